What follows belongs to an exercise in optimizing a design on an open flow for small area and a short achievable clock period; a production flow would make more cautious choices. The RTL was checked by simulation tests, not by an equivalence proof against the original design. The runs stand in the order in which they began. Some may have run side by side, so a run need not build on the results above it, and the first need not be the original design. Not every run is shown, and edits may drop behaviour that the tests do not exercise. Power is estimated from default activity; no workload was simulated.

==> design.v <==
`timescale 1ns/10ps
package postadd_pkg;
    localparam int L1_LIMB_BITS = 1 + 16;
    typedef logic [4*L1_LIMB_BITS-1:0] poly_l1_t;
    localparam int L3_LIMB_BITS = 8 + 16;
    typedef logic [4*L3_LIMB_BITS-1:0] poly_l3_t;
    typedef enum logic [2:0] {
        OP_HOLD         = 3'b000,
        OP_LOAD         = 3'b001,
        OP_ADD          = 3'b010,
        OP_IN_MINUS_REG = 3'b011,
        OP_REG_MINUS_IN = 3'b100,
        OP_P_MINUS_REG  = 3'b101
    } acc_op_t;
endpackage
`timescale 1ns/10ps
module poly_adder_l3 (
    input  postadd_pkg::poly_l3_t x,
    input  postadd_pkg::poly_l3_t y,
    input  logic                  sub,
    output postadd_pkg::poly_l3_t z
);
    localparam int LB = 16;
    localparam int CW = 8;
    localparam int W3 = postadd_pkg::L3_LIMB_BITS;
    for (genvar i = 0; i < 4; i++) begin : g_limb
        logic [LB-1:0] x_val;
        logic [LB-1:0] y_val;
        logic [CW-1:0] x_carry;
        logic [CW-1:0] y_carry;
        logic [LB:0]   v_sum;
        logic [LB:0]   v_diff;
        logic [CW-1:0] c_sum;
        logic [CW-1:0] c_diff;
        assign x_val   = x[i*W3 +: LB];
        assign y_val   = y[i*W3 +: LB];
        assign x_carry = x[i*W3+LB +: CW];
        assign y_carry = y[i*W3+LB +: CW];
        assign v_sum  = {1'b0, x_val} + {1'b0, y_val};
        assign v_diff = {1'b0, x_val} - {1'b0, y_val};
        assign c_sum  = x_carry + y_carry + CW'(v_sum[LB]);
        assign c_diff = x_carry - y_carry - CW'(v_diff[LB]);
        assign z[i*W3 +: LB]    = sub ? v_diff[LB-1:0] : v_sum[LB-1:0];
        assign z[i*W3+LB +: CW] = sub ? c_diff : c_sum;
    end
endmodule
`timescale 1ns/10ps
module mode_decode_stage (
    input  logic                  clk,
    input  logic                  rstn,
    input  postadd_pkg::poly_l1_t in_l1,
    input  logic [2:0]            mode1,
    input  logic [2:0]            mode2,
    input  logic [2:0]            mode3,
    input  logic [1:0]            addr2,
    input  logic [1:0]            addr3,
    input  logic [1:0]            outsel,
    output postadd_pkg::poly_l3_t ctrl_operand,
    output postadd_pkg::acc_op_t  ctrl_op1,
    output postadd_pkg::acc_op_t  ctrl_op2,
    output postadd_pkg::acc_op_t  ctrl_op3,
    output logic [1:0]            ctrl_addr2,
    output logic [1:0]            ctrl_addr3,
    output logic [1:0]            ctrl_outsel
);
    localparam int LB = 16;
    localparam int CW = 8;
    localparam int W1 = postadd_pkg::L1_LIMB_BITS;
    localparam int W3 = postadd_pkg::L3_LIMB_BITS;
    postadd_pkg::poly_l3_t widened;
    always_comb begin
        widened = '0;
        for (int i = 0; i < 4; i++) begin
            widened[i*W3 +: LB]    = in_l1[i*W1 +: LB];
            widened[i*W3+LB +: CW] = CW'(in_l1[i*W1+LB]);
        end
    end
    postadd_pkg::acc_op_t dec1;
    postadd_pkg::acc_op_t dec2;
    postadd_pkg::acc_op_t dec3;
    assign dec1 = (mode1 <= 3'b101) ? postadd_pkg::acc_op_t'(mode1) : postadd_pkg::OP_HOLD;
    assign dec2 = (mode2 <= 3'b101) ? postadd_pkg::acc_op_t'(mode2) : postadd_pkg::OP_HOLD;
    assign dec3 = (mode3 <= 3'b101) ? postadd_pkg::acc_op_t'(mode3) : postadd_pkg::OP_HOLD;
    always_ff @(posedge clk) begin
        if (!rstn) begin
            ctrl_operand <= '0;
            ctrl_op1     <= postadd_pkg::OP_HOLD;
            ctrl_op2     <= postadd_pkg::OP_HOLD;
            ctrl_op3     <= postadd_pkg::OP_HOLD;
            ctrl_addr2   <= '0;
            ctrl_addr3   <= '0;
            ctrl_outsel  <= '0;
        end else begin
            ctrl_operand <= widened;
            ctrl_op1     <= dec1;
            ctrl_op2     <= dec2;
            ctrl_op3     <= dec3;
            ctrl_addr2   <= addr2;
            ctrl_addr3   <= addr3;
            ctrl_outsel  <= outsel;
        end
    end
endmodule
`timescale 1ns/10ps
module postadder (
    input  logic                  clk,
    input  logic                  rstn,
    input  postadd_pkg::poly_l3_t ctrl_operand,
    input  postadd_pkg::acc_op_t  ctrl_op1,
    input  postadd_pkg::acc_op_t  ctrl_op2,
    input  postadd_pkg::acc_op_t  ctrl_op3,
    input  logic [1:0]            ctrl_addr2,
    input  logic [1:0]            ctrl_addr3,
    input  logic [1:0]            ctrl_outsel,
    output postadd_pkg::poly_l3_t dout
);
    localparam int LB    = 16;
    localparam int DEPTH = 4;
    localparam logic [64-1:0] MOD = 64'hFFFF_FFFF_FFFF_FFC5;
    postadd_pkg::poly_l3_t reg1;
    postadd_pkg::poly_l3_t file2 [DEPTH];
    postadd_pkg::poly_l3_t file3 [DEPTH];
    postadd_pkg::poly_l3_t dly [3];
    logic [1:0]            dly_outsel;
    postadd_pkg::acc_op_t  op [3];
    postadd_pkg::poly_l3_t g [3];
    postadd_pkg::poly_l3_t acc_out [3];
    postadd_pkg::poly_l3_t poly_p;
    localparam int LW = postadd_pkg::L3_LIMB_BITS;
    for (genvar i = 0; i < 4; i++) begin : g_mod
        assign poly_p[i*LW +: LW] = {8'(0), MOD[i*LB +: LB]};
    end
    assign op[0] = ctrl_op1;
    assign op[1] = ctrl_op2;
    assign op[2] = ctrl_op3;
    assign g[0] = reg1;
    assign g[1] = file2[ctrl_addr2];
    assign g[2] = file3[ctrl_addr3];
    for (genvar l = 0; l < 3; l++) begin : g_lane
        postadd_pkg::poly_l3_t a_in;
        postadd_pkg::poly_l3_t b_in;
        logic                  sub;
        always_comb begin
            case (op[l])
                postadd_pkg::OP_ADD,
                postadd_pkg::OP_IN_MINUS_REG: a_in = ctrl_operand;
                postadd_pkg::OP_REG_MINUS_IN: a_in = g[l];
                postadd_pkg::OP_P_MINUS_REG:  a_in = poly_p;
                default:                      a_in = '0;
            endcase
        end
        assign b_in = (op[l] == postadd_pkg::OP_LOAD || op[l] == postadd_pkg::OP_REG_MINUS_IN)
                    ? ctrl_operand : g[l];
        assign sub = (op[l] == postadd_pkg::OP_IN_MINUS_REG) ||
                     (op[l] == postadd_pkg::OP_REG_MINUS_IN) ||
                     (op[l] == postadd_pkg::OP_P_MINUS_REG);
        poly_adder_l3 i_acc (
            .x   (a_in),
            .y   (b_in),
            .sub (sub),
            .z   (acc_out[l])
        );
    end
    always_ff @(posedge clk) begin
        if (!rstn) begin
            reg1 <= '0;
            for (int k = 0; k < DEPTH; k++) begin
                file2[k] <= '0;
                file3[k] <= '0;
            end
            for (int k = 0; k < 3; k++) begin
                dly[k] <= '0;
            end
            dly_outsel <= '0;
            dout       <= '0;
        end else begin
            reg1               <= acc_out[0];
            file2[ctrl_addr2]  <= acc_out[1];
            file3[ctrl_addr3]  <= acc_out[2];
            for (int k = 0; k < 3; k++) begin
                dly[k] <= acc_out[k];
            end
            dly_outsel <= ctrl_outsel;
            case (dly_outsel)
                2'b00:   dout <= dly[0];
                2'b01:   dout <= dly[1];
                2'b10:   dout <= dly[2];
                default: dout <= '0;
            endcase
        end
    end
endmodule
`timescale 1ns/10ps
module carry_resolver (
    input  logic                        clk,
    input  logic                        rstn,
    input  postadd_pkg::poly_l3_t       din,
    output logic [72-1:0]     result
);
    localparam int RW = 72;
    localparam int LB = 16;
    localparam int CW = 8;
    localparam int W3 = postadd_pkg::L3_LIMB_BITS;
    logic [RW-1:0] sum;
    logic [CW-1:0] carry_i;
    always_comb begin
        sum = '0;
        carry_i = '0;
        for (int i = 0; i < 4; i++) begin
            carry_i = din[i*W3+LB +: CW];
            sum = sum + ({{(RW-CW){carry_i[CW-1]}}, carry_i} << (LB*(i+1)));
            sum = sum + (RW'(din[i*W3 +: LB]) << (LB*i));
        end
    end
    always_ff @(posedge clk) begin
        if (!rstn) begin
            result <= '0;
        end else begin
            result <= sum;
        end
    end
endmodule
`timescale 1ns/10ps
module postadd_top (
    input  logic                      clk,
    input  logic                      rstn,
    input  logic [64-1:0]    in_val,
    input  logic [4-1:0]    in_carry,
    input  logic [2:0]                mode1,
    input  logic [2:0]                mode2,
    input  logic [2:0]                mode3,
    input  logic [1:0]                addr2,
    input  logic [1:0]                addr3,
    input  logic [1:0]                outsel,
    output logic [72-1:0]   result
);
    localparam int LB = 16;
    postadd_pkg::poly_l1_t in_l1;
    postadd_pkg::poly_l3_t acc_dout;
    postadd_pkg::poly_l3_t ctrl_operand;
    postadd_pkg::acc_op_t  ctrl_op1;
    postadd_pkg::acc_op_t  ctrl_op2;
    postadd_pkg::acc_op_t  ctrl_op3;
    logic [1:0]            ctrl_addr2;
    logic [1:0]            ctrl_addr3;
    logic [1:0]            ctrl_outsel;
    for (genvar i = 0; i < 4; i++) begin : g_pack
        assign in_l1[i*(LB+1) +: LB] = in_val[i*LB +: LB];
        assign in_l1[i*(LB+1)+LB]    = in_carry[i];
    end
    mode_decode_stage i_decode (
        .clk    (clk),
        .rstn   (rstn),
        .in_l1  (in_l1),
        .mode1  (mode1),
        .mode2  (mode2),
        .mode3  (mode3),
        .addr2  (addr2),
        .addr3  (addr3),
        .outsel (outsel),
        .ctrl_operand (ctrl_operand),
        .ctrl_op1     (ctrl_op1),
        .ctrl_op2     (ctrl_op2),
        .ctrl_op3     (ctrl_op3),
        .ctrl_addr2   (ctrl_addr2),
        .ctrl_addr3   (ctrl_addr3),
        .ctrl_outsel  (ctrl_outsel)
    );
    postadder i_postadder (
        .clk  (clk),
        .rstn (rstn),
        .ctrl_operand (ctrl_operand),
        .ctrl_op1     (ctrl_op1),
        .ctrl_op2     (ctrl_op2),
        .ctrl_op3     (ctrl_op3),
        .ctrl_addr2   (ctrl_addr2),
        .ctrl_addr3   (ctrl_addr3),
        .ctrl_outsel  (ctrl_outsel),
        .dout (acc_dout)
    );
    carry_resolver i_resolver (
        .clk    (clk),
        .rstn   (rstn),
        .din    (acc_dout),
        .result (result)
    );
endmodule
==> run.sh <==
#!/bin/bash
# synth_recipe.tcl (not shown) runs the flow's synth.tcl, then flattens the netlist and writes it again
# the make line also repeats each setting of config.mk as NAME=value (left out here)
make -C /OpenROAD-flow-scripts/flow DESIGN_CONFIG=/design/flow/config.mk WORK_HOME=/design/flow/orfs CLKGATE_MAP_FILE= SYNTH_SCRIPT=/design/flow/synth_recipe.tcl finish
==> config.mk <==
export PLATFORM = sky130hd
export DESIGN_NAME = postadd_top
export DESIGN_NICKNAME = postadd_top
export VERILOG_FILES = /design/flow/design.v
export SDC_FILE = /design/flow/constraint.sdc
export NUM_CORES = 4
export LEC_CHECK = 0
export CAP_MARGIN = 20
export CORE_MARGIN = 2
export CORE_UTILIZATION = 40
export SLEW_MARGIN = 20
==> constraint.sdc <==
create_clock -name core_clock -period 7.0 [get_ports {clk}]
set_input_delay 1.4000 -clock core_clock [delete_from_list [all_inputs] [get_ports {clk}]]
set_output_delay 1.4000 -clock core_clock [all_outputs]
set_load 0.01 [all_outputs]
==> run summary, run 1 <==
- Postcts setup bufs: 0
- Core area: 209000 um2
- Post-route ant nets: 0
- Hold slack: roughly 0.43 ns
- Least-Margin Pin Slew: between 1 and 1.5 ns
- Syn avg cell area: roughly 9.5 um2
- Seq/Total Area, Yosys: 40.3%
- Crit path top cell by count: a21oi_1
- Slew Limit Fails: 0
- Post-layout min period: about 6.6 ns
- # setup viols final: 0
- FP Rows: roughly 170
- Number of vias per cell: 5.66
- Worst Setup Start Kind: register
- Lkg Pwr: ~39 nW
- Register-to-Register Setup Slack: about 0.37 ns
- CP endpoint kind: register
- Skew final: between 0.03 and 0.04 ns
- Relative slew margins: a little under a quarter
- Register clock-pin slew on the reported worst setup and hold paths: roughly 0.060 ns
- Final Hold Fails: 0
- First-pass GRT wire length: 410000 um
- Final HPWL DP: 194000 um
- Top_reg_cell synth: edfxtp_1
- Power per cell area: approximately 240 nW/um2
- Commonest non-fill, non-tap cell in the layout: nor2_1
- Die H: ~460 um
- Worst path bufs/invs: 3
- Status: no timing/DRC/antenna violations
- Maximum root-to-sink buffer count: 3
- Top-area cell type share of the netlist area: 27.4%
- Initial DRC count: a little over 6k
- Initial antenna violation count: 6
- Simple-gate share of the synthesized area: 14.6%
- Post-synthesis cell count: between 8k and 9k
- Initial DRT Pass Iterations: 7
- Num ports: around 160
- Clk latency of the worst-skew pair: between 0.8 and 0.9 ns
- Period utilization: about 95%
- Placer Congestion: a little over 0.9
- Total Wirelength: between 200000 and 300000 um
- End of the critical path: i_postadder.file3[3][70]
- Nets@finish: around 9.7k
- WP depth: 24
- Port buffer count: 156
- Avg WL per Cell: 23.5 um
- Crit path max-delay cell type: a2111oi_0
- Yosys top cell by area: edfxtp_1
- Post-synthesis xor/xnor area fraction: between 2 and 3%
- Worst VDD drop: between 0.2 and 0.3 mV
- Area Overhead vs Synth: 11.5%
- Vias in the first global route: between 60k and 70k
- RSZ-0062 raised after global routing: no
- Total CTS buffers: between 150 and 200
- #FFs+latches synth: 1309
- CTS Root Cell: clkbuf_16
- Commonest non-fill, non-tap cells in the layout: nor2_1 (1279), edfxtp_1 (768), a21oi_1 (725)
- Post-synthesis mux area share: 9.77%
- Compound-gate portion of the synthesized area: 13.9%
- DR vias: approximately 66k
- CTS tree: built
- Setup TNS: 0 ns
- DR DRC count: 0
- Crit path from: i_decode.ctrl_op3[2]
- Post-synth EDFFs: about 770
- Arrival time worst endpoint: slightly above 7 ns
- Worst Path Required: around 7.5 ns
- Worst r2r src: i_decode.ctrl_op3[2]
- Hold Crit Class: reg -> reg
- Share of layout cells above drive strength 1: 10.0%
- Main combinational cell family by area after synthesis: simple AND/OR/NAND/NOR gates
- Adder-cell share of the synthesized area: between 10% and 20%
- Critical path peak fanout: 15
- Pin count of the biggest net entering global routing: ~110
- Die width: approximately 460 um
- Clk sinks: around 1.3k
- Total congestion overflow: 0
- Cell variety after synth: between 80 and 90
- Die area: around 210000 um2
- Total power: between 20 and 25 mW
- Overall Global Routing Usage: roughly a quarter
- Synth warnings: 10
- H-tree levels: 4
- Synth area leaders: edfxtp_1 (27%), dfxtp_1 (13%), ha_1 (10%), nor2_1 (5.7%), mux4_2 (5.1%)
- Max-cap violations: 0
- Asr flop ratio synth: 0%
- Crit path max-delay family: compound AO/OA/AOI/OAI gates
- Worst path cell trace: inv_1 > ha_2 > buf_4 > a21oi_1 > ha_1 > nand2b_1 > a21oi_1 > o21bai_1 > a2111oi_0 > nor3_1 > o41ai_1 > a21oi_1 > o21bai_1 > fa_1 > inv_1 > fa_1 > nand2b_1 > a21oi_1 > o21bai_1 > a21oi_1 > xor2_1 > nor2_1 > a21oi_1 > nor2_1
- Initial core utilization: 40.2%
- Setup CP Type: reg -> reg
- CP max stage delay: around 0.74 ns
- Fmax: ~150 MHz
- Post-Syn Area: approximately 84000 um2
- Reg2Reg Depth: 24
- Worst reg2reg endpoint: i_postadder.file3[3][70]
-- logic make-up (layout without fill, tap and decap cells) --
| logic type | after synthesis | in the layout |
|---|---|---|
| simple gates | 2726 | 2726 |
| xor+xnor | 284 | 284 |
| compound gates | 1923 | 1923 |
| fa+ha+maj | 800 | 800 |
| other cells | 0 | 3 |
| mux | 556 | 556 |
| flops | 1309 | 1309 |
| buf+inv | 1209 | 1293 |
-- cells in the mapped netlist, types with 17 or more instances --
library cell,count
a2111oi_0,21
a211oi_1,75
a21o_1,92
a21oi_1,726
a22oi_1,30
a31oi_1,36
and2_1,259
and3_1,38
buf_1,64
buf_2,17
clkbuf_1,403
dfxtp_1,541
edfxtp_1,768
fa_1,120
ha_1,680
inv_1,713
mux2_2,196
mux2i_1,168
mux4_2,192
nand2_1,560
nand2b_1,96
nand3_1,58
nand4_1,28
nor2_1,1282
nor2b_1,66
nor3_1,145
nor3b_1,29
nor4_1,24
o211ai_1,36
o21a_1,57
o21ai_0,500
o21bai_1,104
o31ai_1,41
or2_2,29
or3_1,76
xnor2_1,201
xor2_1,81
-- metrics by stage --
stage	instances	worst slack [ns]	cell area, um2	util (%)
6_report	11699	0.368	93800	44.8
5_1_grt	11697	0.00122	93800	44.8
4_1_cts	11696	0.452	93700	44.8
3_5_place_dp	11417	0.519	88700	42.4
3_3_place_gp	11417	0.528	88700	42.4
2_1_floorplan	8807	1.05	84100	-
-- worst min path at each step --
stage / startpoint / end / cells past startpoint
floorplan: i_decode.ctrl_outsel[0] / i_postadder.dly_outsel[0] / 1
global placement: i_postadder.dout[2] / i_resolver.result[2] / 1
global route: i_postadder.dout[15] / i_resolver.result[15] / 1
detailed placement: i_postadder.dout[13] / i_resolver.result[13] / 1
finish: i_postadder.dout[15] / i_resolver.result[15] / 1
CTS: i_postadder.dout[15] / i_resolver.result[15] / 1
-- flip-flops by register name (all words and copies together), names as in the netlist, 3 cells and up --
name and cells:
i_decode.ctrl_op3 3, i_decode.ctrl_op2 3, i_decode.ctrl_op1 3, i_postadder.dly 192, i_postadder.reg1 96, i_decode.ctrl_operand 68
i_postadder.file2 384, i_postadder.file3 384, i_postadder.dout 96, i_resolver.result 72
-- per-layer routing --
| metal | up-vias | GRT usage [%] | share of wire [%] |
|---|---|---|---|
| met5 | - | 0 | 0 |
| met4 | 0 | 12.0 | 5.3 |
| met3 | 482 | 4.62 | 7.6 |
| met2 | 2598 | 39.4 | 44 |
| met1 | 32492 | 33.0 | 43 |
| li1 | 30665 | - | - |
-- layout make-up --
class | count | area (um2)
Fill cell | 20039 | 116000
Antenna cell | 3 | 7.51
Inverter | 721 | 2710
Timing Repair Buffer | 293 | 2770
Tap cell | 2805 | 3510
Clock buffer | 209 | 4340
Sequential cell | 1309 | 33900
Clock inverter | 70 | 662
Multi-Input combinational cell | 6289 | 45800
-- power by group --
group / leakage [nW] / switching [mW] / internal, mW
logic: 23.8 / 2.99 / 1.85
clock network: 2.44 / 3.40 / 4.62
registers: 12.5 / 0.429 / 8.88
total: 38.8 / 6.82 / 15.3
-- what timing repair did --
item / in CTS / in global routing
hold buffers: 0 / 0
gates resized for setup: 0 / 1
setup endpoints to repair: 0 / 1
==> run 2, diff against run 1 <==
==> design.v (replaced) <==
`timescale 1ns/10ps
package postadd_pkg;
    localparam int L1_LIMB_BITS = 1 + 16;
    typedef logic [4*L1_LIMB_BITS-1:0] poly_l1_t;
    localparam int L3_LIMB_BITS = 8 + 16;
    typedef logic [4*L3_LIMB_BITS-1:0] poly_l3_t;
    typedef enum logic [2:0] {
        OP_HOLD         = 3'b000,
        OP_LOAD         = 3'b001,
        OP_ADD          = 3'b010,
        OP_IN_MINUS_REG = 3'b011,
        OP_REG_MINUS_IN = 3'b100,
        OP_P_MINUS_REG  = 3'b101
    } acc_op_t;
endpackage
`timescale 1ns/10ps
`timescale 1ns/10ps
`timescale 1ns/10ps
`timescale 1ns/10ps
`timescale 1ns/10ps
module postadd_top (
    input  logic                      clk,
    input  logic                      rstn,
    input  logic [64-1:0]    in_val,
    input  logic [4-1:0]    in_carry,
    input  logic [2:0]                mode1,
    input  logic [2:0]                mode2,
    input  logic [2:0]                mode3,
    input  logic [1:0]                addr2,
    input  logic [1:0]                addr3,
    input  logic [1:0]                outsel,
    output logic [72-1:0]   result
);
    localparam int RW = 72;
    localparam int IW = 66;                
    localparam logic [RW-1:0] MOD = RW'(64'hFFFF_FFFF_FFFF_FFC5);
    logic [4:0] dec [3];
    logic [2:0] mode [3];
    assign mode[0] = mode1;
    assign mode[1] = mode2;
    assign mode[2] = mode3;
    for (genvar l = 0; l < 3; l++) begin : g_dec
        always_comb begin
            case (mode[l])
                3'd1:    dec[l] = 5'b10000;
                3'd2:    dec[l] = 5'b10010;
                3'd3:    dec[l] = 5'b10011;
                3'd4:    dec[l] = 5'b11010;
                3'd5:    dec[l] = 5'b00111;
                default: dec[l] = 5'b00010;
            endcase
        end
    end
    logic [IW-1:0] op_i;
    logic [4:0]    ctl [3];
    logic [1:0]    a2_q, a3_q, os_q;
    logic          rst_q;
    always_ff @(posedge clk) begin
        rst_q  <= !rstn;
        op_i   <= IW'(in_val) + {in_carry[3], 15'b0, in_carry[2], 15'b0,
                                 in_carry[1], 15'b0, in_carry[0], 16'b0};
        ctl[0] <= rstn ? dec[0] : '0;
        ctl[1] <= rstn ? dec[1] : '0;
        ctl[2] <= rstn ? dec[2] : '0;
        a2_q   <= addr2;
        a3_q   <= addr3;
        os_q   <= outsel;
    end
    logic [RW-1:0] reg1;
    logic [RW-1:0] file2 [4];
    logic [RW-1:0] file3 [4];
    logic [RW-1:0] g [3];
    logic [RW-1:0] n [3];
    assign g[0] = reg1;
    assign g[1] = file2[a2_q];
    assign g[2] = file3[a3_q];
    for (genvar l = 0; l < 3; l++) begin : g_lane
        logic [RW-1:0] a, b;
        logic use_i, inv_i, use_p, use_g, inv_g;
        assign {use_i, inv_i, use_p, use_g, inv_g} = ctl[l];
        assign a = (({RW{use_i}} & RW'(op_i)) ^ {RW{inv_i}}) | ({RW{use_p}} & MOD);
        assign b = ({RW{use_g}} & g[l]) ^ {RW{inv_g}};
        assign n[l] = a + b + RW'(inv_i | inv_g);
    end
    always_ff @(posedge clk) begin
        reg1 <= n[0];
        for (int e = 0; e < 4; e++) begin
            if (rst_q || a2_q == e) file2[e] <= n[1];
            if (rst_q || a3_q == e) file3[e] <= n[2];
        end
    end
    logic [1:0] os_q2, a2_q2, a3_q2;
    logic [RW-1:0] rd;
    always_ff @(posedge clk) begin
        os_q2 <= (!rstn || rst_q) ? 2'd3 : os_q;
        a2_q2 <= a2_q;
        a3_q2 <= a3_q;
    end
    always_ff @(posedge clk) begin
        if (!rstn) begin
            rd <= '0;
        end else begin
            case (os_q2)
                2'd0:    rd <= reg1;
                2'd1:    rd <= file2[a2_q2];
                2'd2:    rd <= file3[a3_q2];
                default: rd <= '0;
            endcase
        end
    end
    always_ff @(posedge clk) begin
        if (!rstn) result <= '0;
        else       result <= rd;
    end
endmodule
==> run 2 against run 1 <==
Cell count is 41% lower. Area after synthesis down 36%. Count of clock-buffer cells in the layout shrank 85. Utilization grew 0.30 points. Routed wire length shrank 41%. Clock skew is 0.0036 ns higher. Sequential power is 19% lower. Die area down 35%. First-iteration DRC count shrank 38%. Register-to-register slack better by 1.0 ns.
==> run summary, run 2 <==
- Least-Margin Pin Slew: 1.09 ns
- Final HPWL DP: approximately 120000 um
- Worst path bufs/invs: 0
- Count leader, synth: edfxtp_1
- Post-synth EDFFs: around 580
- DR DRC count: 0
- Post-synthesis mux area share: a little over an eighth
- Fmax: 178 MHz
- Nets@finish: 5309
- Top_reg_cell synth: edfxtp_1
- Synth area leaders: edfxtp_1 (32%), mux4_2 (12%), dfxtp_1 (11%), xnor2_1 (6.3%), ha_1 (5.0%)
- CTS tree: built
- Initial antenna violation count: 3
- Crit path max-delay cell type: a2111oi_0
- Hold Crit Class: reg -> reg
- Synth top cells by count: edfxtp_1 (576), a21oi_1 (539), nand2_1 (461), xnor2_1 (386), nor2_1 (326)
- Overall Global Routing Usage: a little under a quarter
- Cell variety after synth: 87
- Worst path cell trace: mux4_2 > nand2_1 > xor2_1 > fa_1 > fa_1 > and2b_1 > o211ai_1 > a31o_2 > o211ai_1 > and2_1 > a31oi_1 > o21ai_0 > a2111oi_0 > a2111oi_0
- Adder-cell share of the synthesized area: ~5.2%
- Lkg Pwr: around 23 nW
- Worst slack, placed: around 1.4 ns
- # resized after CTS: 0
- CP endpoint kind: register
- Skew final: 0.0372 ns
- Postcts setup bufs: 0
- Area Overhead vs Synth: 11.5%
- Commonest non-fill, non-tap cell in the layout: edfxtp_1
- Status: no timing/DRC/antenna violations
- CP max stage delay: 0.91 ns
- Maximum root-to-sink buffer count: 3
- #FFs+latches synth: a little under 900
- Avg WL per Cell: around 24 um
- Hold-fix buffers, CTS: 0
- CTS Root Cell: clkbuf_16
- Share of layout cells above drive strength 1: between 10% and 20%
- Total Wirelength: between 150000 and 200000 um
- Vias in the first global route: a little under 40k
- Top flop regs: file2: 288 flops, file3: 288 flops
- Max-cap violations: 0
- First-pass GRT wire length: ~240000 um
- Filler Cell Count: approximately 13k
- Pin count of the biggest net entering global routing: just under 90
- Asr flop ratio synth: 0%
- Slew Limit Fails: 0
- Placer Congestion: 0.924
- Top-area cell type share of the netlist area: between 30% and 40%
- RSZ-0062 raised after global routing: no
- Initial DRC count: ~3.8k
- FP Rows: about 130
- Num ports: 157
- Final Hold Fails: 0
- Register clock-pin slew on the reported worst setup and hold paths: roughly 0.060 ns
- Power per cell area: approximately 280 nW/um2
- Die width: about 370 um
- Core area: between 100000 and 150000 um2
- Number of vias per cell: between 5 and 6
- Post-Syn Area: 54100 um2
- Simple-gate share of the synthesized area: about an eighth
- Main combinational cell family by area after synthesis: compound AO/OA/AOI/OAI gates
- Port buffer count: roughly 160
- Period utilization: around 80%
- Final instance area: between 60000 and 70000 um2
- Die area: roughly 140000 um2
- Slack of the critical path: roughly 1.4 ns
- # setup viols final: 0
- Worst Path Required: between 7 and 8 ns
- Total CTS buffers: 95
- Compound-gate portion of the synthesized area: 14.9%
- Highest Signal Layer: met4
- Clk latency of the worst-skew pair: 0.72 ns
- Worst VDD drop: about 0.18 mV
- Post-route ant nets: 0
- Relative slew margins: 27.3%
- Syn avg cell area: ~11 um2
- Synth warnings: 8
- Critical path peak fanout: 20
- Total congestion overflow: 0
- Met1 wire length: about 76000 um
- Metal2 WL: between 70000 and 80000 um
- Area after DPL: approximately 57000 um2
- Post-synthesis cell count: 5036
- Seq/Total Area, Yosys: a little over two fifths
- Arrival time worst endpoint: ~6.0 ns
- Metal3 WL: between 10000 and 15000 um
- Commonest non-fill, non-tap cells in the layout: edfxtp_1 (576), a21oi_1 (539), nand2_1 (461)
- H-tree levels: 3
- Post-synthesis xor/xnor area fraction: 7.64%
- Yosys top cell by area: edfxtp_1
- Clk sinks: ~890
- Setup TNS: 0 ns
- Post-layout min period: roughly 5.6 ns
- Initial DRT Pass Iterations: 5
- Setup CP Type: reg -> reg
- Worst Setup Start Kind: register
- Initial core utilization: 40.4%
- Die H: ~370 um
- Crit path max-delay family: compound AO/OA/AOI/OAI gates
- DR vias: between 40k and 50k
==> run 2: cell types whose count changed after synthesis, moves of 192 or more <==
cell	before	now
dfxtp_1	541	310
edfxtp_1	768	576
ha_1	680	217
inv_1	713	78
mux2_2	196	1
nor2_1	1282	326
o21ai_0	500	137
==> run 2: power by group <==
| group | leakage, nW | internal [mW] | switching, mW | total (mW) |
|---|---|---|---|---|
| clock network | 1.49 | 2.78 | 2.19 | 4.98 |
| registers | 8.57 | 6.93 | 0.585 | 7.51 |
| logic | 13.4 | 1.79 | 2.36 | 4.16 |
==> run 2: cell families after synthesis <==
kind of cell	count (synthesis)
buffers and inverters	430
DFF	886
muxes	364
adders and majority gates	223
and+or+nand+nor	1394
AOI/OAI and AO/OA	1267
xor gates and xnor gates	472
==> run 2: path summary, 6_finish.rpt <==
kind                               from            to  slack (ns)  cells after the start
worst max register to register  a3_q[1]  file3[2][42]        1.38                     14
worst max-delay path            a3_q[1]  file3[2][42]        1.38                     14
worst min-delay path             rd[36]    result[36]        0.43                      1
worst min register to register   rd[36]    result[36]        0.43                      1
==> run 2: worst reg2reg max path, cell delays in order (launching register included) <==
cell and delay, ns:
dfxtp_4 0.62, mux4_2 0.58, nand2_1 0.09, xor2_1 0.09, fa_1 0.47, fa_1 0.48
and2b_1 0.24, o211ai_1 0.13, a31o_2 0.30, o211ai_1 0.30, and2_1 0.21, a31oi_1 0.18
o21ai_0 0.48, a2111oi_0 0.18, a2111oi_0 0.91
==> run 2: final cells by class <==
cell class	count	area (um2)	area share [%]
flip-flops and latches	886	23600	39.1
multi-input cells	3720	29100	48.2
clock buffers	124	2630	4.37
well taps	1768	2210	3.67
diodes	2	5.00	0.00830
repair buffers	220	2120	3.52
inverters	78	294	0.487
clock inverters	53	409	0.678
==> run 2: routing by layer <==
| layer | GRT usage, % | up-vias |
|---|---|---|
| met3 | 2.88 | 169 |
| li1 | - | 18706 |
| met5 | 0 | - |
| met4 | 6.07 | 0 |
| met2 | 36.2 | 1194 |
| met1 | 34.1 | 20014 |
==> run 2: metrics by stage <==
stage | utilization [%] | std cells | hold WS, ns | total power, mW
after CTS | 45.1 | 6849 | 0.429 | 16.7
after global placement | 42.8 | 6672 | 0.415 | 11.6
after detailed placement | 42.8 | 6672 | 0.418 | 11.7
after floorplan | - | 5036 | 0.377 | 10.4
after global routing | 45.1 | 6849 | 0.445 | 17.4
final | 45.1 | 6851 | 0.427 | 16.6
==> run 3, diff against run 2 <==
==> design.v (replaced) <==
`timescale 1ns/10ps
package postadd_pkg;
    localparam int L1_LIMB_BITS = 1 + 16;
    typedef logic [4*L1_LIMB_BITS-1:0] poly_l1_t;
    localparam int L3_LIMB_BITS = 8 + 16;
    typedef logic [4*L3_LIMB_BITS-1:0] poly_l3_t;
    typedef enum logic [2:0] {
        OP_HOLD         = 3'b000,
        OP_LOAD         = 3'b001,
        OP_ADD          = 3'b010,
        OP_IN_MINUS_REG = 3'b011,
        OP_REG_MINUS_IN = 3'b100,
        OP_P_MINUS_REG  = 3'b101
    } acc_op_t;
endpackage
`timescale 1ns/10ps
module pa_aoi (input logic gh, input logic th, input logic gl, output logic y);
  assign y = ~(gh | (th & gl));
endmodule
module pa_oai (input logic gh, input logic th, input logic gl, output logic y);
  assign y = ~(gh & (th | gl));
endmodule
module pa_nand (input logic a, input logic b, output logic y);
  assign y = ~(a & b);
endmodule
module pa_nor (input logic a, input logic b, output logic y);
  assign y = ~(a | b);
endmodule
module pa_inv (input logic a, output logic y);
  assign y = ~a;
endmodule
module padd (input logic [71:0] a, input logic [71:0] b, input logic ci, output logic [71:0] s);
  logic [72:0] g0, t0;
  logic [71:0] p0;
  assign g0 = {a & b, ci};
  assign t0 = {a | b, 1'b0};
  assign p0 = a ^ b;
  logic gn0;
  pa_aoi u_gn0 (.gh(g0[1]), .th(t0[1]), .gl(g0[0]), .y(gn0));
  logic gn1;
  logic tn2;
  pa_aoi u_gn1 (.gh(g0[3]), .th(t0[3]), .gl(g0[2]), .y(gn1));
  pa_nand u_tn2 (.a(t0[3]), .b(t0[2]), .y(tn2));
  logic gn3;
  logic tn4;
  pa_aoi u_gn3 (.gh(g0[5]), .th(t0[5]), .gl(g0[4]), .y(gn3));
  pa_nand u_tn4 (.a(t0[5]), .b(t0[4]), .y(tn4));
  logic gn5;
  logic tn6;
  pa_aoi u_gn5 (.gh(g0[7]), .th(t0[7]), .gl(g0[6]), .y(gn5));
  pa_nand u_tn6 (.a(t0[7]), .b(t0[6]), .y(tn6));
  logic gn7;
  logic tn8;
  pa_aoi u_gn7 (.gh(g0[9]), .th(t0[9]), .gl(g0[8]), .y(gn7));
  pa_nand u_tn8 (.a(t0[9]), .b(t0[8]), .y(tn8));
  logic gn9;
  logic tn10;
  pa_aoi u_gn9 (.gh(g0[11]), .th(t0[11]), .gl(g0[10]), .y(gn9));
  pa_nand u_tn10 (.a(t0[11]), .b(t0[10]), .y(tn10));
  logic gn11;
  logic tn12;
  pa_aoi u_gn11 (.gh(g0[13]), .th(t0[13]), .gl(g0[12]), .y(gn11));
  pa_nand u_tn12 (.a(t0[13]), .b(t0[12]), .y(tn12));
  logic gn13;
  logic tn14;
  pa_aoi u_gn13 (.gh(g0[15]), .th(t0[15]), .gl(g0[14]), .y(gn13));
  pa_nand u_tn14 (.a(t0[15]), .b(t0[14]), .y(tn14));
  logic gn15;
  logic tn16;
  pa_aoi u_gn15 (.gh(g0[17]), .th(t0[17]), .gl(g0[16]), .y(gn15));
  pa_nand u_tn16 (.a(t0[17]), .b(t0[16]), .y(tn16));
  logic gn17;
  logic tn18;
  pa_aoi u_gn17 (.gh(g0[19]), .th(t0[19]), .gl(g0[18]), .y(gn17));
  pa_nand u_tn18 (.a(t0[19]), .b(t0[18]), .y(tn18));
  logic gn19;
  logic tn20;
  pa_aoi u_gn19 (.gh(g0[21]), .th(t0[21]), .gl(g0[20]), .y(gn19));
  pa_nand u_tn20 (.a(t0[21]), .b(t0[20]), .y(tn20));
  logic gn21;
  logic tn22;
  pa_aoi u_gn21 (.gh(g0[23]), .th(t0[23]), .gl(g0[22]), .y(gn21));
  pa_nand u_tn22 (.a(t0[23]), .b(t0[22]), .y(tn22));
  logic gn23;
  logic tn24;
  pa_aoi u_gn23 (.gh(g0[25]), .th(t0[25]), .gl(g0[24]), .y(gn23));
  pa_nand u_tn24 (.a(t0[25]), .b(t0[24]), .y(tn24));
  logic gn25;
  logic tn26;
  pa_aoi u_gn25 (.gh(g0[27]), .th(t0[27]), .gl(g0[26]), .y(gn25));
  pa_nand u_tn26 (.a(t0[27]), .b(t0[26]), .y(tn26));
  logic gn27;
  logic tn28;
  pa_aoi u_gn27 (.gh(g0[29]), .th(t0[29]), .gl(g0[28]), .y(gn27));
  pa_nand u_tn28 (.a(t0[29]), .b(t0[28]), .y(tn28));
  logic gn29;
  logic tn30;
  pa_aoi u_gn29 (.gh(g0[31]), .th(t0[31]), .gl(g0[30]), .y(gn29));
  pa_nand u_tn30 (.a(t0[31]), .b(t0[30]), .y(tn30));
  logic gn31;
  logic tn32;
  pa_aoi u_gn31 (.gh(g0[33]), .th(t0[33]), .gl(g0[32]), .y(gn31));
  pa_nand u_tn32 (.a(t0[33]), .b(t0[32]), .y(tn32));
  logic gn33;
  logic tn34;
  pa_aoi u_gn33 (.gh(g0[35]), .th(t0[35]), .gl(g0[34]), .y(gn33));
  pa_nand u_tn34 (.a(t0[35]), .b(t0[34]), .y(tn34));
  logic gn35;
  logic tn36;
  pa_aoi u_gn35 (.gh(g0[37]), .th(t0[37]), .gl(g0[36]), .y(gn35));
  pa_nand u_tn36 (.a(t0[37]), .b(t0[36]), .y(tn36));
  logic gn37;
  logic tn38;
  pa_aoi u_gn37 (.gh(g0[39]), .th(t0[39]), .gl(g0[38]), .y(gn37));
  pa_nand u_tn38 (.a(t0[39]), .b(t0[38]), .y(tn38));
  logic gn39;
  logic tn40;
  pa_aoi u_gn39 (.gh(g0[41]), .th(t0[41]), .gl(g0[40]), .y(gn39));
  pa_nand u_tn40 (.a(t0[41]), .b(t0[40]), .y(tn40));
  logic gn41;
  logic tn42;
  pa_aoi u_gn41 (.gh(g0[43]), .th(t0[43]), .gl(g0[42]), .y(gn41));
  pa_nand u_tn42 (.a(t0[43]), .b(t0[42]), .y(tn42));
  logic gn43;
  logic tn44;
  pa_aoi u_gn43 (.gh(g0[45]), .th(t0[45]), .gl(g0[44]), .y(gn43));
  pa_nand u_tn44 (.a(t0[45]), .b(t0[44]), .y(tn44));
  logic gn45;
  logic tn46;
  pa_aoi u_gn45 (.gh(g0[47]), .th(t0[47]), .gl(g0[46]), .y(gn45));
  pa_nand u_tn46 (.a(t0[47]), .b(t0[46]), .y(tn46));
  logic gn47;
  logic tn48;
  pa_aoi u_gn47 (.gh(g0[49]), .th(t0[49]), .gl(g0[48]), .y(gn47));
  pa_nand u_tn48 (.a(t0[49]), .b(t0[48]), .y(tn48));
  logic gn49;
  logic tn50;
  pa_aoi u_gn49 (.gh(g0[51]), .th(t0[51]), .gl(g0[50]), .y(gn49));
  pa_nand u_tn50 (.a(t0[51]), .b(t0[50]), .y(tn50));
  logic gn51;
  logic tn52;
  pa_aoi u_gn51 (.gh(g0[53]), .th(t0[53]), .gl(g0[52]), .y(gn51));
  pa_nand u_tn52 (.a(t0[53]), .b(t0[52]), .y(tn52));
  logic gn53;
  logic tn54;
  pa_aoi u_gn53 (.gh(g0[55]), .th(t0[55]), .gl(g0[54]), .y(gn53));
  pa_nand u_tn54 (.a(t0[55]), .b(t0[54]), .y(tn54));
  logic gn55;
  logic tn56;
  pa_aoi u_gn55 (.gh(g0[57]), .th(t0[57]), .gl(g0[56]), .y(gn55));
  pa_nand u_tn56 (.a(t0[57]), .b(t0[56]), .y(tn56));
  logic gn57;
  logic tn58;
  pa_aoi u_gn57 (.gh(g0[59]), .th(t0[59]), .gl(g0[58]), .y(gn57));
  pa_nand u_tn58 (.a(t0[59]), .b(t0[58]), .y(tn58));
  logic gn59;
  logic tn60;
  pa_aoi u_gn59 (.gh(g0[61]), .th(t0[61]), .gl(g0[60]), .y(gn59));
  pa_nand u_tn60 (.a(t0[61]), .b(t0[60]), .y(tn60));
  logic gn61;
  logic tn62;
  pa_aoi u_gn61 (.gh(g0[63]), .th(t0[63]), .gl(g0[62]), .y(gn61));
  pa_nand u_tn62 (.a(t0[63]), .b(t0[62]), .y(tn62));
  logic gn63;
  logic tn64;
  pa_aoi u_gn63 (.gh(g0[65]), .th(t0[65]), .gl(g0[64]), .y(gn63));
  pa_nand u_tn64 (.a(t0[65]), .b(t0[64]), .y(tn64));
  logic gn65;
  logic tn66;
  pa_aoi u_gn65 (.gh(g0[67]), .th(t0[67]), .gl(g0[66]), .y(gn65));
  pa_nand u_tn66 (.a(t0[67]), .b(t0[66]), .y(tn66));
  logic gn67;
  logic tn68;
  pa_aoi u_gn67 (.gh(g0[69]), .th(t0[69]), .gl(g0[68]), .y(gn67));
  pa_nand u_tn68 (.a(t0[69]), .b(t0[68]), .y(tn68));
  logic gn69;
  logic tn70;
  pa_aoi u_gn69 (.gh(g0[71]), .th(t0[71]), .gl(g0[70]), .y(gn69));
  pa_nand u_tn70 (.a(t0[71]), .b(t0[70]), .y(tn70));
  logic gn71;
  pa_oai u_gn71 (.gh(gn1), .th(tn2), .gl(gn0), .y(gn71));
  logic gn72;
  logic tn73;
  pa_oai u_gn72 (.gh(gn5), .th(tn6), .gl(gn3), .y(gn72));
  pa_nor u_tn73 (.a(tn6), .b(tn4), .y(tn73));
  logic gn74;
  logic tn75;
  pa_oai u_gn74 (.gh(gn9), .th(tn10), .gl(gn7), .y(gn74));
  pa_nor u_tn75 (.a(tn10), .b(tn8), .y(tn75));
  logic gn76;
  logic tn77;
  pa_oai u_gn76 (.gh(gn13), .th(tn14), .gl(gn11), .y(gn76));
  pa_nor u_tn77 (.a(tn14), .b(tn12), .y(tn77));
  logic gn78;
  logic tn79;
  pa_oai u_gn78 (.gh(gn17), .th(tn18), .gl(gn15), .y(gn78));
  pa_nor u_tn79 (.a(tn18), .b(tn16), .y(tn79));
  logic gn80;
  logic tn81;
  pa_oai u_gn80 (.gh(gn21), .th(tn22), .gl(gn19), .y(gn80));
  pa_nor u_tn81 (.a(tn22), .b(tn20), .y(tn81));
  logic gn82;
  logic tn83;
  pa_oai u_gn82 (.gh(gn25), .th(tn26), .gl(gn23), .y(gn82));
  pa_nor u_tn83 (.a(tn26), .b(tn24), .y(tn83));
  logic gn84;
  logic tn85;
  pa_oai u_gn84 (.gh(gn29), .th(tn30), .gl(gn27), .y(gn84));
  pa_nor u_tn85 (.a(tn30), .b(tn28), .y(tn85));
  logic gn86;
  logic tn87;
  pa_oai u_gn86 (.gh(gn33), .th(tn34), .gl(gn31), .y(gn86));
  pa_nor u_tn87 (.a(tn34), .b(tn32), .y(tn87));
  logic gn88;
  logic tn89;
  pa_oai u_gn88 (.gh(gn37), .th(tn38), .gl(gn35), .y(gn88));
  pa_nor u_tn89 (.a(tn38), .b(tn36), .y(tn89));
  logic gn90;
  logic tn91;
  pa_oai u_gn90 (.gh(gn41), .th(tn42), .gl(gn39), .y(gn90));
  pa_nor u_tn91 (.a(tn42), .b(tn40), .y(tn91));
  logic gn92;
  logic tn93;
  pa_oai u_gn92 (.gh(gn45), .th(tn46), .gl(gn43), .y(gn92));
  pa_nor u_tn93 (.a(tn46), .b(tn44), .y(tn93));
  logic gn94;
  logic tn95;
  pa_oai u_gn94 (.gh(gn49), .th(tn50), .gl(gn47), .y(gn94));
  pa_nor u_tn95 (.a(tn50), .b(tn48), .y(tn95));
  logic gn96;
  logic tn97;
  pa_oai u_gn96 (.gh(gn53), .th(tn54), .gl(gn51), .y(gn96));
  pa_nor u_tn97 (.a(tn54), .b(tn52), .y(tn97));
  logic gn98;
  logic tn99;
  pa_oai u_gn98 (.gh(gn57), .th(tn58), .gl(gn55), .y(gn98));
  pa_nor u_tn99 (.a(tn58), .b(tn56), .y(tn99));
  logic gn100;
  logic tn101;
  pa_oai u_gn100 (.gh(gn61), .th(tn62), .gl(gn59), .y(gn100));
  pa_nor u_tn101 (.a(tn62), .b(tn60), .y(tn101));
  logic gn102;
  logic tn103;
  pa_oai u_gn102 (.gh(gn65), .th(tn66), .gl(gn63), .y(gn102));
  pa_nor u_tn103 (.a(tn66), .b(tn64), .y(tn103));
  logic gn104;
  logic tn105;
  pa_oai u_gn104 (.gh(gn69), .th(tn70), .gl(gn67), .y(gn104));
  pa_nor u_tn105 (.a(tn70), .b(tn68), .y(tn105));
  logic gn106;
  pa_aoi u_gn106 (.gh(gn72), .th(tn73), .gl(gn71), .y(gn106));
  logic gn107;
  logic tn108;
  pa_aoi u_gn107 (.gh(gn76), .th(tn77), .gl(gn74), .y(gn107));
  pa_nand u_tn108 (.a(tn77), .b(tn75), .y(tn108));
  logic gn109;
  logic tn110;
  pa_aoi u_gn109 (.gh(gn80), .th(tn81), .gl(gn78), .y(gn109));
  pa_nand u_tn110 (.a(tn81), .b(tn79), .y(tn110));
  logic gn111;
  logic tn112;
  pa_aoi u_gn111 (.gh(gn84), .th(tn85), .gl(gn82), .y(gn111));
  pa_nand u_tn112 (.a(tn85), .b(tn83), .y(tn112));
  logic gn113;
  logic tn114;
  pa_aoi u_gn113 (.gh(gn88), .th(tn89), .gl(gn86), .y(gn113));
  pa_nand u_tn114 (.a(tn89), .b(tn87), .y(tn114));
  logic gn115;
  logic tn116;
  pa_aoi u_gn115 (.gh(gn92), .th(tn93), .gl(gn90), .y(gn115));
  pa_nand u_tn116 (.a(tn93), .b(tn91), .y(tn116));
  logic gn117;
  logic tn118;
  pa_aoi u_gn117 (.gh(gn96), .th(tn97), .gl(gn94), .y(gn117));
  pa_nand u_tn118 (.a(tn97), .b(tn95), .y(tn118));
  logic gn119;
  logic tn120;
  pa_aoi u_gn119 (.gh(gn100), .th(tn101), .gl(gn98), .y(gn119));
  pa_nand u_tn120 (.a(tn101), .b(tn99), .y(tn120));
  logic gn121;
  logic tn122;
  pa_aoi u_gn121 (.gh(gn104), .th(tn105), .gl(gn102), .y(gn121));
  pa_nand u_tn122 (.a(tn105), .b(tn103), .y(tn122));
  logic gn123;
  pa_oai u_gn123 (.gh(gn107), .th(tn108), .gl(gn106), .y(gn123));
  logic gn124;
  logic tn125;
  pa_oai u_gn124 (.gh(gn111), .th(tn112), .gl(gn109), .y(gn124));
  pa_nor u_tn125 (.a(tn112), .b(tn110), .y(tn125));
  logic gn126;
  logic tn127;
  pa_oai u_gn126 (.gh(gn115), .th(tn116), .gl(gn113), .y(gn126));
  pa_nor u_tn127 (.a(tn116), .b(tn114), .y(tn127));
  logic gn128;
  logic tn129;
  pa_oai u_gn128 (.gh(gn119), .th(tn120), .gl(gn117), .y(gn128));
  pa_nor u_tn129 (.a(tn120), .b(tn118), .y(tn129));
  logic gn130;
  pa_aoi u_gn130 (.gh(gn124), .th(tn125), .gl(gn123), .y(gn130));
  logic gn131;
  logic tn132;
  pa_aoi u_gn131 (.gh(gn128), .th(tn129), .gl(gn126), .y(gn131));
  pa_nand u_tn132 (.a(tn129), .b(tn127), .y(tn132));
  logic gn133;
  pa_oai u_gn133 (.gh(gn131), .th(tn132), .gl(gn130), .y(gn133));
  logic iv134;
  pa_inv u_iv134 (.a(gn130), .y(iv134));
  logic gn135;
  pa_aoi u_gn135 (.gh(gn126), .th(tn127), .gl(iv134), .y(gn135));
  logic iv136;
  pa_inv u_iv136 (.a(gn123), .y(iv136));
  logic gn137;
  pa_oai u_gn137 (.gh(gn109), .th(tn110), .gl(iv136), .y(gn137));
  logic gn138;
  pa_oai u_gn138 (.gh(gn113), .th(tn114), .gl(gn130), .y(gn138));
  logic gn139;
  pa_oai u_gn139 (.gh(gn117), .th(tn118), .gl(gn135), .y(gn139));
  logic iv140;
  pa_inv u_iv140 (.a(gn133), .y(iv140));
  logic gn141;
  pa_oai u_gn141 (.gh(gn121), .th(tn122), .gl(iv140), .y(gn141));
  logic iv142;
  pa_inv u_iv142 (.a(gn106), .y(iv142));
  logic gn143;
  pa_aoi u_gn143 (.gh(gn74), .th(tn75), .gl(iv142), .y(gn143));
  logic gn144;
  pa_aoi u_gn144 (.gh(gn78), .th(tn79), .gl(gn123), .y(gn144));
  logic gn145;
  pa_aoi u_gn145 (.gh(gn82), .th(tn83), .gl(gn137), .y(gn145));
  logic iv146;
  pa_inv u_iv146 (.a(gn130), .y(iv146));
  logic gn147;
  pa_aoi u_gn147 (.gh(gn86), .th(tn87), .gl(iv146), .y(gn147));
  logic gn148;
  pa_aoi u_gn148 (.gh(gn90), .th(tn91), .gl(gn138), .y(gn148));
  logic iv149;
  pa_inv u_iv149 (.a(gn135), .y(iv149));
  logic gn150;
  pa_aoi u_gn150 (.gh(gn94), .th(tn95), .gl(iv149), .y(gn150));
  logic gn151;
  pa_aoi u_gn151 (.gh(gn98), .th(tn99), .gl(gn139), .y(gn151));
  logic gn152;
  pa_aoi u_gn152 (.gh(gn102), .th(tn103), .gl(gn133), .y(gn152));
  logic iv153;
  pa_inv u_iv153 (.a(gn71), .y(iv153));
  logic gn154;
  pa_oai u_gn154 (.gh(gn3), .th(tn4), .gl(iv153), .y(gn154));
  logic gn155;
  pa_oai u_gn155 (.gh(gn7), .th(tn8), .gl(gn106), .y(gn155));
  logic gn156;
  pa_oai u_gn156 (.gh(gn11), .th(tn12), .gl(gn143), .y(gn156));
  logic iv157;
  pa_inv u_iv157 (.a(gn123), .y(iv157));
  logic gn158;
  pa_oai u_gn158 (.gh(gn15), .th(tn16), .gl(iv157), .y(gn158));
  logic gn159;
  pa_oai u_gn159 (.gh(gn19), .th(tn20), .gl(gn144), .y(gn159));
  logic iv160;
  pa_inv u_iv160 (.a(gn137), .y(iv160));
  logic gn161;
  pa_oai u_gn161 (.gh(gn23), .th(tn24), .gl(iv160), .y(gn161));
  logic gn162;
  pa_oai u_gn162 (.gh(gn27), .th(tn28), .gl(gn145), .y(gn162));
  logic gn163;
  pa_oai u_gn163 (.gh(gn31), .th(tn32), .gl(gn130), .y(gn163));
  logic gn164;
  pa_oai u_gn164 (.gh(gn35), .th(tn36), .gl(gn147), .y(gn164));
  logic iv165;
  pa_inv u_iv165 (.a(gn138), .y(iv165));
  logic gn166;
  pa_oai u_gn166 (.gh(gn39), .th(tn40), .gl(iv165), .y(gn166));
  logic gn167;
  pa_oai u_gn167 (.gh(gn43), .th(tn44), .gl(gn148), .y(gn167));
  logic gn168;
  pa_oai u_gn168 (.gh(gn47), .th(tn48), .gl(gn135), .y(gn168));
  logic gn169;
  pa_oai u_gn169 (.gh(gn51), .th(tn52), .gl(gn150), .y(gn169));
  logic iv170;
  pa_inv u_iv170 (.a(gn139), .y(iv170));
  logic gn171;
  pa_oai u_gn171 (.gh(gn55), .th(tn56), .gl(iv170), .y(gn171));
  logic gn172;
  pa_oai u_gn172 (.gh(gn59), .th(tn60), .gl(gn151), .y(gn172));
  logic iv173;
  pa_inv u_iv173 (.a(gn133), .y(iv173));
  logic gn174;
  pa_oai u_gn174 (.gh(gn63), .th(tn64), .gl(iv173), .y(gn174));
  logic gn175;
  pa_oai u_gn175 (.gh(gn67), .th(tn68), .gl(gn152), .y(gn175));
  logic iv176;
  pa_inv u_iv176 (.a(gn0), .y(iv176));
  logic gn177;
  pa_aoi u_gn177 (.gh(g0[2]), .th(t0[2]), .gl(iv176), .y(gn177));
  logic gn178;
  pa_aoi u_gn178 (.gh(g0[4]), .th(t0[4]), .gl(gn71), .y(gn178));
  logic gn179;
  pa_aoi u_gn179 (.gh(g0[6]), .th(t0[6]), .gl(gn154), .y(gn179));
  logic iv180;
  pa_inv u_iv180 (.a(gn106), .y(iv180));
  logic gn181;
  pa_aoi u_gn181 (.gh(g0[8]), .th(t0[8]), .gl(iv180), .y(gn181));
  logic gn182;
  pa_aoi u_gn182 (.gh(g0[10]), .th(t0[10]), .gl(gn155), .y(gn182));
  logic iv183;
  pa_inv u_iv183 (.a(gn143), .y(iv183));
  logic gn184;
  pa_aoi u_gn184 (.gh(g0[12]), .th(t0[12]), .gl(iv183), .y(gn184));
  logic gn185;
  pa_aoi u_gn185 (.gh(g0[14]), .th(t0[14]), .gl(gn156), .y(gn185));
  logic gn186;
  pa_aoi u_gn186 (.gh(g0[16]), .th(t0[16]), .gl(gn123), .y(gn186));
  logic gn187;
  pa_aoi u_gn187 (.gh(g0[18]), .th(t0[18]), .gl(gn158), .y(gn187));
  logic iv188;
  pa_inv u_iv188 (.a(gn144), .y(iv188));
  logic gn189;
  pa_aoi u_gn189 (.gh(g0[20]), .th(t0[20]), .gl(iv188), .y(gn189));
  logic gn190;
  pa_aoi u_gn190 (.gh(g0[22]), .th(t0[22]), .gl(gn159), .y(gn190));
  logic gn191;
  pa_aoi u_gn191 (.gh(g0[24]), .th(t0[24]), .gl(gn137), .y(gn191));
  logic gn192;
  pa_aoi u_gn192 (.gh(g0[26]), .th(t0[26]), .gl(gn161), .y(gn192));
  logic iv193;
  pa_inv u_iv193 (.a(gn145), .y(iv193));
  logic gn194;
  pa_aoi u_gn194 (.gh(g0[28]), .th(t0[28]), .gl(iv193), .y(gn194));
  logic gn195;
  pa_aoi u_gn195 (.gh(g0[30]), .th(t0[30]), .gl(gn162), .y(gn195));
  logic iv196;
  pa_inv u_iv196 (.a(gn130), .y(iv196));
  logic gn197;
  pa_aoi u_gn197 (.gh(g0[32]), .th(t0[32]), .gl(iv196), .y(gn197));
  logic gn198;
  pa_aoi u_gn198 (.gh(g0[34]), .th(t0[34]), .gl(gn163), .y(gn198));
  logic iv199;
  pa_inv u_iv199 (.a(gn147), .y(iv199));
  logic gn200;
  pa_aoi u_gn200 (.gh(g0[36]), .th(t0[36]), .gl(iv199), .y(gn200));
  logic gn201;
  pa_aoi u_gn201 (.gh(g0[38]), .th(t0[38]), .gl(gn164), .y(gn201));
  logic gn202;
  pa_aoi u_gn202 (.gh(g0[40]), .th(t0[40]), .gl(gn138), .y(gn202));
  logic gn203;
  pa_aoi u_gn203 (.gh(g0[42]), .th(t0[42]), .gl(gn166), .y(gn203));
  logic iv204;
  pa_inv u_iv204 (.a(gn148), .y(iv204));
  logic gn205;
  pa_aoi u_gn205 (.gh(g0[44]), .th(t0[44]), .gl(iv204), .y(gn205));
  logic gn206;
  pa_aoi u_gn206 (.gh(g0[46]), .th(t0[46]), .gl(gn167), .y(gn206));
  logic iv207;
  pa_inv u_iv207 (.a(gn135), .y(iv207));
  logic gn208;
  pa_aoi u_gn208 (.gh(g0[48]), .th(t0[48]), .gl(iv207), .y(gn208));
  logic gn209;
  pa_aoi u_gn209 (.gh(g0[50]), .th(t0[50]), .gl(gn168), .y(gn209));
  logic iv210;
  pa_inv u_iv210 (.a(gn150), .y(iv210));
  logic gn211;
  pa_aoi u_gn211 (.gh(g0[52]), .th(t0[52]), .gl(iv210), .y(gn211));
  logic gn212;
  pa_aoi u_gn212 (.gh(g0[54]), .th(t0[54]), .gl(gn169), .y(gn212));
  logic gn213;
  pa_aoi u_gn213 (.gh(g0[56]), .th(t0[56]), .gl(gn139), .y(gn213));
  logic gn214;
  pa_aoi u_gn214 (.gh(g0[58]), .th(t0[58]), .gl(gn171), .y(gn214));
  logic iv215;
  pa_inv u_iv215 (.a(gn151), .y(iv215));
  logic gn216;
  pa_aoi u_gn216 (.gh(g0[60]), .th(t0[60]), .gl(iv215), .y(gn216));
  logic gn217;
  pa_aoi u_gn217 (.gh(g0[62]), .th(t0[62]), .gl(gn172), .y(gn217));
  logic gn218;
  pa_aoi u_gn218 (.gh(g0[64]), .th(t0[64]), .gl(gn133), .y(gn218));
  logic gn219;
  pa_aoi u_gn219 (.gh(g0[66]), .th(t0[66]), .gl(gn174), .y(gn219));
  logic iv220;
  pa_inv u_iv220 (.a(gn152), .y(iv220));
  logic gn221;
  pa_aoi u_gn221 (.gh(g0[68]), .th(t0[68]), .gl(iv220), .y(gn221));
  logic gn222;
  pa_aoi u_gn222 (.gh(g0[70]), .th(t0[70]), .gl(gn175), .y(gn222));
  logic gn223;
  pa_aoi u_gn223 (.gh(g0[72]), .th(t0[72]), .gl(gn141), .y(gn223));
  logic [71:0] c;
  assign c[0] = g0[0];
  assign c[1] = ~gn0;
  assign c[2] = ~gn177;
  assign c[3] = gn71;
  assign c[4] = ~gn178;
  assign c[5] = gn154;
  assign c[6] = ~gn179;
  assign c[7] = ~gn106;
  assign c[8] = ~gn181;
  assign c[9] = gn155;
  assign c[10] = ~gn182;
  assign c[11] = ~gn143;
  assign c[12] = ~gn184;
  assign c[13] = gn156;
  assign c[14] = ~gn185;
  assign c[15] = gn123;
  assign c[16] = ~gn186;
  assign c[17] = gn158;
  assign c[18] = ~gn187;
  assign c[19] = ~gn144;
  assign c[20] = ~gn189;
  assign c[21] = gn159;
  assign c[22] = ~gn190;
  assign c[23] = gn137;
  assign c[24] = ~gn191;
  assign c[25] = gn161;
  assign c[26] = ~gn192;
  assign c[27] = ~gn145;
  assign c[28] = ~gn194;
  assign c[29] = gn162;
  assign c[30] = ~gn195;
  assign c[31] = ~gn130;
  assign c[32] = ~gn197;
  assign c[33] = gn163;
  assign c[34] = ~gn198;
  assign c[35] = ~gn147;
  assign c[36] = ~gn200;
  assign c[37] = gn164;
  assign c[38] = ~gn201;
  assign c[39] = gn138;
  assign c[40] = ~gn202;
  assign c[41] = gn166;
  assign c[42] = ~gn203;
  assign c[43] = ~gn148;
  assign c[44] = ~gn205;
  assign c[45] = gn167;
  assign c[46] = ~gn206;
  assign c[47] = ~gn135;
  assign c[48] = ~gn208;
  assign c[49] = gn168;
  assign c[50] = ~gn209;
  assign c[51] = ~gn150;
  assign c[52] = ~gn211;
  assign c[53] = gn169;
  assign c[54] = ~gn212;
  assign c[55] = gn139;
  assign c[56] = ~gn213;
  assign c[57] = gn171;
  assign c[58] = ~gn214;
  assign c[59] = ~gn151;
  assign c[60] = ~gn216;
  assign c[61] = gn172;
  assign c[62] = ~gn217;
  assign c[63] = gn133;
  assign c[64] = ~gn218;
  assign c[65] = gn174;
  assign c[66] = ~gn219;
  assign c[67] = ~gn152;
  assign c[68] = ~gn221;
  assign c[69] = gn175;
  assign c[70] = ~gn222;
  assign c[71] = gn141;
  assign s = p0 ^ c;
endmodule
`timescale 1ns/10ps
`timescale 1ns/10ps
`timescale 1ns/10ps
`timescale 1ns/10ps
module postadd_top (
    input  logic                      clk,
    input  logic                      rstn,
    input  logic [64-1:0]    in_val,
    input  logic [4-1:0]    in_carry,
    input  logic [2:0]                mode1,
    input  logic [2:0]                mode2,
    input  logic [2:0]                mode3,
    input  logic [1:0]                addr2,
    input  logic [1:0]                addr3,
    input  logic [1:0]                outsel,
    output logic [72-1:0]   result
);
    localparam int RW = 72;
    localparam int IW = 66;                
    localparam logic [RW-1:0] MOD = RW'(64'hFFFF_FFFF_FFFF_FFC5);
    logic [IW-1:0] op_sum;
    logic [1:0]    kin [4];
    logic          blk_co [4];
    assign op_sum[15:0] = in_val[15:0];
    assign kin[1] = {1'b0, in_carry[0]};
    for (genvar j = 1; j < 4; j++) begin : g_blk
        logic [15:0] v;
        assign v = in_val[16*j +: 16];
        always_comb begin
            case (kin[j])
                2'd1:    op_sum[16*j +: 16] = v + 16'd1;
                2'd2:    op_sum[16*j +: 16] = v + 16'd2;
                default: op_sum[16*j +: 16] = v;
            endcase
        end
        assign blk_co[j] = kin[j][1] ? (&v[15:1]) : (kin[j][0] & (&v));
        if (j < 3) begin : g_next
            assign kin[j+1] = {1'b0, in_carry[j]} + {1'b0, blk_co[j]};
        end
    end
    assign op_sum[65:64] = {1'b0, in_carry[3]} + {1'b0, blk_co[3]};
    logic [4:0] dec [3];
    logic [2:0] mode [3];
    assign mode[0] = mode1;
    assign mode[1] = mode2;
    assign mode[2] = mode3;
    for (genvar l = 0; l < 3; l++) begin : g_dec
        always_comb begin
            case (mode[l])
                3'd1:    dec[l] = 5'b10000;
                3'd2:    dec[l] = 5'b10010;
                3'd3:    dec[l] = 5'b10011;
                3'd4:    dec[l] = 5'b11010;
                3'd5:    dec[l] = 5'b00111;
                default: dec[l] = 5'b00010;
            endcase
        end
    end
    logic [IW-1:0] op_i;
    logic [4:0]    ctl [3];
    logic [3:0]    a2_oh, a3_oh;           
    logic [2:0]    os_oh;                  
    logic          rst_q;
    always_ff @(posedge clk) begin
        rst_q  <= !rstn;
        op_i   <= op_sum;
        ctl[0] <= rstn ? dec[0] : '0;
        ctl[1] <= rstn ? dec[1] : '0;
        ctl[2] <= rstn ? dec[2] : '0;
        a2_oh  <= 4'b0001 << addr2;
        a3_oh  <= 4'b0001 << addr3;
        os_oh  <= rstn ? 3'(4'b0001 << outsel) : 3'b000;
    end
    logic [RW-1:0] reg1;
    logic [RW-1:0] file2 [4];
    logic [RW-1:0] file3 [4];
    logic [RW-1:0] g [3];
    logic [RW-1:0] n [3];
    always_comb begin
        g[0] = reg1;
        g[1] = '0;
        g[2] = '0;
        for (int e = 0; e < 4; e++) begin
            g[1] = g[1] | ({RW{a2_oh[e]}} & file2[e]);
            g[2] = g[2] | ({RW{a3_oh[e]}} & file3[e]);
        end
    end
    for (genvar l = 0; l < 3; l++) begin : g_lane
        logic [RW-1:0] a, b;
        logic use_i, inv_i, use_p, use_g, inv_g;
        assign {use_i, inv_i, use_p, use_g, inv_g} = ctl[l];
        assign a = (({RW{use_i}} & RW'(op_i)) ^ {RW{inv_i}}) | ({RW{use_p}} & MOD);
        assign b = ({RW{use_g}} & g[l]) ^ {RW{inv_g}};
        padd i_add (.a(a), .b(b), .ci(inv_i | inv_g), .s(n[l]));
    end
    always_ff @(posedge clk) begin
        reg1 <= n[0];
        for (int e = 0; e < 4; e++) begin
            if (rst_q || a2_oh[e]) file2[e] <= n[1];
            if (rst_q || a3_oh[e]) file3[e] <= n[2];
        end
    end
    logic [RW-1:0] d1, d2;
    logic [2:0]    os_en;
    logic          z2;
    assign os_en = os_oh & {3{rstn}};
    always_ff @(posedge clk) begin
        d1     <= ({RW{os_en[0]}} & n[0]) | ({RW{os_en[1]}} & n[1]) | ({RW{os_en[2]}} & n[2]);
        d2     <= d1;
        z2     <= !rstn;
        result <= (rstn && !z2) ? d2 : '0;
    end
endmodule
--- a/config.mk
+++ b/config.mk
@@ -8,4 +8,7 @@
 export CAP_MARGIN = 20
 export CORE_MARGIN = 2
 export CORE_UTILIZATION = 40
+export SETUP_SLACK_MARGIN = 4
 export SLEW_MARGIN = 20
+export SYNTH_HIERARCHICAL = 1
+export SYNTH_MINIMUM_KEEP_SIZE = 0
==> run 3 against run 2 <==
Clock power grew 24%. Sequential share of layout area shrank 3.6 points. Global-route usage grew 1.5 points. Routed wire length grew 6.5%. Worst hold slack lost 0.11 ns. Critical endpoint is now file3[0][46]. Largest cell class unchanged. Largest power group unchanged.
==> run summary, run 3 <==
- Status: no timing/DRC/antenna violations
- Crit path from: a3_oh[2]
- Post-synthesis cell count: 5080
- Placer Congestion: ~0.84
- Register-to-Register Setup Slack: 3.10 ns
- Fmax: 257 MHz
- Asr flop ratio synth: 0%
- Post-synth EDFFs: approximately 580
- Vias in the first global route: ~39k
- Area Overhead vs Synth: 34.8%
- First-pass GRT wire length: ~250000 um
- FP Rows: about 130
- Total power: 18.0 mW
- Area after DPL: 56200 um2
- Filler Cell Count: 10.9k
- Total congestion overflow: 0
- DR DRC count: 0
- Register clock-pin slew on the reported worst setup and hold paths: around 0.07 ns
- Combinational cell fraction of total power: between 20% and 30%
- Commonest non-fill, non-tap cell in the layout: inv_1
- Initial antenna violation count: 11
- Yosys top cell by area: edfxtp_1
- Sequential fraction of design power: between 40% and 50%
- Number of vias per cell: approximately 5.4
- Setup TNS: 0 ns
- Initial DRT Pass Iterations: 5
- Port buffer count: around 160
- Power per cell area: roughly 260 nW/um2
- Critical path peak fanout: 8
- Clk latency of the worst-skew pair: around 0.75 ns
- Die width: 365 um
- Skew final: ~0.051 ns
- H-tree levels: 3
- Worst Hold Launch: d1[36]
- Share of layout cells above drive strength 1: between 30% and 40%
- Commonest non-fill, non-tap cells in the layout: inv_1 (646), edfxtp_1 (576), ha_1 (399)
- Hold Crit Class: reg -> reg
- Int Pwr: roughly 13 mW
- DR vias: about 41k
- Maximum root-to-sink buffer count: 3
- Avg WL per Cell: approximately 23 um
- Clk sinks: 957
- Post-Syn Area: about 52000 um2
- Die area: 134000 um2
- Initial DRC count: roughly 3.5k
- Post-layout min period: 3.90 ns
- CP endpoint kind: register
- Synth area leaders: edfxtp_1 (33%), dfxtp_1 (15%), ha_1 (11%), xnor2_1 (6.5%), inv_1 (5.2%)
- Lkg Pwr: roughly 30 nW
- CTS tree: built
- Worst r2r src: a3_oh[2]
- Final HPWL DP: ~90000 um
- Final Hold Fails: 0
- Sw frac: 29.1%
- Slew Limit Fails: 0
- Setup CP Type: reg -> reg
- Total CTS buffers: 109
- Count leader, synth: inv_1
- Clock power frac: around 34%
- Least-Margin Pin Slew: 1.14 ns
- Pin count of the biggest net entering global routing: 61
- Initial core utilization: around two fifths
- Top-area cell type share of the netlist area: 33.1%
- Core area: approximately 130000 um2
- Final instance area: 70400 um2
- Top_reg_cell synth: edfxtp_1
- Nets@finish: 6148
- Post-layout util: between 50 and 60%
- Total Wirelength: between 150000 and 200000 um
- CTS Root Cell: clkbuf_16
- Top flop regs: file2: 288 flops, file3: 288 flops
- #FFs+latches synth: around 960
- Overall Global Routing Usage: about a quarter
- Relative slew margins: 24.0%
- Worst VDD drop: 0.207 mV
- Worst Setup Start Kind: register
- Synth top cells by count: inv_1 (729), edfxtp_1 (576), ha_1 (442), nand2_1 (397), xnor2_1 (385)
- Switching pwr: between 5 and 6 mW
- Hold-fix buffers, CTS: 0
- Cell variety after synth: between 60 and 70
- Max-cap violations: 0
- RSZ-0062 raised after global routing: yes
- Syn avg cell area: 10.3 um2
- Seq/Total Area, Yosys: between 40% and 50%
- Num ports: 157
- Post-route ant nets: 0
- Synth warnings: 26
- Die H: between 300 and 400 um
- Arrival time worst endpoint: roughly 4.5 ns
- Period utilization: about 56%
- # setup viols final: 0
- Worst Path Required: about 7.6 ns
[run 3: final timing paths]
kind / depth (start not counted) / endpoint
setup reg to reg: 21 / file3[0][46]
hold reg to reg: 0 / d2[36]
setup / recovery: 21 / file3[0][46]
hold / removal: 0 / d2[36]
[run 3: layout make-up]
class | count | area [um2] | area share, %
Antenna cell | 7 | 17.5 | 0.0249
Clock buffer | 133 | 3000 | 4.26
Clock inverter | 72 | 913 | 1.30
Inverter | 730 | 2800 | 3.98
Multi-Input combinational cell | 3137 | 28800 | 40.9
Sequential cell | 957 | 25000 | 35.5
Tap cell | 1742 | 2180 | 3.10
Timing Repair Buffer | 686 | 7720 | 11.0
[run 3: cells by family after synthesis]
logic type,Yosys count,share of synthesized area [%]
AOI/OAI and AO/OA,1369,18.7
xor gates and xnor gates,468,7.93
adders and majority gates,442,10.6
buffers and inverters,990,7.17
DFF,957,47.7
muxes,3,0.0623
and+or+nand+nor,851,7.84
[run 3: modules after synthesis, one instance, submodules excluded]
module       cell area [um2]  flops+latches  copies in the design
postadd_top            38500            957                     1
pa_oai                  5.00              0                   132
padd                    3220              0                     3
pa_aoi                  8.76              0                   273
pa_nor                  3.75              0                    60
pa_inv                  3.75              0                    72
pa_nand                 3.75              0                   132
[run 3: layer usage]
metal | track usage, % | vias to the layer above | share of wire [%]
met5 | 0 | - | 0.014
met4 | 7.93 | 4 | 3.3
met3 | 3.77 | 305 | 8.0
met2 | 40.5 | 1598 | 46
met1 | 33.4 | 20210 | 42
li1 | - | 18478 | -
[run 3: power groups by stage]
stage | sequential [mW] | clock [mW] | combinational [mW]
floorplan | 7.54 | 0 | 2.20
global placement | 7.69 | 0 | 2.79
detailed placement | 7.73 | 0 | 2.85
CTS | 7.55 | 6.30 | 3.65
global route | 7.63 | 6.52 | 4.61
finish | 7.54 | 6.20 | 4.28
[run 3: per-stage QoR]
stage / hold slack [ns] / instances / setup slack (ns)
4_1_cts: 0.321 / 7273 / 3.24
5_1_grt: 0.330 / 7459 / 3.01
6_report: 0.321 / 7464 / 3.10
2_1_floorplan: 0.310 / 5080 / 3.26
3_5_place_dp: 0.312 / 6769 / 1.12
3_3_place_gp: 0.313 / 6769 / 1.25
[run 3: worst max-delay path, cell delays in order (launching register included)]
cell,delay [ns]
dfxtp_4,0.41
buf_6,0.15
buf_12,0.14
a22o_1,0.21
o21ai_2,0.13
xnor2_1,0.18
inv_1,0.11
ha_1,0.22
inv_1,0.12
nand2_1,0.16
nor2_4,0.15
nand2_2,0.10
nor2_4,0.14
a21oi_4,0.07
buf_12,0.15
buf_12,0.13
o21ai_4,0.24
a21oi_4,0.12
o21ai_4,0.25
a21oi_2,0.11
xnor2_2,0.29
buf_4,0.19
[run 3: repair_timing]
action                                  4_1_cts  5_1_grt
pin swaps                                   214      276
endpoints found under the setup margin      816      679
cloned                                       25        6
setup buffers                               274      178
resized for setup                           804      525
==> run 4, diff against run 3 <==
==> design.v (replaced) <==
`timescale 1ns/10ps
package postadd_pkg;
    localparam int L1_LIMB_BITS = 1 + 16;
    typedef logic [4*L1_LIMB_BITS-1:0] poly_l1_t;
    localparam int L3_LIMB_BITS = 8 + 16;
    typedef logic [4*L3_LIMB_BITS-1:0] poly_l3_t;
    typedef enum logic [2:0] {
        OP_HOLD         = 3'b000,
        OP_LOAD         = 3'b001,
        OP_ADD          = 3'b010,
        OP_IN_MINUS_REG = 3'b011,
        OP_REG_MINUS_IN = 3'b100,
        OP_P_MINUS_REG  = 3'b101
    } acc_op_t;
endpackage
`timescale 1ns/10ps
module pa_aoi (input logic gh, input logic th, input logic gl, output logic y);
  assign y = ~(gh | (th & gl));
endmodule
module pa_oai (input logic gh, input logic th, input logic gl, output logic y);
  assign y = ~(gh & (th | gl));
endmodule
module pa_nand (input logic a, input logic b, output logic y);
  assign y = ~(a & b);
endmodule
module pa_nor (input logic a, input logic b, output logic y);
  assign y = ~(a | b);
endmodule
module pa_inv (input logic a, output logic y);
  assign y = ~a;
endmodule
module padd (input logic [71:0] gb, input logic [71:0] tb, input logic ci, output logic [71:0] c);
  logic [72:0] g0, t0;
  assign g0 = {gb, ~ci};
  assign t0 = {tb, 1'b1};
  logic gn0;
  pa_oai u_gn0 (.gh(g0[1]), .th(t0[1]), .gl(g0[0]), .y(gn0));
  logic gn1;
  logic tn2;
  pa_oai u_gn1 (.gh(g0[3]), .th(t0[3]), .gl(g0[2]), .y(gn1));
  pa_nor u_tn2 (.a(t0[3]), .b(t0[2]), .y(tn2));
  logic gn3;
  logic tn4;
  pa_oai u_gn3 (.gh(g0[5]), .th(t0[5]), .gl(g0[4]), .y(gn3));
  pa_nor u_tn4 (.a(t0[5]), .b(t0[4]), .y(tn4));
  logic gn5;
  logic tn6;
  pa_oai u_gn5 (.gh(g0[7]), .th(t0[7]), .gl(g0[6]), .y(gn5));
  pa_nor u_tn6 (.a(t0[7]), .b(t0[6]), .y(tn6));
  logic gn7;
  logic tn8;
  pa_oai u_gn7 (.gh(g0[9]), .th(t0[9]), .gl(g0[8]), .y(gn7));
  pa_nor u_tn8 (.a(t0[9]), .b(t0[8]), .y(tn8));
  logic gn9;
  logic tn10;
  pa_oai u_gn9 (.gh(g0[11]), .th(t0[11]), .gl(g0[10]), .y(gn9));
  pa_nor u_tn10 (.a(t0[11]), .b(t0[10]), .y(tn10));
  logic gn11;
  logic tn12;
  pa_oai u_gn11 (.gh(g0[13]), .th(t0[13]), .gl(g0[12]), .y(gn11));
  pa_nor u_tn12 (.a(t0[13]), .b(t0[12]), .y(tn12));
  logic gn13;
  logic tn14;
  pa_oai u_gn13 (.gh(g0[15]), .th(t0[15]), .gl(g0[14]), .y(gn13));
  pa_nor u_tn14 (.a(t0[15]), .b(t0[14]), .y(tn14));
  logic gn15;
  logic tn16;
  pa_oai u_gn15 (.gh(g0[17]), .th(t0[17]), .gl(g0[16]), .y(gn15));
  pa_nor u_tn16 (.a(t0[17]), .b(t0[16]), .y(tn16));
  logic gn17;
  logic tn18;
  pa_oai u_gn17 (.gh(g0[19]), .th(t0[19]), .gl(g0[18]), .y(gn17));
  pa_nor u_tn18 (.a(t0[19]), .b(t0[18]), .y(tn18));
  logic gn19;
  logic tn20;
  pa_oai u_gn19 (.gh(g0[21]), .th(t0[21]), .gl(g0[20]), .y(gn19));
  pa_nor u_tn20 (.a(t0[21]), .b(t0[20]), .y(tn20));
  logic gn21;
  logic tn22;
  pa_oai u_gn21 (.gh(g0[23]), .th(t0[23]), .gl(g0[22]), .y(gn21));
  pa_nor u_tn22 (.a(t0[23]), .b(t0[22]), .y(tn22));
  logic gn23;
  logic tn24;
  pa_oai u_gn23 (.gh(g0[25]), .th(t0[25]), .gl(g0[24]), .y(gn23));
  pa_nor u_tn24 (.a(t0[25]), .b(t0[24]), .y(tn24));
  logic gn25;
  logic tn26;
  pa_oai u_gn25 (.gh(g0[27]), .th(t0[27]), .gl(g0[26]), .y(gn25));
  pa_nor u_tn26 (.a(t0[27]), .b(t0[26]), .y(tn26));
  logic gn27;
  logic tn28;
  pa_oai u_gn27 (.gh(g0[29]), .th(t0[29]), .gl(g0[28]), .y(gn27));
  pa_nor u_tn28 (.a(t0[29]), .b(t0[28]), .y(tn28));
  logic gn29;
  logic tn30;
  pa_oai u_gn29 (.gh(g0[31]), .th(t0[31]), .gl(g0[30]), .y(gn29));
  pa_nor u_tn30 (.a(t0[31]), .b(t0[30]), .y(tn30));
  logic gn31;
  logic tn32;
  pa_oai u_gn31 (.gh(g0[33]), .th(t0[33]), .gl(g0[32]), .y(gn31));
  pa_nor u_tn32 (.a(t0[33]), .b(t0[32]), .y(tn32));
  logic gn33;
  logic tn34;
  pa_oai u_gn33 (.gh(g0[35]), .th(t0[35]), .gl(g0[34]), .y(gn33));
  pa_nor u_tn34 (.a(t0[35]), .b(t0[34]), .y(tn34));
  logic gn35;
  logic tn36;
  pa_oai u_gn35 (.gh(g0[37]), .th(t0[37]), .gl(g0[36]), .y(gn35));
  pa_nor u_tn36 (.a(t0[37]), .b(t0[36]), .y(tn36));
  logic gn37;
  logic tn38;
  pa_oai u_gn37 (.gh(g0[39]), .th(t0[39]), .gl(g0[38]), .y(gn37));
  pa_nor u_tn38 (.a(t0[39]), .b(t0[38]), .y(tn38));
  logic gn39;
  logic tn40;
  pa_oai u_gn39 (.gh(g0[41]), .th(t0[41]), .gl(g0[40]), .y(gn39));
  pa_nor u_tn40 (.a(t0[41]), .b(t0[40]), .y(tn40));
  logic gn41;
  logic tn42;
  pa_oai u_gn41 (.gh(g0[43]), .th(t0[43]), .gl(g0[42]), .y(gn41));
  pa_nor u_tn42 (.a(t0[43]), .b(t0[42]), .y(tn42));
  logic gn43;
  logic tn44;
  pa_oai u_gn43 (.gh(g0[45]), .th(t0[45]), .gl(g0[44]), .y(gn43));
  pa_nor u_tn44 (.a(t0[45]), .b(t0[44]), .y(tn44));
  logic gn45;
  logic tn46;
  pa_oai u_gn45 (.gh(g0[47]), .th(t0[47]), .gl(g0[46]), .y(gn45));
  pa_nor u_tn46 (.a(t0[47]), .b(t0[46]), .y(tn46));
  logic gn47;
  logic tn48;
  pa_oai u_gn47 (.gh(g0[49]), .th(t0[49]), .gl(g0[48]), .y(gn47));
  pa_nor u_tn48 (.a(t0[49]), .b(t0[48]), .y(tn48));
  logic gn49;
  logic tn50;
  pa_oai u_gn49 (.gh(g0[51]), .th(t0[51]), .gl(g0[50]), .y(gn49));
  pa_nor u_tn50 (.a(t0[51]), .b(t0[50]), .y(tn50));
  logic gn51;
  logic tn52;
  pa_oai u_gn51 (.gh(g0[53]), .th(t0[53]), .gl(g0[52]), .y(gn51));
  pa_nor u_tn52 (.a(t0[53]), .b(t0[52]), .y(tn52));
  logic gn53;
  logic tn54;
  pa_oai u_gn53 (.gh(g0[55]), .th(t0[55]), .gl(g0[54]), .y(gn53));
  pa_nor u_tn54 (.a(t0[55]), .b(t0[54]), .y(tn54));
  logic gn55;
  logic tn56;
  pa_oai u_gn55 (.gh(g0[57]), .th(t0[57]), .gl(g0[56]), .y(gn55));
  pa_nor u_tn56 (.a(t0[57]), .b(t0[56]), .y(tn56));
  logic gn57;
  logic tn58;
  pa_oai u_gn57 (.gh(g0[59]), .th(t0[59]), .gl(g0[58]), .y(gn57));
  pa_nor u_tn58 (.a(t0[59]), .b(t0[58]), .y(tn58));
  logic gn59;
  logic tn60;
  pa_oai u_gn59 (.gh(g0[61]), .th(t0[61]), .gl(g0[60]), .y(gn59));
  pa_nor u_tn60 (.a(t0[61]), .b(t0[60]), .y(tn60));
  logic gn61;
  logic tn62;
  pa_oai u_gn61 (.gh(g0[63]), .th(t0[63]), .gl(g0[62]), .y(gn61));
  pa_nor u_tn62 (.a(t0[63]), .b(t0[62]), .y(tn62));
  logic gn63;
  logic tn64;
  pa_oai u_gn63 (.gh(g0[65]), .th(t0[65]), .gl(g0[64]), .y(gn63));
  pa_nor u_tn64 (.a(t0[65]), .b(t0[64]), .y(tn64));
  logic gn65;
  logic tn66;
  pa_oai u_gn65 (.gh(g0[67]), .th(t0[67]), .gl(g0[66]), .y(gn65));
  pa_nor u_tn66 (.a(t0[67]), .b(t0[66]), .y(tn66));
  logic gn67;
  logic tn68;
  pa_oai u_gn67 (.gh(g0[69]), .th(t0[69]), .gl(g0[68]), .y(gn67));
  pa_nor u_tn68 (.a(t0[69]), .b(t0[68]), .y(tn68));
  logic gn69;
  logic tn70;
  pa_oai u_gn69 (.gh(g0[71]), .th(t0[71]), .gl(g0[70]), .y(gn69));
  pa_nor u_tn70 (.a(t0[71]), .b(t0[70]), .y(tn70));
  logic gn71;
  pa_aoi u_gn71 (.gh(gn1), .th(tn2), .gl(gn0), .y(gn71));
  logic gn72;
  logic tn73;
  pa_aoi u_gn72 (.gh(gn5), .th(tn6), .gl(gn3), .y(gn72));
  pa_nand u_tn73 (.a(tn6), .b(tn4), .y(tn73));
  logic gn74;
  logic tn75;
  pa_aoi u_gn74 (.gh(gn9), .th(tn10), .gl(gn7), .y(gn74));
  pa_nand u_tn75 (.a(tn10), .b(tn8), .y(tn75));
  logic gn76;
  logic tn77;
  pa_aoi u_gn76 (.gh(gn13), .th(tn14), .gl(gn11), .y(gn76));
  pa_nand u_tn77 (.a(tn14), .b(tn12), .y(tn77));
  logic gn78;
  logic tn79;
  pa_aoi u_gn78 (.gh(gn17), .th(tn18), .gl(gn15), .y(gn78));
  pa_nand u_tn79 (.a(tn18), .b(tn16), .y(tn79));
  logic gn80;
  logic tn81;
  pa_aoi u_gn80 (.gh(gn21), .th(tn22), .gl(gn19), .y(gn80));
  pa_nand u_tn81 (.a(tn22), .b(tn20), .y(tn81));
  logic gn82;
  logic tn83;
  pa_aoi u_gn82 (.gh(gn25), .th(tn26), .gl(gn23), .y(gn82));
  pa_nand u_tn83 (.a(tn26), .b(tn24), .y(tn83));
  logic gn84;
  logic tn85;
  pa_aoi u_gn84 (.gh(gn29), .th(tn30), .gl(gn27), .y(gn84));
  pa_nand u_tn85 (.a(tn30), .b(tn28), .y(tn85));
  logic gn86;
  logic tn87;
  pa_aoi u_gn86 (.gh(gn33), .th(tn34), .gl(gn31), .y(gn86));
  pa_nand u_tn87 (.a(tn34), .b(tn32), .y(tn87));
  logic gn88;
  logic tn89;
  pa_aoi u_gn88 (.gh(gn37), .th(tn38), .gl(gn35), .y(gn88));
  pa_nand u_tn89 (.a(tn38), .b(tn36), .y(tn89));
  logic gn90;
  logic tn91;
  pa_aoi u_gn90 (.gh(gn41), .th(tn42), .gl(gn39), .y(gn90));
  pa_nand u_tn91 (.a(tn42), .b(tn40), .y(tn91));
  logic gn92;
  logic tn93;
  pa_aoi u_gn92 (.gh(gn45), .th(tn46), .gl(gn43), .y(gn92));
  pa_nand u_tn93 (.a(tn46), .b(tn44), .y(tn93));
  logic gn94;
  logic tn95;
  pa_aoi u_gn94 (.gh(gn49), .th(tn50), .gl(gn47), .y(gn94));
  pa_nand u_tn95 (.a(tn50), .b(tn48), .y(tn95));
  logic gn96;
  logic tn97;
  pa_aoi u_gn96 (.gh(gn53), .th(tn54), .gl(gn51), .y(gn96));
  pa_nand u_tn97 (.a(tn54), .b(tn52), .y(tn97));
  logic gn98;
  logic tn99;
  pa_aoi u_gn98 (.gh(gn57), .th(tn58), .gl(gn55), .y(gn98));
  pa_nand u_tn99 (.a(tn58), .b(tn56), .y(tn99));
  logic gn100;
  logic tn101;
  pa_aoi u_gn100 (.gh(gn61), .th(tn62), .gl(gn59), .y(gn100));
  pa_nand u_tn101 (.a(tn62), .b(tn60), .y(tn101));
  logic gn102;
  logic tn103;
  pa_aoi u_gn102 (.gh(gn65), .th(tn66), .gl(gn63), .y(gn102));
  pa_nand u_tn103 (.a(tn66), .b(tn64), .y(tn103));
  logic gn104;
  logic tn105;
  pa_aoi u_gn104 (.gh(gn69), .th(tn70), .gl(gn67), .y(gn104));
  pa_nand u_tn105 (.a(tn70), .b(tn68), .y(tn105));
  logic gn106;
  pa_oai u_gn106 (.gh(gn72), .th(tn73), .gl(gn71), .y(gn106));
  logic gn107;
  logic tn108;
  pa_oai u_gn107 (.gh(gn76), .th(tn77), .gl(gn74), .y(gn107));
  pa_nor u_tn108 (.a(tn77), .b(tn75), .y(tn108));
  logic gn109;
  logic tn110;
  pa_oai u_gn109 (.gh(gn80), .th(tn81), .gl(gn78), .y(gn109));
  pa_nor u_tn110 (.a(tn81), .b(tn79), .y(tn110));
  logic gn111;
  logic tn112;
  pa_oai u_gn111 (.gh(gn84), .th(tn85), .gl(gn82), .y(gn111));
  pa_nor u_tn112 (.a(tn85), .b(tn83), .y(tn112));
  logic gn113;
  logic tn114;
  pa_oai u_gn113 (.gh(gn88), .th(tn89), .gl(gn86), .y(gn113));
  pa_nor u_tn114 (.a(tn89), .b(tn87), .y(tn114));
  logic gn115;
  logic tn116;
  pa_oai u_gn115 (.gh(gn92), .th(tn93), .gl(gn90), .y(gn115));
  pa_nor u_tn116 (.a(tn93), .b(tn91), .y(tn116));
  logic gn117;
  logic tn118;
  pa_oai u_gn117 (.gh(gn96), .th(tn97), .gl(gn94), .y(gn117));
  pa_nor u_tn118 (.a(tn97), .b(tn95), .y(tn118));
  logic gn119;
  logic tn120;
  pa_oai u_gn119 (.gh(gn100), .th(tn101), .gl(gn98), .y(gn119));
  pa_nor u_tn120 (.a(tn101), .b(tn99), .y(tn120));
  logic gn121;
  logic tn122;
  pa_oai u_gn121 (.gh(gn104), .th(tn105), .gl(gn102), .y(gn121));
  pa_nor u_tn122 (.a(tn105), .b(tn103), .y(tn122));
  logic gn123;
  pa_aoi u_gn123 (.gh(gn107), .th(tn108), .gl(gn106), .y(gn123));
  logic gn124;
  logic tn125;
  pa_aoi u_gn124 (.gh(gn111), .th(tn112), .gl(gn109), .y(gn124));
  pa_nand u_tn125 (.a(tn112), .b(tn110), .y(tn125));
  logic gn126;
  logic tn127;
  pa_aoi u_gn126 (.gh(gn115), .th(tn116), .gl(gn113), .y(gn126));
  pa_nand u_tn127 (.a(tn116), .b(tn114), .y(tn127));
  logic gn128;
  logic tn129;
  pa_aoi u_gn128 (.gh(gn119), .th(tn120), .gl(gn117), .y(gn128));
  pa_nand u_tn129 (.a(tn120), .b(tn118), .y(tn129));
  logic gn130;
  pa_oai u_gn130 (.gh(gn124), .th(tn125), .gl(gn123), .y(gn130));
  logic gn131;
  logic tn132;
  pa_oai u_gn131 (.gh(gn128), .th(tn129), .gl(gn126), .y(gn131));
  pa_nor u_tn132 (.a(tn129), .b(tn127), .y(tn132));
  logic gn133;
  pa_aoi u_gn133 (.gh(gn131), .th(tn132), .gl(gn130), .y(gn133));
  logic iv134;
  pa_inv u_iv134 (.a(gn130), .y(iv134));
  logic gn135;
  pa_oai u_gn135 (.gh(gn126), .th(tn127), .gl(iv134), .y(gn135));
  logic iv136;
  pa_inv u_iv136 (.a(gn123), .y(iv136));
  logic gn137;
  pa_aoi u_gn137 (.gh(gn109), .th(tn110), .gl(iv136), .y(gn137));
  logic gn138;
  pa_aoi u_gn138 (.gh(gn113), .th(tn114), .gl(gn130), .y(gn138));
  logic gn139;
  pa_aoi u_gn139 (.gh(gn117), .th(tn118), .gl(gn135), .y(gn139));
  logic iv140;
  pa_inv u_iv140 (.a(gn133), .y(iv140));
  logic gn141;
  pa_aoi u_gn141 (.gh(gn121), .th(tn122), .gl(iv140), .y(gn141));
  logic iv142;
  pa_inv u_iv142 (.a(gn106), .y(iv142));
  logic gn143;
  pa_oai u_gn143 (.gh(gn74), .th(tn75), .gl(iv142), .y(gn143));
  logic gn144;
  pa_oai u_gn144 (.gh(gn78), .th(tn79), .gl(gn123), .y(gn144));
  logic gn145;
  pa_oai u_gn145 (.gh(gn82), .th(tn83), .gl(gn137), .y(gn145));
  logic iv146;
  pa_inv u_iv146 (.a(gn130), .y(iv146));
  logic gn147;
  pa_oai u_gn147 (.gh(gn86), .th(tn87), .gl(iv146), .y(gn147));
  logic gn148;
  pa_oai u_gn148 (.gh(gn90), .th(tn91), .gl(gn138), .y(gn148));
  logic iv149;
  pa_inv u_iv149 (.a(gn135), .y(iv149));
  logic gn150;
  pa_oai u_gn150 (.gh(gn94), .th(tn95), .gl(iv149), .y(gn150));
  logic gn151;
  pa_oai u_gn151 (.gh(gn98), .th(tn99), .gl(gn139), .y(gn151));
  logic gn152;
  pa_oai u_gn152 (.gh(gn102), .th(tn103), .gl(gn133), .y(gn152));
  logic iv153;
  pa_inv u_iv153 (.a(gn71), .y(iv153));
  logic gn154;
  pa_aoi u_gn154 (.gh(gn3), .th(tn4), .gl(iv153), .y(gn154));
  logic gn155;
  pa_aoi u_gn155 (.gh(gn7), .th(tn8), .gl(gn106), .y(gn155));
  logic gn156;
  pa_aoi u_gn156 (.gh(gn11), .th(tn12), .gl(gn143), .y(gn156));
  logic iv157;
  pa_inv u_iv157 (.a(gn123), .y(iv157));
  logic gn158;
  pa_aoi u_gn158 (.gh(gn15), .th(tn16), .gl(iv157), .y(gn158));
  logic gn159;
  pa_aoi u_gn159 (.gh(gn19), .th(tn20), .gl(gn144), .y(gn159));
  logic iv160;
  pa_inv u_iv160 (.a(gn137), .y(iv160));
  logic gn161;
  pa_aoi u_gn161 (.gh(gn23), .th(tn24), .gl(iv160), .y(gn161));
  logic gn162;
  pa_aoi u_gn162 (.gh(gn27), .th(tn28), .gl(gn145), .y(gn162));
  logic gn163;
  pa_aoi u_gn163 (.gh(gn31), .th(tn32), .gl(gn130), .y(gn163));
  logic gn164;
  pa_aoi u_gn164 (.gh(gn35), .th(tn36), .gl(gn147), .y(gn164));
  logic iv165;
  pa_inv u_iv165 (.a(gn138), .y(iv165));
  logic gn166;
  pa_aoi u_gn166 (.gh(gn39), .th(tn40), .gl(iv165), .y(gn166));
  logic gn167;
  pa_aoi u_gn167 (.gh(gn43), .th(tn44), .gl(gn148), .y(gn167));
  logic gn168;
  pa_aoi u_gn168 (.gh(gn47), .th(tn48), .gl(gn135), .y(gn168));
  logic gn169;
  pa_aoi u_gn169 (.gh(gn51), .th(tn52), .gl(gn150), .y(gn169));
  logic iv170;
  pa_inv u_iv170 (.a(gn139), .y(iv170));
  logic gn171;
  pa_aoi u_gn171 (.gh(gn55), .th(tn56), .gl(iv170), .y(gn171));
  logic gn172;
  pa_aoi u_gn172 (.gh(gn59), .th(tn60), .gl(gn151), .y(gn172));
  logic iv173;
  pa_inv u_iv173 (.a(gn133), .y(iv173));
  logic gn174;
  pa_aoi u_gn174 (.gh(gn63), .th(tn64), .gl(iv173), .y(gn174));
  logic gn175;
  pa_aoi u_gn175 (.gh(gn67), .th(tn68), .gl(gn152), .y(gn175));
  logic iv176;
  pa_inv u_iv176 (.a(gn0), .y(iv176));
  logic gn177;
  pa_oai u_gn177 (.gh(g0[2]), .th(t0[2]), .gl(iv176), .y(gn177));
  logic gn178;
  pa_oai u_gn178 (.gh(g0[4]), .th(t0[4]), .gl(gn71), .y(gn178));
  logic gn179;
  pa_oai u_gn179 (.gh(g0[6]), .th(t0[6]), .gl(gn154), .y(gn179));
  logic iv180;
  pa_inv u_iv180 (.a(gn106), .y(iv180));
  logic gn181;
  pa_oai u_gn181 (.gh(g0[8]), .th(t0[8]), .gl(iv180), .y(gn181));
  logic gn182;
  pa_oai u_gn182 (.gh(g0[10]), .th(t0[10]), .gl(gn155), .y(gn182));
  logic iv183;
  pa_inv u_iv183 (.a(gn143), .y(iv183));
  logic gn184;
  pa_oai u_gn184 (.gh(g0[12]), .th(t0[12]), .gl(iv183), .y(gn184));
  logic gn185;
  pa_oai u_gn185 (.gh(g0[14]), .th(t0[14]), .gl(gn156), .y(gn185));
  logic gn186;
  pa_oai u_gn186 (.gh(g0[16]), .th(t0[16]), .gl(gn123), .y(gn186));
  logic gn187;
  pa_oai u_gn187 (.gh(g0[18]), .th(t0[18]), .gl(gn158), .y(gn187));
  logic iv188;
  pa_inv u_iv188 (.a(gn144), .y(iv188));
  logic gn189;
  pa_oai u_gn189 (.gh(g0[20]), .th(t0[20]), .gl(iv188), .y(gn189));
  logic gn190;
  pa_oai u_gn190 (.gh(g0[22]), .th(t0[22]), .gl(gn159), .y(gn190));
  logic gn191;
  pa_oai u_gn191 (.gh(g0[24]), .th(t0[24]), .gl(gn137), .y(gn191));
  logic gn192;
  pa_oai u_gn192 (.gh(g0[26]), .th(t0[26]), .gl(gn161), .y(gn192));
  logic iv193;
  pa_inv u_iv193 (.a(gn145), .y(iv193));
  logic gn194;
  pa_oai u_gn194 (.gh(g0[28]), .th(t0[28]), .gl(iv193), .y(gn194));
  logic gn195;
  pa_oai u_gn195 (.gh(g0[30]), .th(t0[30]), .gl(gn162), .y(gn195));
  logic iv196;
  pa_inv u_iv196 (.a(gn130), .y(iv196));
  logic gn197;
  pa_oai u_gn197 (.gh(g0[32]), .th(t0[32]), .gl(iv196), .y(gn197));
  logic gn198;
  pa_oai u_gn198 (.gh(g0[34]), .th(t0[34]), .gl(gn163), .y(gn198));
  logic iv199;
  pa_inv u_iv199 (.a(gn147), .y(iv199));
  logic gn200;
  pa_oai u_gn200 (.gh(g0[36]), .th(t0[36]), .gl(iv199), .y(gn200));
  logic gn201;
  pa_oai u_gn201 (.gh(g0[38]), .th(t0[38]), .gl(gn164), .y(gn201));
  logic gn202;
  pa_oai u_gn202 (.gh(g0[40]), .th(t0[40]), .gl(gn138), .y(gn202));
  logic gn203;
  pa_oai u_gn203 (.gh(g0[42]), .th(t0[42]), .gl(gn166), .y(gn203));
  logic iv204;
  pa_inv u_iv204 (.a(gn148), .y(iv204));
  logic gn205;
  pa_oai u_gn205 (.gh(g0[44]), .th(t0[44]), .gl(iv204), .y(gn205));
  logic gn206;
  pa_oai u_gn206 (.gh(g0[46]), .th(t0[46]), .gl(gn167), .y(gn206));
  logic iv207;
  pa_inv u_iv207 (.a(gn135), .y(iv207));
  logic gn208;
  pa_oai u_gn208 (.gh(g0[48]), .th(t0[48]), .gl(iv207), .y(gn208));
  logic gn209;
  pa_oai u_gn209 (.gh(g0[50]), .th(t0[50]), .gl(gn168), .y(gn209));
  logic iv210;
  pa_inv u_iv210 (.a(gn150), .y(iv210));
  logic gn211;
  pa_oai u_gn211 (.gh(g0[52]), .th(t0[52]), .gl(iv210), .y(gn211));
  logic gn212;
  pa_oai u_gn212 (.gh(g0[54]), .th(t0[54]), .gl(gn169), .y(gn212));
  logic gn213;
  pa_oai u_gn213 (.gh(g0[56]), .th(t0[56]), .gl(gn139), .y(gn213));
  logic gn214;
  pa_oai u_gn214 (.gh(g0[58]), .th(t0[58]), .gl(gn171), .y(gn214));
  logic iv215;
  pa_inv u_iv215 (.a(gn151), .y(iv215));
  logic gn216;
  pa_oai u_gn216 (.gh(g0[60]), .th(t0[60]), .gl(iv215), .y(gn216));
  logic gn217;
  pa_oai u_gn217 (.gh(g0[62]), .th(t0[62]), .gl(gn172), .y(gn217));
  logic gn218;
  pa_oai u_gn218 (.gh(g0[64]), .th(t0[64]), .gl(gn133), .y(gn218));
  logic gn219;
  pa_oai u_gn219 (.gh(g0[66]), .th(t0[66]), .gl(gn174), .y(gn219));
  logic iv220;
  pa_inv u_iv220 (.a(gn152), .y(iv220));
  logic gn221;
  pa_oai u_gn221 (.gh(g0[68]), .th(t0[68]), .gl(iv220), .y(gn221));
  logic gn222;
  pa_oai u_gn222 (.gh(g0[70]), .th(t0[70]), .gl(gn175), .y(gn222));
  logic gn223;
  pa_oai u_gn223 (.gh(g0[72]), .th(t0[72]), .gl(gn141), .y(gn223));
  assign c[0] = ~g0[0];
  assign c[1] = gn0;
  assign c[2] = gn177;
  assign c[3] = ~gn71;
  assign c[4] = gn178;
  assign c[5] = ~gn154;
  assign c[6] = gn179;
  assign c[7] = gn106;
  assign c[8] = gn181;
  assign c[9] = ~gn155;
  assign c[10] = gn182;
  assign c[11] = gn143;
  assign c[12] = gn184;
  assign c[13] = ~gn156;
  assign c[14] = gn185;
  assign c[15] = ~gn123;
  assign c[16] = gn186;
  assign c[17] = ~gn158;
  assign c[18] = gn187;
  assign c[19] = gn144;
  assign c[20] = gn189;
  assign c[21] = ~gn159;
  assign c[22] = gn190;
  assign c[23] = ~gn137;
  assign c[24] = gn191;
  assign c[25] = ~gn161;
  assign c[26] = gn192;
  assign c[27] = gn145;
  assign c[28] = gn194;
  assign c[29] = ~gn162;
  assign c[30] = gn195;
  assign c[31] = gn130;
  assign c[32] = gn197;
  assign c[33] = ~gn163;
  assign c[34] = gn198;
  assign c[35] = gn147;
  assign c[36] = gn200;
  assign c[37] = ~gn164;
  assign c[38] = gn201;
  assign c[39] = ~gn138;
  assign c[40] = gn202;
  assign c[41] = ~gn166;
  assign c[42] = gn203;
  assign c[43] = gn148;
  assign c[44] = gn205;
  assign c[45] = ~gn167;
  assign c[46] = gn206;
  assign c[47] = gn135;
  assign c[48] = gn208;
  assign c[49] = ~gn168;
  assign c[50] = gn209;
  assign c[51] = gn150;
  assign c[52] = gn211;
  assign c[53] = ~gn169;
  assign c[54] = gn212;
  assign c[55] = ~gn139;
  assign c[56] = gn213;
  assign c[57] = ~gn171;
  assign c[58] = gn214;
  assign c[59] = gn151;
  assign c[60] = gn216;
  assign c[61] = ~gn172;
  assign c[62] = gn217;
  assign c[63] = ~gn133;
  assign c[64] = gn218;
  assign c[65] = ~gn174;
  assign c[66] = gn219;
  assign c[67] = gn152;
  assign c[68] = gn221;
  assign c[69] = ~gn175;
  assign c[70] = gn222;
  assign c[71] = ~gn141;
endmodule
`timescale 1ns/10ps
`timescale 1ns/10ps
`timescale 1ns/10ps
`timescale 1ns/10ps
module postadd_top (
    input  logic                      clk,
    input  logic                      rstn,
    input  logic [64-1:0]    in_val,
    input  logic [4-1:0]    in_carry,
    input  logic [2:0]                mode1,
    input  logic [2:0]                mode2,
    input  logic [2:0]                mode3,
    input  logic [1:0]                addr2,
    input  logic [1:0]                addr3,
    input  logic [1:0]                outsel,
    output logic [72-1:0]   result
);
    localparam int RW = 72;
    localparam int IW = 66;                
    localparam logic [RW-1:0] MOD = RW'(64'hFFFF_FFFF_FFFF_FFC5);
    logic [IW-1:0] op_sum;
    logic [1:0]    kin [4];
    logic          blk_co [4];
    assign op_sum[15:0] = in_val[15:0];
    assign kin[1] = {1'b0, in_carry[0]};
    for (genvar j = 1; j < 4; j++) begin : g_blk
        logic [15:0] v;
        assign v = in_val[16*j +: 16];
        always_comb begin
            case (kin[j])
                2'd1:    op_sum[16*j +: 16] = v + 16'd1;
                2'd2:    op_sum[16*j +: 16] = v + 16'd2;
                default: op_sum[16*j +: 16] = v;
            endcase
        end
        assign blk_co[j] = kin[j][1] ? (&v[15:1]) : (kin[j][0] & (&v));
        if (j < 3) begin : g_next
            assign kin[j+1] = {1'b0, in_carry[j]} + {1'b0, blk_co[j]};
        end
    end
    assign op_sum[65:64] = {1'b0, in_carry[3]} + {1'b0, blk_co[3]};
    localparam logic [5:0] CTL_RST = 6'b000100;
    logic [5:0] dec [3];
    logic [2:0] mode [3];
    assign mode[0] = mode1;
    assign mode[1] = mode2;
    assign mode[2] = mode3;
    for (genvar l = 0; l < 3; l++) begin : g_dec
        always_comb begin
            case (mode[l])
                3'd1:    dec[l] = 6'b100100;
                3'd2:    dec[l] = 6'b100000;
                3'd3:    dec[l] = 6'b110001;
                3'd4:    dec[l] = 6'b110010;
                3'd5:    dec[l] = 6'b001001;
                default: dec[l] = 6'b000000;
            endcase
        end
    end
    logic [IW-1:0] op_i;
    logic [5:0]    ctl [3];
    logic [3:0]    a2_oh, a3_oh;           
    logic [2:0]    os_oh;                  
    logic          rst_q;
    always_ff @(posedge clk) begin
        rst_q  <= !rstn;
        op_i   <= op_sum;
        ctl[0] <= rstn ? dec[0] : CTL_RST;
        ctl[1] <= rstn ? dec[1] : CTL_RST;
        ctl[2] <= rstn ? dec[2] : CTL_RST;
        a2_oh  <= 4'b0001 << addr2;
        a3_oh  <= 4'b0001 << addr3;
        os_oh  <= rstn ? 3'(4'b0001 << outsel) : 3'b000;
    end
    logic [RW-1:0] reg1;
    logic [RW-1:0] file2 [4];
    logic [RW-1:0] file3 [4];
    logic [RW-1:0] g [3];
    logic [RW-1:0] n [3];
    always_comb begin
        g[0] = reg1;
        g[1] = '0;
        g[2] = '0;
        for (int e = 0; e < 4; e++) begin
            g[1] = g[1] | ({RW{a2_oh[e]}} & file2[e]);
            g[2] = g[2] | ({RW{a3_oh[e]}} & file3[e]);
        end
    end
    for (genvar l = 0; l < 3; l++) begin : g_lane
        logic [RW-1:0] x, xm, gm, p, c;
        logic use_i, inv_i, use_p, mask_g, cin, inv_o;
        assign {use_i, inv_i, use_p, mask_g, cin, inv_o} = ctl[l];
        assign x  = (({RW{use_i}} & RW'(op_i)) ^ {RW{inv_i}}) | ({RW{use_p}} & ~MOD);
        assign xm = x & {RW{!mask_g}};
        assign gm = g[l] & {RW{!mask_g}};
        assign p  = x ^ gm;
        padd i_pfx (.gb(~(xm & g[l])), .tb(~(x | gm)), .ci(cin), .c(c));
        assign n[l] = p ^ c ^ {RW{inv_o}};
    end
    always_ff @(posedge clk) begin
        reg1 <= n[0];
        for (int e = 0; e < 4; e++) begin
            if (rst_q || a2_oh[e]) file2[e] <= n[1];
            if (rst_q || a3_oh[e]) file3[e] <= n[2];
        end
    end
    logic [RW-1:0] d1, d2;
    logic [2:0]    os_en;
    logic          z2;
    assign os_en = os_oh & {3{rstn}};
    always_ff @(posedge clk) begin
        d1     <= ({RW{os_en[0]}} & n[0]) | ({RW{os_en[1]}} & n[1]) | ({RW{os_en[2]}} & n[2]);
        d2     <= d1;
        z2     <= !rstn;
        result <= (rstn && !z2) ? d2 : '0;
    end
endmodule
--- a/config.mk
+++ b/config.mk
@@ -7,8 +7,8 @@
 export LEC_CHECK = 0
 export CAP_MARGIN = 20
 export CORE_MARGIN = 2
-export CORE_UTILIZATION = 40
-export SETUP_SLACK_MARGIN = 4
+export CORE_UTILIZATION = 60
+export SETUP_SLACK_MARGIN = 3.3
 export SLEW_MARGIN = 20
 export SYNTH_HIERARCHICAL = 1
 export SYNTH_MINIMUM_KEEP_SIZE = 0
==> run 4 against run 3 <==
Count of clock-buffer cells in the layout is 21 higher. Critical path depth stayed put. Worst hold slack better by 0.0011 ns. Cell count is 22% lower. Utilization is 19 points higher. Maximum frequency is 2.6% higher. Setup slack better by 0.10 ns.
==> run summary, run 4 <==
- Skew final: roughly 0.026 ns
- Area Overhead vs Synth: 21.5%
- DR vias: 34.1k
- Clk latency of the worst-skew pair: between 0.6 and 0.7 ns
- Hold-fix buffers, CTS: 0
- CTS Root Cell: clkbuf_16
- First-pass GRT wire length: 193000 um
- FP Rows: between 100 and 150
- Crit path top cell by count: o21ai_4
- Total congestion overflow: 0
- Power per cell area: ~270 nW/um2
- Worst path bufs/invs: 6
- Setup CP Type: reg -> reg
- Period utilization: roughly 54%
- Slew Limit Fails: 0
- Max-cap violations: 0
- CP max stage delay: approximately 0.36 ns
- Critical path peak fanout: 8
- Port buffer count: 156
- H-tree levels: 3
- Clk sinks: 960
- Area of the multi-input gates: about 23000 um2
- Top flop regs: file2: 288 flops, file3: 288 flops
- Least-Margin Pin Slew: around 1.2 ns
- Final HPWL DP: between 70000 and 80000 um
- Post-layout min period: 3.80 ns
- Register clock-pin slew on the reported worst setup and hold paths: 0.06 ns
- Post-synthesis cell count: approximately 4.5k
- Final Hold Fails: 0
- Filler Cell Count: 5657
- Commonest non-fill, non-tap cells in the layout: edfxtp_1 (576), nand2_1 (412), xnor2_1 (373)
- Relative slew margins: between 20% and 30%
- Overall Global Routing Usage: a little over 30%
- Total Wirelength: about 130000 um
- Worst VDD drop: 0.232 mV
- Setup TNS: 0 ns
- Total CTS buffers: between 90 and 100
- Synth warnings: 17
- DR DRC count: 0
- Share of layout cells above drive strength 1: about a quarter
- Core area: ~80000 um2
- CP endpoint kind: register
- Status: no timing/DRC/antenna violations
- Vias in the first global route: between 30k and 40k
- Syn avg cell area: 10.9 um2
- Post-route ant nets: 0
- Slack of the critical path: 3.20 ns
- # diodes: 0
- Number of vias per cell: 5.89
- # setup viols final: 0
- Commonest non-fill, non-tap cell in the layout: edfxtp_1
- Worst Setup Start Kind: register
- Avg WL per Cell: around 23 um
- Hold Crit Class: reg -> reg
- Die area: between 80000 and 90000 um2
- Register area: approximately 25000 um2
- Initial DRT Pass Iterations: 5
- Crit path max-delay cell type: dfxtp_4
- Initial core utilization: 60.3%
- Post-Syn Area: 48400 um2
- Crit path max-delay family: compound AO/OA/AOI/OAI gates
- RSZ-0062 raised after global routing: yes
- Initial DRC count: roughly 3.0k
- Worst slack, placed: about 1.7 ns
- Fmax: 263 MHz
- Lkg Pwr: ~22 nW
- Num ports: around 160
- Maximum root-to-sink buffer count: 3
- Placer Congestion: roughly 0.88
- Die width: approximately 290 um
- Arrival time worst endpoint: about 4.2 ns
- Pin count of the biggest net entering global routing: 51
- Worst Path Required: approximately 7.4 ns
- Initial antenna violation count: 5
- Nets@finish: about 5.0k
- Worst path cell trace: buf_12 > buf_6 > buf_6 > a22oi_2 > a21o_1 > ha_2 > nor2_4 > nand2_4 > nor2_4 > a21oi_4 > buf_12 > o21ai_4 > inv_2 > o21ai_4 > a21oi_4 > o21ai_4 > a21oi_2 > o21ai_2 > xnor2_2 > xnor2_2 > buf_4
- CTS tree: built
- Die H: approximately 290 um
-- run 4: worst register-to-register path: stages, from the launching register on --
cell and delay [ns]:
dfxtp_4 0.36, buf_12 0.15, buf_6 0.13, buf_6 0.12
a22oi_2 0.07, a21o_1 0.21, ha_2 0.22, nor2_4 0.17
nand2_4 0.09, nor2_4 0.13, a21oi_4 0.08, buf_12 0.15
o21ai_4 0.29, inv_2 0.08, o21ai_4 0.25, a21oi_4 0.15
o21ai_4 0.20, a21oi_2 0.11, o21ai_2 0.17, xnor2_2 0.10
xnor2_2 0.20, buf_4 0.15
-- run 4: final cells by class --
cell class | count | share of cell area (%)
Inverter | 167 | 1.08
Sequential cell | 960 | 42.6
Clock buffer | 154 | 5.25
Timing Repair Buffer | 428 | 8.43
Clock inverter | 31 | 0.387
Multi-Input combinational cell | 2988 | 40.0
Tap cell | 1060 | 2.26
-- run 4: path summary, 6_finish.rpt --
path | from | end | slack (ns) | depth (start not counted)
hold reg to reg | d1[19] | d2[19] | 0.32 | 0
hold / removal | d1[19] | d2[19] | 0.32 | 0
setup reg to reg | a2_oh[2] | file2[1][62] | 3.20 | 21
setup / recovery | a2_oh[2] | file2[1][62] | 3.20 | 21
-- run 4: report_power, final --
part | total (mW) | internal, mW | switching, mW
Combinational | 2.85 | 1.23 | 1.62
Sequential | 7.44 | 7.14 | 0.303
Clock | 5.30 | 3.11 | 2.19
-- run 4: through the flow --
stage                     util (%)  cells  instance area, um2  hold WS (ns)  power [mW]
after floorplan                  -   4457               48400         0.310        9.15
after global placement        62.1   5378               49800         0.310        9.73
after detailed placement      62.1   5378               49800         0.312        9.80
after CTS                     69.2   5671               55500         0.323        15.2
after global routing          73.3   5788               58800         0.329        16.2
final                         73.3   5788               58800         0.322        15.6
-- run 4: metal layers --
metal	part of all wire (%)	GRT usage [%]	vias to the layer above
met1	43	43.9	16751
li1	-	-	15753
met4	3.0	8.06	6
met2	46	48.8	1345
met5	0.029	0	-
met3	8.8	4.97	239
-- run 4: repair_timing --
action                                  CTS  global route
gates resized for setup                 270           453
pin swaps                                44           180
endpoints found under the setup margin  544           347
cloned                                    5            13
setup buffers                           103           104
==> run 5, diff against run 4 <==
--- a/design.v
+++ b/design.v
@@ -14,6 +14,13 @@
     } acc_op_t;
 endpackage
 `timescale 1ns/10ps
+module pa_xor (input logic a, input logic b, output logic y);
+  assign y = a ^ b;
+endmodule
+module pa_gen (input logic x, input logic xm, input logic nm, input logic g, output logic gb, output logic tb);
+  assign gb = ~(xm & g);
+  assign tb = ~(x | (g & nm));
+endmodule
 module pa_aoi (input logic gh, input logic th, input logic gl, output logic y);
   assign y = ~(gh | (th & gl));
 endmodule
@@ -29,7 +36,7 @@
 module pa_inv (input logic a, output logic y);
   assign y = ~a;
 endmodule
-module padd (input logic [71:0] gb, input logic [71:0] tb, input logic ci, output logic [71:0] c);
+module padd (input logic [71:0] gb, input logic [71:0] tb, input logic ci, input logic [71:0] pp, output logic [71:0] s);
   logic [72:0] g0, t0;
   assign g0 = {gb, ~ci};
   assign t0 = {tb, 1'b1};
@@ -481,6 +488,7 @@
   pa_oai u_gn222 (.gh(g0[70]), .th(t0[70]), .gl(gn175), .y(gn222));
   logic gn223;
   pa_oai u_gn223 (.gh(g0[72]), .th(t0[72]), .gl(gn141), .y(gn223));
+  logic [71:0] c;
   assign c[0] = ~g0[0];
   assign c[1] = gn0;
   assign c[2] = gn177;
@@ -553,6 +561,9 @@
   assign c[69] = ~gn175;
   assign c[70] = gn222;
   assign c[71] = ~gn141;
+  for (genvar i = 0; i < 72; i++) begin : g_s
+    pa_xor u_s (.a(pp[i]), .b(c[i]), .y(s[i]));
+  end
 endmodule
 `timescale 1ns/10ps
 `timescale 1ns/10ps
@@ -643,15 +654,18 @@
         end
     end
     for (genvar l = 0; l < 3; l++) begin : g_lane
-        logic [RW-1:0] x, xm, gm, p, c;
+        logic [RW-1:0] x, xm, gm, p;
         logic use_i, inv_i, use_p, mask_g, cin, inv_o;
         assign {use_i, inv_i, use_p, mask_g, cin, inv_o} = ctl[l];
         assign x  = (({RW{use_i}} & RW'(op_i)) ^ {RW{inv_i}}) | ({RW{use_p}} & ~MOD);
         assign xm = x & {RW{!mask_g}};
         assign gm = g[l] & {RW{!mask_g}};
-        assign p  = x ^ gm;
-        padd i_pfx (.gb(~(xm & g[l])), .tb(~(x | gm)), .ci(cin), .c(c));
-        assign n[l] = p ^ c ^ {RW{inv_o}};
+        logic [RW-1:0] gb, tb;
+        assign p  = x ^ gm ^ {RW{inv_o}};
+        for (genvar i = 0; i < RW; i++) begin : g_gen
+            pa_gen u_gen (.x(x[i]), .xm(xm[i]), .nm(!mask_g), .g(g[l][i]), .gb(gb[i]), .tb(tb[i]));
+        end
+        padd i_pfx (.gb(gb), .tb(tb), .ci(cin), .pp(p), .s(n[l]));
     end
     always_ff @(posedge clk) begin
         reg1 <= n[0];
--- a/config.mk
+++ b/config.mk
@@ -8,7 +8,8 @@
 export CAP_MARGIN = 20
 export CORE_MARGIN = 2
 export CORE_UTILIZATION = 60
-export SETUP_SLACK_MARGIN = 3.3
+export CTS_BUF_LIST = sky130_fd_sc_hd__clkbuf_4
+export SETUP_SLACK_MARGIN = 3.6
 export SLEW_MARGIN = 20
 export SYNTH_HIERARCHICAL = 1
 export SYNTH_MINIMUM_KEEP_SIZE = 0
==> run 5 against run 4 <==
Sequential cell count did not move. First-iteration DRC count increased by 17%. Cell area increased by 5.1%. Die area increased by 3.9%. Critical path depth did not move. Utilization rose by 0.86 points. Register-to-register slack better by 0.17 ns. Clock power shrank 11%.
==> run summary, run 5 <==
- Crit path max-delay cell type: dfxtp_1
- Initial core utilization: 60.4%
- Critical path peak fanout: 5
- Die area: around 86000 um2
- Worst VDD drop: around 0.19 mV
- Worst Setup Start Kind: register
- Arrival time worst endpoint: between 4 and 5 ns
- Worst r2r src: op_i[3]
- Top flop regs: file2: 288 flops, file3: 288 flops
- Num ports: approximately 160
- Die H: 293 um
- Maximum root-to-sink buffer count: 3
- CP endpoint kind: register
- Final Hold Fails: 0
- Post-layout util: 74.2%
- Post-synthesis cell count: just over 5k
- Syn avg cell area: between 9 and 10 um2
- Hold slack: a little under 0.3 ns
- Worst slack, placed: about 1.3 ns
- Commonest non-fill, non-tap cells in the layout: nand2_1 (819), edfxtp_1 (576), clkbuf_4 (364)
- Status: no timing/DRC/antenna violations
- Register-to-Register Setup Slack: between 3 and 4 ns
- Clk sinks: 960
- Number of vias per cell: between 5 and 6
- FP Rows: roughly 110
- Total CTS buffers: 239
- Register clock-pin slew on the reported worst setup and hold paths: about 0.070 ns
- # setup viols final: 0
- Hold-fix buffers, CTS: 0
- Slack of the critical path: 3.38 ns
- Die width: 293 um
- Post-layout min period: 3.62 ns
- Clk latency of the worst-skew pair: 1.17 ns
- Fmax: 276 MHz
- Area of the multi-input gates: 25600 um2
- Share of layout cells above drive strength 1: approximately 28%
- Max-cap violations: 0
- H-tree levels: 4
- Crit path from: op_i[3]
- Filler Cell Count: roughly 6k
- Worst path cell trace: nand2_1 > xnor2_2 > nor2_2 > inv_1 > a21oi_2 > nor2_2 > nand2_2 > o21ai_4 > a21oi_4 > buf_12 > o21ai_4 > inv_2 > o21ai_4 > a21oi_4 > o21ai_4 > a21oi_2 > o21ai_1 > xor2_1 > buf_4 > a22oi_2 > nand2_1
- Initial antenna violation count: 8
- First-pass GRT wire length: 222000 um
- Initial DRC count: roughly 3.5k
- CTS tree: built
- Initial DRT Pass Iterations: 5
- Commonest non-fill, non-tap cell in the layout: nand2_1
- Register area: between 20000 and 30000 um2
- Vias in the first global route: roughly 38k
- Skew final: roughly 0.061 ns
- DR DRC count: 0
- CP max stage delay: about 0.54 ns
- Placer Congestion: 0.877
- Reg2Reg Depth: 21
- DR vias: 39.9k
- Hold Crit Class: reg -> reg
- Relative slew margins: ~22%
- Setup CP Type: reg -> reg
- Port buffer count: roughly 160
- Area Overhead vs Synth: 22.9%
- Lkg Pwr: between 20 and 30 nW
- Crit path top cell by count: o21ai_4
- CTS Root Cell: clkbuf_4
- Nets@finish: roughly 5.7k
- Slew Limit Fails: 0
- Post-route ant nets: 0
- Synth warnings: 26
- Least-Margin Pin Slew: approximately 1.2 ns
- Power per cell area: around 250 nW/um2
- Total Wirelength: between 150000 and 200000 um
- Period utilization: 51.8%
- Avg WL per Cell: between 20 and 25 um
- RSZ-0062 raised after global routing: yes
- Post-Syn Area: 50300 um2
- Total congestion overflow: 0
- Core area: about 83000 um2
- Setup TNS: 0 ns
- Pin count of the biggest net entering global routing: 83
- Final HPWL DP: between 80000 and 90000 um
- End of the critical path: d1[62]
- Worst reg2reg endpoint: d1[62]
- Worst Path Required: 8.02 ns
- Overall Global Routing Usage: between 30 and 40%
-- run 5: how the worst min path moves through the flow --
stage | endpoint | depth (start not counted) | start
4_1_cts | d2[68] | 0 | d1[68]
3_5_place_dp | d2[43] | 0 | d1[43]
3_3_place_gp | d2[9] | 0 | d1[9]
6_report | d2[68] | 0 | d1[68]
2_1_floorplan | d2[0] | 0 | d1[0]
5_1_grt | d2[68] | 0 | d1[68]
-- run 5: where the power goes --
| group | switching (mW) | internal [mW] | leakage, nW |
|---|---|---|---|
| registers | 0.393 | 7.15 | 9.19 |
| clock network | 2.27 | 2.43 | 1.85 |
| logic | 2.00 | 1.20 | 15.0 |
| total | 4.66 | 10.8 | 26.1 |
-- run 5: worst max-delay path, delay by kind of cell (launching register included) --
kind	cells	cell delay, ns
flip-flops	1	0.54
XOR/XNOR	2	0.24
AND/OR/NAND/NOR	5	0.52
buffers and inverters	4	0.47
AO/OA/AOI/OAI	10	1.67
-- run 5: metrics by stage --
| step | power [mW] | std cells | cell area [um2] |
|---|---|---|---|
| floorplan | 9.54 | 5105 | 50700 |
| global placement | 10.2 | 6160 | 52900 |
| detailed placement | 10.3 | 6160 | 52900 |
| CTS | 15.3 | 6809 | 59900 |
| global route | 16.2 | 6881 | 61800 |
| finish | 15.5 | 6882 | 61800 |
-- run 5: timing repair --
action / in CTS / in global routing
resized for setup: 435 / 279
setup endpoints to repair: 668 / 398
gates cloned: 13 / 3
setup buffers: 195 / 59
pin swaps: 134 / 160
-- run 5: final cells by class --
class | count | area share [%]
timing repair buffer | 476 | 8.45
inverter | 373 | 2.32
sequential | 960 | 40.6
clock buffer | 363 | 4.41
tap | 1080 | 2.19
antenna | 11 | 0.0446
clock inverter | 78 | 0.606
multi-input combinational | 3541 | 41.4
-- run 5: layer usage --
| layer | vias to the layer above | share of wire (%) | track usage [%] |
|---|---|---|---|
| li1 | 18318 | - | - |
| met1 | 19325 | 41 | 47.0 |
| met2 | 1890 | 46 | 54.1 |
| met3 | 334 | 9.7 | 6.52 |
| met4 | 2 | 3.4 | 12.6 |
| met5 | - | 0.0053 | 0 |
==> run 6, diff against run 5 <==
==> design.v (replaced) <==
`timescale 1ns/10ps
package postadd_pkg;
    localparam int L1_LIMB_BITS = 1 + 16;
    typedef logic [4*L1_LIMB_BITS-1:0] poly_l1_t;
    localparam int L3_LIMB_BITS = 8 + 16;
    typedef logic [4*L3_LIMB_BITS-1:0] poly_l3_t;
    typedef enum logic [2:0] {
        OP_HOLD         = 3'b000,
        OP_LOAD         = 3'b001,
        OP_ADD          = 3'b010,
        OP_IN_MINUS_REG = 3'b011,
        OP_REG_MINUS_IN = 3'b100,
        OP_P_MINUS_REG  = 3'b101
    } acc_op_t;
endpackage
`timescale 1ns/10ps
module pa_mux2 (input logic s, input logic a, input logic b, output logic y);
  assign y = s ? a : b;
endmodule
module pa_and2 (input logic a, input logic b, output logic y);
  assign y = a & b;
endmodule
module pa_andpfx16 (input logic [15:0] v, output logic [15:0] p);
  logic [79:0] lv;
  assign lv[15:0] = v;
  for (genvar k = 0; k < 4; k++) begin : g_lvl
    for (genvar i = 0; i < 16; i++) begin : g_bit
      if (((i >> k) & 1) == 1) begin : g_and
        pa_and2 u_and (.a(lv[16*k + i]), .b(lv[16*k + ((i >> k) << k) - 1]), .y(lv[16*(k+1) + i]));
      end else begin : g_pass
        assign lv[16*(k+1) + i] = lv[16*k + i];
      end
    end
  end
  assign p = lv[79:64];
endmodule
module pa_xor (input logic a, input logic b, output logic y);
  assign y = a ^ b;
endmodule
module pa_gen (input logic x, input logic xm, input logic nm, input logic g, output logic gb, output logic tb);
  assign gb = ~(xm & g);
  assign tb = ~(x | (g & nm));
endmodule
module pa_aoi (input logic gh, input logic th, input logic gl, output logic y);
  assign y = ~(gh | (th & gl));
endmodule
module pa_oai (input logic gh, input logic th, input logic gl, output logic y);
  assign y = ~(gh & (th | gl));
endmodule
module pa_nand (input logic a, input logic b, output logic y);
  assign y = ~(a & b);
endmodule
module pa_nor (input logic a, input logic b, output logic y);
  assign y = ~(a | b);
endmodule
module pa_inv (input logic a, output logic y);
  assign y = ~a;
endmodule
module padd24 (input logic [23:0] gb, input logic [23:0] tb, input logic ci, input logic [23:0] pp, output logic [23:0] s, output logic co);
  logic [24:0] g0, t0;
  assign g0 = {gb, ~ci};
  assign t0 = {tb, 1'b1};
  logic gn0;
  pa_oai u_gn0 (.gh(g0[1]), .th(t0[1]), .gl(g0[0]), .y(gn0));
  logic gn1;
  logic tn2;
  pa_oai u_gn1 (.gh(g0[3]), .th(t0[3]), .gl(g0[2]), .y(gn1));
  pa_nor u_tn2 (.a(t0[3]), .b(t0[2]), .y(tn2));
  logic gn3;
  logic tn4;
  pa_oai u_gn3 (.gh(g0[5]), .th(t0[5]), .gl(g0[4]), .y(gn3));
  pa_nor u_tn4 (.a(t0[5]), .b(t0[4]), .y(tn4));
  logic gn5;
  logic tn6;
  pa_oai u_gn5 (.gh(g0[7]), .th(t0[7]), .gl(g0[6]), .y(gn5));
  pa_nor u_tn6 (.a(t0[7]), .b(t0[6]), .y(tn6));
  logic gn7;
  logic tn8;
  pa_oai u_gn7 (.gh(g0[9]), .th(t0[9]), .gl(g0[8]), .y(gn7));
  pa_nor u_tn8 (.a(t0[9]), .b(t0[8]), .y(tn8));
  logic gn9;
  logic tn10;
  pa_oai u_gn9 (.gh(g0[11]), .th(t0[11]), .gl(g0[10]), .y(gn9));
  pa_nor u_tn10 (.a(t0[11]), .b(t0[10]), .y(tn10));
  logic gn11;
  logic tn12;
  pa_oai u_gn11 (.gh(g0[13]), .th(t0[13]), .gl(g0[12]), .y(gn11));
  pa_nor u_tn12 (.a(t0[13]), .b(t0[12]), .y(tn12));
  logic gn13;
  logic tn14;
  pa_oai u_gn13 (.gh(g0[15]), .th(t0[15]), .gl(g0[14]), .y(gn13));
  pa_nor u_tn14 (.a(t0[15]), .b(t0[14]), .y(tn14));
  logic gn15;
  logic tn16;
  pa_oai u_gn15 (.gh(g0[17]), .th(t0[17]), .gl(g0[16]), .y(gn15));
  pa_nor u_tn16 (.a(t0[17]), .b(t0[16]), .y(tn16));
  logic gn17;
  logic tn18;
  pa_oai u_gn17 (.gh(g0[19]), .th(t0[19]), .gl(g0[18]), .y(gn17));
  pa_nor u_tn18 (.a(t0[19]), .b(t0[18]), .y(tn18));
  logic gn19;
  logic tn20;
  pa_oai u_gn19 (.gh(g0[21]), .th(t0[21]), .gl(g0[20]), .y(gn19));
  pa_nor u_tn20 (.a(t0[21]), .b(t0[20]), .y(tn20));
  logic gn21;
  logic tn22;
  pa_oai u_gn21 (.gh(g0[23]), .th(t0[23]), .gl(g0[22]), .y(gn21));
  pa_nor u_tn22 (.a(t0[23]), .b(t0[22]), .y(tn22));
  logic gn23;
  pa_aoi u_gn23 (.gh(gn1), .th(tn2), .gl(gn0), .y(gn23));
  logic gn24;
  logic tn25;
  pa_aoi u_gn24 (.gh(gn5), .th(tn6), .gl(gn3), .y(gn24));
  pa_nand u_tn25 (.a(tn6), .b(tn4), .y(tn25));
  logic gn26;
  logic tn27;
  pa_aoi u_gn26 (.gh(gn9), .th(tn10), .gl(gn7), .y(gn26));
  pa_nand u_tn27 (.a(tn10), .b(tn8), .y(tn27));
  logic gn28;
  logic tn29;
  pa_aoi u_gn28 (.gh(gn13), .th(tn14), .gl(gn11), .y(gn28));
  pa_nand u_tn29 (.a(tn14), .b(tn12), .y(tn29));
  logic gn30;
  logic tn31;
  pa_aoi u_gn30 (.gh(gn17), .th(tn18), .gl(gn15), .y(gn30));
  pa_nand u_tn31 (.a(tn18), .b(tn16), .y(tn31));
  logic gn32;
  logic tn33;
  pa_aoi u_gn32 (.gh(gn21), .th(tn22), .gl(gn19), .y(gn32));
  pa_nand u_tn33 (.a(tn22), .b(tn20), .y(tn33));
  logic gn34;
  pa_oai u_gn34 (.gh(gn24), .th(tn25), .gl(gn23), .y(gn34));
  logic gn35;
  logic tn36;
  pa_oai u_gn35 (.gh(gn28), .th(tn29), .gl(gn26), .y(gn35));
  pa_nor u_tn36 (.a(tn29), .b(tn27), .y(tn36));
  logic gn37;
  logic tn38;
  pa_oai u_gn37 (.gh(gn32), .th(tn33), .gl(gn30), .y(gn37));
  pa_nor u_tn38 (.a(tn33), .b(tn31), .y(tn38));
  logic gn39;
  pa_aoi u_gn39 (.gh(gn35), .th(tn36), .gl(gn34), .y(gn39));
  logic iv40;
  pa_inv u_iv40 (.a(gn39), .y(iv40));
  logic gn41;
  pa_aoi u_gn41 (.gh(gn37), .th(tn38), .gl(iv40), .y(gn41));
  logic iv42;
  pa_inv u_iv42 (.a(gn34), .y(iv42));
  logic gn43;
  pa_oai u_gn43 (.gh(gn26), .th(tn27), .gl(iv42), .y(gn43));
  logic gn44;
  pa_oai u_gn44 (.gh(gn30), .th(tn31), .gl(gn39), .y(gn44));
  logic iv45;
  pa_inv u_iv45 (.a(gn23), .y(iv45));
  logic gn46;
  pa_aoi u_gn46 (.gh(gn3), .th(tn4), .gl(iv45), .y(gn46));
  logic gn47;
  pa_aoi u_gn47 (.gh(gn7), .th(tn8), .gl(gn34), .y(gn47));
  logic gn48;
  pa_aoi u_gn48 (.gh(gn11), .th(tn12), .gl(gn43), .y(gn48));
  logic iv49;
  pa_inv u_iv49 (.a(gn39), .y(iv49));
  logic gn50;
  pa_aoi u_gn50 (.gh(gn15), .th(tn16), .gl(iv49), .y(gn50));
  logic gn51;
  pa_aoi u_gn51 (.gh(gn19), .th(tn20), .gl(gn44), .y(gn51));
  logic iv52;
  pa_inv u_iv52 (.a(gn0), .y(iv52));
  logic gn53;
  pa_oai u_gn53 (.gh(g0[2]), .th(t0[2]), .gl(iv52), .y(gn53));
  logic gn54;
  pa_oai u_gn54 (.gh(g0[4]), .th(t0[4]), .gl(gn23), .y(gn54));
  logic gn55;
  pa_oai u_gn55 (.gh(g0[6]), .th(t0[6]), .gl(gn46), .y(gn55));
  logic iv56;
  pa_inv u_iv56 (.a(gn34), .y(iv56));
  logic gn57;
  pa_oai u_gn57 (.gh(g0[8]), .th(t0[8]), .gl(iv56), .y(gn57));
  logic gn58;
  pa_oai u_gn58 (.gh(g0[10]), .th(t0[10]), .gl(gn47), .y(gn58));
  logic iv59;
  pa_inv u_iv59 (.a(gn43), .y(iv59));
  logic gn60;
  pa_oai u_gn60 (.gh(g0[12]), .th(t0[12]), .gl(iv59), .y(gn60));
  logic gn61;
  pa_oai u_gn61 (.gh(g0[14]), .th(t0[14]), .gl(gn48), .y(gn61));
  logic gn62;
  pa_oai u_gn62 (.gh(g0[16]), .th(t0[16]), .gl(gn39), .y(gn62));
  logic gn63;
  pa_oai u_gn63 (.gh(g0[18]), .th(t0[18]), .gl(gn50), .y(gn63));
  logic iv64;
  pa_inv u_iv64 (.a(gn44), .y(iv64));
  logic gn65;
  pa_oai u_gn65 (.gh(g0[20]), .th(t0[20]), .gl(iv64), .y(gn65));
  logic gn66;
  pa_oai u_gn66 (.gh(g0[22]), .th(t0[22]), .gl(gn51), .y(gn66));
  logic gn67;
  pa_oai u_gn67 (.gh(g0[24]), .th(t0[24]), .gl(gn41), .y(gn67));
  logic [23:0] c;
  assign c[0] = ~g0[0];
  assign c[1] = gn0;
  assign c[2] = gn53;
  assign c[3] = ~gn23;
  assign c[4] = gn54;
  assign c[5] = ~gn46;
  assign c[6] = gn55;
  assign c[7] = gn34;
  assign c[8] = gn57;
  assign c[9] = ~gn47;
  assign c[10] = gn58;
  assign c[11] = gn43;
  assign c[12] = gn60;
  assign c[13] = ~gn48;
  assign c[14] = gn61;
  assign c[15] = ~gn39;
  assign c[16] = gn62;
  assign c[17] = ~gn50;
  assign c[18] = gn63;
  assign c[19] = gn44;
  assign c[20] = gn65;
  assign c[21] = ~gn51;
  assign c[22] = gn66;
  assign c[23] = ~gn41;
  assign co = gn67;
  for (genvar i = 0; i < 24; i++) begin : g_s
    pa_xor u_s (.a(pp[i]), .b(c[i]), .y(s[i]));
  end
endmodule
`timescale 1ns/10ps
`timescale 1ns/10ps
`timescale 1ns/10ps
`timescale 1ns/10ps
module postadd_top (
    input  logic                      clk,
    input  logic                      rstn,
    input  logic [64-1:0]    in_val,
    input  logic [4-1:0]    in_carry,
    input  logic [2:0]                mode1,
    input  logic [2:0]                mode2,
    input  logic [2:0]                mode3,
    input  logic [1:0]                addr2,
    input  logic [1:0]                addr3,
    input  logic [1:0]                outsel,
    output logic [72-1:0]   result
);
    localparam int RW = 72;
    localparam int IW = 66;                
    localparam int NL = 3;                 
    localparam int LW = RW / NL;           
    localparam int NB = NL - 1;            
    localparam int SW = RW + 2 * NB;       
    localparam logic [RW-1:0] MOD = RW'(64'hFFFF_FFFF_FFFF_FFC5);
    logic [IW-1:0] op_sum;
    assign op_sum[15:0] = in_val[15:0];
    logic [3:0] cy;                      
    assign cy[0] = 1'b0;
    for (genvar j = 1; j < 4; j++) begin : g_blk
        logic [15:0] v, ones0, ones1, inc1, inc2, s0, s1;
        logic        all1, all1h, co_c, co_nc;
        assign v = in_val[16*j +: 16];
        pa_andpfx16 u_o0 (.v(v), .p(ones0));
        pa_andpfx16 u_o1 (.v({v[15:1], 1'b1}), .p(ones1));
        assign inc1  = v ^ {ones0[14:0], 1'b1};
        assign inc2  = v ^ {ones1[14:1], 2'b10};
        assign all1  = ones0[15];
        assign all1h = ones1[15];
        assign s0 = in_carry[j-1] ? inc1 : v;
        assign s1 = in_carry[j-1] ? inc2 : inc1;
        assign co_nc = in_carry[j-1] & all1;
        assign co_c  = in_carry[j-1] ? all1h : all1;
        pa_mux2 u_co (.s(cy[j-1]), .a(co_c), .b(co_nc), .y(cy[j]));
        for (genvar i = 0; i < 16; i++) begin : g_sel
            pa_mux2 u_sel (.s(cy[j-1]), .a(s1[i]), .b(s0[i]), .y(op_sum[16*j+i]));
        end
    end
    assign op_sum[65:64] = {in_carry[3] & cy[3], in_carry[3] ^ cy[3]};
    localparam logic [5:0] CTL_RST = 6'b000100;
    logic [5:0] dec [3];
    logic [2:0] mode [3];
    assign mode[0] = mode1;
    assign mode[1] = mode2;
    assign mode[2] = mode3;
    for (genvar l = 0; l < 3; l++) begin : g_dec
        always_comb begin
            case (mode[l])
                3'd1:    dec[l] = 6'b100100;
                3'd2:    dec[l] = 6'b100000;
                3'd3:    dec[l] = 6'b110001;
                3'd4:    dec[l] = 6'b110010;
                3'd5:    dec[l] = 6'b001001;
                default: dec[l] = 6'b000000;
            endcase
        end
    end
    logic [IW-1:0] op_i;
    logic [5:0]    ctl [3];
    logic [3:0]    a2_oh, a3_oh;           
    logic [2:0]    os_oh;                  
    logic          rst_q;
    always_ff @(posedge clk) begin
        rst_q  <= !rstn;
        op_i   <= op_sum;
        ctl[0] <= rstn ? dec[0] : CTL_RST;
        ctl[1] <= rstn ? dec[1] : CTL_RST;
        ctl[2] <= rstn ? dec[2] : CTL_RST;
        a2_oh  <= 4'b0001 << addr2;
        a3_oh  <= 4'b0001 << addr3;
        os_oh  <= rstn ? 3'(4'b0001 << outsel) : 3'b000;
    end
    logic [SW-1:0] reg1;
    logic [SW-1:0] file2 [4];
    logic [SW-1:0] file3 [4];
    logic [SW-1:0] g [3];
    logic [SW-1:0] n [3];
    always_comb begin
        g[0] = reg1;
        g[1] = '0;
        g[2] = '0;
        for (int e = 0; e < 4; e++) begin
            g[1] = g[1] | ({SW{a2_oh[e]}} & file2[e]);
            g[2] = g[2] | ({SW{a3_oh[e]}} & file3[e]);
        end
    end
    for (genvar l = 0; l < 3; l++) begin : g_lane
        logic [RW-1:0] x, xm, gm, p, v;
        logic [NB-1:0] ge, gmb, co;
        logic use_i, inv_i, use_p, mask_g, cin, inv_o;
        assign {use_i, inv_i, use_p, mask_g, cin, inv_o} = ctl[l];
        assign x  = (({RW{use_i}} & RW'(op_i)) ^ {RW{inv_i}}) | ({RW{use_p}} & ~MOD);
        assign xm = x & {RW{!mask_g}};
        assign gm = g[l][RW-1:0] & {RW{!mask_g}};
        assign ge = g[l][RW +: NB] & {NB{!mask_g}};
        assign gmb = g[l][RW+NB +: NB] & {NB{!mask_g}};
        assign p  = x ^ gm ^ {RW{inv_o}};
        for (genvar j = 0; j < NL; j++) begin : g_limb
            logic [LW-1:0] gb, tb;
            logic          co_j;
            for (genvar i = 0; i < LW; i++) begin : g_gen
                pa_gen u_gen (.x(x[j*LW+i]), .xm(xm[j*LW+i]), .nm(!mask_g), .g(g[l][j*LW+i]),
                              .gb(gb[i]), .tb(tb[i]));
            end
            padd24 i_pfx (.gb(gb), .tb(tb), .ci(j == 0 ? cin : ge[j == 0 ? 0 : j-1]),
                          .pp(p[j*LW +: LW]), .s(v[j*LW +: LW]), .co(co_j));
            if (j < NB) begin : g_co
                assign co[j] = co_j;
            end
        end
        assign n[l] = {gmb ^ {NB{inv_o}}, co ^ {NB{inv_o}}, v};
    end
    always_ff @(posedge clk) begin
        reg1 <= n[0];
        for (int e = 0; e < 4; e++) begin
            if (rst_q || a2_oh[e]) file2[e] <= n[1];
            if (rst_q || a3_oh[e]) file3[e] <= n[2];
        end
    end
    logic [SW-1:0] d1;
    logic [RW-1:0] d2;
    logic [1:0]    t1;
    logic [2:0]    os_en;
    logic          z2;
    logic [1:0]    dl [NB];               
    assign os_en = os_oh & {3{rstn}};
    for (genvar j = 0; j < NB; j++) begin : g_dl
        assign dl[j] = {1'b0, d1[RW + j]} - {1'b0, d1[RW + NB + j]};
    end
    always_ff @(posedge clk) begin
        d1 <= ({SW{os_en[0]}} & n[0]) | ({SW{os_en[1]}} & n[1]) | ({SW{os_en[2]}} & n[2]);
        d2[0 +: LW]              <= d1[0 +: LW];
        {t1, d2[LW +: LW]}       <= {2'b0, d1[LW +: LW]} + {{LW{dl[0][1]}}, dl[0]};
        d2[2*LW +: LW]           <= d1[2*LW +: LW] + {{(LW-2){dl[1][1]}}, dl[1]};
        z2 <= !rstn;
        if (!rstn || z2) begin
            result <= '0;
        end else begin
            result[0 +: 2*LW]  <= d2[0 +: 2*LW];
            result[2*LW +: LW] <= d2[2*LW +: LW] + {{(LW-2){t1[1]}}, t1};
        end
    end
endmodule
==> flow/run.sh (new file) <==
#!/bin/bash
# The standard layout (standard.sh, unchanged synthesis and steps), except
# that the input and output port buffers are buf_4 cells, which timing repair
# can then size, instead of the delay cells buffer_ports picks by default.
set -euo pipefail
cd "$(dirname "$0")/.."
export BUFFER_PORTS_ARGS="-buffer_cell sky130_fd_sc_hd__buf_4"
bash standard.sh > standard.log 2>&1
==> standard.sh (new file) <==
#!/bin/bash
# synth_recipe.tcl (not shown) runs the flow's synth.tcl, then flattens the netlist and writes it again
# the make line also repeats each setting of config.mk as NAME=value (left out here)
make -C /OpenROAD-flow-scripts/flow DESIGN_CONFIG=/design/flow/config.mk WORK_HOME=/design/flow/orfs CLKGATE_MAP_FILE= SYNTH_SCRIPT=/design/flow/synth_recipe.tcl "${@:-finish}"
--- a/config.mk
+++ b/config.mk
@@ -8,8 +8,7 @@
 export CAP_MARGIN = 20
 export CORE_MARGIN = 2
 export CORE_UTILIZATION = 60
-export CTS_BUF_LIST = sky130_fd_sc_hd__clkbuf_4
-export SETUP_SLACK_MARGIN = 3.6
+export SETUP_SLACK_MARGIN = 4.0
 export SLEW_MARGIN = 20
 export SYNTH_HIERARCHICAL = 1
 export SYNTH_MINIMUM_KEEP_SIZE = 0
removed: run.sh
==> run 6 against run 5 <==
Non-clock buffer count is 2 higher. Cell count is 11% higher. Global-route usage is 0.71 points lower. Die area is 14% higher. Area after synthesis is 14% higher. Still clean on timing, DRC and antenna. Routed wire length is 18% higher. Clock power is 23% higher. Via count is 13% higher. First-iteration DRC count is 29% higher. Critical path depth is 4 lower.
==> run summary, run 6 <==
- Status: no timing/DRC/antenna violations
- Maximum root-to-sink buffer count: 3
- Lkg Pwr: ~29 nW
- Post-synthesis cell count: 6071
- Least-Margin Pin Slew: between 1 and 1.5 ns
- Commonest non-fill, non-tap cells in the layout: nand2_1 (889), edfxtp_1 (608), xnor2_1 (444)
- Fmax: ~320 MHz
- Worst Hold Path EP: d2[8]
- Initial core utilization: between 60% and 70%
- Hold depth: 0
- Num ports: about 160
- Core area: between 90000 and 100000 um2
- # setup viols final: 0
- Layout Cells excl Fill: roughly 7.7k
- Area after DPL: 59100 um2
- Clock power frac: between 30% and 40%
- Share of layout cells above drive strength 1: between 20% and 30%
- Arrival time worst endpoint: around 3.7 ns
- Switching pwr: approximately 5 mW
- Total congestion overflow: 0
- Period utilization: between 40% and 50%
- Placer Congestion: between 0.8 and 0.9
- Slack of the critical path: about 4 ns
- Crit path max-delay cell type: a22oi_2
- Worst VDD drop: between 0.15 and 0.2 mV
- Post-layout min period: 3.11 ns
- Post-Syn Area: around 57000 um2
- Reg2Reg Depth: 17
- Initial DRT Pass Iterations: 5
- Worst Path Required: ~7.6 ns
- Crit path top cell by count: nand2_1
- Worst Setup Start Kind: register
- Worst r2r src: ctl[0][5]
- Worst path bufs/invs: 5
- Vias in the first global route: ~42k
- Setup CP Type: reg -> reg
- Critical path peak fanout: 6
- Combinational cell fraction of total power: 20.6%
- Register-to-Register Setup Slack: roughly 3.9 ns
- Hold-fix buffers, CTS: 0
- Power per cell area: approximately 250 nW/um2
- Total CTS buffers: between 100 and 150
- Overall Global Routing Usage: between 30% and 40%
- Final Hold Fails: 0
- Worst Hold Launch: d1[8]
- First-pass GRT wire length: 251000 um
- H-tree levels: 3
- Die H: between 300 and 400 um
- Number of vias per cell: ~6
- Clk sinks: approximately 1k
- Hold slack: between 0.3 and 0.4 ns
- Max-cap violations: 0
- Slew Limit Fails: 0
- DR DRC count: 0
- Final instance area: a little under 70000 um2
- Syn avg cell area: between 9 and 10 um2
- Top flop regs: file2: 304 flops, file3: 304 flops
- Sw frac: 29.4%
- Die area: between 90000 and 100000 um2
- Pin count of the biggest net entering global routing: 80
- Post-layout util: about 73%
- Worst slack, placed: between 2 and 2.5 ns
- Avg WL per Cell: 23.1 um
- Commonest non-fill, non-tap cell in the layout: nand2_1
- CP endpoint kind: register
- Skew final: around 0.033 ns
- # diodes: 0
- Port buffer count: roughly 160
- CP max stage delay: ~0.37 ns
- CTS tree: built
- Setup TNS: 0 ns
- CTS Root Cell: clkbuf_16
- Post-route ant nets: 0
- Relative slew margins: 22.3%
- DR vias: around 45k
- Register clock-pin slew on the reported worst setup and hold paths: about 0.060 ns
- Die width: around 310 um
- Clk latency of the worst-skew pair: about 0.70 ns
- Worst path cell trace: buf_12 > buf_12 > buf_4 > nand2_1 > xor2_2 > inv_1 > a21oi_2 > nor2_2 > nand2_1 > o21ai_4 > inv_1 > o21ai_4 > a21oi_2 > o21ai_1 > xor2_1 > a22oi_2 > nand2_1
- FP Rows: 113
- Int Pwr: about 12 mW
- Nets@finish: approximately 6.4k
- Final HPWL DP: about 100000 um
- Area Overhead vs Synth: 20.4%
- Hold Crit Class: reg -> reg
- Placed cell count: 7185
- Total Wirelength: between 150000 and 200000 um
- RSZ-0062 raised after global routing: yes
- Worst reg2reg endpoint: d1[62]
- Initial DRC count: around 4.5k
- Sequential fraction of design power: approximately 46%
- Synth warnings: 23
- Total power: roughly 17 mW
- Crit path max-delay family: compound AO/OA/AOI/OAI gates
- Initial antenna violation count: 2
==> run 6: worst max path at each step <==
| stage | start | end | slack (ns) | depth (start not counted) |
|---|---|---|---|---|
| after global routing | a3_oh[1] | d1[18] | 3.84 | 15 |
| after detailed placement | ctl[1][2] | d1[70] | 2.49 | 14 |
| after floorplan | ctl[2][2] | d1[22] | 2.97 | 16 |
| after global placement | ctl[1][2] | file2[3][70] | 2.55 | 12 |
| final | ctl[0][5] | d1[62] | 3.89 | 17 |
| after CTS | ctl[0][5] | d1[38] | 3.94 | 16 |
==> run 6: power groups by stage <==
stage               clock network, mW  registers [mW]  logic, mW
floorplan                           0            7.90       2.31
global placement                    0            8.12       2.86
detailed placement                  0            8.15       2.92
CTS                              5.84            7.98       3.19
global route                     6.07            8.10       3.84
finish                           5.79            8.01       3.57
==> run 6: layout make-up <==
cell class | instances | area (um2)
Inverter | 381 | 1450
Timing Repair Buffer | 478 | 5190
Multi-Input combinational cell | 4326 | 31000
Fill cell | 6855 | 25900
Sequential cell | 1002 | 26200
Clock buffer | 146 | 3030
Tap cell | 1265 | 1580
Clock inverter | 53 | 563
==> run 6: per-layer routing <==
metal	track usage, %	vias to the layer above	routed length [um]
li1	-	20789	-
met1	46.8	21835	72900
met2	54.0	2079	80400
met3	4.50	380	15800
met4	11.0	2	7860
met5	0	-	13
==> run 6: repair_timing <==
item | in CTS | in global routing
setup buffers | 103 | 135
pin swaps | 25 | 159
setup endpoints to repair | 773 | 318
gates resized for setup | 178 | 446
gates cloned | 4 | 25
==> run 7, diff against run 6 <==
--- a/config.mk
+++ b/config.mk
@@ -7,7 +7,7 @@
 export LEC_CHECK = 0
 export CAP_MARGIN = 20
 export CORE_MARGIN = 2
-export CORE_UTILIZATION = 60
+export CORE_UTILIZATION = 70
 export SETUP_SLACK_MARGIN = 4.0
 export SLEW_MARGIN = 20
 export SYNTH_HIERARCHICAL = 1
==> run 7 against run 6 <==
Still clean on timing, DRC and antenna. Critical path depth fell by 1. Count of clock-buffer cells in the layout fell by 2. Clock skew is 0.0097 ns lower. Utilization increased by 11 points. Combinational power barely moved. Cell count down 3.5%. Cell area is 1.8% lower. Largest cell class unchanged. Largest power group unchanged. Highest routed layer unchanged.
==> run summary, run 7 <==
- Setup TNS: 0 ns
- Status: no timing/DRC/antenna violations
- Pin count of the biggest net entering global routing: 84
- Met2 Track Usage GR: between 60 and 70%
- RSZ-0062 raised after global routing: yes
- Num ports: around 160
- Nets@finish: roughly 6.4k
- Number of vias per cell: 6.33
- Initial antenna violation count: 6
- CP endpoint kind: register
- GR peak layer: met2
- Setup CP Type: reg -> reg
- Total Wirelength: around 180000 um
- DR vias: between 40k and 50k
- Power per cell area: about 260 nW/um2
- Die area: roughly 84000 um2
- Met1 Resource Use GR: between 40% and 50%
- Maximum root-to-sink buffer count: 3
- Post-layout min period: about 3.2 ns
- Die width: about 290 um
- Critical path peak fanout: 6
- Total CTS buffers: 100
- Worst Path Required: between 7 and 8 ns
- CTS tree: built
- Commonest non-fill, non-tap cells in the layout: nand2_1 (910), edfxtp_1 (608), xnor2_1 (449)
- Register clock-pin slew on the reported worst setup and hold paths: 0.07 ns
- Relative slew margins: roughly a quarter
- Overall Global Routing Usage: between 30% and 40%
- Commonest non-fill, non-tap cell in the layout: nand2_1
- Post-Syn Area: around 57000 um2
- Synth warnings: 23
- Arrival time worst endpoint: between 3 and 4 ns
- Placer Congestion: 0.887
- Die H: 290 um
- Sw frac: ~30%
- H-tree levels: 3
- Post-synthesis cell count: 6071
- Final Hold Fails: 0
- Slew Limit Fails: 0
- Slack of the critical path: between 3 and 4 ns
- Max-cap violations: 0
- Port buffer count: ~160
- Post-route ant nets: 0
- Clk latency of the worst-skew pair: around 0.68 ns
- Switching pwr: roughly 5 mW
- Fmax: 310 MHz
- Total congestion overflow: 0
- Syn avg cell area: about 9.4 um2
- Lkg Pwr: around 28 nW
- Clk sinks: around 1k
- Initial DRT Pass Iterations: 10
- Grt met3 use: ~7.3%
- First-pass GRT wire length: around 250000 um
- Core area: 80800 um2
- Avg WL per Cell: 24.1 um
- Sequential fraction of design power: 46.5%
- Combinational cell fraction of total power: 20.6%
- Worst VDD drop: roughly 0.21 mV
- CTS Root Cell: clkbuf_16
- DR DRC count: 0
- # setup viols final: 0
- Hold Crit Class: reg -> reg
- Area Overhead vs Synth: 18.3%
- Worst Setup Start Kind: register
- Period utilization: 46.1%
- FP Rows: 104
- Top flop regs: file2: 304 flops, file3: 304 flops
- Int Pwr: between 10 and 15 mW
- Clock power frac: between 30% and 40%
- Initial DRC count: approximately 5.4k
- Skew final: 0.0232 ns
- Post-layout util: between 80% and 90%
- Vias in the first global route: around 43k
- Share of layout cells above drive strength 1: between 20% and 30%
- Initial core utilization: a little under three quarters
- Hold slack: 0.326 ns
- Worst slack, placed: about 2.6 ns
- Least-Margin Pin Slew: about 1.1 ns
- Final HPWL DP: between 90000 and 100000 um
## run 7: critical path, cell delays in order (launching register included)
cell	delay, ns
dfxtp_4	0.42
buf_12	0.17
buf_6	0.11
clkbuf_16	0.20
xor2_2	0.24
inv_1	0.09
a21oi_2	0.14
o21ai_1	0.11
a21oi_2	0.28
o21ai_4	0.13
a21oi_4	0.22
o21ai_2	0.11
a21oi_2	0.17
o21ai_1	0.12
xor2_2	0.23
a22oi_1	0.28
nand2_1	0.08
## run 7: stage by stage
step	power (mW)	area [um2]	cells
after detailed placement	11.1	58900	6977
after global placement	10.9	58900	6977
after CTS	16.8	64100	7247
after global routing	17.9	67800	7381
final	17.3	67800	7383
after floorplan	10.2	57800	6089
## run 7: power groups by stage
stage	Clock (mW)	Sequential (mW)	Combinational (mW)
finish	5.70	8.05	3.56
CTS	5.70	7.99	3.13
floorplan	0	7.90	2.31
global route	5.95	8.13	3.79
detailed placement	0	8.14	2.91
global placement	0	8.09	2.82
## run 7: final timing paths
path                  start     end  slack, ns  depth (start not counted)
setup reg to reg  ctl[2][4]  d1[70]       3.77                         16
hold / removal        d1[4]   d2[4]       0.33                          0
setup / recovery  ctl[2][4]  d1[70]       3.77                         16
hold reg to reg       d1[4]   d2[4]       0.33                          0
## run 7: layout make-up
type	count	area, um2
antenna	3	7.51
clock buffer	144	3020
clock inverter	45	494
fill	4575	13000
inverter	381	1450
multi-input combinational	4326	30700
sequential	1002	26200
tap	1060	1330
timing repair buffer	420	4500
timing repair inverter	2	16.3
## run 7: routing by layer
metal / up-vias / wire length (um)
li1: 20657 / -
met1: 22223 / 63500
met2: 3080 / 79900
met3: 757 / 22300
met4: 4 / 11900
met5: - / 27
## run 7: what timing repair did
item | 4_1_cts | 5_1_grt
setup buffers | 74 | 116
endpoints found under the hold margin | 0 | 0
pin swaps | 16 | 130
endpoints found under the setup margin | 807 | 334
gates cloned | 7 | 17
resized for setup | 143 | 411
hold buffers | 0 | 0
==> run 8, diff against run 7 <==
--- a/config.mk
+++ b/config.mk
@@ -8,6 +8,8 @@
 export CAP_MARGIN = 20
 export CORE_MARGIN = 2
 export CORE_UTILIZATION = 70
+export CTS_CLUSTER_DIAMETER = 60
+export CTS_CLUSTER_SIZE = 30
 export SETUP_SLACK_MARGIN = 4.0
 export SLEW_MARGIN = 20
 export SYNTH_HIERARCHICAL = 1
==> run 8 against run 7 <==
Sequential power hardly changed. Routed wire length fell by 4.1%. Die area did not move. Sequential share of layout area up 0.97 points. Register-to-register slack better by 0.09 ns. Critical path type unchanged. Critical endpoint is now d1[72]. Largest power group unchanged.
==> run summary, run 8 <==
- Filler Cell Count: approximately 5k
- Worst reg2reg endpoint: d1[72]
- First-pass GRT wire length: between 200000 and 250000 um
- Die width: 290 um
- Num ports: 157
- Nets@finish: roughly 6.3k
- Layout Cells excl Fill: 7287
- Crit path from: ctl[0][5]
- Commonest non-fill, non-tap cells in the layout: nand2_1 (911), edfxtp_1 (608), xnor2_1 (450)
- Clk sinks: between 1k and 1.5k
- Reg2Reg Depth: 15
- Final instance area: around 66000 um2
- Final Hold Fails: 0
- Port buffer count: 156
- Clk latency of the worst-skew pair: 0.68 ns
- Area Overhead vs Synth: 15.4%
- Number of vias per cell: about 6.3
- FP Rows: about 100
- Post-Syn Area: around 57000 um2
- Register-to-Register Setup Slack: ~3.9 ns
- Register clock-pin slew on the reported worst setup and hold paths: 0.10 ns
- RSZ-0062 raised after global routing: yes
- Status: no timing/DRC/antenna violations
- Top flop regs: file2: 304 flops, file3: 304 flops
- Worst r2r src: ctl[0][5]
- Critical path peak fanout: 6
- Vias in the first global route: 43.0k
- Area of the multi-input gates: between 30000 and 40000 um2
- Total CTS buffers: between 70 and 80
- H-tree levels: 3
- Register area: between 20000 and 30000 um2
- Avg WL per Cell: approximately 23 um
- Period utilization: 44.9%
- Relative slew margins: roughly 28%
- CP max stage delay: 0.49 ns
- Lkg Pwr: roughly 28 nW
- Initial core utilization: 70.9%
- Initial antenna violation count: 5
- End of the critical path: d1[72]
- Hold Crit Class: reg -> reg
- Slew Limit Fails: 0
- Setup TNS: 0 ns
- Hold-fix buffers, CTS: 0
- Synth warnings: 23
- Worst Setup Start Kind: register
- Initial DRC count: around 5.5k
- DR DRC count: 0
- CTS Root Cell: clkbuf_16
- Setup CP Type: reg -> reg
- Share of layout cells above drive strength 1: 21.0%
- Hold slack: 0.330 ns
- Total congestion overflow: 0
- Fmax: about 320 MHz
- DR vias: 45.6k
- CTS tree: built
- Worst path bufs/invs: 3
- Crit path max-delay family: compound AO/OA/AOI/OAI gates
- Die area: roughly 84000 um2
- Overall Global Routing Usage: 37.3%
- Commonest non-fill, non-tap cell in the layout: nand2_1
- CP endpoint kind: register
- Core area: a little over 80000 um2
- Final HPWL DP: 99100 um
- # setup viols final: 0
- Total Wirelength: between 150000 and 200000 um
- Skew final: 0.0418 ns
- Total power: 16.3 mW
- Least-Margin Pin Slew: between 1 and 1.5 ns
- Maximum root-to-sink buffer count: 3
- Post-route ant nets: 0
- WP depth: 15
- Placer Congestion: 0.887
- Arrival time worst endpoint: between 3 and 4 ns
- Power per cell area: 247 nW/um2
- Worst path cell trace: buf_12 > nand2_1 > xor2_1 > inv_1 > a21oi_2 > nor2_1 > a21oi_2 > o21ai_2 > a21oi_4 > inv_2 > a21oi_4 > o21ai_1 > xor2_1 > a22oi_2 > nand2_1
- Pin count of the biggest net entering global routing: 84
- Crit path max-delay cell type: dfxtp_4
- Syn avg cell area: 9.44 um2
- Post-synthesis cell count: between 6k and 7k
- Die H: 290 um
- Post-layout min period: roughly 3.1 ns
- Area after DPL: a little under 60000 um2
- Max-cap violations: 0
- Worst Path Required: about 7.6 ns
- Worst VDD drop: 0.208 mV
- Initial DRT Pass Iterations: 8
- Placed cell count: 6977
==> run 8: through the flow <==
step           setup WS (ns)  util, %
2_1_floorplan           2.97        -
3_3_place_gp            2.70     72.9
3_5_place_dp            2.62     72.9
4_1_cts                 3.99     78.4
5_1_grt                 3.79     81.8
6_report                3.86     81.8
==> run 8: what timing repair did <==
action | 4_1_cts | 5_1_grt
setup endpoints to repair | 810 | 295
resized for setup | 149 | 320
pin swaps | 19 | 87
gates cloned | 6 | 15
setup buffers | 71 | 78
==> run 8: final cells by class <==
type / count / area share [%]
timing repair inverter: 2 / 0.0246
clock buffer: 81 / 2.95
tap: 1060 / 2.01
inverter: 381 / 2.20
antenna: 2 / 0.00757
multi-input combinational: 4326 / 45.7
clock inverter: 57 / 1.32
timing repair buffer: 376 / 6.10
sequential: 1002 / 39.7
==> run 8: worst min-delay path by stage <==
stage | startpoint | endpoint | slack (ns) | cells past startpoint
floorplan | d1[0] | d2[0] | 0.31 | 0
global placement | d1[6] | d2[6] | 0.31 | 0
detailed placement | d1[0] | d2[0] | 0.31 | 0
CTS | d1[0] | d2[0] | 0.33 | 0
global route | d1[0] | d2[0] | 0.34 | 0
finish | d1[0] | d2[0] | 0.33 | 0
==> run 8: worst register-to-register path, stage by stage, from the launching register on <==
cell	delay, ns
dfxtp_4	0.49
buf_12	0.18
nand2_1	0.07
xor2_1	0.29
inv_1	0.14
a21oi_2	0.18
nor2_1	0.11
a21oi_2	0.22
o21ai_2	0.11
a21oi_4	0.25
inv_2	0.08
a21oi_4	0.19
o21ai_1	0.13
xor2_1	0.17
a22oi_2	0.31
nand2_1	0.10
==> run 8: power by group <==
group          switching [mW]  internal, mW
Combinational            2.18          1.28
Sequential              0.520          7.50
Clock                    2.51          2.35
==> run 8: per-layer routing <==
| layer | GRT usage [%] | wire length [um] |
|---|---|---|
| met1 | 49.8 | 62600 |
| met2 | 60.4 | 77200 |
| met3 | 6.55 | 20500 |
| met5 | 0 | 55 |
| met4 | 15.9 | 9860 |
==> run 9, diff against run 8 <==
--- a/config.mk
+++ b/config.mk
@@ -7,7 +7,7 @@
 export LEC_CHECK = 0
 export CAP_MARGIN = 20
 export CORE_MARGIN = 2
-export CORE_UTILIZATION = 70
+export CORE_UTILIZATION = 60
 export CTS_CLUSTER_DIAMETER = 60
 export CTS_CLUSTER_SIZE = 30
 export SETUP_SLACK_MARGIN = 4.0
==> run 9 against run 8 <==
Register-to-register slack gained 0.097 ns. Largest power group unchanged. Sequential cell count stayed put. Non-clock buffer count rose by 70. Sequential power about the same. Cell area rose by 3.2%. Cell count up 4.0%.
==> run summary, run 9 <==
- Register area: between 20000 and 30000 um2
- Post-synthesis cell count: roughly 6.1k
- Setup CP Type: reg -> reg
- FP Rows: 113
- Commonest non-fill, non-tap cells in the layout: nand2_1 (899), edfxtp_1 (608), xnor2_1 (446)
- Hold Crit Class: reg -> reg
- Die width: around 310 um
- Setup TNS: 0 ns
- Filler Cell Count: ~6.9k
- Total congestion overflow: 0
- RSZ-0062 raised after global routing: yes
- Arrival time worst endpoint: 3.60 ns
- Initial DRT Pass Iterations: 6
- Post-layout util: between 70% and 80%
- Total Wirelength: 175000 um
- Lkg Pwr: approximately 28 nW
- Synth warnings: 23
- Avg WL per Cell: between 20 and 25 um
- Post-route ant nets: 0
- Clk latency of the worst-skew pair: 0.69 ns
- Pin count of the biggest net entering global routing: 80
- DR DRC count: 0
- Relative slew margins: between 20% and 30%
- Register-to-Register Setup Slack: just under 4 ns
- Register clock-pin slew on the reported worst setup and hold paths: 0.08 ns
- Critical path peak fanout: 6
- Die H: ~310 um
- First-pass GRT wire length: between 200000 and 300000 um
- Status: no timing/DRC/antenna violations
- CP endpoint kind: register
- Final Hold Fails: 0
- Num ports: 157
- DR vias: 44.6k
- Nets@finish: ~6.4k
- Number of vias per cell: ~5.9
- Syn avg cell area: 9.44 um2
- Area of the multi-input gates: 31000 um2
- Worst Path Required: 7.55 ns
- H-tree levels: 3
- Overall Global Routing Usage: 33.5%
- Placer Congestion: around 0.9
- Area Overhead vs Synth: 19.1%
- Initial DRC count: 4788
- Final HPWL DP: ~100000 um
- Clk sinks: around 1k
- Total CTS buffers: between 80 and 90
- Worst Setup Start Kind: register
- Slew Limit Fails: 0
- Final instance area: between 60000 and 70000 um2
- Least-Margin Pin Slew: 1.16 ns
- Maximum root-to-sink buffer count: 3
- # setup viols final: 0
- Vias in the first global route: approximately 41k
- Slack of the critical path: roughly 4 ns
- Core area: approximately 95000 um2
- Initial antenna violation count: 5
- Worst VDD drop: 0.239 mV
- Die area: ~100000 um2
- Area after DPL: 59100 um2
- Period utilization: 43.5%
- Fmax: 328 MHz
- Port buffer count: between 150 and 200
- Post-layout min period: about 3.0 ns
- Top flop regs: file2: 304 flops, file3: 304 flops
- CTS Root Cell: clkbuf_16
- CTS tree: built
- Skew final: about 0.038 ns
- Initial core utilization: 60.4%
- Worst slack, placed: ~2.5 ns
- Power per cell area: approximately 250 nW/um2
- Max-cap violations: 0
- Share of layout cells above drive strength 1: 23.6%
- Post-Syn Area: between 50000 and 60000 um2
- Commonest non-fill, non-tap cell in the layout: nand2_1
==> run 9: changes by cell type in the layout (fill, tap and decap cells not counted), moves of 13 or more <==
cell,before,now
buf_4,284,325
o21ai_1,197,169
xor2_1,438,412
nor2_1,391,370
nor2_2,23,44
o21ai_4,17,32
xor2_2,138,151
xor2_4,5,18
==> run 9: critical path, stage by stage, from the launching register on <==
cell	delay [ns]
dfxtp_4	0.44
buf_12	0.16
buf_12	0.14
buf_12	0.12
nand2_1	0.08
xor2_2	0.21
inv_1	0.09
a21oi_2	0.19
nor2_2	0.08
a21oi_2	0.14
o21ai_2	0.08
a21oi_4	0.25
o21ai_4	0.12
a21oi_2	0.19
o21ai_2	0.07
xor2_1	0.15
buf_4	0.16
a22oi_2	0.16
nand2_1	0.07
==> run 9: per-layer routing <==
metal / routed length (um) / track usage [%] / vias to the layer above
met5: 22 / 0 / -
met4: 7410 / 10.7 / 4
met3: 15800 / 4.92 / 380
met2: 80100 / 54.2 / 2023
met1: 71600 / 46.5 / 21552
li1: - / - / 20675
==> run 9: repair_timing <==
action,4_1_cts,5_1_grt
pin swaps,34,158
hold buffers,0,0
setup buffers,104,109
resized for setup,205,408
gates cloned,6,16
setup endpoints to repair,776,316
==> run 9: path summary, 6_finish.rpt <==
| path | from | end | depth (start not counted) |
|---|---|---|---|
| setup / recovery | ctl[2][5] | d1[46] | 18 |
| hold / removal | d1[11] | d2[11] | 0 |
| setup reg to reg | ctl[2][5] | d1[46] | 18 |
| hold reg to reg | d1[11] | d2[11] | 0 |
==> run 9: final cells by class <==
class / instances / area share [%]
Multi-Input combinational cell: 4326 / 45.4
Sequential cell: 1002 / 38.4
Timing Repair Buffer: 446 / 7.15
Clock buffer: 89 / 3.22
Tap cell: 1265 / 2.32
Inverter: 381 / 2.13
Clock inverter: 69 / 1.35
Antenna cell: 1 / 0.00367
==> run 9: power by group <==
group	switching (mW)	total (mW)	internal (mW)
sequential	0.496	7.99	7.50
clock	2.69	5.22	2.53
combinational	2.20	3.54	1.34
total	5.39	16.8	11.4
==> run 9: stage by stage <==
stage	power (mW)	hold WS [ns]	std cells
2_1_floorplan	10.2	0.310	6089
3_3_place_gp	11.0	0.310	7185
3_5_place_dp	11.1	0.312	7185
4_1_cts	16.4	0.332	7453
5_1_grt	17.4	0.340	7578
6_report	16.8	0.331	7579
==> run 10, diff against run 9 <==
--- a/design.v
+++ b/design.v
@@ -285,8 +285,8 @@
             case (mode[l])
                 3'd1:    dec[l] = 6'b100100;
                 3'd2:    dec[l] = 6'b100000;
-                3'd3:    dec[l] = 6'b110001;
-                3'd4:    dec[l] = 6'b110010;
+                3'd3:    dec[l] = 6'b010001;
+                3'd4:    dec[l] = 6'b010010;
                 3'd5:    dec[l] = 6'b001001;
                 default: dec[l] = 6'b000000;
             endcase
@@ -321,12 +321,14 @@
             g[2] = g[2] | ({SW{a3_oh[e]}} & file3[e]);
         end
     end
+    logic [RW-1:0] op_w;
+    assign op_w = RW'(op_i);
     for (genvar l = 0; l < 3; l++) begin : g_lane
         logic [RW-1:0] x, xm, gm, p, v;
         logic [NB-1:0] ge, gmb, co;
-        logic use_i, inv_i, use_p, mask_g, cin, inv_o;
-        assign {use_i, inv_i, use_p, mask_g, cin, inv_o} = ctl[l];
-        assign x  = (({RW{use_i}} & RW'(op_i)) ^ {RW{inv_i}}) | ({RW{use_p}} & ~MOD);
+        logic x_i, x_ni, x_np, mask_g, cin, inv_o;
+        assign {x_i, x_ni, x_np, mask_g, cin, inv_o} = ctl[l];
+        assign x  = ({RW{x_i}} & op_w) | ({RW{x_ni}} & ~op_w) | ({RW{x_np}} & ~MOD);
         assign xm = x & {RW{!mask_g}};
         assign gm = g[l][RW-1:0] & {RW{!mask_g}};
         assign ge = g[l][RW +: NB] & {NB{!mask_g}};
--- a/config.mk
+++ b/config.mk
@@ -7,7 +7,7 @@
 export LEC_CHECK = 0
 export CAP_MARGIN = 20
 export CORE_MARGIN = 2
-export CORE_UTILIZATION = 60
+export CORE_UTILIZATION = 70
 export CTS_CLUSTER_DIAMETER = 60
 export CTS_CLUSTER_SIZE = 30
 export SETUP_SLACK_MARGIN = 4.0
==> run 10 against run 9 <==
Still clean. Combinational power shrank 2%. Total power fell by 3.4%. First-iteration DRC count shrank 5.3%. Area after synthesis shrank 0.97%.
==> run summary, run 10 <==
- Status: no timing/DRC/antenna violations
- Relative slew margins: 31.8%
- Post-Syn Area: 56700 um2
- Clk latency of the worst-skew pair: 0.67 ns
- Power per cell area: between 200 and 250 nW/um2
- Initial DRC count: about 4.5k
- Crit path max-delay family: compound AO/OA/AOI/OAI gates
- RSZ-0062 raised after global routing: yes
- Post-synthesis cell count: between 5k and 6k
- Vias in the first global route: 41.7k
- Crit path max-delay cell type: dfxtp_4
- Filler Cell Count: between 5k and 6k
- Worst Path Required: between 7 and 8 ns
- Clk sinks: 1002
- Commonest non-fill, non-tap cells in the layout: nand2_1 (662), edfxtp_1 (608), xnor2_1 (432)
- Period utilization: about 44%
- DR DRC count: 0
- Overall Global Routing Usage: between 30 and 40%
- Num ports: between 150 and 200
- Arrival time worst endpoint: ~3.7 ns
- CTS tree: built
- CP max stage delay: 0.42 ns
- Total Wirelength: around 170000 um
- Total CTS buffers: 72
- Skew final: 0.0494 ns
- DR vias: roughly 44k
- Die H: ~290 um
- Initial DRT Pass Iterations: 6
- Worst path cell trace: buf_16 > mux2i_1 > inv_1 > a21oi_4 > nor2_1 > a21oi_2 > o21ai_4 > buf_12 > a21oi_4 > o21ai_4 > a21oi_2 > inv_1 > xor2_2 > nand2_1 > nand2_1
- Syn avg cell area: about 10 um2
- Setup CP Type: reg -> reg
- Pin count of the biggest net entering global routing: a little under 70
- Area Overhead vs Synth: 14.1%
- Top flop regs: file2: 304 flops, file3: 304 flops
- Worst path bufs/invs: 4
- H-tree levels: 3
- Maximum root-to-sink buffer count: 3
- Hold slack: roughly 0.34 ns
- Initial antenna violation count: 8
- Post-layout min period: between 3 and 4 ns
- Slew Limit Fails: 0
- Initial core utilization: about 70%
- Share of layout cells above drive strength 1: 20.7%
- Final Hold Fails: 0
- Hold Crit Class: reg -> reg
- Setup TNS: 0 ns
- Worst VDD drop: between 0.2 and 0.3 mV
- CP endpoint kind: register
- Fmax: roughly 320 MHz
- Max-cap violations: 0
- Critical path peak fanout: 33
- Die width: 289 um
- Post-route ant nets: 0
- Die area: between 80000 and 90000 um2
- Worst Setup Start Kind: register
- Final HPWL DP: between 90000 and 100000 um
- # setup viols final: 0
- Commonest non-fill, non-tap cell in the layout: nand2_1
- Number of vias per cell: between 6 and 7
- Core area: between 80000 and 90000 um2
- Register clock-pin slew on the reported worst setup and hold paths: ~0.10 ns
- CTS Root Cell: clkbuf_16
- Synth warnings: 23
- Total congestion overflow: 0
- Placer Congestion: roughly 0.9
- Nets@finish: approximately 6.1k
- Port buffer count: around 160
- Avg WL per Cell: about 23 um
- FP Rows: between 100 and 150
- Lkg Pwr: between 20 and 30 nW
- Least-Margin Pin Slew: approximately 1.0 ns
- First-pass GRT wire length: 242000 um
[run 10: final cells by class]
cell class | instances | area [um2] | share of cell area (%)
Timing Repair inverter | 2 | 15.0 | 0.0232
Antenna cell | 3 | 7.51 | 0.0116
Tap cell | 1060 | 1330 | 2.05
Inverter | 372 | 1420 | 2.19
Timing Repair Buffer | 388 | 3980 | 6.14
Clock buffer | 78 | 1900 | 2.93
Sequential cell | 1002 | 26200 | 40.5
Multi-Input combinational cell | 4094 | 29100 | 45.0
Clock inverter | 56 | 747 | 1.15
[run 10: metal layers]
| metal | wire length [um] | share of wire [%] | vias up | track usage, % |
|---|---|---|---|---|
| li1 | - | - | 20044 | - |
| met1 | 61200 | 37 | 21344 | 48.0 |
| met2 | 75900 | 46 | 2454 | 61.7 |
| met3 | 17200 | 10 | 593 | 6.55 |
| met4 | 11200 | 6.7 | 6 | 21.2 |
| met5 | 43 | 0.026 | - | 0 |
[run 10: worst reg2reg max path: cells and delay by family (launching register included)]
| kind | cells | cell delay (ns) |
|---|---|---|
| flops | 1 | 0.42 |
| xor+xnor | 1 | 0.26 |
| simple gates | 3 | 0.32 |
| compound gates | 6 | 1.04 |
| mux | 1 | 0.42 |
| buf+inv | 4 | 0.59 |
[run 10: timing repair]
item,in CTS,in global routing
endpoints found under the setup margin,710,479
hold buffers,0,0
gates resized for setup,127,241
gates cloned,5,9
pin swaps,25,79
setup buffers,100,69
[run 10: report_power, final]
part | internal [mW] | switching (mW) | total, mW
clock | 2.21 | 2.45 | 4.66
combinational | 1.33 | 2.13 | 3.47
sequential | 7.52 | 0.548 | 8.07
total | 11.1 | 5.13 | 16.2
[run 10: path summary, 6_finish.rpt]
path         startpoint      to  slack, ns  cells past startpoint
max reg2reg   ctl[1][5]  d1[21]       3.90                     15
min               d1[5]   d2[5]       0.34                      0
max           ctl[1][5]  d1[21]       3.90                     15
min reg2reg       d1[5]   d2[5]       0.34                      0
[run 10: metrics by stage]
stage | cells | setup slack [ns] | utilization (%) | area [um2] | power, mW
2_1_floorplan | 5844 | 2.97 | - | 57200 | 10.3
3_3_place_gp | 6735 | 2.71 | 72.4 | 58300 | 11.0
3_5_place_dp | 6735 | 2.66 | 72.4 | 58300 | 11.1
4_1_cts | 6974 | 3.96 | 78.1 | 62800 | 15.9
5_1_grt | 7052 | 3.84 | 80.5 | 64800 | 16.7
6_report | 7055 | 3.90 | 80.5 | 64800 | 16.2
==> run 11, diff against run 10 <==
--- a/config.mk
+++ b/config.mk
@@ -7,7 +7,7 @@
 export LEC_CHECK = 0
 export CAP_MARGIN = 20
 export CORE_MARGIN = 2
-export CORE_UTILIZATION = 70
+export CORE_UTILIZATION = 60
 export CTS_CLUSTER_DIAMETER = 60
 export CTS_CLUSTER_SIZE = 30
 export SETUP_SLACK_MARGIN = 4.0
==> run 11 against run 10 <==
Clock skew decreased by 0.022 ns. Synthesized cell count unchanged. Cell area decreased by 0.19%. Utilization decreased by 11 points. Register-to-register slack improved by 0.11 ns. Setup slack improved by 0.11 ns. Die area increased by 16%. Maximum frequency increased by 3.8%. Total power increased by 2.3%. Critical endpoint is now d1[27]. Largest cell class unchanged. Highest routed layer unchanged.
==> run summary, run 11 <==
- Lkg Pwr: between 20 and 30 nW
- Hold-fix buffers, CTS: 0
- Total CTS buffers: 87
- Met1 wire length: 70700 um
- Final HPWL DP: 97300 um
- Clk latency of the worst-skew pair: 0.69 ns
- Core area: 93500 um2
- Worst Path Required: 7.59 ns
- DR vias: 42.4k
- Critical path peak fanout: 34
- CTS Root Cell: clkbuf_16
- Arrival time worst endpoint: around 3.6 ns
- Register clock-pin slew on the reported worst setup and hold paths: around 0.090 ns
- Highest Signal Layer: met5
- Total Wirelength: 161000 um
- RSZ-0062 raised after global routing: yes
- Die H: 312 um
- CP max stage delay: about 0.76 ns
- H-tree levels: 3
- Initial core utilization: ~61%
- Syn avg cell area: 9.74 um2
- Avg WL per Cell: around 22 um
- Setup CP Type: reg -> reg
- Area Overhead vs Synth: 13.9%
- Relative slew margins: around 31%
- Max-cap violations: 0
- # setup viols final: 0
- Port buffer count: around 160
- Final Hold Fails: 0
- Initial DRC count: 3966
- Post-synthesis cell count: 5826
- Num ports: 157
- Overall Global Routing Usage: between 30% and 40%
- CTS tree: built
- Area after DPL: about 59000 um2
- Top flop regs: file2: 304 flops, file3: 304 flops
- Worst path cell trace: buf_4 > xor2_1 > xnor2_1 > xor2_1 > a22oi_1 > nand2_1
- Power per cell area: between 200 and 300 nW/um2
- Filler Cell Count: about 7k
- Total congestion overflow: 0
- DR DRC count: 0
- Synth warnings: 23
- Crit path max-delay cell type: dfxtp_4
- Post-layout min period: roughly 3.0 ns
- Skew final: ~0.028 ns
- Metal2 WL: 74400 um
- Share of layout cells above drive strength 1: about a fifth
- Commonest non-fill, non-tap cell in the layout: nand2_1
- Die area: roughly 97000 um2
- Number of vias per cell: approximately 5.9
- Commonest non-fill, non-tap cells in the layout: nand2_1 (675), edfxtp_1 (608), xnor2_1 (432)
- Least-Margin Pin Slew: roughly 1.0 ns
- First-pass GRT wire length: approximately 240000 um
- Worst Setup Start Kind: register
- Fmax: about 330 MHz
- Initial DRT Pass Iterations: 6
- FP Rows: roughly 110
- Nets@finish: 6009
- Status: no timing/DRC/antenna violations
- Crit path top cell by count: xor2_1
- Initial antenna violation count: 6
- Placer Congestion: approximately 0.86
- Period utilization: 42.7%
- Pin count of the biggest net entering global routing: 87
- Hold Crit Class: reg -> reg
- Worst VDD drop: roughly 0.24 mV
- Final instance area: between 60000 and 70000 um2
- Maximum root-to-sink buffer count: 3
- Setup TNS: 0 ns
- Post-Syn Area: around 57000 um2
- Clk sinks: roughly 1k
- Slew Limit Fails: 0
- Die width: 312 um
- Vias in the first global route: around 40k
- Post-route ant nets: 0
- Metal3 WL: around 12000 um
- CP endpoint kind: register
-- run 11: layer usage --
layer / up-vias / GRT usage (%)
met2: 1559 / 50.8
met1: 20649 / 45.3
met3: 221 / 4.11
li1: 19988 / -
met4: 2 / 8.93
met5: - / 0
-- run 11: area by class of cell --
cell class                      count  area (um2)  share of cell area, %
Sequential cell                  1002       26200                   40.6
Inverter                          372        1420                   2.19
Timing Repair inverter              1        7.51                 0.0116
Clock inverter                     67         783                   1.21
Tap cell                         1254        1570                   2.43
Multi-Input combinational cell   4093       28800                   44.5
Timing Repair Buffer              334        3510                   5.43
Clock buffer                       97        2330                   3.60
Antenna cell                        3        7.51                 0.0116
-- run 11: worst paths after layout --
check                 start  endpoint  slack (ns)  cells after the start
setup / recovery  ctl[2][0]    d1[27]        4.01                      6
hold / removal       d1[19]    d2[19]        0.33                      0
hold reg to reg      d1[19]    d2[19]        0.33                      0
setup reg to reg  ctl[2][0]    d1[27]        4.01                      6
-- run 11: repair_timing --
| action | in CTS | in global routing |
|---|---|---|
| setup buffers | 58 | 56 |
| endpoints found under the hold margin | 0 | 0 |
| pin swaps | 8 | 68 |
| resized for setup | 117 | 181 |
| cloned | 1 | 11 |
| endpoints found under the setup margin | 741 | 285 |
-- run 11: report_power, final --
group,total (mW),internal [mW],switching [mW]
clock,5.23,2.66,2.57
combinational,3.31,1.27,2.03
sequential,8.03,7.52,0.516
-- run 11: metrics by stage --
| stage | worst slack, ns | power (mW) | instances | utilization (%) | hold slack, ns |
|---|---|---|---|---|---|
| 6_report | 4.01 | 16.6 | 7223 | 69.2 | 0.333 |
| 4_1_cts | 3.92 | 16.4 | 7153 | 67.4 | 0.332 |
| 3_3_place_gp | 3.06 | 11.0 | 6930 | 62.6 | 0.311 |
| 3_5_place_dp | 3.03 | 11.1 | 6930 | 62.6 | 0.312 |
| 2_1_floorplan | 2.97 | 10.3 | 5844 | - | 0.310 |
| 5_1_grt | 3.92 | 17.2 | 7220 | 69.1 | 0.326 |
-- run 11: critical path, delay by kind of cell (launching register included) --
| family | cells | cell delay [ns] |
|---|---|---|
| DFF | 1 | 0.76 |
| buffers and inverters | 1 | 0.71 |
| xor gates and xnor gates | 3 | 0.82 |
| and+or+nand+nor | 1 | 0.28 |
| AOI/OAI and AO/OA | 1 | 0.27 |
==> run 12, diff against run 11 <==
--- a/design.v
+++ b/design.v
@@ -356,6 +356,7 @@
             if (rst_q || a3_oh[e]) file3[e] <= n[2];
         end
     end
+    logic [SW-1:0] d1_n;                  
     logic [SW-1:0] d1;
     logic [RW-1:0] d2;
     logic [1:0]    t1;
@@ -363,11 +364,12 @@
     logic          z2;
     logic [1:0]    dl [NB];               
     assign os_en = os_oh & {3{rstn}};
+    assign d1    = ~d1_n;
     for (genvar j = 0; j < NB; j++) begin : g_dl
         assign dl[j] = {1'b0, d1[RW + j]} - {1'b0, d1[RW + NB + j]};
     end
     always_ff @(posedge clk) begin
-        d1 <= ({SW{os_en[0]}} & n[0]) | ({SW{os_en[1]}} & n[1]) | ({SW{os_en[2]}} & n[2]);
+        d1_n <= ~(({SW{os_en[0]}} & n[0]) | ({SW{os_en[1]}} & n[1]) | ({SW{os_en[2]}} & n[2]));
         d2[0 +: LW]              <= d1[0 +: LW];
         {t1, d2[LW +: LW]}       <= {2'b0, d1[LW +: LW]} + {{LW{dl[0][1]}}, dl[0]};
         d2[2*LW +: LW]           <= d1[2*LW +: LW] + {{(LW-2){dl[1][1]}}, dl[1]};
--- a/config.mk
+++ b/config.mk
@@ -7,7 +7,7 @@
 export LEC_CHECK = 0
 export CAP_MARGIN = 20
 export CORE_MARGIN = 2
-export CORE_UTILIZATION = 60
+export CORE_UTILIZATION = 70
 export CTS_CLUSTER_DIAMETER = 60
 export CTS_CLUSTER_SIZE = 30
 export SETUP_SLACK_MARGIN = 4.0
==> run 12 against run 11 <==
Sequential cell count did not move. Clock skew is 0.014 ns higher. Setup slack got worse by 0.14 ns. Largest power group unchanged. Critical endpoint is now file3[1][72]. Area after synthesis grew 0.33%. Combinational power up 7.9%. Via count grew 4.8%. Die area decreased by 14%. Critical path depth rose by 8. Global-route usage up 5.7 points. Clock power decreased by 5.7%.
==> run summary, run 12 <==
- Status: no timing/DRC/antenna violations
- Final HPWL DP: between 90000 and 100000 um
- Total Wirelength: between 150000 and 200000 um
- Maximum root-to-sink buffer count: 3
- CTS tree: built
- Initial DRC count: 4448
- Fmax: approximately 320 MHz
- Max-cap violations: 0
- Placer Congestion: 0.905
- # setup viols final: 0
- Number of vias per cell: about 6.3
- Commonest non-fill, non-tap cells in the layout: edfxtp_1 (608), nand2_1 (513), xnor2_1 (431)
- Vias in the first global route: 41.9k
- CP endpoint kind: register
- DR DRC count: 0
- Overall Global Routing Usage: 37.4%
- Total congestion overflow: 0
- Relative slew margins: between 30% and 40%
- Slew Limit Fails: 0
- Total CTS buffers: 77
- Placed cell count: between 6k and 7k
- DR vias: 44.5k
- Hold-fix buffers, CTS: 0
- Period utilization: ~45%
- Worst Path Required: roughly 7.4 ns
- Initial DRT Pass Iterations: 6
- Lkg Pwr: around 28 nW
- CTS Root Cell: clkbuf_16
- Pin count of the biggest net entering global routing: 68
- Skew final: ~0.042 ns
- Port buffer count: about 160
- Power per cell area: approximately 250 nW/um2
- Synth warnings: 23
- Setup CP Type: reg -> reg
- Filler Cell Count: 4797
- Clk sinks: approximately 1k
- Share of layout cells above drive strength 1: approximately 22%
- Layout Cells excl Fill: roughly 7k
- Clk latency of the worst-skew pair: 0.69 ns
- Reg2Reg Depth: 14
- RSZ-0062 raised after global routing: yes
- Final Hold Fails: 0
- Least-Margin Pin Slew: 1.02 ns
- First-pass GRT wire length: between 200000 and 250000 um
- Die area: between 80000 and 90000 um2
- Post-synthesis cell count: a little under 6k
- Setup TNS: 0 ns
- Initial core utilization: between 70 and 80%
- Post-Syn Area: between 50000 and 60000 um2
- Hold depth: 1
- Hold slack: roughly 0.36 ns
- Worst Setup Start Kind: register
- Num ports: 157
- Avg WL per Cell: between 20 and 25 um
- Die width: slightly below 300 um
- Top flop regs: file2: 304 flops, file3: 304 flops
- Critical path peak fanout: 7
- Area Overhead vs Synth: 16.0%
- Post-route ant nets: 0
- Syn avg cell area: 9.85 um2
- Post-layout min period: roughly 3.1 ns
- Total power: about 17 mW
- Arrival time worst endpoint: around 3.6 ns
- Die H: 289 um
- Register clock-pin slew on the reported worst setup and hold paths: 0.09 ns
- Area after DPL: slightly below 60000 um2
- Final instance area: 66000 um2
- Core area: ~81000 um2
- Worst VDD drop: roughly 0.25 mV
- FP Rows: 104
- Commonest non-fill, non-tap cell in the layout: edfxtp_1
- H-tree levels: 3
- Hold Crit Class: reg -> reg
- Initial antenna violation count: 9
- Nets@finish: 6064
-- run 12: path summary, 6_finish.rpt --
path | end | start | slack (ns)
max | file3[1][72] | ctl[2][5] | 3.87
min | d2[1] | d1_n[1] | 0.36
max reg2reg | file3[1][72] | ctl[2][5] | 3.87
min reg2reg | d2[1] | d1_n[1] | 0.36
-- run 12: cell type report --
| class | count | area, um2 | share of cell area [%] |
|---|---|---|---|
| Antenna cell | 3 | 7.51 | 0.0114 |
| Clock buffer | 82 | 2020 | 3.06 |
| Clock inverter | 62 | 863 | 1.31 |
| Inverter | 438 | 1670 | 2.53 |
| Multi-Input combinational cell | 3996 | 29600 | 44.8 |
| Sequential cell | 1002 | 26200 | 39.8 |
| Tap cell | 1060 | 1330 | 2.01 |
| Timing Repair Buffer | 404 | 4270 | 6.47 |
| Timing Repair inverter | 2 | 16.3 | 0.0246 |
-- run 12: layer usage --
layer	part of all wire (%)	global-route usage, %	vias to the layer above
met5	0.042	0	-
met2	45	59.9	2499
met4	6.0	19.0	8
met1	37	48.6	21274
met3	12	7.53	595
li1	-	-	20084
-- run 12: per-stage QoR --
stage | worst slack [ns] | util [%]
floorplan | 2.90 | -
global placement | 2.80 | 72.8
detailed placement | 2.68 | 72.8
CTS | 3.95 | 79.0
global route | 3.81 | 81.9
finish | 3.87 | 82.0
-- run 12: power by group --
group	internal, mW	switching, mW	total, mW
logic	1.38	2.18	3.57
clock network	2.33	2.60	4.93
registers	7.51	0.531	8.04
total	11.2	5.31	16.5
-- run 12: critical path: stages (launching register included) --
cell,delay (ns)
dfxtp_4,0.41
buf_12,0.19
buf_16,0.18
a211oi_4,0.25
inv_1,0.08
a21oi_2,0.12
nor2_1,0.07
a21oi_2,0.23
o21ai_4,0.15
a21oi_4,0.44
inv_2,0.09
a21oi_4,0.20
o21ai_2,0.08
xor2_1,0.16
buf_4,0.20
-- run 12: timing repair --
| action | in CTS | in global routing |
|---|---|---|
| pin swaps | 34 | 105 |
| gates cloned | 7 | 17 |
| resized for setup | 177 | 266 |
| endpoints found under the setup margin | 742 | 313 |
| setup buffers | 100 | 75 |
==> run 13, diff against run 12 <==
--- a/config.mk
+++ b/config.mk
@@ -7,7 +7,7 @@
 export LEC_CHECK = 0
 export CAP_MARGIN = 20
 export CORE_MARGIN = 2
-export CORE_UTILIZATION = 70
+export CORE_UTILIZATION = 60
 export CTS_CLUSTER_DIAMETER = 60
 export CTS_CLUSTER_SIZE = 30
 export SETUP_SLACK_MARGIN = 4.0
==> run 13 against run 12 <==
Highest routed layer is now met4. Clock power rose by 1%. Total power increased by 0.15%. Still clean on timing, DRC and antenna. Worst hold slack got worse by 0.0031 ns. Critical path type unchanged. Cell area up 0.67%. Register-to-register slack gained 0.08 ns. Sequential cell count unchanged.
==> run summary, run 13 <==
- Least-Margin Pin Slew: 0.993 ns
- Synth warnings: 23
- H-tree levels: 3
- Power per cell area: about 250 nW/um2
- Area Overhead vs Synth: 16.7%
- Die width: approximately 310 um
- Total CTS buffers: 82
- Die area: 97400 um2
- Worst Hold Path EP: d2[20]
- Maximum root-to-sink buffer count: 3
- Final Hold Fails: 0
- Hold depth: 1
- RSZ-0062 raised after global routing: yes
- Worst VDD drop: between 0.2 and 0.25 mV
- Hold-fix buffers, CTS: 0
- Commonest non-fill, non-tap cells in the layout: edfxtp_1 (608), nand2_1 (509), xnor2_1 (431)
- Die H: approximately 310 um
- Max-cap violations: 0
- Register clock-pin slew on the reported worst setup and hold paths: roughly 0.080 ns
- Post-route ant nets: 0
- Final HPWL DP: ~98000 um
- Status: no timing/DRC/antenna violations
- CTS tree: built
- Lkg Pwr: 28.0 nW
- Post-Syn Area: 56900 um2
- Avg WL per Cell: around 23 um
- Period utilization: between 40% and 50%
- Syn avg cell area: just under 10 um2
- # setup viols final: 0
- Setup TNS: 0 ns
- DR DRC count: 0
- Hold Crit Class: reg -> reg
- Int Pwr: around 11 mW
- Placer Congestion: 0.884
- Post-synthesis cell count: around 5.8k
- Worst Hold Launch: d1_n[20]
- Skew final: 0.0384 ns
- Worst path cell trace: mux2i_2 > inv_1 > a21oi_2 > o21ai_2 > a21oi_2 > o21ai_4 > a21oi_4 > o21ai_4 > a21oi_2 > o21ai_1 > xor2_1 > a32o_1 > a21oi_2
- Total Wirelength: approximately 170000 um
- Post-layout min period: just over 3 ns
- FP Rows: 112
- Number of vias per cell: about 6
- Worst Path Required: roughly 7.6 ns
- Worst r2r src: op_i[0]
- Commonest non-fill, non-tap cell in the layout: edfxtp_1
- First-pass GRT wire length: around 240000 um
- Clock power frac: roughly 30%
- Relative slew margins: 33.8%
- Critical path peak fanout: 4
- Top flop regs: file2: 304 flops, file3: 304 flops
- Arrival time worst endpoint: 3.61 ns
- Port buffer count: between 150 and 200
- Reg2Reg Depth: 13
- Total congestion overflow: 0
- Core area: between 90000 and 100000 um2
- CP max stage delay: 0.55 ns
- Initial core utilization: approximately 61%
- Worst Setup Start Kind: register
- CP endpoint kind: register
- Switching pwr: around 5.2 mW
- Overall Global Routing Usage: about a third
- Pin count of the biggest net entering global routing: a little over 60
- Slew Limit Fails: 0
- Filler Cell Count: approximately 7k
- Setup CP Type: reg -> reg
- Worst slack, placed: approximately 2.6 ns
- Register-to-Register Setup Slack: about 4.0 ns
- Crit path top cell by count: a21oi_2
- Sequential fraction of design power: roughly 48%
- Num ports: roughly 160
- Initial antenna violation count: 3
- Initial DRT Pass Iterations: 6
- Hold slack: approximately 0.36 ns
- Share of layout cells above drive strength 1: 22.1%
- Clk latency of the worst-skew pair: 0.72 ns
- Post-layout util: 71.0%
- Crit path max-delay cell type: dfxtp_1
- Initial DRC count: approximately 4.1k
- Fmax: ~330 MHz
- Slack of the critical path: a little under 4 ns
- Sw frac: between 30% and 40%
- Worst reg2reg endpoint: d1_n[22]
- CTS Root Cell: clkbuf_16
- DR vias: roughly 43k
- Combinational cell fraction of total power: 21.4%
- Nets@finish: around 6.1k
- Vias in the first global route: between 40k and 50k
- Clk sinks: between 1k and 1.5k
[run 13: per-layer routing]
metal | share of wire (%) | routed length, um | global-route usage, %
met3 | 8.4 | 14100 | 5.13
met2 | 46 | 77400 | 53.5
met5 | 0 | 0 | 0
met1 | 42 | 69700 | 44.3
met4 | 3.9 | 6620 | 11.5
[run 13: per-stage QoR]
stage | area, um2 | cells | total power, mW
floorplan | 57500 | 5795 | 10.3
global placement | 58900 | 6900 | 11.1
detailed placement | 58900 | 6900 | 11.1
CTS | 64300 | 7155 | 16.3
global route | 66400 | 7249 | 17.2
finish | 66500 | 7251 | 16.6
[run 13: repair_timing]
action / CTS / global route
setup endpoints to repair: 844 / 265
resized for setup: 204 / 248
setup buffers: 92 / 77
gates cloned: 9 / 16
pin swaps: 34 / 107
[run 13: area by class of cell]
type,instances,area (um2),share of cell area (%)
Timing Repair Buffer,404,4470,6.72
Sequential cell,1002,26200,39.5
Timing Repair inverter,2,22.5,0.0339
Multi-Input combinational cell,3994,29500,44.4
Antenna cell,3,7.51,0.0113
Inverter,438,1680,2.52
Tap cell,1254,1570,2.36
Clock buffer,88,2120,3.20
Clock inverter,66,817,1.23
[run 13: power groups by stage]
stage	logic, mW	clock network (mW)	registers [mW]
finish	3.55	4.99	8.01
floorplan	2.35	0	7.92
global placement	2.95	0	8.12
detailed placement	3.00	0	8.15
CTS	3.29	5.05	7.98
global route	3.82	5.26	8.11
[run 13: worst max-delay path by stage]
stage,endpoint,startpoint,depth (start not counted)
after floorplan,d1_n[22],ctl[1][2],16
after global placement,d1_n[22],ctl[1][2],13
after detailed placement,d1_n[22],ctl[1][2],13
after CTS,d1_n[22],a2_oh[2],15
after global routing,d1_n[22],ctl[1][4],15
final,d1_n[22],op_i[0],13
[run 13: worst max-delay path: cells and delay by family (launching register included)]
family	cells	cell delay, ns
AO/OA/AOI/OAI	10	1.56
XOR/XNOR	1	0.30
buffers and inverters	1	0.09
flip-flops	1	0.55
multiplexers	1	0.37
==> run 14, diff against run 13 <==
--- a/design.v
+++ b/design.v
@@ -356,7 +356,6 @@
             if (rst_q || a3_oh[e]) file3[e] <= n[2];
         end
     end
-    logic [SW-1:0] d1_n;                  
     logic [SW-1:0] d1;
     logic [RW-1:0] d2;
     logic [1:0]    t1;
@@ -364,12 +363,11 @@
     logic          z2;
     logic [1:0]    dl [NB];               
     assign os_en = os_oh & {3{rstn}};
-    assign d1    = ~d1_n;
     for (genvar j = 0; j < NB; j++) begin : g_dl
         assign dl[j] = {1'b0, d1[RW + j]} - {1'b0, d1[RW + NB + j]};
     end
     always_ff @(posedge clk) begin
-        d1_n <= ~(({SW{os_en[0]}} & n[0]) | ({SW{os_en[1]}} & n[1]) | ({SW{os_en[2]}} & n[2]));
+        d1 <= ({SW{os_en[0]}} & n[0]) | ({SW{os_en[1]}} & n[1]) | ({SW{os_en[2]}} & n[2]);
         d2[0 +: LW]              <= d1[0 +: LW];
         {t1, d2[LW +: LW]}       <= {2'b0, d1[LW +: LW]} + {{LW{dl[0][1]}}, dl[0]};
         d2[2*LW +: LW]           <= d1[2*LW +: LW] + {{(LW-2){dl[1][1]}}, dl[1]};
--- a/config.mk
+++ b/config.mk
@@ -10,7 +10,7 @@
 export CORE_UTILIZATION = 60
 export CTS_CLUSTER_DIAMETER = 60
 export CTS_CLUSTER_SIZE = 30
-export SETUP_SLACK_MARGIN = 4.0
+export SETUP_SLACK_MARGIN = 4.2
 export SLEW_MARGIN = 20
 export SYNTH_HIERARCHICAL = 1
 export SYNTH_MINIMUM_KEEP_SIZE = 0
==> run 14 against run 13 <==
Still clean. Setup slack gained 0.018 ns. Worst hold slack got worse by 0.034 ns. Sequential share of layout area down 1.1 points. Total power rose by 3.7%. Non-clock buffer count increased by 86. Global-route usage increased by 0.30 points. Highest routed layer is now met5.
==> run summary, run 14 <==
- Worst Setup Start Kind: register
- Syn avg cell area: approximately 9.7 um2
- Port buffer count: about 160
- Die width: around 310 um
- Share of layout cells above drive strength 1: between 20% and 30%
- Overall Global Routing Usage: 33.0%
- Post-synthesis cell count: a little under 6k
- Max-cap violations: 0
- Clk latency of the worst-skew pair: roughly 0.7 ns
- Worst Path Required: 7.44 ns
- Layout Cells excl Fill: 7377
- Final HPWL DP: between 90000 and 100000 um
- Switching pwr: between 5 and 6 mW
- Synth warnings: 23
- Worst slack, placed: ~2.8 ns
- Int Pwr: between 10 and 15 mW
- Commonest non-fill, non-tap cells in the layout: nand2_1 (649), edfxtp_1 (608), xnor2_1 (432)
- Die area: around 97000 um2
- Core area: between 90000 and 100000 um2
- Hold-fix buffers, CTS: 0
- Post-layout util: 73.1%
- Hold slack: ~0.32 ns
- Nets@finish: slightly above 6k
- Arrival time worst endpoint: 3.47 ns
- Commonest non-fill, non-tap cell in the layout: nand2_1
- Clk sinks: approximately 1.0k
- CTS tree: built
- FP Rows: 112
- Setup TNS: 0 ns
- Register clock-pin slew on the reported worst setup and hold paths: 0.09 ns
- CP endpoint kind: register
- Worst Hold Path EP: d2[15]
- CTS Root Cell: clkbuf_16
- Worst Hold Launch: d1[15]
- Sequential fraction of design power: 47.0%
- Vias in the first global route: ~41k
- Area Overhead vs Synth: 20.5%
- Top flop regs: file2: 304 flops, file3: 304 flops
- Num ports: approximately 160
- Placer Congestion: between 0.8 and 0.9
- Initial DRC count: between 3k and 4k
- Clock power frac: a little under a third
- Total CTS buffers: 85
- Worst reg2reg endpoint: file2[3][20]
- Worst r2r src: a2_oh[2]
- Period utilization: between 40% and 50%
- Reg2Reg Depth: 15
- # setup viols final: 0
- Maximum root-to-sink buffer count: 3
- Hold Crit Class: reg -> reg
- Number of vias per cell: 5.90
- Initial DRT Pass Iterations: 8
- Register-to-Register Setup Slack: 3.98 ns
- Combinational cell fraction of total power: between 20 and 25%
- Sw frac: a little under a third
- Post-route ant nets: 0
- Final Hold Fails: 0
- Pin count of the biggest net entering global routing: slightly above 60
- Total congestion overflow: 0
- Post-Syn Area: about 57000 um2
- Fmax: about 330 MHz
- Setup CP Type: reg -> reg
- RSZ-0062 raised after global routing: yes
- Die H: between 300 and 400 um
- Post-layout min period: a little over 3 ns
- Initial antenna violation count: 2
- Relative slew margins: 34.2%
- Skew final: between 0.04 and 0.05 ns
- Initial core utilization: between 60% and 70%
- Slew Limit Fails: 0
- H-tree levels: 3
- Slack of the critical path: 3.98 ns
- Worst VDD drop: roughly 0.25 mV
- Total Wirelength: around 170000 um
- Placed cell count: just under 7k
- Lkg Pwr: 28.4 nW
- DR DRC count: 0
- Avg WL per Cell: ~23 um
- Power per cell area: 251 nW/um2
- Critical path peak fanout: 25
- Hold depth: 0
- Status: no timing/DRC/antenna violations
- First-pass GRT wire length: roughly 250000 um
- DR vias: between 40k and 50k
- Least-Margin Pin Slew: 0.988 ns
==> run 14: cell count changes in the layout (fill, tap and decap cells not counted), moves of 26 or more <==
| cell | before | now |
|---|---|---|
| a22oi_2 | 66 | 131 |
| a21oi_1 | 284 | 195 |
| buf_4 | 297 | 341 |
| inv_1 | 427 | 336 |
| a32o_1 | 74 | 0 |
| ha_1 | 51 | 25 |
| nand2_1 | 509 | 649 |
==> run 14: area by class of cell <==
class | instances | area (um2)
multi-input cells | 4094 | 30400
flip-flops and latches | 1002 | 26200
fillers | 6705 | 25100
repair buffers | 490 | 5440
clock buffers | 93 | 2240
well taps | 1254 | 1570
inverters | 372 | 1430
clock inverters | 67 | 982
diodes | 4 | 10.0
repair inverters | 1 | 7.51
==> run 14: power by group through the flow <==
| stage | combinational, mW | clock, mW | sequential [mW] |
|---|---|---|---|
| 2_1_floorplan | 2.34 | 0 | 7.93 |
| 3_3_place_gp | 2.84 | 0 | 8.15 |
| 3_5_place_dp | 2.90 | 0 | 8.18 |
| 4_1_cts | 3.31 | 5.46 | 8.02 |
| 5_1_grt | 3.98 | 5.68 | 8.16 |
| 6_report | 3.69 | 5.40 | 8.07 |
==> run 14: worst max-delay path by stage <==
stage               from      endpoint  slack, ns  cells after the start
2_1_floorplan  ctl[2][2]        d1[22]       2.97                     16
3_3_place_gp   ctl[0][2]        d1[46]       2.91                     13
3_5_place_dp   ctl[0][2]        d1[46]       2.84                     13
4_1_cts        ctl[0][5]        d1[46]       4.00                     14
5_1_grt         a2_oh[0]  file2[0][70]       3.90                     15
6_report        a2_oh[2]  file2[3][20]       3.98                     15
==> run 14: critical path, cell delays in order, from the launching register on <==
cell	delay (ns)
dfxtp_4	0.46
buf_12	0.18
buf_16	0.26
a22oi_1	0.15
nand2_1	0.12
a21oi_2	0.07
nor2_1	0.18
nand2_1	0.13
o21ai_2	0.20
a21oi_4	0.09
o21ai_4	0.23
buf_4	0.15
inv_1	0.03
o21ai_1	0.21
xor2_2	0.11
buf_4	0.16
==> run 14: repair_timing <==
action	4_1_cts	5_1_grt
pin swaps	100	137
cloned	15	15
gates resized for setup	339	380
endpoints found under the setup margin	865	497
setup buffers	137	114
==> run 14: stage by stage <==
step | power (mW) | cell area, um2
after floorplan | 10.3 | 57200
after global placement | 11.0 | 58500
after detailed placement | 11.1 | 58500
after CTS | 16.8 | 65200
after global routing | 17.8 | 68400
final | 17.2 | 68400
==> run 14: routing by layer <==
metal / global-route usage [%] / part of all wire (%) / vias up
met1: 44.2 / 41 / 21081
li1: - / - / 20309
met5: 0 / 0.012 / -
met2: 53.8 / 46 / 1753
met3: 5.22 / 8.6 / 367
met4: 13.1 / 4.6 / 2

## what the ideal ports hide
How much do the figures lean on ideal ports? The routed layouts below were timed once more, with nothing changed but the port constraints.
Step 1, drivers: a clkbuf_16 drives clk and a buf_2 each remaining input, both assumed.
Step 2 moves the port delays by t, midway between the first and last clock arrival at a register: inputs arrive t later, outputs are due t later. That takes back most of the time a late clock gives input paths.
Three values: ideal ports, drivers, drivers and shift; two values: the first two.
run	shift t [ns]	setup WS [ns]	worst setup path after step 2	slew at the worst register clock pin (ns)	cell pins on the clock port's net
run 1	0.887	0.368 / 0.368 / 0.368	register to register	0.07 / 0.07	1
run 2	0.771	1.385 / 1.385 / 1.385	register to register	0.07 / 0.07	1
run 3	0.792	3.105 / 3.105 / 2.732	input to register	0.07 / 0.07	1
run 4	0.713	3.205 / 3.205 / 2.566	input to register	0.06 / 0.06	1
run 5	1.208	3.376 / 3.376 / 2.460	input to register	0.09 / 0.09	1
run 6	0.756	3.892 / 3.892 / 3.317	input to register	0.07 / 0.07	1
run 7	0.738	3.770 / 3.770 / 3.281	input to register	0.07 / 0.07	1
run 8	0.724	3.857 / 3.857 / 3.240	input to register	0.11 / 0.11	1
run 9	0.743	3.954 / 3.954 / 3.335	input to register	0.10 / 0.10	1
run 10	0.720	3.898 / 3.898 / 3.330	input to register	0.11 / 0.11	1
run 11	0.754	4.011 / 4.011 / 3.262	input to register	0.09 / 0.09	1
run 12	0.738	3.874 / 3.874 / 3.302	input to register	0.10 / 0.10	1
run 13	0.766	3.958 / 3.958 / 3.252	input to register	0.10 / 0.10	1
run 14	0.772	3.977 / 3.977 / 3.323	input to register	0.09 / 0.09	1
After both steps setup and hold are still met in every run listed. The setup slack of run 5, which loses most, moves by 0.000 ns with the drivers and by -0.916 ns with both steps.
